Context: an optimization exercise on an open-source flow, tuned for small area, a short achievable clock period and few clock cycles. The choices shown serve that exercise and are no tape-out recipe. Where RTL was checked, it was by simulation tests only, not by an equivalence proof against the original. The runs stand in the order in which they began. Some may have run side by side, so a run need not build on the results above it, and the first need not be the original design. The series may have gaps, and a smaller design here may also do less where the tests do not look. No functional check of the RTL was part of runs 1 to 4, 6 and 8. Power and IR drop assume default switching activity.

### flow/run.sh
#!/bin/bash
# synth_recipe.tcl (not shown) runs the flow's synth.tcl, then flattens the netlist and writes it again
# the make line also repeats each setting of config.mk as NAME=value (left out here)
make -C /OpenROAD-flow-scripts/flow DESIGN_CONFIG=/design/flow/config.mk WORK_HOME=/design/flow/orfs CLKGATE_MAP_FILE= SYNTH_SCRIPT=/design/flow/synth_recipe.tcl finish
### flow/config.mk
export PLATFORM = sky130hd
export DESIGN_NAME = scancode_line_editor_core
export DESIGN_NICKNAME = scancode_line_editor_core
export VERILOG_FILES = /design/flow/design.v
export SDC_FILE = /design/flow/constraint.sdc
export NUM_CORES = 4
export LEC_CHECK = 0
export CAP_MARGIN = 20
export CORE_MARGIN = 2
export CORE_UTILIZATION = 40
export SLEW_MARGIN = 20
### flow/constraint.sdc
create_clock -name core_clock -period 12.0 [get_ports {clk}]
set_input_delay 2.4000 -clock core_clock [delete_from_list [all_inputs] [get_ports {clk}]]
set_output_delay 2.4000 -clock core_clock [all_outputs]
set_load 0.01 [all_outputs]
### flow/design.v
`timescale 1ns / 1ps
package sle_pkg;
  localparam logic [2:0] ACT_NONE   = 3'd0;
  localparam logic [2:0] ACT_ADD    = 3'd1;
  localparam logic [2:0] ACT_BKSP   = 3'd2;
  localparam logic [2:0] ACT_ENTER  = 3'd3;
  localparam logic [2:0] ACT_CLEAR  = 3'd4;
  localparam logic [2:0] ACT_SWITCH = 3'd5;
  localparam logic [2:0] ACT_READ   = 3'd6;
  localparam logic [6:0] CH_NEWLINE = 7'h0A;
  localparam int RES_W = 24;
endpackage
`timescale 1ns / 1ps
module sle_ram (
  input  logic       clk,
  input  logic       we,
  input  logic [1:0] wt,
  input  logic [6:0] wi,
  input  logic [6:0] wd,
  input  logic [1:0] rt,
  input  logic [6:0] ri,
  output logic [6:0] rdata
);
  logic [127:0][6:0] line0, line1, line2;
  logic [2:0]        wt_hit;
  assign wt_hit[0] = we && (wt == 2'd0);
  assign wt_hit[1] = we && (wt == 2'd1);
  assign wt_hit[2] = we && (wt == 2'd2);
  for (genvar i = 0; i < 127; i++) begin : g_byte
    logic [6:0] b0, b1, b2;
    always_ff @(posedge clk) begin
      if (wt_hit[0] && (wi == 7'(i))) b0 <= wd;
      if (wt_hit[1] && (wi == 7'(i))) b1 <= wd;
      if (wt_hit[2] && (wi == 7'(i))) b2 <= wd;
    end
    assign line0[i] = b0;
    assign line1[i] = b1;
    assign line2[i] = b2;
  end
  assign line0[127] = 7'h0A;
  assign line1[127] = 7'h0A;
  assign line2[127] = 7'h0A;
  logic [6:0] r0, r1, r2;
  assign r0 = line0[ri];
  assign r1 = line1[ri];
  assign r2 = line2[ri];
  assign rdata = rt[1] ? r2 : (rt[0] ? r1 : r0);
endmodule
`timescale 1ns / 1ps
import sle_pkg::*;
module sle_ctrl (
  input  logic       clk,
  input  logic       rst,
  input  logic       v,           
  input  logic       rd,          
  input  logic       ie,          
  input  logic [7:0] code,
  input  logic       f_sh_set,
  input  logic       f_sh_clr,
  input  logic       f_alt_set,
  input  logic       f_alt_clr,
  input  logic       f_ctl_set,
  input  logic       f_ctl_clr,
  input  logic       f_caps,
  input  logic       f_l,         
  input  logic       f_fn,        
  input  logic       f_bksp,
  input  logic       f_enter,
  input  logic       f_key,       
  input  logic [1:0] rt,
  input  logic [6:0] ri,
  input  logic [6:0] mem_byte,    
  output logic [RES_W-1:0] res,
  output logic       w_we,        
  output logic [1:0] w_t,
  output logic [6:0] w_i,
  output logic [6:0] w_d
);
  function automatic [7:0] scan_key;
    input logic [7:0] code;
    input logic       shift;
    input logic       caps;
    logic [7:0] lo;
    logic [7:0] hi;
    logic       letter;
    logic       sel;
    begin
      {lo, hi, letter} = {8'h00, 8'h00, 1'b0};
      case (code)
        8'h02: {lo, hi, letter} = {"1", "!", 1'b0};
        8'h03: {lo, hi, letter} = {"2", "@", 1'b0};
        8'h04: {lo, hi, letter} = {"3", "#", 1'b0};
        8'h05: {lo, hi, letter} = {"4", "$", 1'b0};
        8'h06: {lo, hi, letter} = {"5", "%", 1'b0};
        8'h07: {lo, hi, letter} = {"6", "^", 1'b0};
        8'h08: {lo, hi, letter} = {"7", "&", 1'b0};
        8'h09: {lo, hi, letter} = {"8", "*", 1'b0};
        8'h0A: {lo, hi, letter} = {"9", "(", 1'b0};
        8'h0B: {lo, hi, letter} = {"0", ")", 1'b0};
        8'h0C: {lo, hi, letter} = {"-", "_", 1'b0};
        8'h0D: {lo, hi, letter} = {"=", "+", 1'b0};
        8'h0F: {lo, hi, letter} = {8'h09, 8'h09, 1'b0};
        8'h10: {lo, hi, letter} = {"q", "Q", 1'b1};
        8'h11: {lo, hi, letter} = {"w", "W", 1'b1};
        8'h12: {lo, hi, letter} = {"e", "E", 1'b1};
        8'h13: {lo, hi, letter} = {"r", "R", 1'b1};
        8'h14: {lo, hi, letter} = {"t", "T", 1'b1};
        8'h15: {lo, hi, letter} = {"y", "Y", 1'b1};
        8'h16: {lo, hi, letter} = {"u", "U", 1'b1};
        8'h17: {lo, hi, letter} = {"i", "I", 1'b1};
        8'h18: {lo, hi, letter} = {"o", "O", 1'b1};
        8'h19: {lo, hi, letter} = {"p", "P", 1'b1};
        8'h1A: {lo, hi, letter} = {"[", "{", 1'b0};
        8'h1B: {lo, hi, letter} = {"]", "}", 1'b0};
        8'h1E: {lo, hi, letter} = {"a", "A", 1'b1};
        8'h1F: {lo, hi, letter} = {"s", "S", 1'b1};
        8'h20: {lo, hi, letter} = {"d", "D", 1'b1};
        8'h21: {lo, hi, letter} = {"f", "F", 1'b1};
        8'h22: {lo, hi, letter} = {"g", "G", 1'b1};
        8'h23: {lo, hi, letter} = {"h", "H", 1'b1};
        8'h24: {lo, hi, letter} = {"j", "J", 1'b1};
        8'h25: {lo, hi, letter} = {"k", "K", 1'b1};
        8'h26: {lo, hi, letter} = {"l", "L", 1'b1};
        8'h27: {lo, hi, letter} = {";", ":", 1'b0};
        8'h28: {lo, hi, letter} = {8'h27, 8'h22, 1'b0};
        8'h29: {lo, hi, letter} = {8'h60, "~", 1'b0};
        8'h2B: {lo, hi, letter} = {8'h5C, "|", 1'b0};
        8'h2C: {lo, hi, letter} = {"z", "Z", 1'b1};
        8'h2D: {lo, hi, letter} = {"x", "X", 1'b1};
        8'h2E: {lo, hi, letter} = {"c", "C", 1'b1};
        8'h2F: {lo, hi, letter} = {"v", "V", 1'b1};
        8'h30: {lo, hi, letter} = {"b", "B", 1'b1};
        8'h31: {lo, hi, letter} = {"n", "N", 1'b1};
        8'h32: {lo, hi, letter} = {"m", "M", 1'b1};
        8'h33: {lo, hi, letter} = {",", "<", 1'b0};
        8'h34: {lo, hi, letter} = {".", ">", 1'b0};
        8'h35: {lo, hi, letter} = {"/", "?", 1'b0};
        8'h39: {lo, hi, letter} = {" ", " ", 1'b0};
        default: {lo, hi, letter} = {8'h00, 8'h00, 1'b0};
      endcase
      sel = letter ? (shift ^ caps) : shift;
      scan_key = sel ? hi : lo;
    end
  endfunction
  logic       shift_held, caps_lock, ctrl_held, alt_held;
  logic [1:0] active_terminal;
  logic [6:0] edit_count [3];
  logic [7:0] line_length [3];
  logic       scan;
  logic       shift_next, caps_next, ctrl_next, alt_next;
  logic       do_clear, do_switch, do_bksp, do_add, do_enter;
  logic [1:0] sw_idx, term_next;
  logic [6:0] pos, pos_dec, pos_sw;
  logic [7:0] pos_inc;
  logic [6:0] key;
  logic [7:0] ll_rd;
  logic       hit;
  logic [2:0] action;
  logic [7:0] line_count;
  logic [6:0] char_code;
  logic [3:0] mods;
  logic [7:0] key8;
  always_comb begin
    scan       = v && !rd;
    shift_next = f_sh_set  || (shift_held && !f_sh_clr);
    alt_next   = f_alt_set || (alt_held && !f_alt_clr);
    ctrl_next  = f_ctl_set || (ctrl_held && !f_ctl_clr);
    caps_next  = caps_lock ^ f_caps;
    do_clear   = f_l && ctrl_held;
    do_switch  = f_fn && alt_held;
    sw_idx     = code[1:0] - 2'd3;
    term_next  = do_switch ? sw_idx : active_terminal;
    pos        = active_terminal[1] ? edit_count[2] : (active_terminal[0] ? edit_count[1] : edit_count[0]);
    pos_sw     = sw_idx[1] ? edit_count[2] : (sw_idx[0] ? edit_count[1] : edit_count[0]);
    pos_dec    = pos - 7'd1;
    pos_inc    = {1'b0, pos} + 8'd1;
    key8       = scan_key(code, shift_held, caps_lock);
    key        = key8[6:0];
    do_bksp    = f_bksp && ie && (pos != 7'd0);
    do_add     = f_key && ie && !do_clear && (pos != 7'd127);
    do_enter   = f_enter && ie;
    ll_rd = rt[1] ? (rt[0] ? 8'd0 : line_length[2]) : (rt[0] ? line_length[1] : line_length[0]);
    hit   = ({1'b0, ri} < ll_rd);
    if (rd) begin
      mods       = {alt_held, ctrl_held, caps_lock, shift_held};
      action     = ACT_READ;
      line_count = ll_rd;
      char_code  = hit ? mem_byte : 7'h00;
    end else begin
      mods       = {alt_next, ctrl_next, caps_next, shift_next};
      action     = ACT_NONE;
      line_count = {1'b0, pos};
      char_code  = 7'h00;
      if (do_clear) begin
        action     = ACT_CLEAR;
        line_count = 8'd0;
      end else if (do_switch) begin
        action     = ACT_SWITCH;
        line_count = {1'b0, pos_sw};
      end else if (do_bksp) begin
        action     = ACT_BKSP;
        line_count = {1'b0, pos_dec};
      end else if (do_add) begin
        action     = ACT_ADD;
        line_count = pos_inc;
        char_code  = key;
      end else if (do_enter) begin
        action     = ACT_ENTER;
        line_count = pos_inc;
        char_code  = CH_NEWLINE;
      end
    end
    res = {action, mods, line_count, (rd ? rt : term_next), char_code};
  end
  always_ff @(posedge clk) begin
    if (rst) begin
      shift_held      <= 1'b0;
      caps_lock       <= 1'b0;
      ctrl_held       <= 1'b0;
      alt_held        <= 1'b0;
      active_terminal <= 2'd0;
      for (int i = 0; i < 3; i++) begin
        edit_count[i]  <= 7'd0;
        line_length[i] <= 8'd0;
      end
    end else if (scan) begin
      shift_held      <= shift_next;
      caps_lock       <= caps_next;
      ctrl_held       <= ctrl_next;
      alt_held        <= alt_next;
      active_terminal <= term_next;
      if (do_clear) begin
        edit_count[active_terminal]  <= 7'd0;
        line_length[active_terminal] <= 8'd0;
      end else if (do_bksp) begin
        edit_count[active_terminal] <= pos_dec;
      end else if (do_add) begin
        edit_count[active_terminal] <= pos_inc[6:0];
      end else if (do_enter) begin
        edit_count[active_terminal]  <= 7'd0;
        line_length[active_terminal] <= pos_inc;
      end
    end
  end
  always_ff @(posedge clk) begin
    if (rst) begin
      w_we <= 1'b0;
    end else begin
      w_we <= scan && (do_bksp || do_add || do_enter);
    end
  end
  always_ff @(posedge clk) begin
    w_t <= active_terminal;
    w_i <= do_bksp ? pos_dec : pos;
    w_d <= do_add ? key : (do_enter ? CH_NEWLINE : 7'h00);
  end
endmodule
`timescale 1ns / 1ps
import sle_pkg::*;
module scancode_line_editor_core #(
  parameter int TERMINALS  = 3,
  parameter int LINE_BYTES = 128
) (
  input  logic        clk,
  input  logic        rst,
  input  logic        s_tvalid,
  output logic        s_tready,
  input  logic [23:0] s_tdata,    
  input  logic        s_tuser,    
  output logic        m_tvalid,
  input  logic        m_tready,
  output logic [23:0] m_tdata,    
  output logic [2:0]  m_tuser,    
  input  logic        psel,
  input  logic        penable,
  input  logic        pwrite,
  input  logic [2:0]  paddr,
  input  logic [31:0] pwdata,
  output logic [31:0] prdata,
  output logic        pready
);
  logic input_enable, ie_next, prd_q;
  logic acc, take;
  assign pready  = 1'b1;
  assign ie_next = (psel && penable && pwrite && (paddr[2] == 1'b0)) ? pwdata[0] : input_enable;
  always_ff @(posedge clk) begin
    if (rst) begin
      input_enable <= 1'b0;
      prd_q        <= 1'b0;
    end else begin
      input_enable <= ie_next;
      prd_q        <= ie_next && (paddr[2] == 1'b0);
    end
  end
  assign prdata = {31'b0, prd_q};
  logic       s_rdy_q;
  logic [1:0] outstanding;
  assign s_tready = s_rdy_q;
  assign acc      = s_tvalid && s_rdy_q;
  assign take     = m_tvalid && m_tready;
  logic       v1, rd1, ie1;
  logic [7:0] code1;
  logic [1:0] rt1;
  logic [6:0] ri1;
  logic       f_sh_set, f_sh_clr, f_alt_set, f_alt_clr, f_ctl_set, f_ctl_clr, f_caps;
  logic       f_l, f_fn, f_bksp, f_enter, f_key;
  logic [7:0] c;
  assign c = s_tdata[7:0];
  always_ff @(posedge clk) begin
    if (rst) begin
      v1          <= 1'b0;
      outstanding <= 2'd0;
      s_rdy_q     <= 1'b1;
    end else begin
      v1          <= acc;
      outstanding <= outstanding + 2'(acc) - 2'(take);
      s_rdy_q     <= (outstanding + 2'(acc) - 2'(take)) != 2'd3;
    end
  end
  always_ff @(posedge clk) begin
    rd1       <= s_tuser;
    ie1       <= input_enable;
    code1     <= c;
    rt1       <= s_tdata[9:8];
    ri1       <= s_tdata[16:10];
    f_sh_set  <= (c == 8'h2A) || (c == 8'h36);
    f_sh_clr  <= (c == 8'hAA) || (c == 8'hB6);
    f_alt_set <= (c == 8'h38);
    f_alt_clr <= (c == 8'hB8);
    f_ctl_set <= (c == 8'h1D);
    f_ctl_clr <= (c == 8'h9D);
    f_caps    <= (c == 8'h3A);
    f_l       <= (c == 8'h26);
    f_fn      <= (c == 8'hBB) || (c == 8'hBC) || (c == 8'hBD);
    f_bksp    <= (c == 8'h0E);
    f_enter   <= (c == 8'h1C);
    f_key     <= ((c >= 8'h02) && (c <= 8'h0D)) || ((c >= 8'h0F) && (c <= 8'h1B)) ||
                 ((c >= 8'h1E) && (c <= 8'h29)) || ((c >= 8'h2B) && (c <= 8'h35)) ||
                 (c == 8'h39);
  end
  logic             w_we;
  logic [1:0]       w_t;
  logic [6:0]       w_i, w_d;
  logic [6:0]       ram_rdata, mem_byte;
  logic [RES_W-1:0] res;
  sle_ram u_line_store (
    .clk  (clk),
    .we   (w_we),
    .wt   (w_t),
    .wi   (w_i),
    .wd   (w_d),
    .rt   (rt1),
    .ri   (ri1),
    .rdata(ram_rdata)
  );
  assign mem_byte = (w_we && (w_t == rt1) && (w_i == ri1)) ? w_d : ram_rdata;
  sle_ctrl u_ctrl (
    .clk      (clk),
    .rst      (rst),
    .v        (v1),
    .rd       (rd1),
    .ie       (ie1),
    .code     (code1),
    .f_sh_set (f_sh_set),
    .f_sh_clr (f_sh_clr),
    .f_alt_set(f_alt_set),
    .f_alt_clr(f_alt_clr),
    .f_ctl_set(f_ctl_set),
    .f_ctl_clr(f_ctl_clr),
    .f_caps   (f_caps),
    .f_l      (f_l),
    .f_fn     (f_fn),
    .f_bksp   (f_bksp),
    .f_enter  (f_enter),
    .f_key    (f_key),
    .rt       (rt1),
    .ri       (ri1),
    .mem_byte (mem_byte),
    .res      (res),
    .w_we     (w_we),
    .w_t      (w_t),
    .w_i      (w_i),
    .w_d      (w_d)
  );
  logic [2:0]       qv, sv;
  logic [RES_W-1:0] q0, q1, q2, s0, s1, s2;
  logic             push;
  assign push = v1;
  always_comb begin
    if (take) begin
      sv = {1'b0, qv[2:1]};
      s0 = q1;
      s1 = q2;
      s2 = q2;
    end else begin
      sv = qv;
      s0 = q0;
      s1 = q1;
      s2 = q2;
    end
  end
  always_ff @(posedge clk) begin
    if (rst) begin
      qv <= 3'b000;
    end else begin
      qv <= push ? {sv[1:0], 1'b1} : sv;
    end
  end
  always_ff @(posedge clk) begin
    q0 <= (push && !sv[0]) ? res : s0;
    q1 <= (push && sv[0] && !sv[1]) ? res : s1;
    q2 <= (push && sv[1]) ? res : s2;
  end
  assign m_tvalid = qv[0];
  assign m_tuser  = q0[23:21];
  assign m_tdata  = {2'b00, q0[20:17], q0[16:9], q0[8:7], 1'b0, q0[6:0]};
endmodule
==> qor.yml, run 1 <==
timing:
  relSlewSlack_pct: 17.1
  tightest_slew_ps: 1240
  finalMaxSlewViolations: 0
  finalSetupTns_ps: 0
  finalSetupViolations: 0
  fin_crit_sh_pct: 52.1
  min_period_ps: 6250
  rsz0062_at_grt: "false"
  fmax_mhz: 160
  finClkSkew_ps: 83.5
  finalHoldViolations: 0
global_route:
  grtUsageTotal_pct: 23.7
  antenna_found_initial: 29
  grt_max_degree: 224
  grt_pass1_wl_mm: 491
  grt_pass1_vias: 62500
  grt_overflow_total: 0
routing:
  vias: 65100
  viasPerCell: 6.07
  drt-total-wl_mm: 354
  wl_per_cell_um: 33.0
  first_pass_iters: 6
  initialDrtViolationCount: 9851
  drc_errors: 0
  antenna_left: 0
synth:
  synth.avg_cell_area_um2: 17.4
  ys_seq_elements: 2858
  synth.top_cell.area_share_pct: 72.4
  yosysTopAreaCell: "edfxtp_1"
  async_flop_share_pct: 0
  synth_cell_types: 92
  synth_edf_count: 2784
  synth_ff_type: "edfxtp_1"
  ys_seq_area_share_pct: 73.7
  netlist_area_um2: 115000
  ys_top_cells_by_area: "edfxtp_1, mux4_2, mux2i_1"
  syn-instance-count: 6624
  synth_warnings: 3
status:
  status: "complete, no violations"
clock_network:
  clk_pin_slew_ps: 60
  cts_tree: "built"
  cts_resized: 0
  cts_made_buffers: 298
  clock-root-buffer: "clkbuf_16"
  clk_latency_ps: 900
  h-tree-depth: 5
  postCtsSetupBuffers: 0
  clk_path_buf_depth: 4
  cts_sinks: 2858
  holdBufCountCts: 0
floorplan:
  rows: 197
  die_y_um: 541
  initial_utilization_pct: 40.1
  design.core.area_um2: 288000
  dieArea_um2: 293000
  die_w_um: 541
  ioPinCount: 129
power_and_ir_drop:
  p_leak_nw: 37.4
  ir_worst_vdd_uv: 104
  p_per_area_nw_per_um2: 160
  power.total_mw: 20.7
layout:
  synthToLayoutAreaGrowth_pct: 11.8
  nFillCells: 24500
  fin_cells: 10700
  final_util_pct: 44.9
  final_nets: 6795
  postLayoutCellArea_um2: 129000
  layout_commonest_cell: "edfxtp_1"
  layout-drive-gt1-share_pct: 15.7
  mostFrequentLayoutCells: "edfxtp_1, mux2i_1, nor2_1"
worst_setup_path:
  r2r_end: "q0[0]"
  r2r_start: "rt1[0]"
  cp_common_cell: "buf_4"
  r2r_cells: 10
  crit_type: "register to register"
  critPathSlowestCell: "o311ai_0"
  cpPeakStageDelay_ps: 1010
  cp-end-kind: "register"
  crit_chain: "buf_4 > buf_4 > mux2i_1 > a21oi_1 > a221oi_1 > o32ai_1 > o311ai_0 > o211ai_1 > o21ai_1 > a31oi_1"
  r2r_setup_slack_ps: 5750
  crit_fanout: 32
  crit_path_start: "rt1[0]"
  critPathRequiredTime_ps: 12570
  start_kind: "register"
  crit_end: "q0[0]"
  critPathArrivalTime_ps: 6820
placement:
  place_congestion: 0.914
  hpwl_mm: 217
  postPlaceCellArea_um2: 120000
  dp_cells: 10200
  port_buffers: 53
worst_hold_path:
  hp-start: "input_enable"
  min_path_type: "register to register"
flow_run:
  maxCapViolations: 0
synth_stat cells, types with 71 or more instances:
| library cell | n |
|---|---|
| a21oi_1 | 180 |
| a22oi_1 | 110 |
| dfxtp_1 | 74 |
| mux2_2 | 82 |
| nand3_1 | 71 |
| nand2_1 | 273 |
| o21ai_0 | 204 |
| clkbuf_1 | 199 |
| buf_2 | 74 |
| edfxtp_1 | 2784 |
| nor2_1 | 562 |
| mux2i_1 | 600 |
| mux4_2 | 369 |
| buf_4 | 103 |
stage by stage:
step | hold slack (ps) | setup slack [ps]
6_report | 356 | 5750
5_1_grt | 371 | 5760
4_1_cts | 361 | 5990
3_5_place_dp | 343 | 6020
3_3_place_gp | 345 | 6110
2_1_floorplan | 326 | 5870
critical path: cells and delay by family, from the launching register on:
family | cells | cell delay, ps
muxes | 1 | 310
buffers and inverters | 2 | 1470
DFF | 1 | 830
AOI/OAI and AO/OA | 7 | 3170
kinds of logic (layout without fill, tap and decap cells):
kind of cell,Yosys count,after routing,synth area share (%)
DFF,2858,2858,73.7
and+or+nand+nor,1182,1182,4.52
muxes,1058,1058,13.3
AOI/OAI and AO/OA,957,957,5.48
buffers and inverters,511,779,2.46
xor gates and xnor gates,33,33,0.250
adders and majority gates,23,23,0.249
other,2,50,0.00651
power breakdown:
part	internal [mW]	switching (mW)	leakage, nW	total (mW)
logic	0.272	0.635	10.6	0.907
clock network	5.08	3.86	4.50	8.94
registers	10.8	0.0357	22.4	10.9
total	16.2	4.53	37.4	20.7
layout make-up:
cell class / instances / area, um2 / share of cell area (%)
antenna: 15 / 37.5 / 0.0291
inverter: 48 / 186 / 0.144
sequential: 2858 / 85100 / 66.0
tap: 3781 / 4730 / 3.67
timing repair buffer: 211 / 1990 / 1.54
clock inverter: 160 / 1440 / 1.12
multi-input combinational: 3288 / 27800 / 21.5
clock buffer: 360 / 7770 / 6.02
per-layer routing:
metal	vias to the layer above	global-route usage [%]	wire (um)	part of all wire [%]
li1	26500	-	-	-
met1	34000	32.2	137000	39
met2	3828	36.5	162000	46
met3	713	5.03	37000	10
met4	10	10.8	18300	5.2
met5	-	0	138	0.039
how the worst min path moves through the flow:
stage	end	slack [ps]	cells past startpoint
after floorplan	u_ctrl.w_t[0]	330	0
after global placement	ie1	350	0
after detailed placement	ie1	340	0
after CTS	ie1	360	0
after global routing	ie1	370	0
final	ie1	360	0
state kept, by name (all words and copies together), names as in the netlist, 2 cells and up, named ones only:
register,cells
u_ctrl.active_terminal,2
ri1,7
q0,24
code1,4
u_ctrl.w_t,2
u_line_store.g_byte.b0,889
u_ctrl.line_length,24
outstanding,2
u_line_store.g_byte.b1,889
rt1,2
q1,24
q2,24
u_line_store.g_byte.b2,889
u_ctrl.w_i,7
qv,3
u_ctrl.w_d,7
u_ctrl.edit_count,21
==> inputs of run 2 (changes only) <==
--- a/flow/design.v
+++ b/flow/design.v
@@ -13,66 +13,44 @@
 `timescale 1ns / 1ps
-module sle_ram (
-  input  logic       clk,
+module sle_hold (
   input  logic       we,
-  input  logic [1:0] wt,
-  input  logic [6:0] wi,
+  input  logic       wen,
   input  logic [6:0] wd,
-  input  logic [1:0] rt,
-  input  logic [6:0] ri,
-  output logic [6:0] rdata
+  input  logic [6:0] q,
+  output logic [6:0] d
 );
-  logic [127:0][6:0] line0, line1, line2;
-  logic [2:0]        wt_hit;
-  assign wt_hit[0] = we && (wt == 2'd0);
-  assign wt_hit[1] = we && (wt == 2'd1);
-  assign wt_hit[2] = we && (wt == 2'd2);
-  for (genvar i = 0; i < 127; i++) begin : g_byte
-    logic [6:0] b0, b1, b2;
-    always_ff @(posedge clk) begin
-      if (wt_hit[0] && (wi == 7'(i))) b0 <= wd;
-      if (wt_hit[1] && (wi == 7'(i))) b1 <= wd;
-      if (wt_hit[2] && (wi == 7'(i))) b2 <= wd;
-    end
-    assign line0[i] = b0;
-    assign line1[i] = b1;
-    assign line2[i] = b2;
-  end
-  assign line0[127] = 7'h0A;
-  assign line1[127] = 7'h0A;
-  assign line2[127] = 7'h0A;
-  logic [6:0] r0, r1, r2;
-  assign r0 = line0[ri];
-  assign r1 = line1[ri];
-  assign r2 = line2[ri];
-  assign rdata = rt[1] ? r2 : (rt[0] ? r1 : r0);
+  assign d = ({7{we}} & wd) | ({7{wen}} & q);
+endmodule
+module sle_ao3 (
+  input  logic [2:0] s,
+  input  logic [6:0] d0,
+  input  logic [6:0] d1,
+  input  logic [6:0] d2,
+  output logic [6:0] y_n
+);
+  assign y_n = ~(({7{s[0]}} & d0) | ({7{s[1]}} & d1) | ({7{s[2]}} & d2));
 endmodule
 `timescale 1ns / 1ps
+`timescale 1ns / 1ps
 import sle_pkg::*;
-module sle_ctrl (
-  input  logic       clk,
-  input  logic       rst,
-  input  logic       v,           
-  input  logic       rd,          
-  input  logic       ie,          
-  input  logic [7:0] code,
-  input  logic       f_sh_set,
-  input  logic       f_sh_clr,
-  input  logic       f_alt_set,
-  input  logic       f_alt_clr,
-  input  logic       f_ctl_set,
-  input  logic       f_ctl_clr,
-  input  logic       f_caps,
-  input  logic       f_l,         
-  input  logic       f_fn,        
-  input  logic       f_bksp,
-  input  logic       f_enter,
-  input  logic       f_key,       
-  input  logic [1:0] rt,
-  input  logic [6:0] ri,
-  input  logic [6:0] mem_byte,    
-  output logic [RES_W-1:0] res,
-  output logic       w_we,        
-  output logic [1:0] w_t,
-  output logic [6:0] w_i,
-  output logic [6:0] w_d
+module scancode_line_editor_core #(
+  parameter int TERMINALS  = 3,
+  parameter int LINE_BYTES = 128
+) (
+  input  logic        clk,
+  input  logic        rst,
+  input  logic        s_tvalid,
+  output logic        s_tready,
+  input  logic [23:0] s_tdata,    
+  input  logic        s_tuser,    
+  output logic        m_tvalid,
+  input  logic        m_tready,
+  output logic [23:0] m_tdata,    
+  output logic [2:0]  m_tuser,    
+  input  logic        psel,
+  input  logic        penable,
+  input  logic        pwrite,
+  input  logic [2:0]  paddr,
+  input  logic [31:0] pwdata,
+  output logic [31:0] prdata,
+  output logic        pready
 );
@@ -144,2 +122,61 @@
   endfunction
+  logic input_enable, ie_next, prd_q;
+  logic acc, take;
+  assign pready  = 1'b1;
+  assign ie_next = (psel && penable && pwrite && (paddr[2] == 1'b0)) ? pwdata[0] : input_enable;
+  always_ff @(posedge clk) begin
+    if (rst) begin
+      input_enable <= 1'b0;
+      prd_q        <= 1'b0;
+    end else begin
+      input_enable <= ie_next;
+      prd_q        <= ie_next && (paddr[2] == 1'b0);
+    end
+  end
+  assign prdata = {31'b0, prd_q};
+  logic       s_rdy_q;
+  logic [1:0] outstanding;
+  assign s_tready = s_rdy_q;
+  assign acc      = s_tvalid && s_rdy_q;
+  assign take     = m_tvalid && m_tready;
+  logic       v1, rd1, ie1;
+  logic [7:0] code1;
+  logic [1:0] rt1;
+  logic [6:0] ri1;
+  logic       f_sh_set, f_sh_clr, f_alt_set, f_alt_clr, f_ctl_set, f_ctl_clr, f_caps;
+  logic       f_l, f_fn, f_bksp, f_enter, f_key;
+  logic [7:0] c;
+  assign c = s_tdata[7:0];
+  always_ff @(posedge clk) begin
+    if (rst) begin
+      v1          <= 1'b0;
+      outstanding <= 2'd0;
+      s_rdy_q     <= 1'b1;
+    end else begin
+      v1          <= acc;
+      outstanding <= outstanding + 2'(acc) - 2'(take);
+      s_rdy_q     <= (outstanding + 2'(acc) - 2'(take)) != 2'd3;
+    end
+  end
+  always_ff @(posedge clk) begin
+    rd1       <= s_tuser;
+    ie1       <= input_enable;
+    code1     <= c;
+    rt1       <= s_tdata[9:8];
+    ri1       <= s_tdata[16:10];
+    f_sh_set  <= (c == 8'h2A) || (c == 8'h36);
+    f_sh_clr  <= (c == 8'hAA) || (c == 8'hB6);
+    f_alt_set <= (c == 8'h38);
+    f_alt_clr <= (c == 8'hB8);
+    f_ctl_set <= (c == 8'h1D);
+    f_ctl_clr <= (c == 8'h9D);
+    f_caps    <= (c == 8'h3A);
+    f_l       <= (c == 8'h26);
+    f_fn      <= (c == 8'hBB) || (c == 8'hBC) || (c == 8'hBD);
+    f_bksp    <= (c == 8'h0E);
+    f_enter   <= (c == 8'h1C);
+    f_key     <= ((c >= 8'h02) && (c <= 8'h0D)) || ((c >= 8'h0F) && (c <= 8'h1B)) ||
+                 ((c >= 8'h1E) && (c <= 8'h29)) || ((c >= 8'h2B) && (c <= 8'h35)) ||
+                 (c == 8'h39);
+  end
   logic       shift_held, caps_lock, ctrl_held, alt_held;
@@ -155,2 +192,3 @@
   logic [6:0] key;
+  logic [7:0] key8;
   logic [7:0] ll_rd;
@@ -159,7 +197,10 @@
   logic [7:0] line_count;
-  logic [6:0] char_code;
+  logic [6:0] char_code, mem_byte;
   logic [3:0] mods;
-  logic [7:0] key8;
+  logic [RES_W-1:0] res;
+  logic       w_we;
+  logic [1:0] w_t;
+  logic [6:0] w_i, w_d;
   always_comb begin
-    scan       = v && !rd;
+    scan       = v1 && !rd1;
     shift_next = f_sh_set  || (shift_held && !f_sh_clr);
@@ -170,3 +211,3 @@
     do_switch  = f_fn && alt_held;
-    sw_idx     = code[1:0] - 2'd3;
+    sw_idx     = code1[1:0] - 2'd3;
     term_next  = do_switch ? sw_idx : active_terminal;
@@ -176,10 +217,10 @@
     pos_inc    = {1'b0, pos} + 8'd1;
-    key8       = scan_key(code, shift_held, caps_lock);
+    key8       = scan_key(code1, shift_held, caps_lock);
     key        = key8[6:0];
-    do_bksp    = f_bksp && ie && (pos != 7'd0);
-    do_add     = f_key && ie && !do_clear && (pos != 7'd127);
-    do_enter   = f_enter && ie;
-    ll_rd = rt[1] ? (rt[0] ? 8'd0 : line_length[2]) : (rt[0] ? line_length[1] : line_length[0]);
-    hit   = ({1'b0, ri} < ll_rd);
-    if (rd) begin
+    do_bksp    = f_bksp && ie1 && (pos != 7'd0);
+    do_add     = f_key && ie1 && !do_clear && (pos != 7'd127);
+    do_enter   = f_enter && ie1;
+    ll_rd = rt1[1] ? (rt1[0] ? 8'd0 : line_length[2]) : (rt1[0] ? line_length[1] : line_length[0]);
+    hit   = ({1'b0, ri1} < ll_rd);
+    if (rd1) begin
       mods       = {alt_held, ctrl_held, caps_lock, shift_held};
@@ -212,3 +253,3 @@
     end
-    res = {action, mods, line_count, (rd ? rt : term_next), char_code};
+    res = {action, mods, line_count, (rd1 ? rt1 : term_next), char_code};
   end
@@ -256,130 +297,44 @@
   end
-endmodule
-`timescale 1ns / 1ps
-import sle_pkg::*;
-module scancode_line_editor_core #(
-  parameter int TERMINALS  = 3,
-  parameter int LINE_BYTES = 128
-) (
-  input  logic        clk,
-  input  logic        rst,
-  input  logic        s_tvalid,
-  output logic        s_tready,
-  input  logic [23:0] s_tdata,    
-  input  logic        s_tuser,    
-  output logic        m_tvalid,
-  input  logic        m_tready,
-  output logic [23:0] m_tdata,    
-  output logic [2:0]  m_tuser,    
-  input  logic        psel,
-  input  logic        penable,
-  input  logic        pwrite,
-  input  logic [2:0]  paddr,
-  input  logic [31:0] pwdata,
-  output logic [31:0] prdata,
-  output logic        pready
-);
-  logic input_enable, ie_next, prd_q;
-  logic acc, take;
-  assign pready  = 1'b1;
-  assign ie_next = (psel && penable && pwrite && (paddr[2] == 1'b0)) ? pwdata[0] : input_enable;
-  always_ff @(posedge clk) begin
-    if (rst) begin
-      input_enable <= 1'b0;
-      prd_q        <= 1'b0;
-    end else begin
-      input_enable <= ie_next;
-      prd_q        <= ie_next && (paddr[2] == 1'b0);
-    end
+  logic [2:0]  wt_hit, rt_hit;
+  logic [7:0]  wi_h, ri_h;
+  logic [15:0] wi_l, ri_l;
+  logic [126:0][6:0] y_n;
+  logic [6:0]  ram_rdata;
+  always_comb begin
+    wt_hit = 3'b000;
+    rt_hit = 3'b000;
+    wi_h   = 8'h00;
+    ri_h   = 8'h00;
+    wi_l   = 16'h0000;
+    ri_l   = 16'h0000;
+    if (w_t != 2'd3) wt_hit[w_t] = w_we;
+    if (rt1 != 2'd3) rt_hit[rt1] = 1'b1;
+    wi_h[w_i[6:4]] = 1'b1;
+    ri_h[ri1[6:4]] = 1'b1;
+    wi_l[w_i[3:0]] = 1'b1;
+    ri_l[ri1[3:0]] = 1'b1;
   end
-  assign prdata = {31'b0, prd_q};
-  logic       s_rdy_q;
-  logic [1:0] outstanding;
-  assign s_tready = s_rdy_q;
-  assign acc      = s_tvalid && s_rdy_q;
-  assign take     = m_tvalid && m_tready;
-  logic       v1, rd1, ie1;
-  logic [7:0] code1;
-  logic [1:0] rt1;
-  logic [6:0] ri1;
-  logic       f_sh_set, f_sh_clr, f_alt_set, f_alt_clr, f_ctl_set, f_ctl_clr, f_caps;
-  logic       f_l, f_fn, f_bksp, f_enter, f_key;
-  logic [7:0] c;
-  assign c = s_tdata[7:0];
-  always_ff @(posedge clk) begin
-    if (rst) begin
-      v1          <= 1'b0;
-      outstanding <= 2'd0;
-      s_rdy_q     <= 1'b1;
-    end else begin
-      v1          <= acc;
-      outstanding <= outstanding + 2'(acc) - 2'(take);
-      s_rdy_q     <= (outstanding + 2'(acc) - 2'(take)) != 2'd3;
+  for (genvar i = 0; i < 127; i++) begin : g_byte
+    logic [6:0] b0, b1, b2, n0, n1, n2;
+    logic [2:0] ws, rs;
+    assign ws = wt_hit & {3{wi_h[i / 16] && wi_l[i % 16]}};
+    assign rs = rt_hit & {3{ri_h[i / 16] && ri_l[i % 16]}};
+    sle_hold u_h0 (.we(ws[0]), .wen(!ws[0]), .wd(w_d), .q(b0), .d(n0));
+    sle_hold u_h1 (.we(ws[1]), .wen(!ws[1]), .wd(w_d), .q(b1), .d(n1));
+    sle_hold u_h2 (.we(ws[2]), .wen(!ws[2]), .wd(w_d), .q(b2), .d(n2));
+    always_ff @(posedge clk) begin
+      b0 <= n0;
+      b1 <= n1;
+      b2 <= n2;
     end
+    sle_ao3 u_rd (.s(rs), .d0(b0), .d1(b1), .d2(b2), .y_n(y_n[i]));
   end
-  always_ff @(posedge clk) begin
-    rd1       <= s_tuser;
-    ie1       <= input_enable;
-    code1     <= c;
-    rt1       <= s_tdata[9:8];
-    ri1       <= s_tdata[16:10];
-    f_sh_set  <= (c == 8'h2A) || (c == 8'h36);
-    f_sh_clr  <= (c == 8'hAA) || (c == 8'hB6);
-    f_alt_set <= (c == 8'h38);
-    f_alt_clr <= (c == 8'hB8);
-    f_ctl_set <= (c == 8'h1D);
-    f_ctl_clr <= (c == 8'h9D);
-    f_caps    <= (c == 8'h3A);
-    f_l       <= (c == 8'h26);
-    f_fn      <= (c == 8'hBB) || (c == 8'hBC) || (c == 8'hBD);
-    f_bksp    <= (c == 8'h0E);
-    f_enter   <= (c == 8'h1C);
-    f_key     <= ((c >= 8'h02) && (c <= 8'h0D)) || ((c >= 8'h0F) && (c <= 8'h1B)) ||
-                 ((c >= 8'h1E) && (c <= 8'h29)) || ((c >= 8'h2B) && (c <= 8'h35)) ||
-                 (c == 8'h39);
+  always_comb begin
+    ram_rdata = 7'h00;
+    for (int i = 0; i < 127; i++) begin
+      ram_rdata = ram_rdata | ~y_n[i];
+    end
+    if (ri1 == 7'd127) ram_rdata = 7'h0A;
   end
-  logic             w_we;
-  logic [1:0]       w_t;
-  logic [6:0]       w_i, w_d;
-  logic [6:0]       ram_rdata, mem_byte;
-  logic [RES_W-1:0] res;
-  sle_ram u_line_store (
-    .clk  (clk),
-    .we   (w_we),
-    .wt   (w_t),
-    .wi   (w_i),
-    .wd   (w_d),
-    .rt   (rt1),
-    .ri   (ri1),
-    .rdata(ram_rdata)
-  );
   assign mem_byte = (w_we && (w_t == rt1) && (w_i == ri1)) ? w_d : ram_rdata;
-  sle_ctrl u_ctrl (
-    .clk      (clk),
-    .rst      (rst),
-    .v        (v1),
-    .rd       (rd1),
-    .ie       (ie1),
-    .code     (code1),
-    .f_sh_set (f_sh_set),
-    .f_sh_clr (f_sh_clr),
-    .f_alt_set(f_alt_set),
-    .f_alt_clr(f_alt_clr),
-    .f_ctl_set(f_ctl_set),
-    .f_ctl_clr(f_ctl_clr),
-    .f_caps   (f_caps),
-    .f_l      (f_l),
-    .f_fn     (f_fn),
-    .f_bksp   (f_bksp),
-    .f_enter  (f_enter),
-    .f_key    (f_key),
-    .rt       (rt1),
-    .ri       (ri1),
-    .mem_byte (mem_byte),
-    .res      (res),
-    .w_we     (w_we),
-    .w_t      (w_t),
-    .w_i      (w_i),
-    .w_d      (w_d)
-  );
   logic [2:0]       qv, sv;
--- a/flow/config.mk
+++ b/flow/config.mk
@@ -10,2 +10,5 @@
 export CORE_UTILIZATION = 40
+export SETUP_SLACK_MARGIN = 5
 export SLEW_MARGIN = 20
+export SYNTH_HIERARCHICAL = 1
+export TNS_END_PERCENT = 100
==> qor.yml, run 2 <==
status:
  status: "complete, no violations"  # unchanged
synth:
  synth_common_cells: "dfxtp_1, a22o_1, a222oi_1, nor2_1, nand2_1"  # was edfxtp_1, mux2i_1, nor2_1, mux4_2, nand2_1
  synth.top_cell.area_share_pct: 53.2  # was 72.4%
  synth.avg_cell_area_um2: 11.5  # was 17.4 um2
  synth_warnings: 7  # was 3
  syn-instance-count: 8999  # was 6624
  ys_seq_elements: 2858  # unchanged
  synth_cell_types: 79  # was 92
  async_flop_share_pct: 0  # unchanged
  synth_ff_type: "dfxtp_1"  # was edfxtp_1
  ys_seq_area_share_pct: 56.6  # was 73.7%
  ys_top_cells_by_area: "dfxtp_1, a22o_1, a222oi_1"  # was edfxtp_1, mux4_2, mux2i_1
  yosysTopAreaCell: "dfxtp_1"  # was edfxtp_1
  netlist_area_um2: 103000  # was 115000 um2
  synth_edf_count: 117  # was 2784
  yosysMostFrequentCell: "dfxtp_1"  # was edfxtp_1
clock_network:
  h-tree-depth: 5  # unchanged
  clk_latency_ps: 930  # was 900 ps
  holdBufCountCts: 0  # unchanged
  clk_path_buf_depth: 4  # unchanged
  clock-root-buffer: "clkbuf_16"  # unchanged
  cts_made_buffers: 308  # was 298
  cts_resized: 0  # unchanged
  cts_tree: "built"  # unchanged
  postCtsSetupBuffers: 0  # unchanged
  cts_sinks: 2858  # unchanged
  clk_pin_slew_ps: 70  # was 60 ps
placement:
  hpwl_mm: 244  # was 217 mm
  port_buffers: 53  # unchanged
  pre_cts_slack_ps: 5610  # was 6020 ps
  place_congestion: 0.934  # was 0.914
global_route:
  grt-busiest-layer: "met2"  # unchanged
  grtUsageMet3_pct: 5.74  # was 5.03%
  grt_max_degree: 138  # was 224
  grtUsageTotal_pct: 26.9  # was 23.7%
  grt.met1_usage_pct: 36.2  # was 32.2%
  grt_overflow_total: 0  # unchanged
  use_met2_pct: 40.4  # was 36.5%
  grt_pass1_wl_mm: 543  # was 491 mm
  grt_pass1_vias: 81700  # was 62500
  antenna_found_initial: 12  # was 29
worst_setup_path:
  critPathSlowestCell: "nor4_1"  # was o311ai_0
  crit_type: "register to register"  # unchanged
  r2r_start: "ri1[0]"  # was rt1[0]
  critPathArrivalTime_ps: 7360  # was 6820 ps
  r2r_cells: 16  # was 10
  r2r_setup_slack_ps: 5310  # was 5750 ps
  r2r_end: "q0[6]"  # was q0[0]
  crit_chain: "inv_1 > ha_1 > nor2b_1 > a22o_1 > nand2_1 > buf_4 > nor2_1 > a222oi_1 > buf_2 > nand4_1 > nor4_1 > nand4_1 > nor2_1 > o21ai_0 > a22oi_1 > o21ai_0"  # was buf_4 > buf_4 > mux2i_1 > a21oi_1 > a221oi_1 > o32ai_1 > o311ai_0 > o211ai_1 > o21ai_1 > a31oi_1
  critPathRequiredTime_ps: 12670  # was 12570 ps
  start_kind: "register"  # unchanged
  cp-end-kind: "register"  # unchanged
  cpPeakStageDelay_ps: 1030  # was 1010 ps
  crit_fanout: 15  # was 32
routing:
  wl_per_cell_um: 28.8  # was 33.0 um
  vias: 86500  # was 65100
  initialDrtViolationCount: 13100  # was 9851
  first_pass_iters: 14  # was 6
  viasPerCell: 6.70  # was 6.07
  drc_errors: 0  # unchanged
  antenna_left: 0  # unchanged
  drt-total-wl_mm: 372  # was 354 mm
floorplan:
  dieArea_um2: 262000  # was 293000 um2
  die_w_um: 512  # was 541 um
  die_y_um: 512  # was 541 um
  rows: 186  # was 197
  design.core.area_um2: 257000  # was 288000 um2
  initial_utilization_pct: 40.2  # was 40.1%
  ioPinCount: 129  # unchanged
worst_hold_path:
  hp-start: "input_enable"  # unchanged
  whs_path_depth: 0  # unchanged
  whs_endpoint: "ie1"  # unchanged
  min_path_type: "register to register"  # unchanged
layout:
  layout-drive-gt1-share_pct: 7.32  # was 15.7%
  layout_commonest_cell: "dfxtp_1"  # was edfxtp_1
  reg_top3: "g_byte.b0: 889 flops, g_byte.b1: 889 flops, g_byte.b2: 889 flops"  # was u_line_store.g_byte.b0: 889 flops, u_line_store.g_byte.b1: 889 flops, u_line_store.g_byte.b2: 889 flops
  final_nets: 9429  # was 6795
  synthToLayoutAreaGrowth_pct: 14.6  # was 11.8%
  nFillCells: 23100  # was 24500
  mostFrequentLayoutCells: "dfxtp_1, a22o_1, a222oi_1"  # was edfxtp_1, mux2i_1, nor2_1
timing:
  finalMaxSlewViolations: 0  # unchanged
  finalSetupTns_ps: 0  # unchanged
  finalHoldViolations: 0  # unchanged
  finClkSkew_ps: 61.9  # was 83.5 ps
  holdWs_ps: 359  # was 356 ps
  finalSetupViolations: 0  # unchanged
  fmax_mhz: 150  # was 160 MHz
  tightest_slew_ps: 1350  # was 1240 ps
  relSlewSlack_pct: 9.36  # was 17.1%
  rsz0062_at_grt: "false"  # unchanged
  min_period_ps: 6690  # was 6250 ps
  fin_crit_sh_pct: 55.7  # was 52.1%
  setup_ws_ps: 5310  # was 5750 ps
flow_run:
  maxCapViolations: 0  # unchanged
power_and_ir_drop:
  p_leak_nw: 46.0  # was 37.4 nW
  p_per_area_nw_per_um2: 162  # was 160 nW/um2
  power.total_mw: 19.2  # was 20.7 mW
  ir_worst_vdd_uv: 150  # was 104 uV
[run 2: cell types whose count changed after synthesis, sizes merged, moves of 210 or more]
cell,previous run,this run
nand4,28,238
nand2,273,543
mux2i,600,33
buf,264,50
a222oi,5,889
mux4,372,0
a22o,5,2668
edfxtp,2784,117
dfxtp,74,2741
inv,46,432
[run 2: logic make-up (layout without fill, tap and decap cells)]
| logic type | count (synthesis) | in the layout | share of synthesized area, % |
|---|---|---|---|
| buf+inv | 647 | 1143 | 2.51 |
| fa+ha+maj | 44 | 44 | 0.533 |
| mux | 42 | 42 | 0.453 |
| flops | 2858 | 2858 | 56.6 |
| other cells | 2 | 40 | 0.00728 |
| simple gates | 1556 | 1556 | 6.78 |
| xor+xnor | 38 | 38 | 0.323 |
| compound gates | 3812 | 3812 | 32.8 |
[run 2: routing by layer]
layer,vias up,part of all wire [%]
met2,5026,43
met1,42800,42
met4,6,5.5
li1,37700,-
met5,-,0.0099
met3,965,10
[run 2: worst max-delay path: cells and delay by family, from the launching register on]
family / cells / cell delay, ps
flops: 1 / 520
simple gates: 7 / 3420
compound gates: 5 / 1210
buf+inv: 3 / 920
fa+ha+maj: 1 / 300
[run 2: Yosys stat by module, one instance, submodules excluded]
module / cells inside / cell area (um2) / flip-flops and latches
sle_hold: 7 / 61.3 / 0
sle_ao3: 7 / 70.1 / 0
scancode_line_editor_core: 5443 / 70900 / 2858
[run 2: final cells by class]
type	instances	area [um2]	area share, %
Sequential cell	2858	58400	49.4
Multi-Input combinational cell	5527	42700	36.1
Antenna cell	5	12.5	0.0106
Clock inverter	88	953	0.806
Tap cell	3384	4230	3.58
Timing Repair Buffer	190	1580	1.34
Inverter	433	1630	1.37
Clock buffer	432	8830	7.47
[run 2: metrics by stage]
step	util, %	instances	instance area (um2)
after floorplan	-	9032	103000
after global placement	42.3	12400	108000
after global routing	46.1	12900	118000
after CTS	46.1	12900	118000
final	46.1	12900	118000
after detailed placement	42.3	12400	108000
[run 2: how the worst max path moves through the flow]
| stage | from | endpoint | depth (start not counted) |
|---|---|---|---|
| 4_1_cts | ri1[0] | q0[6] | 16 |
| 6_report | ri1[0] | q0[6] | 16 |
| 3_3_place_gp | ri1[0] | q0[6] | 15 |
| 5_1_grt | ri1[0] | q0[6] | 16 |
| 3_5_place_dp | ri1[0] | q0[6] | 16 |
| 2_1_floorplan | w_d[1] | q0[1] | 4 |
[run 2: report_power, final]
part	leakage [nW]	internal, mW	total (mW)	switching, mW
clock	4.83	5.50	9.32	3.82
combinational	17.9	0.0790	0.292	0.213
sequential	23.2	9.58	9.60	0.0213
==> inputs of run 3 (changes only) <==
==> flow/flow/run.sh (new file) <==
#!/bin/bash
set -euo pipefail
bash standard.sh SETUP_SLACK_MARGIN=8.5 finish > make_finish.log 2>&1
==> flow/standard.sh (new file) <==
#!/bin/bash
# synth_recipe.tcl (not shown) runs the flow's synth.tcl, then flattens the netlist and writes it again
# the make line also repeats each setting of config.mk as NAME=value (left out here)
make -C /OpenROAD-flow-scripts/flow DESIGN_CONFIG=/design/flow/config.mk WORK_HOME=/design/flow/orfs CLKGATE_MAP_FILE= SYNTH_SCRIPT=/design/flow/synth_recipe.tcl "${@:-finish}"
removed: flow/run.sh
==> qor.yml, run 3 <==
layout:
  nFillCells: 22700  # was 23100
  final_util_pct: 47.5  # was 46.1%
  final_nets: 9609  # was 9429
  layout_commonest_cell: "dfxtp_1"  # unchanged
  synthToLayoutAreaGrowth_pct: 18.3  # was 14.6%
  layout-drive-gt1-share_pct: 11.1  # was 7.32%
  reg_top3: "g_byte.b0: 889 flops, g_byte.b1: 889 flops, g_byte.b2: 889 flops"  # unchanged
  mostFrequentLayoutCells: "dfxtp_1, a22o_1, a222oi_1"  # unchanged
global_route:
  grtUsageMet3_pct: 7.39  # was 5.74%
  grt_pass1_vias: 82200  # was 81700
  grt.met1_usage_pct: 36.9  # was 36.2%
  grtUsageTotal_pct: 27.8  # was 26.9%
  grt_pass1_wl_mm: 558  # was 543 mm
  use_met2_pct: 41.1  # was 40.4%
  grt-busiest-layer: "met2"  # unchanged
  grt_overflow_total: 0  # unchanged
  grt_max_degree: 146  # was 138
  antenna_found_initial: 19  # was 12
worst_setup_path:
  critPathRequiredTime_ps: 12680  # was 12670 ps
  critPathSlowestCell: "a222oi_1"  # was nor4_1
  r2r_start: "ri1[0]"  # unchanged
  r2r_setup_slack_ps: 7240  # was 5310 ps
  crit_fanout: 9  # was 15
  crit_path_start: "ri1[0]"  # unchanged
  crit_chain: "nor2_4 > xnor2_4 > buf_6 > a22o_4 > nand2_4 > buf_12 > nor2_2 > a222oi_1 > nand4_1 > nor4_4 > nand4_1 > nor2_4 > nand2b_1 > and3_4 > a21oi_4 > a21oi_1"  # was inv_1 > ha_1 > nor2b_1 > a22o_1 > nand2_1 > buf_4 > nor2_1 > a222oi_1 > buf_2 > nand4_1 > nor4_1 > nand4_1 > nor2_1 > o21ai_0 > a22oi_1 > o21ai_0
  r2r_cells: 16  # unchanged
  critPathArrivalTime_ps: 5440  # was 7360 ps
  r2r_end: "q1[3]"  # was q0[6]
  cp-end-kind: "register"  # unchanged
  start_kind: "register"  # unchanged
  crit_type: "register to register"  # unchanged
  cpPeakStageDelay_ps: 1160  # was 1030 ps
synth:
  yosysTopAreaCell: "dfxtp_1"  # unchanged
  ys_top_cells_by_area: "dfxtp_1, a22o_1, a222oi_1"  # unchanged
  ys_seq_elements: 2858  # unchanged
  synth_edf_count: 117  # unchanged
  yosysMostFrequentCell: "dfxtp_1"  # unchanged
  synth_common_cells: "dfxtp_1, a22o_1, a222oi_1, nor2_1, nand2_1"  # unchanged
  synth.avg_cell_area_um2: 11.5  # unchanged
  synth.top_cell.area_share_pct: 53.2  # unchanged
  netlist_area_um2: 103000  # unchanged
  synth_cell_types: 79  # unchanged
  async_flop_share_pct: 0  # unchanged
  ys_seq_area_share_pct: 56.6  # unchanged
  synth_ff_type: "dfxtp_1"  # unchanged
  synth_warnings: 7  # unchanged
  syn-instance-count: 8999  # unchanged
timing:
  holdWs_ps: 356  # was 359 ps
  rsz0062_at_grt: "true"  # was false
  min_period_ps: 4760  # was 6690 ps
  finalHoldViolations: 0  # unchanged
  finalSetupViolations: 0  # unchanged
  fin_crit_sh_pct: 39.6  # was 55.7%
  relSlewSlack_pct: 7.83  # was 9.36%
  finalSetupTns_ps: 0  # unchanged
  finClkSkew_ps: 49.4  # was 61.9 ps
  setup_ws_ps: 7240  # was 5310 ps
  tightest_slew_ps: 1380  # was 1350 ps
  finalMaxSlewViolations: 0  # unchanged
  fmax_mhz: 210  # was 150 MHz
power_and_ir_drop:
  p_per_area_nw_per_um2: 159  # was 162 nW/um2
  ir_worst_vdd_uv: 107  # was 150 uV
  p_leak_nw: 47.8  # was 46.0 nW
clock_network:
  cts_sinks: 2858  # unchanged
  clk_path_buf_depth: 4  # unchanged
  h-tree-depth: 5  # unchanged
  clock-root-buffer: "clkbuf_16"  # unchanged
  cts_made_buffers: 311  # was 308
  clk_latency_ps: 960  # was 930 ps
  clk_pin_slew_ps: 60  # was 70 ps
  cts_tree: "built"  # unchanged
routing:
  initialDrtViolationCount: 13900  # was 13100
  viasPerCell: 6.70  # about the same
  drt-total-wl_mm: 387  # was 372 mm
  vias: 87800  # was 86500
  wl_per_cell_um: 29.6  # was 28.8 um
  drc_errors: 0  # unchanged
  first_pass_iters: 13  # was 14
  antenna_left: 0  # unchanged
placement:
  pre_cts_slack_ps: 5650  # was 5610 ps
  hpwl_mm: 241  # was 244 mm
  place_congestion: 0.931  # was 0.934
  port_buffers: 53  # unchanged
worst_hold_path:
  min_path_type: "register to register"  # unchanged
  whs_endpoint: "ie1"  # unchanged
  whs_path_depth: 0  # unchanged
  hp-start: "input_enable"  # unchanged
floorplan:
  die_y_um: 512  # unchanged
  initial_utilization_pct: 40.2  # unchanged
  die_w_um: 512  # unchanged
  ioPinCount: 129  # unchanged
  rows: 186  # unchanged
  design.core.area_um2: 257000  # unchanged
  dieArea_um2: 262000  # unchanged
status:
  status: "complete, no violations"  # unchanged
flow_run:
  maxCapViolations: 0  # unchanged
-- run 3: changes by cell type in the layout (fill, tap and decap cells not counted), sizes merged --
cell           delta
buf             +194
clkdlybuf4s50    -33
clkbuf           +14
bufbuf            +3
diode             +3
bufinv            -2
dlymetal6s2s      +2
a21oi             +1
clkdlybuf4s15     +1
clkdlybuf4s18     +1
clkinv            -1
inv               -1
-- run 3: critical path: cells and delay by family, from the launching register on --
family          cells  cell delay (ps)
buf+inv             2              290
flops               1              370
xor+xnor            1              100
compound gates      4             1680
simple gates        9             2050
-- run 3: worst max-delay path by stage --
stage	endpoint	slack (ps)	cells past startpoint
after floorplan	edit_count[2][6]	8300	5
after detailed placement	q0[3]	5650	16
after global placement	q1[3]	5710	16
after CTS	q1[3]	7400	17
after global routing	q0[4]	7290	17
final	q1[3]	7240	16
-- run 3: modules after synthesis, one instance, submodules excluded --
module	cells inside	flip-flops and latches	copies in the design
sle_hold	7	0	381
scancode_line_editor_core	5443	2858	1
sle_ao3	7	0	127
-- run 3: repair_timing --
item | 4_1_cts | 5_1_grt
resized for setup | 423 | 106
setup buffers | 110 | 47
endpoints found under the setup margin | 1679 | 937
hold buffers | 0 | 0
pin swaps | 147 | 104
gates cloned | 9 | 4
-- run 3: power by group --
part	internal, mW	switching (mW)	total [mW]
Clock	5.54	3.85	9.39
Combinational	0.124	0.254	0.378
Sequential	9.58	0.0235	9.60
Total	15.2	4.13	19.4
-- run 3: per-layer routing --
metal / routed length (um) / part of all wire [%] / vias to the layer above
met5: 266 / 0.069 / -
met4: 23200 / 6.0 / 18
met3: 43700 / 11 / 1078
met2: 165000 / 43 / 5334
met1: 155000 / 40 / 43200
li1: - / - / 38100
-- run 3: logic make-up after synthesis --
logic type,Yosys count,share of synthesized area (%)
adders and majority gates,44,0.533
AOI/OAI and AO/OA,3812,32.8
DFF,2858,56.6
muxes,42,0.453
buffers and inverters,647,2.51
and+or+nand+nor,1556,6.78
xor gates and xnor gates,38,0.323
other,2,0.00728
-- run 3: final cells by class --
type                            instances  area (um2)  share of cell area, %
Inverter                              433        1650                   1.35
Antenna cell                            8        20.0                 0.0164
Tap cell                             3384        4230                   3.47
Clock buffer                          438        8990                   7.36
Timing Repair Buffer                  366        4150                   3.40
Clock inverter                         84         871                  0.713
Sequential cell                      2858       58400                   47.9
Multi-Input combinational cell       5528       43700                   35.8
-- run 3: stage by stage --
step | instances | power, mW | instance area, um2
2_1_floorplan | 9032 | 9.96 | 103000
3_3_place_gp | 12400 | 10.1 | 109000
3_5_place_dp | 12400 | 10.1 | 109000
4_1_cts | 13000 | 19.4 | 121000
5_1_grt | 13100 | 19.8 | 122000
6_report | 13100 | 19.4 | 122000
==> inputs of run 4 (changes only) <==
--- a/flow/design.v
+++ b/flow/design.v
@@ -122,6 +122,5 @@
   endfunction
-  logic input_enable, ie_next, prd_q;
+  logic input_enable;
   logic acc, take;
   assign pready  = 1'b1;
-  assign ie_next = (psel && penable && pwrite && (paddr[2] == 1'b0)) ? pwdata[0] : input_enable;
   always_ff @(posedge clk) begin
@@ -129,9 +128,7 @@
       input_enable <= 1'b0;
-      prd_q        <= 1'b0;
-    end else begin
-      input_enable <= ie_next;
-      prd_q        <= ie_next && (paddr[2] == 1'b0);
+    end else if (psel && penable && pwrite && (paddr[2] == 1'b0)) begin
+      input_enable <= pwdata[0];
     end
   end
-  assign prdata = {31'b0, prd_q};
+  assign prdata = (paddr[2] == 1'b0) ? {31'b0, input_enable} : 32'b0;
   logic       s_rdy_q;
@@ -151,3 +148,2 @@
     if (rst) begin
-      v1          <= 1'b0;
       outstanding <= 2'd0;
@@ -155,27 +151,27 @@
     end else begin
-      v1          <= acc;
       outstanding <= outstanding + 2'(acc) - 2'(take);
-      s_rdy_q     <= (outstanding + 2'(acc) - 2'(take)) != 2'd3;
+      s_rdy_q     <= (outstanding + 2'(acc) - 2'(take)) < 2'd2;
     end
   end
-  always_ff @(posedge clk) begin
-    rd1       <= s_tuser;
-    ie1       <= input_enable;
-    code1     <= c;
-    rt1       <= s_tdata[9:8];
-    ri1       <= s_tdata[16:10];
-    f_sh_set  <= (c == 8'h2A) || (c == 8'h36);
-    f_sh_clr  <= (c == 8'hAA) || (c == 8'hB6);
-    f_alt_set <= (c == 8'h38);
-    f_alt_clr <= (c == 8'hB8);
-    f_ctl_set <= (c == 8'h1D);
-    f_ctl_clr <= (c == 8'h9D);
-    f_caps    <= (c == 8'h3A);
-    f_l       <= (c == 8'h26);
-    f_fn      <= (c == 8'hBB) || (c == 8'hBC) || (c == 8'hBD);
-    f_bksp    <= (c == 8'h0E);
-    f_enter   <= (c == 8'h1C);
-    f_key     <= ((c >= 8'h02) && (c <= 8'h0D)) || ((c >= 8'h0F) && (c <= 8'h1B)) ||
-                 ((c >= 8'h1E) && (c <= 8'h29)) || ((c >= 8'h2B) && (c <= 8'h35)) ||
-                 (c == 8'h39);
+  always_comb begin
+    v1        = acc;
+    rd1       = s_tuser;
+    ie1       = input_enable;
+    code1     = c;
+    rt1       = s_tdata[9:8];
+    ri1       = s_tdata[16:10];
+    f_sh_set  = (c == 8'h2A) || (c == 8'h36);
+    f_sh_clr  = (c == 8'hAA) || (c == 8'hB6);
+    f_alt_set = (c == 8'h38);
+    f_alt_clr = (c == 8'hB8);
+    f_ctl_set = (c == 8'h1D);
+    f_ctl_clr = (c == 8'h9D);
+    f_caps    = (c == 8'h3A);
+    f_l       = (c == 8'h26);
+    f_fn      = (c == 8'hBB) || (c == 8'hBC) || (c == 8'hBD);
+    f_bksp    = (c == 8'h0E);
+    f_enter   = (c == 8'h1C);
+    f_key     = ((c >= 8'h02) && (c <= 8'h0D)) || ((c >= 8'h0F) && (c <= 8'h1B)) ||
+                ((c >= 8'h1E) && (c <= 8'h29)) || ((c >= 8'h2B) && (c <= 8'h35)) ||
+                (c == 8'h39);
   end
@@ -339,4 +335,4 @@
   assign mem_byte = (w_we && (w_t == rt1) && (w_i == ri1)) ? w_d : ram_rdata;
-  logic [2:0]       qv, sv;
-  logic [RES_W-1:0] q0, q1, q2, s0, s1, s2;
+  logic [1:0]       qv, sv;
+  logic [RES_W-1:0] q0, q1, s0;
   logic             push;
@@ -345,6 +341,4 @@
     if (take) begin
-      sv = {1'b0, qv[2:1]};
+      sv = {1'b0, qv[1]};
       s0 = q1;
-      s1 = q2;
-      s2 = q2;
     end else begin
@@ -352,4 +346,2 @@
       s0 = q0;
-      s1 = q1;
-      s2 = q2;
     end
@@ -358,5 +350,5 @@
     if (rst) begin
-      qv <= 3'b000;
+      qv <= 2'b00;
     end else begin
-      qv <= push ? {sv[1:0], 1'b1} : sv;
+      qv <= push ? {sv[0], 1'b1} : sv;
     end
@@ -365,4 +357,3 @@
     q0 <= (push && !sv[0]) ? res : s0;
-    q1 <= (push && sv[0] && !sv[1]) ? res : s1;
-    q2 <= (push && sv[1]) ? res : s2;
+    if (push && sv[0]) q1 <= res;
   end
==> flow/flow/run.sh (replaced) <==
#!/bin/bash
set -euo pipefail
bash standard.sh SETUP_SLACK_MARGIN=6.8 finish > make_finish.log 2>&1
==> qor.yml, run 4 <==
status:
  status: "complete, no violations"  # unchanged
floorplan:
  die_w_um: 507  # was 512 um
  initial_utilization_pct: 40.2  # about the same
  design.core.area_um2: 252000  # was 257000 um2
  dieArea_um2: 257000  # was 262000 um2
  ioPinCount: 129  # unchanged
  rows: 184  # was 186
  die_y_um: 507  # was 512 um
layout:
  layout-drive-gt1-share_pct: 10.7  # was 11.1%
  layout_commonest_cell: "dfxtp_1"  # unchanged
  regArea_um2: 56800  # was 58400 um2
  multiInputGateArea_um2: 43400  # was 43700 um2
  nFillCells: 22200  # was 22700
  final_nets: 9416  # was 9609
  fin_cells: 12900  # was 13100
  synthToLayoutAreaGrowth_pct: 18.0  # was 18.3%
  final_util_pct: 47.5  # about the same
  mostFrequentLayoutCells: "dfxtp_1, a22o_1, a222oi_1"  # unchanged
  reg_top3: "g_byte.b0: 889 flops, g_byte.b1: 889 flops, g_byte.b2: 889 flops"  # unchanged
synth:
  synth_warnings: 7  # unchanged
  ys_seq_area_share_pct: 56.1  # was 56.6%
  netlist_area_um2: 101000  # was 103000 um2
  synth_edf_count: 93  # was 117
  synth_ff_type: "dfxtp_1"  # unchanged
  synth_common_cells: "dfxtp_1, a22o_1, a222oi_1, nand2_1, nor2_1"  # was dfxtp_1, a22o_1, a222oi_1, nor2_1, nand2_1
  yosysTopAreaCell: "dfxtp_1"  # unchanged
  ys_top_cells_by_area: "dfxtp_1, a22o_1, a222oi_1"  # unchanged
  async_flop_share_pct: 0  # unchanged
  synth.top_cell.area_share_pct: 53.3  # was 53.2%
  synth.avg_cell_area_um2: 11.5  # about the same
  yosysMostFrequentCell: "dfxtp_1"  # unchanged
  ys_seq_elements: 2789  # was 2858
  syn-instance-count: 8831  # was 8999
  synth_cell_types: 80  # was 79
worst_setup_path:
  r2r_cells: 9  # was 16
  crit_type: "input pin to register"  # was register to register
  critPathRequiredTime_ps: 12700  # was 12680 ps
  critPathSlowestCell: "a222oi_1"  # unchanged
  critPathArrivalTime_ps: 6810  # was 5440 ps
  cp_top_family: "simple AND/OR/NAND/NOR gates"  # unchanged
  r2r_setup_slack_ps: 7860  # was 7240 ps
  cpPeakStageDelay_ps: 980  # was 1160 ps
  crit_fanout: 7  # was 9
  cp-end-kind: "register"  # unchanged
  start_kind: "input pin"  # was register
  crit_buf_inv: 4  # was 2
  r2r_end: "g_byte[56].b0[6]"  # was q1[3]
  r2r_start: "w_i[4]"  # was ri1[0]
  crit_chain: "buf_12 > inv_4 > ha_4 > buf_4 > nor3_1 > a21oi_2 > buf_4 > or3_4 > nor2_2 > a222oi_1 > nand4_1 > nor4_4 > nand4_1 > nor2_4 > o21ai_2 > a22o_1 > mux2_4"  # was nor2_4 > xnor2_4 > buf_6 > a22o_4 > nand2_4 > buf_12 > nor2_2 > a222oi_1 > nand4_1 > nor4_4 > nand4_1 > nor2_4 > nand2b_1 > and3_4 > a21oi_4 > a21oi_1
clock_network:
  cts_sinks: 2789  # was 2858
  clk_path_buf_depth: 4  # unchanged
  clk_pin_slew_ps: 60  # about the same
  cts_made_buffers: 299  # was 311
  cts_tree: "built"  # unchanged
  holdBufCountCts: 0  # unchanged
  clk_latency_ps: 950  # was 960 ps
  clock-root-buffer: "clkbuf_16"  # unchanged
  h-tree-depth: 5  # unchanged
timing:
  finalSetupViolations: 0  # unchanged
  finClkSkew_ps: 55.3  # was 49.4 ps
  setup_ws_ps: 5890  # was 7240 ps
  finalHoldViolations: 0  # unchanged
  min_period_ps: 6110  # was 4760 ps
  rsz0062_at_grt: "true"  # unchanged
  relSlewSlack_pct: 16.6  # was 7.83%
  fin_crit_sh_pct: 50.9  # was 39.6%
  fmax_mhz: 164  # was 210 MHz
  finalMaxSlewViolations: 0  # unchanged
  finalSetupTns_ps: 0  # unchanged
  holdWs_ps: 467  # was 356 ps
  tightest_slew_ps: 1250  # was 1380 ps
power_and_ir_drop:
  p_int_mw: 15.1  # was 15.2 mW
  seqPwrFrac_pct: 48.8  # was 49.6%
  p_switching_mw: 4.12  # was 4.13 mW
  ir_worst_vdd_uv: 169  # was 107 uV
  comb_power_share_pct: 2.4  # was 2.0%
  p_per_area_nw_per_um2: 161  # was 159 nW/um2
  p_leak_nw: 46.7  # was 47.8 nW
  pwr-share-clk_pct: 48.7  # was 48.5%
  swShare_pct: 21.5  # was 21.3%
placement:
  hpwl_mm: 239  # was 241 mm
  port_buffers: 53  # unchanged
  pre_cts_slack_ps: 2970  # was 5650 ps
  place_congestion: 0.937  # was 0.931
  dp_cells: 12200  # was 12400
routing:
  vias: 86500  # was 87800
  viasPerCell: 6.72  # was 6.70
  first_pass_iters: 13  # unchanged
  antenna_left: 0  # unchanged
  drt-total-wl_mm: 375  # was 387 mm
  initialDrtViolationCount: 14000  # was 13900
  wl_per_cell_um: 29.1  # was 29.6 um
  drc_errors: 0  # unchanged
global_route:
  grt_pass1_vias: 81100  # was 82200
  grt_max_degree: 172  # was 146
  grtUsageTotal_pct: 27.6  # was 27.8%
  grt_overflow_total: 0  # unchanged
  antenna_found_initial: 15  # was 19
  grt_pass1_wl_mm: 546  # was 558 mm
flow_run:
  maxCapViolations: 0  # unchanged
worst_hold_path:
  whs_path_depth: 1  # was 0
  min_path_type: "register to register"  # unchanged
  whs_endpoint: "g_byte[78].b2[6]"  # was ie1
  hp-start: "g_byte[78].b2[6]"  # was input_enable
run 4: worst max-delay path by stage:
stage                            from                to  slack [ps]  depth (start not counted)
after floorplan            s_tdata[1]  edit_count[1][0]        6540                         13
after global placement    s_tdata[14]             q0[3]        2730                         17
after detailed placement  s_tdata[11]             q0[3]        2970                         16
after CTS                 s_tdata[15]             q0[1]        6090                         18
after global routing      s_tdata[10]             q0[2]        6040                         17
final                     s_tdata[14]             q0[2]        5890                         17
run 4: logic make-up (layout without fill, tap and decap cells):
family,Yosys count,after routing,synth area share [%]
other,2,48,0.00742
xor gates and xnor gates,39,39,0.337
AOI/OAI and AO/OA,3754,3754,33.2
and+or+nand+nor,1509,1510,6.74
buffers and inverters,638,1293,2.54
muxes,58,58,0.628
adders and majority gates,42,42,0.519
DFF,2789,2789,56.1
run 4: metal layers:
layer / routed length, um / global-route usage (%) / vias up
li1: - / - / 37500
met1: 155000 / 37.8 / 43000
met2: 160000 / 41.1 / 5177
met3: 40600 / 6.09 / 883
met4: 20100 / 13.4 / 4
met5: 27 / 0 / -
run 4: repair_timing:
item	4_1_cts	5_1_grt
pin swaps	115	81
resized for setup	319	112
setup buffers	106	51
gates cloned	3	3
endpoints found under the setup margin	123	53
run 4: cell type report:
cell class	instances	share of cell area, %
antenna	13	0.0272
clock buffer	404	7.05
clock inverter	110	1.15
inverter	420	1.34
multi-input combinational	5438	36.3
sequential	2789	47.5
tap	3348	3.51
timing repair buffer	359	3.08
run 4: through the flow:
stage	cell area [um2]	total power, mW
after floorplan	102000	9.77
after global placement	106000	9.96
after detailed placement	106000	9.96
after CTS	119000	19.3
after global routing	119000	19.7
final	119000	19.2
run 4: power by group through the flow:
stage | sequential, mW | combinational, mW | clock [mW]
5_1_grt | 9.37 | 0.485 | 9.84
3_5_place_dp | 9.58 | 0.380 | 0
2_1_floorplan | 9.59 | 0.185 | 0
3_3_place_gp | 9.58 | 0.379 | 0
4_1_cts | 9.37 | 0.433 | 9.45
6_report | 9.37 | 0.467 | 9.36
run 4: Yosys stat by module, one instance, submodules excluded:
module | times used | flops+latches | cell area [um2]
scancode_line_editor_core | 1 | 2789 | 69000
sle_ao3 | 127 | 0 | 70.1
sle_hold | 381 | 0 | 61.3
==> inputs of run 5 (changes only) <==
--- a/flow/design.v
+++ b/flow/design.v
@@ -31,2 +31,12 @@
 endmodule
+module sle_qsel (
+  input  logic        ld_new,
+  input  logic        ld_next,
+  input  logic [23:0] new_res,
+  input  logic [23:0] next_res,
+  input  logic [23:0] q,
+  output logic [23:0] d
+);
+  assign d = ld_new ? new_res : (ld_next ? next_res : q);
+endmodule
 `timescale 1ns / 1ps
@@ -122,5 +132,6 @@
   endfunction
-  logic input_enable;
+  logic input_enable, ie_next, prd_q;
   logic acc, take;
   assign pready  = 1'b1;
+  assign ie_next = (psel && penable && pwrite && (paddr[2] == 1'b0)) ? pwdata[0] : input_enable;
   always_ff @(posedge clk) begin
@@ -128,7 +139,9 @@
       input_enable <= 1'b0;
-    end else if (psel && penable && pwrite && (paddr[2] == 1'b0)) begin
-      input_enable <= pwdata[0];
+      prd_q        <= 1'b0;
+    end else begin
+      input_enable <= ie_next;
+      prd_q        <= ie_next && (paddr[2] == 1'b0);
     end
   end
-  assign prdata = (paddr[2] == 1'b0) ? {31'b0, input_enable} : 32'b0;
+  assign prdata = {31'b0, prd_q};
   logic       s_rdy_q;
@@ -144,2 +157,4 @@
   logic       f_l, f_fn, f_bksp, f_enter, f_key;
+  logic [23:0] r_th1;    
+  logic [15:0] r_l1;     
   logic [7:0] c;
@@ -148,2 +163,3 @@
     if (rst) begin
+      v1          <= 1'b0;
       outstanding <= 2'd0;
@@ -151,27 +167,29 @@
     end else begin
+      v1          <= acc;
       outstanding <= outstanding + 2'(acc) - 2'(take);
-      s_rdy_q     <= (outstanding + 2'(acc) - 2'(take)) < 2'd2;
+      s_rdy_q     <= (outstanding + 2'(acc) - 2'(take)) != 2'd3;
     end
   end
-  always_comb begin
-    v1        = acc;
-    rd1       = s_tuser;
-    ie1       = input_enable;
-    code1     = c;
-    rt1       = s_tdata[9:8];
-    ri1       = s_tdata[16:10];
-    f_sh_set  = (c == 8'h2A) || (c == 8'h36);
-    f_sh_clr  = (c == 8'hAA) || (c == 8'hB6);
-    f_alt_set = (c == 8'h38);
-    f_alt_clr = (c == 8'hB8);
-    f_ctl_set = (c == 8'h1D);
-    f_ctl_clr = (c == 8'h9D);
-    f_caps    = (c == 8'h3A);
-    f_l       = (c == 8'h26);
-    f_fn      = (c == 8'hBB) || (c == 8'hBC) || (c == 8'hBD);
-    f_bksp    = (c == 8'h0E);
-    f_enter   = (c == 8'h1C);
-    f_key     = ((c >= 8'h02) && (c <= 8'h0D)) || ((c >= 8'h0F) && (c <= 8'h1B)) ||
-                ((c >= 8'h1E) && (c <= 8'h29)) || ((c >= 8'h2B) && (c <= 8'h35)) ||
-                (c == 8'h39);
+  always_ff @(posedge clk) begin
+    rd1       <= s_tuser;
+    ie1       <= input_enable;
+    code1     <= c;
+    rt1       <= s_tdata[9:8];
+    ri1       <= s_tdata[16:10];
+    for (int k = 0; k < 24; k++) r_th1[k] <= (s_tdata[9:8] == 2'(k / 8)) && (s_tdata[16:14] == 3'(k % 8));
+    for (int k = 0; k < 16; k++) r_l1[k]  <= (s_tdata[13:10] == 4'(k));
+    f_sh_set  <= (c == 8'h2A) || (c == 8'h36);
+    f_sh_clr  <= (c == 8'hAA) || (c == 8'hB6);
+    f_alt_set <= (c == 8'h38);
+    f_alt_clr <= (c == 8'hB8);
+    f_ctl_set <= (c == 8'h1D);
+    f_ctl_clr <= (c == 8'h9D);
+    f_caps    <= (c == 8'h3A);
+    f_l       <= (c == 8'h26);
+    f_fn      <= (c == 8'hBB) || (c == 8'hBC) || (c == 8'hBD);
+    f_bksp    <= (c == 8'h0E);
+    f_enter   <= (c == 8'h1C);
+    f_key     <= ((c >= 8'h02) && (c <= 8'h0D)) || ((c >= 8'h0F) && (c <= 8'h1B)) ||
+                 ((c >= 8'h1E) && (c <= 8'h29)) || ((c >= 8'h2B) && (c <= 8'h35)) ||
+                 (c == 8'h39);
   end
@@ -293,5 +311,5 @@
   end
-  logic [2:0]  wt_hit, rt_hit;
-  logic [7:0]  wi_h, ri_h;
-  logic [15:0] wi_l, ri_l;
+  logic [2:0]  wt_hit;
+  logic [7:0]  wi_h;
+  logic [15:0] wi_l;
   logic [126:0][6:0] y_n;
@@ -300,13 +318,7 @@
     wt_hit = 3'b000;
-    rt_hit = 3'b000;
     wi_h   = 8'h00;
-    ri_h   = 8'h00;
     wi_l   = 16'h0000;
-    ri_l   = 16'h0000;
     if (w_t != 2'd3) wt_hit[w_t] = w_we;
-    if (rt1 != 2'd3) rt_hit[rt1] = 1'b1;
     wi_h[w_i[6:4]] = 1'b1;
-    ri_h[ri1[6:4]] = 1'b1;
     wi_l[w_i[3:0]] = 1'b1;
-    ri_l[ri1[3:0]] = 1'b1;
   end
@@ -316,3 +328,3 @@
     assign ws = wt_hit & {3{wi_h[i / 16] && wi_l[i % 16]}};
-    assign rs = rt_hit & {3{ri_h[i / 16] && ri_l[i % 16]}};
+    assign rs = {r_th1[16 + i / 16], r_th1[8 + i / 16], r_th1[i / 16]} & {3{r_l1[i % 16]}};
     sle_hold u_h0 (.we(ws[0]), .wen(!ws[0]), .wd(w_d), .q(b0), .d(n0));
@@ -335,4 +347,4 @@
   assign mem_byte = (w_we && (w_t == rt1) && (w_i == ri1)) ? w_d : ram_rdata;
-  logic [1:0]       qv, sv;
-  logic [RES_W-1:0] q0, q1, s0;
+  logic [2:0]       qv, sv;
+  logic [RES_W-1:0] q0, q1, q2, s0, s1, s2;
   logic             push;
@@ -341,4 +353,6 @@
     if (take) begin
-      sv = {1'b0, qv[1]};
+      sv = {1'b0, qv[2:1]};
       s0 = q1;
+      s1 = q2;
+      s2 = q2;
     end else begin
@@ -346,2 +360,4 @@
       s0 = q0;
+      s1 = q1;
+      s2 = q2;
     end
@@ -350,10 +366,20 @@
     if (rst) begin
-      qv <= 2'b00;
+      qv <= 3'b000;
     end else begin
-      qv <= push ? {sv[0], 1'b1} : sv;
+      qv <= push ? {sv[1:0], 1'b1} : sv;
     end
   end
+  logic [RES_W-1:0] q0_d;
+  sle_qsel u_q0 (
+    .ld_new  (push && !sv[0]),
+    .ld_next (take),
+    .new_res (res),
+    .next_res(q1),
+    .q       (q0),
+    .d       (q0_d)
+  );
   always_ff @(posedge clk) begin
-    q0 <= (push && !sv[0]) ? res : s0;
-    if (push && sv[0]) q1 <= res;
+    q0 <= q0_d;
+    q1 <= (push && sv[0] && !sv[1]) ? res : s1;
+    q2 <= (push && sv[1]) ? res : s2;
   end
==> flow/flow/run.sh (replaced) <==
#!/bin/bash
set -euo pipefail
bash standard.sh SETUP_SLACK_MARGIN=8.5 finish > make_finish.log 2>&1
==> qor.yml, run 5 <==
synth:
  synth_mux_area_share_pct: 0.699  # was 0.628%
  synth_fa_ha_area_share_pct: 0.406  # was 0.519%
  synth_ff_type: "dfxtp_1"  # unchanged
  yosysTopAreaCell: "dfxtp_1"  # unchanged
  synth_cell_types: 73  # was 80
  synth_common_cells: "dfxtp_1, a22o_1, a222oi_1, nand2_1, inv_1"  # was dfxtp_1, a22o_1, a222oi_1, nand2_1, nor2_1
  synth_warnings: 7  # unchanged
  ys_top_cells_by_area: "dfxtp_1, a22o_1, a222oi_1"  # unchanged
  ys_seq_elements: 2898  # was 2789
  synth_edf_count: 93  # unchanged
  syn-instance-count: 9026  # was 8831
  synth-simple-area-share_pct: 7.58  # was 6.74%
  synth.top_cell.area_share_pct: 53.6  # was 53.3%
  netlist_area_um2: 105000  # was 101000 um2
  synth.avg_cell_area_um2: 11.6  # was 11.5 um2
  yosysMostFrequentCell: "dfxtp_1"  # unchanged
  ys_seq_area_share_pct: 56.3  # was 56.1%
  synth_comb_area_leader: "compound AO/OA/AOI/OAI gates"  # unchanged
  synth_compound_area_share_pct: 32.3  # was 33.2%
  yosys.area_share.xor_xnor_pct: 0.284  # was 0.337%
  async_flop_share_pct: 0  # unchanged
worst_setup_path:
  r2r_end: "q1[1]"  # was g_byte[56].b0[6]
  crit_fanout: 3  # was 7
  crit_type: "register to register"  # was input pin to register
  cp-end-kind: "register"  # unchanged
  cp.depth: 9  # was 17
  cp_top_family: "simple AND/OR/NAND/NOR gates"  # unchanged
  critPathSlowestCell: "a222oi_1"  # unchanged
  r2r_cells: 9  # unchanged
  cp_common_cell: "nand4_1"
  critPathArrivalTime_ps: 5330  # was 6810 ps
  start_kind: "register"  # was input pin
  crit_buf_inv: 1  # was 4
  crit_chain: "buf_12 > and2_4 > a222oi_1 > nand4_1 > nor4_4 > nand4_1 > or3_4 > a32o_2 > mux2_4"  # was buf_12 > inv_4 > ha_4 > buf_4 > nor3_1 > a21oi_2 > buf_4 > or3_4 > nor2_2 > a222oi_1 > nand4_1 > nor4_4 > nand4_1 > nor2_4 > o21ai_2 > a22o_1 > mux2_4
  critPathRequiredTime_ps: 12720  # was 12700 ps
  r2r_start: "r_th1[2]"  # was w_i[4]
  cpPeakStageDelay_ps: 940  # was 980 ps
  r2r_setup_slack_ps: 7390  # was 7860 ps
timing:
  finClkSkew_ps: 80.7  # was 55.3 ps
  min_period_ps: 4610  # was 6110 ps
  fin_crit_sh_pct: 38.4  # was 50.9%
  rsz0062_at_grt: "true"  # unchanged
  tightest_slew_ps: 1300  # was 1250 ps
  finalSetupViolations: 0  # unchanged
  finalHoldViolations: 0  # unchanged
  fmax_mhz: 217  # was 164 MHz
  relSlewSlack_pct: 13.3  # was 16.6%
  finalMaxSlewViolations: 0  # unchanged
  finalSetupTns_ps: 0  # unchanged
clock_network:
  cts_sinks: 2898  # was 2789
  cts_tree: "built"  # unchanged
  clk_pin_slew_ps: 60  # about the same
  h-tree-depth: 5  # unchanged
  holdBufCountCts: 0  # unchanged
  clk_path_buf_depth: 4  # unchanged
  cts_made_buffers: 312  # was 299
  clk_latency_ps: 970  # was 950 ps
  clock-root-buffer: "clkbuf_16"  # unchanged
layout:
  layout_commonest_cell: "dfxtp_1"  # unchanged
  mostFrequentLayoutCells: "dfxtp_1, a22o_1, a222oi_1"  # unchanged
  multiInputGateArea_um2: 44100  # was 43400 um2
  reg_top3: "g_byte.b0: 889 flops, g_byte.b1: 889 flops, g_byte.b2: 889 flops"  # unchanged
  synthToLayoutAreaGrowth_pct: 16.4  # was 18.0%
  fin_cells: 13100  # was 12900
  final_nets: 9526  # was 9416
  layout-drive-gt1-share_pct: 9.76  # was 10.7%
  nFillCells: 23200  # was 22200
  regArea_um2: 59100  # was 56800 um2
global_route:
  grtUsageTotal_pct: 27.2  # was 27.6%
  grt_max_degree: 154  # was 172
  grt_overflow_total: 0  # unchanged
  antenna_found_initial: 28  # was 15
  grt_pass1_wl_mm: 553  # was 546 mm
  grt_pass1_vias: 82800  # was 81100
routing:
  vias: 86800  # was 86500
  viasPerCell: 6.61  # was 6.72
  antenna_left: 0  # unchanged
  drt-total-wl_mm: 380  # was 375 mm
  first_pass_iters: 15  # was 13
  drc_errors: 0  # unchanged
  initialDrtViolationCount: 13600  # was 14000
  wl_per_cell_um: 28.9  # was 29.1 um
power_and_ir_drop:
  p_int_mw: 15.4  # was 15.1 mW
  ir_worst_vdd_uv: 123  # was 169 uV
  pwr-share-clk_pct: 48.3  # was 48.7%
  seqPwrFrac_pct: 50.0  # was 48.8%
  p_leak_nw: 47.8  # was 46.7 nW
  p_per_area_nw_per_um2: 160  # was 161 nW/um2
  swShare_pct: 21.2  # was 21.5%
  p_switching_mw: 4.13  # was 4.12 mW
  comb_power_share_pct: 1.7  # was 2.4%
worst_hold_path:
  whs_path_depth: 0  # was 1
  hp-start: "input_enable"  # was g_byte[78].b2[6]
  min_path_type: "register to register"  # unchanged
  whs_endpoint: "ie1"  # was g_byte[78].b2[6]
floorplan:
  die_y_um: 516  # was 507 um
  ioPinCount: 129  # unchanged
  rows: 187  # was 184
  design.core.area_um2: 260000  # was 252000 um2
  initial_utilization_pct: 40.3  # was 40.2%
  dieArea_um2: 266000  # was 257000 um2
  die_w_um: 516  # was 507 um
placement:
  dp_cells: 12500  # was 12200
  place_congestion: 0.956  # was 0.937
  port_buffers: 53  # unchanged
  hpwl_mm: 245  # was 239 mm
status:
  status: "complete, no violations"  # unchanged
flow_run:
  maxCapViolations: 0  # unchanged
[run 5: cell types whose count changed after synthesis, moves of 8 or more]
cell,previous run,this run
inv_1,419,410
nor2_1,512,209
o31ai_1,11,3
and2_1,37,409
buf_2,16,8
nor3_1,18,29
ha_1,42,34
o21ai_1,4,22
mux2i_1,38,53
nand2_1,543,531
dfxtp_1,2696,2805
a31oi_1,5,14
[run 5: how the worst max path moves through the flow]
stage / from / end / slack [ps]
2_1_floorplan: rst / edit_count[0][5] / 8220
3_3_place_gp: r_l1[4] / q1[3] / 6710
6_report: r_th1[2] / q1[1] / 7390
3_5_place_dp: rst / edit_count[1][3] / 6780
4_1_cts: r_th1[2] / q1[1] / 7590
5_1_grt: r_th1[2] / q1[1] / 7500
[run 5: power by group through the flow]
stage,combinational (mW),sequential [mW],clock (mW)
2_1_floorplan,0.157,9.94,0
3_3_place_gp,0.291,9.95,0
3_5_place_dp,0.291,9.95,0
4_1_cts,0.307,9.75,9.52
5_1_grt,0.338,9.74,9.94
6_report,0.322,9.75,9.42
[run 5: layout make-up]
class / count / share of cell area [%]
antenna: 9 / 0.0185
clock buffer: 461 / 7.44
clock inverter: 71 / 0.668
inverter: 412 / 1.31
multi-input combinational: 5533 / 36.2
sequential: 2898 / 48.5
tap: 3496 / 3.59
timing repair buffer: 268 / 2.27
[run 5: stage by stage]
stage          power, mW  hold slack, ps  setup WS (ps)  instance area [um2]  util, %
2_1_floorplan       10.1             331           8220               105000        -
3_3_place_gp        10.2             347           6710               110000     42.4
3_5_place_dp        10.2             359           6780               110000     42.4
4_1_cts             19.6             369           7590               121000     46.7
5_1_grt             20.0             375           7500               122000     46.9
6_report            19.5             365           7390               122000     46.9
[run 5: per-module statistics from Yosys, one instance, submodules excluded]
module / flip-flops and latches / cell area [um2]
scancode_line_editor_core: 2898 / 71900
sle_qsel: 0 / 527
sle_ao3: 0 / 70.1
sle_hold: 0 / 61.3
[run 5: worst reg2reg max path, stage by stage (launching register included)]
cell and delay [ps]:
dfxtp_2 330, buf_12 130, and2_4 170, a222oi_1 940, nand4_1 820, nor4_4 550
nand4_1 380, or3_4 490, a32o_2 310, mux2_4 260
[run 5: kinds of logic after synthesis]
kind of cell,Yosys count
compound gates,3789
flops,2898
simple gates,1569
buf+inv,630
mux,70
fa+ha+maj,34
xor+xnor,34
other cells,2
[run 5: repair_timing]
action	4_1_cts	5_1_grt
gates cloned	3	1
setup buffers	43	24
endpoints found under the setup margin	1264	708
gates resized for setup	368	95
pin swaps	92	62
endpoints found under the hold margin	0	0
[run 5: routing by layer]
| metal | vias to the layer above | GRT usage, % | share of wire (%) | routed length [um] |
|---|---|---|---|---|
| met1 | 43100 | 36.1 | 41 | 157000 |
| met3 | 928 | 6.06 | 9.9 | 37600 |
| li1 | 38000 | - | - | - |
| met4 | 18 | 14.3 | 5.7 | 21700 |
| met2 | 4830 | 41.3 | 43 | 164000 |
| met5 | - | 0 | 0.033 | 127 |
Testbench counts for the RTL of run 5, summed over its fixed seeds: cycles 32,102.
==> inputs of run 6 (changes only) <==
--- a/flow/design.v
+++ b/flow/design.v
@@ -32,6 +32,6 @@
 module sle_qsel (
-  input  logic        ld_new,
-  input  logic        ld_next,
+  input  logic        ld,
+  input  logic        sel_b,
+  input  logic [23:0] b_head,
   input  logic [23:0] new_res,
-  input  logic [23:0] next_res,
   input  logic [23:0] q,
@@ -39,3 +39,3 @@
 );
-  assign d = ld_new ? new_res : (ld_next ? next_res : q);
+  assign d = ld ? (sel_b ? b_head : new_res) : q;
 endmodule
@@ -161,2 +161,6 @@
   assign c = s_tdata[7:0];
+  logic rst_q;
+  always_ff @(posedge clk) begin
+    rst_q <= rst;
+  end
   always_ff @(posedge clk) begin
@@ -165,3 +169,3 @@
       outstanding <= 2'd0;
-      s_rdy_q     <= 1'b1;
+      s_rdy_q     <= 1'b0;
     end else begin
@@ -211,6 +215,6 @@
   logic [7:0] line_count;
-  logic [6:0] char_code, mem_byte;
+  logic [6:0] char_code, scan_char;
   logic [3:0] mods;
   logic [RES_W-1:0] res;
-  logic       w_we;
+  logic       w_we, byp;
   logic [1:0] w_t;
@@ -238,2 +242,3 @@
     hit   = ({1'b0, ri1} < ll_rd);
+    scan_char = 7'h00;
     if (rd1) begin
@@ -242,3 +247,2 @@
       line_count = ll_rd;
-      char_code  = hit ? mem_byte : 7'h00;
     end else begin
@@ -247,3 +251,2 @@
       line_count = {1'b0, pos};
-      char_code  = 7'h00;
       if (do_clear) begin
@@ -260,3 +263,3 @@
         line_count = pos_inc;
-        char_code  = key;
+        scan_char  = key;
       end else if (do_enter) begin
@@ -264,5 +267,7 @@
         line_count = pos_inc;
-        char_code  = CH_NEWLINE;
+        scan_char  = CH_NEWLINE;
       end
     end
+    byp       = w_we && (w_t == rt1) && (w_i == ri1);
+    char_code = ({7{rd1 && hit && !byp}} & ram_rdata) | ({7{rd1 && hit && byp}} & w_d) | scan_char;
     res = {action, mods, line_count, (rd1 ? rt1 : term_next), char_code};
@@ -271,2 +276,14 @@
     if (rst) begin
+      w_we <= 1'b0;
+    end else begin
+      w_we <= scan && (do_bksp || do_add || do_enter);
+    end
+  end
+  always_ff @(posedge clk) begin
+    w_t <= active_terminal;
+    w_i <= do_bksp ? pos_dec : pos;
+    w_d <= key | (f_enter ? CH_NEWLINE : 7'h00);
+  end
+  always_ff @(posedge clk) begin
+    if (rst_q) begin
       shift_held      <= 1'b0;
@@ -299,19 +316,9 @@
   end
-  always_ff @(posedge clk) begin
-    if (rst) begin
-      w_we <= 1'b0;
-    end else begin
-      w_we <= scan && (do_bksp || do_add || do_enter);
-    end
-  end
-  always_ff @(posedge clk) begin
-    w_t <= active_terminal;
-    w_i <= do_bksp ? pos_dec : pos;
-    w_d <= do_add ? key : (do_enter ? CH_NEWLINE : 7'h00);
-  end
-  logic [2:0]  wt_hit;
-  logic [7:0]  wi_h;
-  logic [15:0] wi_l;
-  logic [126:0][6:0] y_n;
-  logic [6:0]  ram_rdata;
+  logic [2:0]   wt_hit;
+  logic [7:0]   wi_h;
+  logic [15:0]  wi_l;
+  wire  [2:0][127:0][6:0] mem_q;
+  logic [15:0][7:0][6:0]  y_n;
+  logic [15:0][6:0]       part;
+  logic [6:0]   ram_rdata;
   always_comb begin
@@ -326,5 +333,4 @@
     logic [6:0] b0, b1, b2, n0, n1, n2;
-    logic [2:0] ws, rs;
+    logic [2:0] ws;
     assign ws = wt_hit & {3{wi_h[i / 16] && wi_l[i % 16]}};
-    assign rs = {r_th1[16 + i / 16], r_th1[8 + i / 16], r_th1[i / 16]} & {3{r_l1[i % 16]}};
     sle_hold u_h0 (.we(ws[0]), .wen(!ws[0]), .wd(w_d), .q(b0), .d(n0));
@@ -337,3 +343,19 @@
     end
-    sle_ao3 u_rd (.s(rs), .d0(b0), .d1(b1), .d2(b2), .y_n(y_n[i]));
+    assign mem_q[0][i] = b0;
+    assign mem_q[1][i] = b1;
+    assign mem_q[2][i] = b2;
+  end
+  assign mem_q[0][127] = CH_NEWLINE;
+  assign mem_q[1][127] = CH_NEWLINE;
+  assign mem_q[2][127] = CH_NEWLINE;
+  for (genvar l = 0; l < 16; l++) begin : g_rd
+    for (genvar k = 0; k < 8; k++) begin : g_grp
+      sle_ao3 u_rd (
+        .s ({r_th1[3 * k + 2], r_th1[3 * k + 1], r_th1[3 * k]}),
+        .d0(mem_q[(3 * k) / 8][((3 * k) % 8) * 16 + l]),
+        .d1(mem_q[(3 * k + 1) / 8][((3 * k + 1) % 8) * 16 + l]),
+        .d2(mem_q[(3 * k + 2) / 8][((3 * k + 2) % 8) * 16 + l]),
+        .y_n(y_n[l][k])
+      );
+    end
   end
@@ -341,40 +363,43 @@
     ram_rdata = 7'h00;
-    for (int i = 0; i < 127; i++) begin
-      ram_rdata = ram_rdata | ~y_n[i];
+    for (int l = 0; l < 16; l++) begin
+      part[l] = 7'h00;
+      for (int k = 0; k < 8; k++) begin
+        part[l] = part[l] | ~y_n[l][k];
+      end
+      ram_rdata = ram_rdata | ({7{r_l1[l]}} & part[l]);
     end
-    if (ri1 == 7'd127) ram_rdata = 7'h0A;
   end
-  assign mem_byte = (w_we && (w_t == rt1) && (w_i == ri1)) ? w_d : ram_rdata;
-  logic [2:0]       qv, sv;
-  logic [RES_W-1:0] q0, q1, q2, s0, s1, s2;
+  logic             qv0, ld, b_any, rp, wp, to_b;
+  logic [1:0]       bc;
+  logic [RES_W-1:0] q0, q0_d, b0, b1, b_head;
   logic             push;
-  assign push = v1;
-  always_comb begin
-    if (take) begin
-      sv = {1'b0, qv[2:1]};
-      s0 = q1;
-      s1 = q2;
-      s2 = q2;
-    end else begin
-      sv = qv;
-      s0 = q0;
-      s1 = q1;
-      s2 = q2;
-    end
-  end
+  assign push   = v1;
+  assign ld     = !qv0 || take;
+  assign b_any  = (bc != 2'd0);
+  assign b_head = rp ? b1 : b0;
+  assign to_b   = push && !(ld && !b_any);
   always_ff @(posedge clk) begin
     if (rst) begin
-      qv <= 3'b000;
+      qv0 <= 1'b0;
+      bc  <= 2'd0;
+      rp  <= 1'b0;
+      wp  <= 1'b0;
     end else begin
-      qv <= push ? {sv[1:0], 1'b1} : sv;
+      if (ld) qv0 <= b_any || push;
+      if (ld && b_any) rp <= !rp;
+      if (to_b) wp <= !wp;
+      bc <= bc - 2'(ld && b_any) + 2'(to_b);
     end
   end
-  logic [RES_W-1:0] q0_d;
+  always_ff @(posedge clk) begin
+    if (push && !wp) b0 <= res;
+    if (push && wp) b1 <= res;
+  end
   sle_qsel u_q0 (
-    .ld_new  (push && !sv[0]),
-    .ld_next (take),
-    .new_res (res),
-    .next_res(q1),
-    .q       (q0),
-    .d       (q0_d)
+    .ld     (ld),
+    .sel_b  (b_any),
+    .b_head (b_head),
+    .new_res(res),
+    .q      (q0),
+    .d      (q0_d)
   );
@@ -382,6 +407,4 @@
     q0 <= q0_d;
-    q1 <= (push && sv[0] && !sv[1]) ? res : s1;
-    q2 <= (push && sv[1]) ? res : s2;
   end
-  assign m_tvalid = qv[0];
+  assign m_tvalid = qv0;
   assign m_tuser  = q0[23:21];
==> flow/flow/run.sh (replaced) <==
#!/bin/bash
set -euo pipefail
bash standard.sh SETUP_SLACK_MARGIN=8.2 MATCH_CELL_FOOTPRINT=0 \
  BUFFER_PORTS_ARGS="-buffer_cell sky130_fd_sc_hd__buf_4" finish > make_finish.log 2>&1
--- a/flow/config.mk
+++ b/flow/config.mk
@@ -9,3 +9,7 @@
 export CORE_MARGIN = 2
-export CORE_UTILIZATION = 40
+export CORE_UTILIZATION = 50
+export CTS_BUF_LIST = sky130_fd_sc_hd__clkbuf_16
+export CTS_CLUSTER_DIAMETER = 50
+export CTS_CLUSTER_SIZE = 20
+export PLACE_DENSITY = 0.75
 export SETUP_SLACK_MARGIN = 5
==> qor.yml, run 6 <==
layout:
  synthToLayoutAreaGrowth_pct: 12.1  # was 16.4%
  final_nets: 9076  # was 9526
  final_util_pct: 56.3  # was 46.9%
  mostFrequentLayoutCells: "dfxtp_1, a22o_1, a222oi_1"  # unchanged
  multiInputGateArea_um2: 42100  # was 44100 um2
  layout_commonest_cell: "dfxtp_1"  # unchanged
  reg_top3: "g_byte.b0: 889 flops, g_byte.b1: 889 flops, g_byte.b2: 889 flops"  # unchanged
  nFillCells: 16600  # was 23200
  regArea_um2: 59200  # was 59100 um2
  layout-drive-gt1-share_pct: 8.35  # was 9.76%
global_route:
  antenna_found_initial: 16  # was 28
  grt_max_degree: 162  # was 154
  grt_overflow_total: 0  # unchanged
  grt_pass1_wl_mm: 514  # was 553 mm
  grt_pass1_vias: 80700  # was 82800
  grtUsageTotal_pct: 31.4  # was 27.2%
clock_network:
  cts_sinks: 2901  # was 2898
  cts_made_buffers: 200  # was 312
  clk_latency_ps: 880  # was 970 ps
  cts_tree: "built"  # unchanged
  clock-root-buffer: "clkbuf_16"  # unchanged
  holdBufCountCts: 0  # unchanged
  clk_path_buf_depth: 3  # was 4
  h-tree-depth: 4  # was 5
  clk_pin_slew_ps: 80  # was 60 ps
power_and_ir_drop:
  p_switching_mw: 4.25  # was 4.13 mW
  comb_power_share_pct: 4.1  # was 1.7%
  p_leak_nw: 45.1  # was 47.8 nW
  ir_worst_vdd_uv: 183  # was 123 uV
  pwr-share-clk_pct: 40.5  # was 48.3%
  p_int_mw: 13.5  # was 15.4 mW
  swShare_pct: 23.9  # was 21.2%
  p_per_area_nw_per_um2: 155  # was 160 nW/um2
  seqPwrFrac_pct: 55.3  # was 50.0%
routing:
  first_pass_iters: 13  # was 15
  drc_errors: 0  # unchanged
  drt-total-wl_mm: 350  # was 380 mm
  vias: 86200  # was 86800
  wl_per_cell_um: 29.6  # was 28.9 um
  initialDrtViolationCount: 15100  # was 13600
  antenna_left: 0  # unchanged
  wl_met1_mm: 134  # was 157 mm
  viasPerCell: 7.29  # was 6.61
  top_layer_used: "met5"  # unchanged
  met2_length_mm: 147  # was 164 mm
  met3WireLength_mm: 46.7  # was 37.6 mm
synth:
  synth_warnings: 7  # unchanged
  synth_ff_type: "dfxtp_1"  # unchanged
  ys_seq_area_share_pct: 57.5  # was 56.3%
  yosysTopAreaCell: "dfxtp_1"  # unchanged
  synth_edf_count: 93  # unchanged
  synth.top_cell.area_share_pct: 54.8  # was 53.6%
  netlist_area_um2: 103000  # was 105000 um2
  yosysMostFrequentCell: "dfxtp_1"  # unchanged
  syn-instance-count: 8656  # was 9026
  async_flop_share_pct: 0  # unchanged
  ys_seq_elements: 2901  # was 2898
  synth_common_cells: "dfxtp_1, a22o_1, a222oi_1, nand2_1, inv_1"  # unchanged
  synth_cell_types: 71  # was 73
  synth.avg_cell_area_um2: 11.9  # was 11.6 um2
  ys_top_cells_by_area: "dfxtp_1, a22o_1, a222oi_1"  # unchanged
floorplan:
  die_w_um: 457  # was 516 um
  design.core.area_um2: 204000  # was 260000 um2
  ioPinCount: 129  # unchanged
  dieArea_um2: 209000  # was 266000 um2
  initial_utilization_pct: 50.2  # was 40.3%
  rows: 166  # was 187
  die_y_um: 457  # was 516 um
timing:
  relSlewSlack_pct: 17.9  # was 13.3%
  rsz0062_at_grt: "true"  # unchanged
  finClkSkew_ps: 41.7  # was 80.7 ps
  min_period_ps: 4050  # was 4610 ps
  tightest_slew_ps: 1230  # was 1300 ps
  finalSetupTns_ps: 0  # unchanged
  fin_crit_sh_pct: 33.8  # was 38.4%
  setup_ws_ps: 7950  # was 7390 ps
  finalHoldViolations: 0  # unchanged
  fmax_mhz: 247  # was 217 MHz
  finalSetupViolations: 0  # unchanged
  finalMaxSlewViolations: 0  # unchanged
worst_setup_path:
  cp_common_cell: "nand4_1"  # unchanged
  cp_top_family: "simple AND/OR/NAND/NOR gates"  # unchanged
  cpPeakStageDelay_ps: 580  # was 940 ps
  crit_buf_inv: 1  # unchanged
  start_kind: "register"  # unchanged
  critPathSlowestCell: "nand4_1"  # was a222oi_1
  crit_type: "register to register"  # unchanged
  crit_chain: "buf_6 > a222oi_1 > nand4_1 > o21ai_4 > nand4_1 > nor2_2 > nand2_2 > mux2_2 > a22o_1 > mux2i_1 > a21oi_1"  # was buf_12 > and2_4 > a222oi_1 > nand4_1 > nor4_4 > nand4_1 > or3_4 > a32o_2 > mux2_4
  critPathRequiredTime_ps: 12730  # was 12720 ps
  critPathArrivalTime_ps: 4780  # was 5330 ps
  crit_fanout: 33  # was 3
  cp-end-kind: "register"  # unchanged
placement:
  port_buffers: 53  # unchanged
  hpwl_mm: 217  # was 245 mm
  place_congestion: 0.978  # was 0.956
  pre_cts_slack_ps: 7300  # was 6780 ps
status:
  status: "complete, no violations"  # unchanged
flow_run:
  maxCapViolations: 0  # unchanged
worst_hold_path:
  min_path_type: "register to register"  # unchanged
[run 6: cell types whose count changed in the layout (fill, tap and decap cells not counted), moves of 33 or more]
| cell | before | now |
|---|---|---|
| and2_1 | 359 | 27 |
| clkbuf_16 | 315 | 206 |
| clkbuf_1 | 81 | 0 |
| clkbuf_8 | 66 | 0 |
| nand2_1 | 514 | 478 |
| and2_4 | 35 | 0 |
| nor4_1 | 39 | 6 |
[run 6: final timing paths]
path                              startpoint  endpoint  slack, ps  cells past startpoint
worst min register to register  input_enable       ie1        380                      0
worst max register to register      r_th1[8]     q0[4]       7950                     11
worst min-delay path            input_enable       ie1        380                      0
worst max-delay path                r_th1[8]     q0[4]       7950                     11
[run 6: metrics by stage]
stage | hold WS [ps] | cells | area (um2) | total power [mW]
2_1_floorplan | 331 | 8710 | 103000 | 10.5
3_3_place_gp | 362 | 11400 | 107000 | 10.7
3_5_place_dp | 364 | 11400 | 107000 | 10.7
4_1_cts | 382 | 11800 | 115000 | 17.8
5_1_grt | 383 | 11800 | 115000 | 18.2
6_report | 381 | 11800 | 115000 | 17.8
[run 6: repair_timing]
| item | 4_1_cts | 5_1_grt |
|---|---|---|
| pin swaps | 46 | 55 |
| resized for setup | 198 | 75 |
| setup endpoints to repair | 486 | 422 |
| setup buffers | 20 | 16 |
| endpoints found under the hold margin | 0 | 0 |
[run 6: kinds of logic after synthesis]
family | after synthesis | synth area share (%)
DFF | 2901 | 57.5
xor gates and xnor gates | 37 | 0.316
other | 2 | 0.00731
AOI/OAI and AO/OA | 3894 | 33.4
and+or+nand+nor | 1132 | 5.18
buffers and inverters | 571 | 2.31
adders and majority gates | 36 | 0.439
muxes | 83 | 0.859
[run 6: layout make-up]
| cell class | count | share of cell area [%] |
|---|---|---|
| Tap cell | 2688 | 2.92 |
| Clock buffer | 206 | 4.48 |
| Inverter | 407 | 1.33 |
| Sequential cell | 2901 | 51.4 |
| Antenna cell | 7 | 0.0152 |
| Timing Repair Buffer | 225 | 1.91 |
| Clock inverter | 146 | 1.38 |
| Multi-Input combinational cell | 5238 | 36.6 |
[run 6: per-layer routing]
| layer | GRT usage, % | up-vias |
|---|---|---|
| met1 | 42.3 | 42200 |
| met4 | 18.0 | 22 |
| li1 | - | 36700 |
| met2 | 45.7 | 6179 |
| met5 | 0 | - |
| met3 | 8.03 | 1093 |
[run 6: power by group through the flow]
stage / clock (mW) / sequential (mW) / combinational, mW
after floorplan: 0 / 10.1 / 0.325
after global placement: 0 / 10.1 / 0.667
after detailed placement: 0 / 10.1 / 0.675
after CTS: 7.23 / 9.85 / 0.706
after global routing: 7.60 / 9.86 / 0.772
final: 7.21 / 9.85 / 0.734
[run 6: per-module statistics from Yosys (local to each module, per instance)]
| module | flip-flops and latches | copies in the design | cells inside | cell area [um2] |
|---|---|---|---|---|
| sle_qsel | 0 | 1 | 80 | 524 |
| sle_hold | 0 | 381 | 7 | 61.3 |
| sle_ao3 | 0 | 128 | 7 | 70.1 |
| scancode_line_editor_core | 2901 | 1 | 5013 | 69800 |
==> inputs of run 7 (changes only) <==
--- a/flow/design.v
+++ b/flow/design.v
@@ -32,6 +32,6 @@
 module sle_qsel (
-  input  logic        ld,
-  input  logic        sel_b,
-  input  logic [23:0] b_head,
+  input  logic        ld_new,
+  input  logic        ld_next,
   input  logic [23:0] new_res,
+  input  logic [23:0] next_res,
   input  logic [23:0] q,
@@ -39,3 +39,3 @@
 );
-  assign d = ld ? (sel_b ? b_head : new_res) : q;
+  assign d = ld_new ? new_res : (ld_next ? next_res : q);
 endmodule
@@ -371,22 +371,17 @@
   end
-  logic             qv0, ld, b_any, rp, wp, to_b;
-  logic [1:0]       bc;
-  logic [RES_W-1:0] q0, q0_d, b0, b1, b_head;
+  logic [2:0]       qv, sv;
+  logic [RES_W-1:0] q0, q1, q2, s0, s1, s2;
   logic             push;
-  assign push   = v1;
-  assign ld     = !qv0 || take;
-  assign b_any  = (bc != 2'd0);
-  assign b_head = rp ? b1 : b0;
-  assign to_b   = push && !(ld && !b_any);
-  always_ff @(posedge clk) begin
-    if (rst) begin
-      qv0 <= 1'b0;
-      bc  <= 2'd0;
-      rp  <= 1'b0;
-      wp  <= 1'b0;
+  assign push = v1;
+  always_comb begin
+    if (take) begin
+      sv = {1'b0, qv[2:1]};
+      s0 = q1;
+      s1 = q2;
+      s2 = q2;
     end else begin
-      if (ld) qv0 <= b_any || push;
-      if (ld && b_any) rp <= !rp;
-      if (to_b) wp <= !wp;
-      bc <= bc - 2'(ld && b_any) + 2'(to_b);
+      sv = qv;
+      s0 = q0;
+      s1 = q1;
+      s2 = q2;
     end
@@ -394,12 +389,16 @@
   always_ff @(posedge clk) begin
-    if (push && !wp) b0 <= res;
-    if (push && wp) b1 <= res;
+    if (rst) begin
+      qv <= 3'b000;
+    end else begin
+      qv <= push ? {sv[1:0], 1'b1} : sv;
+    end
   end
+  logic [RES_W-1:0] q0_d;
   sle_qsel u_q0 (
-    .ld     (ld),
-    .sel_b  (b_any),
-    .b_head (b_head),
-    .new_res(res),
-    .q      (q0),
-    .d      (q0_d)
+    .ld_new  (push && !sv[0]),
+    .ld_next (take),
+    .new_res (res),
+    .next_res(q1),
+    .q       (q0),
+    .d       (q0_d)
   );
@@ -407,4 +406,6 @@
     q0 <= q0_d;
+    q1 <= (push && sv[0] && !sv[1]) ? res : s1;
+    q2 <= (push && sv[1]) ? res : s2;
   end
-  assign m_tvalid = qv0;
+  assign m_tvalid = qv[0];
   assign m_tuser  = q0[23:21];
==> qor.yml, run 7 <==
timing:
  finalHoldViolations: 0  # unchanged
  min_period_ps: 3940  # was 4050 ps
  finalSetupViolations: 0  # unchanged
  fmax_mhz: 254  # was 247 MHz
  finClkSkew_ps: 49.2  # was 41.7 ps
  fin_crit_sh_pct: 32.8  # was 33.8%
  relSlewSlack_pct: 14.9  # was 17.9%
  tightest_slew_ps: 1280  # was 1230 ps
  finalMaxSlewViolations: 0  # unchanged
  rsz0062_at_grt: "true"  # unchanged
  finalSetupTns_ps: 0  # unchanged
routing:
  antenna_left: 0  # unchanged
  vias: 85800  # was 86200
  drt-total-wl_mm: 349  # was 350 mm
  first_pass_iters: 11  # was 13
  top_layer_used: "met5"  # unchanged
  initialDrtViolationCount: 15100  # about the same
  met2_length_mm: 147  # about the same
  met3WireLength_mm: 47.4  # was 46.7 mm
  drc_errors: 0  # unchanged
  viasPerCell: 7.23  # was 7.29
  wl_met1_mm: 134  # about the same
  wl_per_cell_um: 29.4  # was 29.6 um
floorplan:
  design.core.area_um2: 204000  # about the same
  rows: 166  # unchanged
  ioPinCount: 129  # unchanged
  die_y_um: 457  # about the same
  initial_utilization_pct: 50.2  # about the same
  dieArea_um2: 209000  # about the same
  die_w_um: 457  # about the same
placement:
  port_buffers: 53  # unchanged
  dp_cells: 11400  # about the same
  postPlaceCellArea_um2: 107000  # about the same
  place_congestion: 0.948  # was 0.978
  hpwl_mm: 212  # was 217 mm
worst_setup_path:
  cp-end-kind: "register"  # unchanged
  r2r_end: "q1[2]"  # was q0[4]
  critPathRequiredTime_ps: 12620  # was 12730 ps
  r2r_setup_slack_ps: 8060  # was 7950 ps
  crit_type: "register to register"  # unchanged
  crit_fanout: 49  # was 33
  start_kind: "register"  # unchanged
  r2r_cells: 9  # was 11
  r2r_start: "r_th1[2]"  # was r_th1[8]
  critPathArrivalTime_ps: 4560  # was 4780 ps
synth:
  yosysTopAreaCell: "dfxtp_1"  # unchanged
  ys_seq_elements: 2899  # was 2901
  yosysMostFrequentCell: "dfxtp_1"  # unchanged
  synth_ff_type: "dfxtp_1"  # unchanged
  synth_cell_types: 79  # was 71
  synth_common_cells: "dfxtp_1, a22o_1, a222oi_1, nand2_1, inv_1"  # unchanged
  synth.avg_cell_area_um2: 11.8  # was 11.9 um2
  netlist_area_um2: 103000  # about the same
  ys_seq_area_share_pct: 57.5  # about the same
  ys_top_cells_by_area: "dfxtp_1, a22o_1, a222oi_1"  # unchanged
  syn-instance-count: 8678  # was 8656
  synth.top_cell.area_share_pct: 54.8  # about the same
  async_flop_share_pct: 0  # unchanged
  synth_edf_count: 93  # unchanged
  synth_warnings: 7  # unchanged
power_and_ir_drop:
  power.total_mw: 17.8  # about the same
  ir_worst_vdd_uv: 149  # was 183 uV
  p_per_area_nw_per_um2: 154  # was 155 nW/um2
  p_leak_nw: 45.2  # was 45.1 nW
clock_network:
  cts_sinks: 2899  # was 2901
  clock-root-buffer: "clkbuf_16"  # unchanged
  clk_pin_slew_ps: 80  # about the same
  cts_tree: "built"  # unchanged
  clk_latency_ps: 910  # was 880 ps
  h-tree-depth: 4  # unchanged
  cts_made_buffers: 214  # was 200
  clk_path_buf_depth: 3  # unchanged
layout:
  mostFrequentLayoutCells: "dfxtp_1, a22o_1, a222oi_1"  # unchanged
  layout-drive-gt1-share_pct: 8.11  # was 8.35%
  synthToLayoutAreaGrowth_pct: 12.6  # was 12.1%
  final_nets: 9103  # was 9076
  reg_top3: "g_byte.b0: 889 flops, g_byte.b1: 889 flops, g_byte.b2: 889 flops"  # unchanged
  fin_cells: 11900  # was 11800
  postLayoutCellArea_um2: 115000  # about the same
  layout_commonest_cell: "dfxtp_1"  # unchanged
flow_run:
  maxCapViolations: 0  # unchanged
global_route:
  grt_pass1_wl_mm: 510  # was 514 mm
  antenna_found_initial: 19  # was 16
  grtUsageTotal_pct: 31.0  # was 31.4%
  grt_pass1_vias: 80900  # was 80700
  grt_overflow_total: 0  # unchanged
  grt_max_degree: 171  # was 162
worst_hold_path:
  whs_path_depth: 0  # unchanged
  min_path_type: "register to register"  # unchanged
  whs_endpoint: "ie1"  # unchanged
  hp-start: "input_enable"  # unchanged
status:
  status: "complete, no violations"  # unchanged
run 7: logic make-up after synthesis:
logic type,share of synthesized area (%)
buf+inv,2.30
mux,0.712
fa+ha+maj,0.415
compound gates,33.5
flops,57.5
xor+xnor,0.308
simple gates,5.26
other cells,0.00733
run 7: Yosys stat by module, one instance, submodules excluded:
module                     times used  flip-flops and latches  cell area, um2
sle_ao3                           128                       0            70.1
sle_qsel                            1                       0             527
sle_hold                          381                       0            61.3
scancode_line_editor_core           1                    2899           69700
run 7: what timing repair did:
item,4_1_cts,5_1_grt
cloned,0,3
gates resized for setup,146,54
endpoints found under the hold margin,0,0
endpoints found under the setup margin,144,195
hold buffers,0,0
pin swaps,17,22
setup buffers,4,30
run 7: worst max-delay path by stage:
stage	endpoint	cells after the start	from	slack (ps)
4_1_cts	m_tdata[2]	1	q0[2]	8180
6_report	q1[2]	9	r_th1[2]	8060
2_1_floorplan	register	9	s_tdata[1]	8260
3_3_place_gp	q1[1]	10	r_th1[9]	6920
5_1_grt	q1[3]	11	r_th1[17]	8180
3_5_place_dp	q1[1]	10	r_th1[9]	7230
run 7: final cells by class:
class | instances | area (um2)
multi-input combinational | 5260 | 41800
clock buffer | 218 | 5460
tap | 2688 | 3360
sequential | 2899 | 59100
clock inverter | 173 | 1880
inverter | 410 | 1540
timing repair buffer | 217 | 2180
antenna | 8 | 20.0
fill | 16400 | 88800
run 7: per-layer routing:
metal / track usage, % / up-vias
li1: - / 36800
met1: 41.6 / 41900
met2: 45.8 / 6126
met3: 8.18 / 989
met4: 16.2 / 20
met5: 0 / -
run 7: critical path, stage by stage (launching register included):
cell and delay, ps:
dfxtp_4 470, buf_4 360, a222oi_1 530, nand4_1 500, o21ai_1 430, nand4_1 270, nor4_4 580, o21ai_0 180
nand2_1 130, a31oi_1 80
run 7: power breakdown:
group	switching (mW)	total, mW	leakage (nW)	internal [mW]
clock network	3.81	7.57	3.62	3.76
logic	0.356	0.455	18.0	0.0986
registers	0.0715	9.76	23.5	9.69
total	4.24	17.8	45.2	13.6
run 7: stage by stage:
stage	hold WS, ps	setup slack [ps]	utilization (%)
after floorplan	331	8260	-
after global placement	370	6920	52.4
after detailed placement	367	7230	52.4
after CTS	379	8180	56.2
after global routing	381	8180	56.5
final	374	8060	56.5
Testbench counts for the RTL of run 7, summed over its fixed seeds: cycles 32,102.
==> inputs of run 8 (changes only) <==
--- a/flow/design.v
+++ b/flow/design.v
@@ -32,6 +32,6 @@
 module sle_qsel (
-  input  logic        ld_new,
-  input  logic        ld_next,
+  input  logic        ld,
+  input  logic        sel_b,
+  input  logic [23:0] b_head,
   input  logic [23:0] new_res,
-  input  logic [23:0] next_res,
   input  logic [23:0] q,
@@ -39,3 +39,3 @@
 );
-  assign d = ld_new ? new_res : (ld_next ? next_res : q);
+  assign d = ld ? (sel_b ? b_head : new_res) : q;
 endmodule
@@ -147,3 +147,3 @@
   logic       s_rdy_q;
-  logic [1:0] outstanding;
+  logic [2:0] outstanding;
   assign s_tready = s_rdy_q;
@@ -168,3 +168,3 @@
       v1          <= 1'b0;
-      outstanding <= 2'd0;
+      outstanding <= 3'd0;
       s_rdy_q     <= 1'b0;
@@ -172,4 +172,4 @@
       v1          <= acc;
-      outstanding <= outstanding + 2'(acc) - 2'(take);
-      s_rdy_q     <= (outstanding + 2'(acc) - 2'(take)) != 2'd3;
+      outstanding <= outstanding + 3'(acc) - 3'(take);
+      s_rdy_q     <= (outstanding + 3'(acc) - 3'(take)) != 3'd4;
     end
@@ -217,3 +217,4 @@
   logic [3:0] mods;
-  logic [RES_W-1:0] res;
+  logic [RES_W-1:0] res_e, res;
+  logic       m_ram;
   logic       w_we, byp;
@@ -271,4 +272,5 @@
     byp       = w_we && (w_t == rt1) && (w_i == ri1);
-    char_code = ({7{rd1 && hit && !byp}} & ram_rdata) | ({7{rd1 && hit && byp}} & w_d) | scan_char;
-    res = {action, mods, line_count, (rd1 ? rt1 : term_next), char_code};
+    m_ram     = rd1 && hit && !byp;
+    char_code = ({7{rd1 && hit && byp}} & w_d) | scan_char;
+    res_e = {action, mods, line_count, (rd1 ? rt1 : term_next), char_code};
   end
@@ -371,17 +373,10 @@
   end
-  logic [2:0]       qv, sv;
-  logic [RES_W-1:0] q0, q1, q2, s0, s1, s2;
-  logic             push;
-  assign push = v1;
-  always_comb begin
-    if (take) begin
-      sv = {1'b0, qv[2:1]};
-      s0 = q1;
-      s1 = q2;
-      s2 = q2;
+  logic             v3, m_ram3;
+  logic [RES_W-1:0] res3;
+  logic [6:0]       rd3;
+  always_ff @(posedge clk) begin
+    if (rst) begin
+      v3 <= 1'b0;
     end else begin
-      sv = qv;
-      s0 = q0;
-      s1 = q1;
-      s2 = q2;
+      v3 <= v1;
     end
@@ -389,16 +384,41 @@
   always_ff @(posedge clk) begin
+    res3   <= res_e;
+    m_ram3 <= m_ram;
+    rd3    <= ram_rdata;
+  end
+  assign res = {res3[RES_W-1:7], res3[6:0] | ({7{m_ram3}} & rd3)};
+  logic             qv0, ld, b_any, to_b;
+  logic [1:0]       bc, rp, wp;
+  logic [RES_W-1:0] q0, q0_d, b0, b1, b2, b_head;
+  logic             push;
+  assign push   = v3;
+  assign ld     = !qv0 || take;
+  assign b_any  = (bc != 2'd0);
+  assign b_head = rp[1] ? b2 : (rp[0] ? b1 : b0);
+  assign to_b   = push && !(ld && !b_any);
+  always_ff @(posedge clk) begin
     if (rst) begin
-      qv <= 3'b000;
+      qv0 <= 1'b0;
+      bc  <= 2'd0;
+      rp  <= 2'd0;
+      wp  <= 2'd0;
     end else begin
-      qv <= push ? {sv[1:0], 1'b1} : sv;
+      if (ld) qv0 <= b_any || push;
+      if (ld && b_any) rp <= (rp == 2'd2) ? 2'd0 : rp + 2'd1;
+      if (to_b) wp <= (wp == 2'd2) ? 2'd0 : wp + 2'd1;
+      bc <= bc - 2'(ld && b_any) + 2'(to_b);
     end
   end
-  logic [RES_W-1:0] q0_d;
+  always_ff @(posedge clk) begin
+    if (push && (wp == 2'd0)) b0 <= res;
+    if (push && (wp == 2'd1)) b1 <= res;
+    if (push && (wp == 2'd2)) b2 <= res;
+  end
   sle_qsel u_q0 (
-    .ld_new  (push && !sv[0]),
-    .ld_next (take),
-    .new_res (res),
-    .next_res(q1),
-    .q       (q0),
-    .d       (q0_d)
+    .ld     (ld),
+    .sel_b  (b_any),
+    .b_head (b_head),
+    .new_res(res),
+    .q      (q0),
+    .d      (q0_d)
   );
@@ -406,6 +426,4 @@
     q0 <= q0_d;
-    q1 <= (push && sv[0] && !sv[1]) ? res : s1;
-    q2 <= (push && sv[1]) ? res : s2;
   end
-  assign m_tvalid = qv[0];
+  assign m_tvalid = qv0;
   assign m_tuser  = q0[23:21];
==> qor.yml, run 8 <==
status:
  status: "complete, no violations"  # unchanged
floorplan:
  ioPinCount: 129  # unchanged
  design.core.area_um2: 207000  # was 204000 um2
  die_w_um: 461  # was 457 um
  initial_utilization_pct: 50.3  # was 50.2%
  rows: 167  # was 166
  die_y_um: 461  # was 457 um
  dieArea_um2: 212000  # was 209000 um2
clock_network:
  h-tree-depth: 4  # unchanged
  clk_latency_ps: 910  # about the same
  cts_made_buffers: 222  # was 214
  clock-root-buffer: "clkbuf_16"  # unchanged
  clk_path_buf_depth: 3  # unchanged
  cts_tree: "built"  # unchanged
  clk_pin_slew_ps: 80  # about the same
  cts_sinks: 2961  # was 2899
  holdBufCountCts: 0  # unchanged
layout:
  synthToLayoutAreaGrowth_pct: 12.4  # was 12.6%
  final_nets: 9168  # was 9103
  mostFrequentLayoutCells: "dfxtp_1, a22o_1, a222oi_1"  # unchanged
  reg_top3: "g_byte.b0: 889 flops, g_byte.b1: 889 flops, g_byte.b2: 889 flops"  # unchanged
  nFillCells: 16800  # was 16400
  layout_commonest_cell: "dfxtp_1"  # unchanged
  layout-drive-gt1-share_pct: 7.84  # was 8.11%
timing:
  finClkSkew_ps: 42.0  # was 49.2 ps
  finalMaxSlewViolations: 0  # unchanged
  relSlewSlack_pct: 22.9  # was 14.9%
  finalSetupTns_ps: 0  # unchanged
  tightest_slew_ps: 1160  # was 1280 ps
  fmax_mhz: 250  # was 254 MHz
  fin_crit_sh_pct: 33.4  # was 32.8%
  finalSetupViolations: 0  # unchanged
  rsz0062_at_grt: "false"  # was true
  min_period_ps: 4000  # was 3940 ps
  finalHoldViolations: 0  # unchanged
global_route:
  grt_pass1_vias: 80300  # was 80900
  grt_overflow_total: 0  # unchanged
  grt_pass1_wl_mm: 518  # was 510 mm
  antenna_found_initial: 13  # was 19
  grtUsageTotal_pct: 31.4  # was 31.0%
  grt_max_degree: 182  # was 171
placement:
  hpwl_mm: 220  # was 212 mm
  place_congestion: 1.02  # was 0.948
  port_buffers: 53  # unchanged
worst_setup_path:
  crit_type: "register to register"  # unchanged
  r2r_setup_slack_ps: 8000  # was 8060 ps
  critPathRequiredTime_ps: 12740  # was 12620 ps
  start_kind: "register"  # unchanged
  crit_fanout: 45  # was 49
  r2r_end: "rd3[6]"  # was q1[2]
  r2r_cells: 7  # was 9
  crit_path_start: "r_th1[12]"  # was r_th1[2]
  critPathArrivalTime_ps: 4750  # was 4560 ps
  cp-end-kind: "register"  # unchanged
  r2r_start: "r_th1[12]"  # was r_th1[2]
synth:
  netlist_area_um2: 104000  # was 103000 um2
  async_flop_share_pct: 0  # unchanged
  yosysTopAreaCell: "dfxtp_1"  # unchanged
  ys_seq_elements: 2961  # was 2899
  syn-instance-count: 8754  # was 8678
  synth_warnings: 7  # unchanged
  yosysMostFrequentCell: "dfxtp_1"  # unchanged
  ys_top_cells_by_area: "dfxtp_1, a22o_1, a222oi_1"  # unchanged
  synth_ff_type: "dfxtp_1"  # unchanged
  synth.avg_cell_area_um2: 11.9  # was 11.8 um2
  synth_cell_types: 81  # was 79
  synth_edf_count: 117  # was 93
  synth.top_cell.area_share_pct: 54.6  # was 54.8%
  synth_common_cells: "dfxtp_1, a22o_1, a222oi_1, nand2_1, inv_1"  # unchanged
  ys_seq_area_share_pct: 58.0  # was 57.5%
routing:
  drt-total-wl_mm: 349  # about the same
  initialDrtViolationCount: 15000  # was 15100
  viasPerCell: 7.16  # was 7.23
  first_pass_iters: 13  # was 11
  drc_errors: 0  # unchanged
  wl_per_cell_um: 29.0  # was 29.4 um
  antenna_left: 0  # unchanged
  vias: 86200  # was 85800
flow_run:
  maxCapViolations: 0  # unchanged
worst_hold_path:
  hp-start: "input_enable"  # unchanged
  whs_endpoint: "ie1"  # unchanged
  whs_path_depth: 0  # unchanged
  min_path_type: "register to register"  # unchanged
power_and_ir_drop:
  p_leak_nw: 45.9  # was 45.2 nW
  power.total_mw: 18.8  # was 17.8 mW
  ir_worst_vdd_uv: 159  # was 149 uV
  p_per_area_nw_per_um2: 160  # was 154 nW/um2
==> run 8: cell types whose count changed in the layout (fill, tap and decap cells not counted), moves of 23 or more <==
cell	previous run	this run
o21ai_0	102	141
a21oi_1	34	68
o21ai_2	34	11
dfxtp_1	2756	2790
nor2_1	172	197
o21ai_1	56	24
edfxtp_1	93	117
nand2_1	556	497
==> run 8: through the flow <==
step	util (%)	std cells	hold WS (ps)	cell area, um2	worst slack, ps
CTS	56.4	12000	355	117000	8200
detailed placement	52.5	11600	341	109000	7480
finish	56.5	12000	351	117000	8000
floorplan	-	8808	331	105000	8040
global route	56.5	12000	354	117000	8200
global placement	52.5	11600	347	109000	7430
==> run 8: power breakdown <==
| group | leakage [nW] | internal (mW) | switching [mW] | total [mW] |
|---|---|---|---|---|
| Sequential | 24.1 | 9.96 | 0.109 | 10.1 |
| Clock | 3.81 | 4.01 | 3.94 | 7.95 |
| Combinational | 18.1 | 0.233 | 0.500 | 0.733 |
| Total | 45.9 | 14.2 | 4.55 | 18.8 |
==> run 8: critical path, stage by stage (launching register included) <==
cell and delay, ps:
dfxtp_4 530, buf_4 400, buf_4 330, a222oi_1 550, nand4_1 400, o21ai_1 520, nand4_1 280, or4_1 660
==> run 8: worst max-delay path by stage <==
stage / end / depth (start not counted) / slack, ps
floorplan: s_rdy_q / 10 / 8040
global placement: bc[1] / 9 / 7430
detailed placement: bc[1] / 9 / 7480
CTS: m_tdata[20] / 1 / 8200
global route: m_tdata[0] / 1 / 8200
finish: rd3[6] / 7 / 8000
==> run 8: cell type report <==
class | instances | area [um2] | area share (%)
clock buffers | 227 | 5680 | 4.85
repair buffers | 197 | 1760 | 1.50
clock inverters | 181 | 2110 | 1.80
inverters | 411 | 1540 | 1.32
diodes | 6 | 15.0 | 0.0128
well taps | 2788 | 3490 | 2.98
flip-flops and latches | 2961 | 60600 | 51.7
multi-input cells | 5271 | 42000 | 35.8
==> run 8: modules after synthesis (local to each module, per instance) <==
module                     area (um2)  cells inside  flip-flops and latches
sle_hold                         61.3             7                       0
scancode_line_editor_core       71400          5111                    2961
sle_qsel                          524            80                       0
sle_ao3                          70.1             7                       0
==> run 8: cells by family (layout without fill, tap and decap cells) <==
kind of cell	count (synthesis)	after routing	synth area share [%]
AO/OA/AOI/OAI	3920	3920	33.0
XOR/XNOR	32	32	0.269
adder cells (fa/ha/maj)	37	37	0.451
buffers and inverters	576	1016	2.28
flip-flops	2961	2961	58.0
multiplexers	79	79	0.806
other	2	62	0.00720
AND/OR/NAND/NOR	1147	1147	5.17
==> run 8: timing repair <==
action	4_1_cts	5_1_grt
pin swaps	7	20
endpoints found under the setup margin	247	401
setup buffers	15	8
resized for setup	56	40
==> run 8: layer usage <==
metal / global-route usage [%] / wire length (um) / vias up
met2: 46.4 / 149000 / 6045
met4: 16.3 / 20100 / 4
met5: 0 / 27 / -
met3: 8.08 / 43700 / 907
met1: 42.4 / 136000 / 42200
li1: - / - / 37100
==> inputs of run 9 (changes only) <==
--- a/flow/design.v
+++ b/flow/design.v
@@ -219,5 +219,6 @@
   logic       m_ram;
-  logic       w_we, byp;
-  logic [1:0] w_t;
-  logic [6:0] w_i, w_d;
+  logic        byp, w_now;
+  logic [6:0]  w_i, w_d;
+  logic [23:0] w_th;     
+  logic [15:0] w_l;      
   always_comb begin
@@ -271,3 +272,3 @@
     end
-    byp       = w_we && (w_t == rt1) && (w_i == ri1);
+    byp       = (|(w_th & r_th1)) && (|(w_l & r_l1));
     m_ram     = rd1 && hit && !byp;
@@ -276,12 +277,11 @@
   end
+  assign w_now = scan && (do_bksp || do_add || do_enter);
+  assign w_i   = do_bksp ? pos_dec : pos;
   always_ff @(posedge clk) begin
-    if (rst) begin
-      w_we <= 1'b0;
-    end else begin
-      w_we <= scan && (do_bksp || do_add || do_enter);
+    for (int k = 0; k < 24; k++) begin
+      w_th[k] <= !rst && w_now && (active_terminal == 2'(k / 8)) && (w_i[6:4] == 3'(k % 8));
+    end
+    for (int k = 0; k < 16; k++) begin
+      w_l[k] <= (w_i[3:0] == 4'(k));
     end
-  end
-  always_ff @(posedge clk) begin
-    w_t <= active_terminal;
-    w_i <= do_bksp ? pos_dec : pos;
     w_d <= key | (f_enter ? CH_NEWLINE : 7'h00);
@@ -318,5 +318,2 @@
   end
-  logic [2:0]   wt_hit;
-  logic [7:0]   wi_h;
-  logic [15:0]  wi_l;
   wire  [2:0][127:0][6:0] mem_q;
@@ -325,10 +322,2 @@
   logic [6:0]   ram_rdata;
-  always_comb begin
-    wt_hit = 3'b000;
-    wi_h   = 8'h00;
-    wi_l   = 16'h0000;
-    if (w_t != 2'd3) wt_hit[w_t] = w_we;
-    wi_h[w_i[6:4]] = 1'b1;
-    wi_l[w_i[3:0]] = 1'b1;
-  end
   for (genvar i = 0; i < 127; i++) begin : g_byte
@@ -336,3 +325,3 @@
     logic [2:0] ws;
-    assign ws = wt_hit & {3{wi_h[i / 16] && wi_l[i % 16]}};
+    assign ws = {w_th[16 + i / 16], w_th[8 + i / 16], w_th[i / 16]} & {3{w_l[i % 16]}};
     sle_hold u_h0 (.we(ws[0]), .wen(!ws[0]), .wd(w_d), .q(b0), .d(n0));
==> qor.yml, run 9 <==
synth:
  ys_seq_area_share_pct: 58.0  # about the same
  yosysTopAreaCell: "dfxtp_1"  # unchanged
  synth_common_cells: "dfxtp_1, a22o_1, a222oi_1, nand2_1, inv_1"  # unchanged
  syn-instance-count: 8835  # was 8754
  ys_seq_elements: 2991  # was 2961
  yosysMostFrequentCell: "dfxtp_1"  # unchanged
  async_flop_share_pct: 0  # unchanged
  synth_ff_type: "dfxtp_1"  # unchanged
  ys_top_cells_by_area: "dfxtp_1, a22o_1, a222oi_1"  # unchanged
  synth_edf_count: 117  # unchanged
  synth_cell_types: 88  # was 81
  netlist_area_um2: 105000  # was 104000 um2
  synth.top_cell.area_share_pct: 54.7  # was 54.6%
  synth_warnings: 7  # unchanged
  synth.avg_cell_area_um2: 11.9  # about the same
floorplan:
  initial_utilization_pct: 50.3  # about the same
  design.core.area_um2: 209000  # was 207000 um2
  die_y_um: 463  # was 461 um
  rows: 168  # was 167
  dieArea_um2: 214000  # was 212000 um2
  ioPinCount: 129  # unchanged
  die_w_um: 463  # was 461 um
timing:
  min_period_ps: 4120  # was 4000 ps
  finalSetupTns_ps: 0  # unchanged
  relSlewSlack_pct: 13.7  # was 22.9%
  finClkSkew_ps: 53.1  # was 42.0 ps
  rsz0062_at_grt: "true"  # was false
  fin_crit_sh_pct: 34.3  # was 33.4%
  finalHoldViolations: 0  # unchanged
  finalMaxSlewViolations: 0  # unchanged
  holdWs_ps: 383  # was 351 ps
  fmax_mhz: 243  # was 250 MHz
  tightest_slew_ps: 1290  # was 1160 ps
  finalSetupViolations: 0  # unchanged
worst_setup_path:
  crit_buf_inv: 2  # unchanged
  cp-end-kind: "register"  # unchanged
  cp_top_family: "simple AND/OR/NAND/NOR gates"  # unchanged
  critPathArrivalTime_ps: 4890  # was 4750 ps
  critPathRequiredTime_ps: 12770  # was 12740 ps
  critPathSlowestCell: "o21ai_1"  # was or4_1
  crit_chain: "buf_4 > buf_4 > a222oi_1 > nand4_1 > o21ai_1 > nand4_1 > or4_1"  # unchanged
  cpPeakStageDelay_ps: 780  # was 660 ps
  start_kind: "register"  # unchanged
  crit_type: "register to register"  # unchanged
  crit_fanout: 37  # was 45
routing:
  drc_errors: 0  # unchanged
  first_pass_iters: 12  # was 13
  initialDrtViolationCount: 15700  # was 15000
  viasPerCell: 7.23  # was 7.16
  wl_per_cell_um: 29.3  # was 29.0 um
  antenna_left: 0  # unchanged
  drt-total-wl_mm: 353  # was 349 mm
  vias: 87300  # was 86200
clock_network:
  h-tree-depth: 4  # unchanged
  holdBufCountCts: 0  # unchanged
  clock-root-buffer: "clkbuf_16"  # unchanged
  clk_path_buf_depth: 3  # unchanged
  clk_latency_ps: 910  # about the same
  cts_made_buffers: 217  # was 222
  cts_sinks: 2991  # was 2961
  clk_pin_slew_ps: 70  # was 80 ps
  cts_tree: "built"  # unchanged
power_and_ir_drop:
  p_leak_nw: 45.9  # about the same
  ir_worst_vdd_uv: 160  # was 159 uV
  p_per_area_nw_per_um2: 160  # about the same
global_route:
  grt_pass1_wl_mm: 525  # was 518 mm
  antenna_found_initial: 21  # was 13
  grt_max_degree: 183  # was 182
  grt_overflow_total: 0  # unchanged
  grt_pass1_vias: 83400  # was 80300
  grtUsageTotal_pct: 31.2  # was 31.4%
layout:
  reg_top3: "g_byte.b0: 889 flops, g_byte.b1: 889 flops, g_byte.b2: 889 flops"  # unchanged
  mostFrequentLayoutCells: "dfxtp_1, a22o_1, a222oi_1"  # unchanged
  layout_commonest_cell: "dfxtp_1"  # unchanged
  layout-drive-gt1-share_pct: 7.40  # was 7.84%
  final_nets: 9172  # was 9168
  synthToLayoutAreaGrowth_pct: 11.7  # was 12.4%
flow_run:
  maxCapViolations: 0  # unchanged
worst_hold_path:
  min_path_type: "register to register"  # unchanged
placement:
  port_buffers: 53  # unchanged
  place_congestion: 0.988  # was 1.02
  hpwl_mm: 218  # was 220 mm
status:
  status: "complete, no violations"  # unchanged
==> run 9: worst paths after layout <==
kind,startpoint,end,slack [ps],depth (start not counted)
setup reg to reg,r_th1[10],rd3[5],7880,7
hold reg to reg,input_enable,ie1,380,0
setup / recovery,r_th1[10],rd3[5],7880,7
hold / removal,input_enable,ie1,380,0
==> run 9: kinds of logic after synthesis <==
group | share of synthesized area (%)
compound gates | 33.4
flops | 58.0
simple gates | 4.96
buf+inv | 2.39
mux | 0.812
fa+ha+maj | 0.328
xor+xnor | 0.125
other cells | 0.00714
==> run 9: repair_timing <==
| action | 4_1_cts | 5_1_grt |
|---|---|---|
| cloned | 0 | 0 |
| setup buffers | 6 | 0 |
| setup endpoints to repair | 152 | 212 |
| gates resized for setup | 55 | 20 |
==> run 9: area by class of cell <==
type,instances,area [um2]
Multi-Input combinational cell,5289,42000
Inverter,401,1510
Antenna cell,15,37.5
Sequential cell,2991,61200
Timing Repair Buffer,178,1540
Fill cell,17200,91900
Clock inverter,173,2060
Tap cell,2805,3510
Clock buffer,225,5630
==> run 9: routing by layer <==
metal  global-route usage, %  up-vias  share of wire [%]
li1                        -    37400                  -
met1                    41.2    42700                 39
met2                    45.7     6163                 42
met3                    8.55     1101                 13
met4                    18.0       16                6.2
met5                  0.0446        -              0.030
==> run 9: worst reg2reg max path: stages (launching register included) <==
cell	delay, ps
dfxtp_4	450
buf_4	360
buf_4	380
a222oi_1	380
nand4_1	430
o21ai_1	780
nand4_1	550
or4_1	670
==> run 9: modules after synthesis (local to each module, per instance) <==
module                     cells  flops+latches  copies in the design
scancode_line_editor_core   5192           2991                     1
sle_qsel                      80              0                     1
sle_ao3                        7              0                   128
sle_hold                       7              0                   381
==> run 9: through the flow <==
stage	setup WS (ps)	area [um2]	instances	util, %	power, mW
after detailed placement	7210	109000	11700	52.3	11.1
after floorplan	8060	105000	8889	-	10.8
after CTS	8120	117000	12100	56.1	18.8
after global routing	8140	117000	12100	56.1	19.3
after global placement	7220	109000	11700	52.3	11.1
final	7880	118000	12100	56.1	18.8
==> run 9: report_power, final <==
part / internal [mW] / total [mW] / switching [mW]
clock network: 4.02 / 7.91 / 3.88
registers: 10.1 / 10.2 / 0.107
logic: 0.250 / 0.745 / 0.495
total: 14.3 / 18.8 / 4.49
Testbench counts for the RTL of run 9, summed over its fixed seeds: cycles 32,111.
==> inputs of run 10 (changes only) <==
--- a/flow/design.v
+++ b/flow/design.v
@@ -32,6 +32,6 @@
 module sle_qsel (
-  input  logic        ld,
-  input  logic        sel_b,
-  input  logic [23:0] b_head,
+  input  logic        ld_new,
+  input  logic        ld_next,
   input  logic [23:0] new_res,
+  input  logic [23:0] next_res,
   input  logic [23:0] q,
@@ -39,3 +39,3 @@
 );
-  assign d = ld ? (sel_b ? b_head : new_res) : q;
+  assign d = ld_new ? new_res : (ld_next ? next_res : q);
 endmodule
@@ -132,6 +132,5 @@
   endfunction
-  logic input_enable, ie_next, prd_q;
+  logic input_enable;
   logic acc, take;
   assign pready  = 1'b1;
-  assign ie_next = (psel && penable && pwrite && (paddr[2] == 1'b0)) ? pwdata[0] : input_enable;
   always_ff @(posedge clk) begin
@@ -139,11 +138,9 @@
       input_enable <= 1'b0;
-      prd_q        <= 1'b0;
-    end else begin
-      input_enable <= ie_next;
-      prd_q        <= ie_next && (paddr[2] == 1'b0);
+    end else if (psel && penable && pwrite && (paddr[2] == 1'b0)) begin
+      input_enable <= pwdata[0];
     end
   end
-  assign prdata = {31'b0, prd_q};
+  assign prdata = (paddr[2] == 1'b0) ? {31'b0, input_enable} : 32'b0;
   logic       s_rdy_q;
-  logic [2:0] outstanding;
+  logic [1:0] outstanding;
   assign s_tready = s_rdy_q;
@@ -168,3 +165,3 @@
       v1          <= 1'b0;
-      outstanding <= 3'd0;
+      outstanding <= 2'd0;
       s_rdy_q     <= 1'b0;
@@ -172,4 +169,4 @@
       v1          <= acc;
-      outstanding <= outstanding + 3'(acc) - 3'(take);
-      s_rdy_q     <= (outstanding + 3'(acc) - 3'(take)) != 3'd4;
+      outstanding <= outstanding + 2'(acc) - 2'(take);
+      s_rdy_q     <= (outstanding + 2'(acc) - 2'(take)) != 2'd3;
     end
@@ -217,8 +214,6 @@
   logic [3:0] mods;
-  logic [RES_W-1:0] res_e, res;
-  logic       m_ram;
-  logic        byp, w_now;
-  logic [6:0]  w_i, w_d;
-  logic [23:0] w_th;     
-  logic [15:0] w_l;      
+  logic [RES_W-1:0] res;
+  logic       w_we, byp;
+  logic [1:0] w_t;
+  logic [6:0] w_i, w_d;
   always_comb begin
@@ -272,16 +267,16 @@
     end
-    byp       = (|(w_th & r_th1)) && (|(w_l & r_l1));
-    m_ram     = rd1 && hit && !byp;
-    char_code = ({7{rd1 && hit && byp}} & w_d) | scan_char;
-    res_e = {action, mods, line_count, (rd1 ? rt1 : term_next), char_code};
+    byp       = w_we && (w_t == rt1) && (w_i == ri1);
+    char_code = ({7{rd1 && hit && !byp}} & ram_rdata) | ({7{rd1 && hit && byp}} & w_d) | scan_char;
+    res = {action, mods, line_count, (rd1 ? rt1 : term_next), char_code};
   end
-  assign w_now = scan && (do_bksp || do_add || do_enter);
-  assign w_i   = do_bksp ? pos_dec : pos;
   always_ff @(posedge clk) begin
-    for (int k = 0; k < 24; k++) begin
-      w_th[k] <= !rst && w_now && (active_terminal == 2'(k / 8)) && (w_i[6:4] == 3'(k % 8));
-    end
-    for (int k = 0; k < 16; k++) begin
-      w_l[k] <= (w_i[3:0] == 4'(k));
+    if (rst) begin
+      w_we <= 1'b0;
+    end else begin
+      w_we <= scan && (do_bksp || do_add || do_enter);
     end
+  end
+  always_ff @(posedge clk) begin
+    w_t <= active_terminal;
+    w_i <= do_bksp ? pos_dec : pos;
     w_d <= key | (f_enter ? CH_NEWLINE : 7'h00);
@@ -318,2 +313,5 @@
   end
+  logic [2:0]   wt_hit;
+  logic [7:0]   wi_h;
+  logic [15:0]  wi_l;
   wire  [2:0][127:0][6:0] mem_q;
@@ -322,2 +320,10 @@
   logic [6:0]   ram_rdata;
+  always_comb begin
+    wt_hit = 3'b000;
+    wi_h   = 8'h00;
+    wi_l   = 16'h0000;
+    if (w_t != 2'd3) wt_hit[w_t] = w_we;
+    wi_h[w_i[6:4]] = 1'b1;
+    wi_l[w_i[3:0]] = 1'b1;
+  end
   for (genvar i = 0; i < 127; i++) begin : g_byte
@@ -325,3 +331,3 @@
     logic [2:0] ws;
-    assign ws = {w_th[16 + i / 16], w_th[8 + i / 16], w_th[i / 16]} & {3{w_l[i % 16]}};
+    assign ws = wt_hit & {3{wi_h[i / 16] && wi_l[i % 16]}};
     sle_hold u_h0 (.we(ws[0]), .wen(!ws[0]), .wd(w_d), .q(b0), .d(n0));
@@ -362,10 +368,17 @@
   end
-  logic             v3, m_ram3;
-  logic [RES_W-1:0] res3;
-  logic [6:0]       rd3;
-  always_ff @(posedge clk) begin
-    if (rst) begin
-      v3 <= 1'b0;
+  logic [2:0]       qv, sv;
+  logic [RES_W-1:0] q0, q1, q2, s0, s1, s2;
+  logic             push;
+  assign push = v1;
+  always_comb begin
+    if (take) begin
+      sv = {1'b0, qv[2:1]};
+      s0 = q1;
+      s1 = q2;
+      s2 = q2;
     end else begin
-      v3 <= v1;
+      sv = qv;
+      s0 = q0;
+      s1 = q1;
+      s2 = q2;
     end
@@ -373,41 +386,16 @@
   always_ff @(posedge clk) begin
-    res3   <= res_e;
-    m_ram3 <= m_ram;
-    rd3    <= ram_rdata;
-  end
-  assign res = {res3[RES_W-1:7], res3[6:0] | ({7{m_ram3}} & rd3)};
-  logic             qv0, ld, b_any, to_b;
-  logic [1:0]       bc, rp, wp;
-  logic [RES_W-1:0] q0, q0_d, b0, b1, b2, b_head;
-  logic             push;
-  assign push   = v3;
-  assign ld     = !qv0 || take;
-  assign b_any  = (bc != 2'd0);
-  assign b_head = rp[1] ? b2 : (rp[0] ? b1 : b0);
-  assign to_b   = push && !(ld && !b_any);
-  always_ff @(posedge clk) begin
     if (rst) begin
-      qv0 <= 1'b0;
-      bc  <= 2'd0;
-      rp  <= 2'd0;
-      wp  <= 2'd0;
+      qv <= 3'b000;
     end else begin
-      if (ld) qv0 <= b_any || push;
-      if (ld && b_any) rp <= (rp == 2'd2) ? 2'd0 : rp + 2'd1;
-      if (to_b) wp <= (wp == 2'd2) ? 2'd0 : wp + 2'd1;
-      bc <= bc - 2'(ld && b_any) + 2'(to_b);
+      qv <= push ? {sv[1:0], 1'b1} : sv;
     end
   end
-  always_ff @(posedge clk) begin
-    if (push && (wp == 2'd0)) b0 <= res;
-    if (push && (wp == 2'd1)) b1 <= res;
-    if (push && (wp == 2'd2)) b2 <= res;
-  end
+  logic [RES_W-1:0] q0_d;
   sle_qsel u_q0 (
-    .ld     (ld),
-    .sel_b  (b_any),
-    .b_head (b_head),
-    .new_res(res),
-    .q      (q0),
-    .d      (q0_d)
+    .ld_new  (push && !sv[0]),
+    .ld_next (take),
+    .new_res (res),
+    .next_res(q1),
+    .q       (q0),
+    .d       (q0_d)
   );
@@ -415,4 +403,6 @@
     q0 <= q0_d;
+    q1 <= (push && sv[0] && !sv[1]) ? res : s1;
+    q2 <= (push && sv[1]) ? res : s2;
   end
-  assign m_tvalid = qv0;
+  assign m_tvalid = qv[0];
   assign m_tuser  = q0[23:21];
==> flow/flow/run.sh (replaced) <==
#!/bin/bash
set -euo pipefail
bash standard.sh SETUP_SLACK_MARGIN=7 MATCH_CELL_FOOTPRINT=0 \
  BUFFER_PORTS_ARGS="-buffer_cell sky130_fd_sc_hd__buf_4" finish > make_finish.log 2>&1
==> qor.yml, run 10 <==
layout:
  final_nets: 9046  # was 9172
  mostFrequentLayoutCells: "dfxtp_1, a22o_1, a222oi_1"  # unchanged
  synthToLayoutAreaGrowth_pct: 11.1  # was 11.7%
  final_util_pct: 55.8  # was 56.1%
  reg_top3: "g_byte.b0: 889 flops, g_byte.b1: 889 flops, g_byte.b2: 889 flops"  # unchanged
  layout-drive-gt1-share_pct: 6.74  # was 7.40%
  layout_commonest_cell: "dfxtp_1"  # unchanged
timing:
  rsz0062_at_grt: "true"  # unchanged
  finalSetupTns_ps: 0  # unchanged
  finClkSkew_ps: 29.7  # was 53.1 ps
  finalSetupViolations: 0  # unchanged
  min_period_ps: 5160  # was 4120 ps
  finalHoldViolations: 0  # unchanged
  tightest_slew_ps: 1310  # was 1290 ps
  fin_crit_sh_pct: 43.0  # was 34.3%
  relSlewSlack_pct: 11.7  # was 13.7%
  finalMaxSlewViolations: 0  # unchanged
  fmax_mhz: 194  # was 243 MHz
worst_setup_path:
  critPathRequiredTime_ps: 12600  # was 12770 ps
  r2r_start: "r_th1[5]"  # was r_th1[10]
  r2r_cells: 12  # was 7
  start_kind: "register"  # unchanged
  cp_top_family: "simple AND/OR/NAND/NOR gates"  # unchanged
  crit_end: "q1[3]"  # was rd3[5]
  crit_chain: "buf_4 > buf_4 > buf_4 > a222oi_1 > nand4_1 > o21ai_1 > nand4_1 > nor4_2 > buf_4 > nand2_1 > o211ai_1 > a31oi_1"  # was buf_4 > buf_4 > a222oi_1 > nand4_1 > o21ai_1 > nand4_1 > or4_1
  cp-end-kind: "register"  # unchanged
  r2r_end: "q1[3]"  # was rd3[5]
  cp_common_cell: "buf_4"
  r2r_setup_slack_ps: 6840  # was 7880 ps
  crit_fanout: 38  # was 37
  critPathSlowestCell: "nor4_2"  # was o21ai_1
  crit_path_start: "r_th1[5]"  # was r_th1[10]
  critPathArrivalTime_ps: 5760  # was 4890 ps
  crit_buf_inv: 4  # was 2
  cpPeakStageDelay_ps: 880  # was 780 ps
  cp.depth: 12  # was 7
  crit_type: "register to register"  # unchanged
floorplan:
  initial_utilization_pct: 50.2  # was 50.3%
  dieArea_um2: 209000  # was 214000 um2
  ioPinCount: 129  # unchanged
  rows: 166  # was 168
  die_w_um: 457  # was 463 um
  design.core.area_um2: 204000  # was 209000 um2
  die_y_um: 457  # was 463 um
synth:
  netlist_area_um2: 103000  # was 105000 um2
  synth_warnings: 7  # unchanged
  syn-instance-count: 8670  # was 8835
  synth_compound_area_share_pct: 33.5  # was 33.4%
  synth_comb_area_leader: "compound AO/OA/AOI/OAI gates"  # unchanged
  synth.top_cell.area_share_pct: 54.7  # about the same
  synth_cell_types: 81  # was 88
  ys_seq_area_share_pct: 57.5  # was 58.0%
  synth-simple-area-share_pct: 5.23  # was 4.96%
  synth_edf_count: 93  # was 117
  yosysMostFrequentCell: "dfxtp_1"  # unchanged
  synth.avg_cell_area_um2: 11.8  # was 11.9 um2
  ys_top_cells_by_area: "dfxtp_1, a22o_1, a222oi_1"  # unchanged
  yosys.area_share.xor_xnor_pct: 0.322  # was 0.125%
  yosysTopAreaCell: "dfxtp_1"  # unchanged
  synth_ff_type: "dfxtp_1"  # unchanged
  synth_common_cells: "dfxtp_1, a22o_1, a222oi_1, nand2_1, inv_1"  # unchanged
  synth_fa_ha_area_share_pct: 0.415  # was 0.328%
  synth_mux_area_share_pct: 0.739  # was 0.812%
  ys_seq_elements: 2898  # was 2991
  async_flop_share_pct: 0  # unchanged
power_and_ir_drop:
  p_leak_nw: 44.7  # was 45.9 nW
  p_per_area_nw_per_um2: 153  # was 160 nW/um2
  power.total_mw: 17.4  # was 18.8 mW
  ir_worst_vdd_uv: 151  # was 160 uV
worst_hold_path:
  min_path_type: "register to register"  # unchanged
placement:
  port_buffers: 53  # unchanged
  hpwl_mm: 216  # was 218 mm
  place_congestion: 1.04  # was 0.988
global_route:
  grt_pass1_vias: 79500  # was 83400
  antenna_found_initial: 22  # was 21
  grt_overflow_total: 0  # unchanged
  grt_max_degree: 173  # was 183
  grt_pass1_wl_mm: 506  # was 525 mm
  grtUsageTotal_pct: 30.8  # was 31.2%
clock_network:
  h-tree-depth: 4  # unchanged
  clk_path_buf_depth: 3  # unchanged
  cts_sinks: 2898  # was 2991
  cts_made_buffers: 202  # was 217
  clock-root-buffer: "clkbuf_16"  # unchanged
  cts_tree: "built"  # unchanged
  clk_latency_ps: 870  # was 910 ps
  holdBufCountCts: 0  # unchanged
  clk_pin_slew_ps: 80  # was 70 ps
routing:
  antenna_left: 0  # unchanged
  drt-total-wl_mm: 341  # was 353 mm
  vias: 84900  # was 87300
  drc_errors: 0  # unchanged
  wl_per_cell_um: 28.9  # was 29.3 um
  viasPerCell: 7.20  # was 7.23
  initialDrtViolationCount: 15800  # was 15700
  first_pass_iters: 14  # was 12
flow_run:
  maxCapViolations: 0  # unchanged
status:
  status: "complete, no violations"  # unchanged
[run 10: cell types whose count changed after synthesis, moves of 21 or more]
cell,change
edfxtp_1,-24
nand2_1,+47
dfxtp_1,-69
mux2i_1,-23
a21oi_1,-32
clkbuf_1,-36
o21ai_1,+21
and2_1,+22
[run 10: area by class of cell]
| type | instances | area [um2] |
|---|---|---|
| clock inverter | 147 | 1580 |
| timing repair buffer | 178 | 1500 |
| multi-input combinational | 5252 | 41700 |
| inverter | 413 | 1550 |
| tap | 2688 | 3360 |
| sequential | 2898 | 59100 |
| clock buffer | 209 | 5230 |
| antenna | 9 | 22.5 |
| fill | 16900 | 90400 |
[run 10: kinds of logic after synthesis]
group / after synthesis
mux: 71
xor+xnor: 36
other cells: 2
compound gates: 3906
buf+inv: 574
fa+ha+maj: 34
simple gates: 1149
flops: 2898
[run 10: Yosys stat by module (local to each module, per instance)]
| module | flops+latches | times used |
|---|---|---|
| sle_hold | 0 | 381 |
| scancode_line_editor_core | 2898 | 1 |
| sle_qsel | 0 | 1 |
| sle_ao3 | 0 | 128 |
[run 10: where the power goes]
group	switching (mW)	leakage [nW]	internal, mW	total (mW)
combinational	0.346	17.8	0.0894	0.435
sequential	0.0723	23.5	9.68	9.76
clock	3.64	3.38	3.57	7.21
total	4.06	44.7	13.3	17.4
[run 10: stage by stage]
stage / worst slack, ps / hold WS [ps] / instances / instance area, um2
2_1_floorplan: 7020 / 326 / 8724 / 103000
3_3_place_gp: 6740 / 378 / 11400 / 107000
3_5_place_dp: 6680 / 375 / 11400 / 107000
4_1_cts: 6870 / 388 / 11800 / 114000
5_1_grt: 6890 / 408 / 11800 / 114000
6_report: 6840 / 401 / 11800 / 114000
[run 10: layer usage]
metal / wire length [um] / global-route usage (%) / vias to the layer above / share of wire (%)
met3: 42700 / 7.44 / 923 / 13
met5: 61 / 0 / - / 0.018
met2: 144000 / 45.2 / 5781 / 42
met1: 134000 / 42.1 / 41500 / 39
li1: - / - / 36600 / -
met4: 19300 / 16.2 / 10 / 5.7
[run 10: worst min path at each step]
stage,from,to,slack [ps],cells after the start
finish,input_enable,ie1,400,0
global route,input_enable,ie1,410,0
CTS,input_enable,ie1,390,0
detailed placement,input_enable,ie1,380,0
global placement,input_enable,ie1,380,0
floorplan,active_terminal[1],w_t[1],330,0
[run 10: timing repair]
action	in CTS	in global routing
gates cloned	0	0
resized for setup	4	5
setup buffers	0	0
endpoints found under the setup margin	5	5
Testbench counts for the RTL of run 10, summed over its fixed seeds: cycles 32,102.
==> inputs of run 11 (changes only) <==
--- a/flow/design.v
+++ b/flow/design.v
@@ -132,5 +132,6 @@
   endfunction
-  logic input_enable;
+  logic input_enable, ie_next, prd_q;
   logic acc, take;
   assign pready  = 1'b1;
+  assign ie_next = (psel && penable && pwrite && (paddr[2] == 1'b0)) ? pwdata[0] : input_enable;
   always_ff @(posedge clk) begin
@@ -138,7 +139,9 @@
       input_enable <= 1'b0;
-    end else if (psel && penable && pwrite && (paddr[2] == 1'b0)) begin
-      input_enable <= pwdata[0];
+      prd_q        <= 1'b0;
+    end else begin
+      input_enable <= ie_next;
+      prd_q        <= ie_next && (paddr[2] == 1'b0);
     end
   end
-  assign prdata = (paddr[2] == 1'b0) ? {31'b0, input_enable} : 32'b0;
+  assign prdata = {31'b0, prd_q};
   logic       s_rdy_q;
==> flow/flow/run.sh (replaced) <==
#!/bin/bash
set -euo pipefail
bash standard.sh SETUP_SLACK_MARGIN=8.45 MATCH_CELL_FOOTPRINT=0 \
  BUFFER_PORTS_ARGS="-buffer_cell sky130_fd_sc_hd__buf_4" finish > make_finish.log 2>&1
==> qor.yml, run 11 <==
placement:
  dp_cells: 11400  # about the same
  place_congestion: 1.03  # was 1.04
  port_buffers: 53  # unchanged
  hpwl_mm: 215  # was 216 mm
synth:
  synth_cell_types: 79  # was 81
  synth_fa_ha_area_share_pct: 0.415  # about the same
  syn-instance-count: 8678  # was 8670
  synth_compound_area_share_pct: 33.5  # about the same
  yosys.area_share.xor_xnor_pct: 0.308  # was 0.322%
  async_flop_share_pct: 0  # unchanged
  netlist_area_um2: 103000  # about the same
  synth_edf_count: 93  # unchanged
  synth_mux_area_share_pct: 0.712  # was 0.739%
  ys_top_cells_by_area: "dfxtp_1, a22o_1, a222oi_1"  # unchanged
  synth.avg_cell_area_um2: 11.8  # about the same
  ys_seq_elements: 2899  # was 2898
  synth_common_cells: "dfxtp_1, a22o_1, a222oi_1, nand2_1, inv_1"  # unchanged
  yosysMostFrequentCell: "dfxtp_1"  # unchanged
  ys_seq_area_share_pct: 57.5  # about the same
  synth.top_cell.area_share_pct: 54.8  # was 54.7%
  synth_comb_area_leader: "compound AO/OA/AOI/OAI gates"  # unchanged
  synth_ff_type: "dfxtp_1"  # unchanged
  yosysTopAreaCell: "dfxtp_1"  # unchanged
  synth-simple-area-share_pct: 5.26  # was 5.23%
  synth_warnings: 7  # unchanged
routing:
  first_pass_iters: 13  # was 14
  drt-total-wl_mm: 370  # was 341 mm
  wl_per_cell_um: 31.1  # was 28.9 um
  initialDrtViolationCount: 15800  # about the same
  vias: 87400  # was 84900
  antenna_left: 0  # unchanged
  viasPerCell: 7.33  # was 7.20
  drc_errors: 0  # unchanged
layout:
  mostFrequentLayoutCells: "dfxtp_1, a22o_1, a222oi_1"  # unchanged
  final_nets: 9166  # was 9046
  fin_cells: 11900  # was 11800
  reg_top3: "g_byte.b0: 889 flops, g_byte.b1: 889 flops, g_byte.b2: 889 flops"  # unchanged
  layout_commonest_cell: "dfxtp_1"  # unchanged
  synthToLayoutAreaGrowth_pct: 14.0  # was 11.1%
  layout-drive-gt1-share_pct: 9.06  # was 6.74%
  nFillCells: 16400  # was 16900
worst_setup_path:
  crit_chain: "buf_6"  # was buf_4 > buf_4 > buf_4 > a222oi_1 > nand4_1 > o21ai_1 > nand4_1 > nor4_2 > buf_4 > nand2_1 > o211ai_1 > a31oi_1
  critPathRequiredTime_ps: 9600  # was 12600 ps
  cpPeakStageDelay_ps: 370  # was 880 ps
  r2r_setup_slack_ps: 8270  # was 6840 ps
  cp-end-kind: "output port"  # was register
  cp_top_family: "flip-flops"  # was simple AND/OR/NAND/NOR gates
  r2r_end: "q1[2]"  # was q1[3]
  crit_type: "register to output port"  # was register to register
  r2r_cells: 10  # was 12
  crit_fanout: 2  # was 38
  crit_buf_inv: 1  # was 4
  crit_path_start: "q0[11]"  # was r_th1[5]
  critPathArrivalTime_ps: 1360  # was 5760 ps
  critPathSlowestCell: "dfxtp_4"  # was nor4_2
  r2r_start: "r_th1[4]"  # was r_th1[5]
  start_kind: "register"  # unchanged
timing:
  fin_crit_sh_pct: 31.4  # was 43.0%
  finalMaxSlewViolations: 0  # unchanged
  tightest_slew_ps: 1300  # was 1310 ps
  relSlewSlack_pct: 13.2  # was 11.7%
  finalSetupTns_ps: 0  # unchanged
  finalSetupViolations: 0  # unchanged
  min_period_ps: 3760  # was 5160 ps
  rsz0062_at_grt: "true"  # unchanged
  fmax_mhz: 266  # was 194 MHz
  finalHoldViolations: 0  # unchanged
  finClkSkew_ps: 37.5  # was 29.7 ps
global_route:
  grt_pass1_wl_mm: 517  # was 506 mm
  grt_pass1_vias: 80700  # was 79500
  grt_max_degree: 173  # unchanged
  grt_overflow_total: 0  # unchanged
  grtUsageTotal_pct: 31.6  # was 30.8%
  antenna_found_initial: 22  # unchanged
power_and_ir_drop:
  swShare_pct: 23.3  # about the same
  pwr-share-clk_pct: 41.3  # was 41.4%
  seqPwrFrac_pct: 55.8  # was 56.1%
  p_int_mw: 13.4  # was 13.3 mW
  comb_power_share_pct: 2.9  # was 2.5%
  p_per_area_nw_per_um2: 150  # was 153 nW/um2
  ir_worst_vdd_uv: 137  # was 151 uV
  p_leak_nw: 45.7  # was 44.7 nW
  p_switching_mw: 4.07  # was 4.06 mW
floorplan:
  initial_utilization_pct: 50.2  # about the same
  die_w_um: 457  # about the same
  die_y_um: 457  # about the same
  ioPinCount: 129  # unchanged
  design.core.area_um2: 204000  # about the same
  rows: 166  # unchanged
  dieArea_um2: 209000  # about the same
clock_network:
  cts_tree: "built"  # unchanged
  clk_latency_ps: 880  # was 870 ps
  h-tree-depth: 4  # unchanged
  clock-root-buffer: "clkbuf_16"  # unchanged
  cts_sinks: 2899  # was 2898
  clk_path_buf_depth: 3  # unchanged
  clk_pin_slew_ps: 80  # about the same
  holdBufCountCts: 0  # unchanged
  cts_made_buffers: 198  # was 202
worst_hold_path:
  hp-start: "input_enable"  # unchanged
  whs_endpoint: "ie1"  # unchanged
  min_path_type: "register to register"  # unchanged
  whs_path_depth: 0  # unchanged
status:
  status: "complete, no violations"  # unchanged
flow_run:
  maxCapViolations: 0  # unchanged
## run 11: cell count changes in the layout (fill, tap and decap cells not counted), moves of 20 or more
cell and change:
o21ai_2 +32, clkbuf_16 +26, dfxtp_2 +24, buf_6 +44, o21ai_0 -71, o21ai_4 +20
o21ai_1 +24, buf_12 +23, dfxtp_1 -28
## run 11: layout make-up
class | instances | area [um2] | area share (%)
multi-input cells | 5261 | 42200 | 36.1
well taps | 2688 | 3360 | 2.88
diodes | 11 | 27.5 | 0.0236
flip-flops and latches | 2899 | 59100 | 50.6
repair buffers | 295 | 3840 | 3.28
inverters | 410 | 1550 | 1.33
clock buffers | 204 | 5100 | 4.37
clock inverters | 146 | 1610 | 1.38
## run 11: Yosys stat by module (local to each module, per instance)
module / copies in the design / flops+latches / cell area [um2]
sle_hold: 381 / 0 / 61.3
sle_ao3: 128 / 0 / 70.1
scancode_line_editor_core: 1 / 2899 / 69700
sle_qsel: 1 / 0 / 527
## run 11: kinds of logic after synthesis
family,count (synthesis)
xor+xnor,36
compound gates,3902
flops,2899
buf+inv,573
fa+ha+maj,34
other cells,2
mux,68
simple gates,1164
## run 11: how the worst max path moves through the flow
stage	to	slack, ps	cells past startpoint
5_1_grt	m_tdata[12]	8220	1
3_5_place_dp	q0[1]	7110	12
6_report	m_tdata[12]	8240	1
4_1_cts	m_tdata[12]	8200	1
2_1_floorplan	register	8450	6
3_3_place_gp	q0[1]	7070	12
## run 11: metal layers
layer	up-vias	part of all wire, %	GRT usage, %
li1	36900	-	-
met1	42900	37	42.6
met2	6440	42	46.5
met3	1181	14	7.90
met4	20	6.5	17.3
met5	-	0.035	0
## run 11: power by group through the flow
stage / combinational [mW] / sequential (mW) / clock (mW)
detailed placement: 0.419 / 9.98 / 0
finish: 0.506 / 9.76 / 7.24
CTS: 0.442 / 9.76 / 7.24
global route: 0.521 / 9.76 / 7.60
global placement: 0.411 / 9.98 / 0
floorplan: 0.135 / 10.1 / 0
## run 11: what timing repair did
item | in CTS | in global routing
setup buffers | 23 | 74
cloned | 3 | 28
pin swaps | 59 | 90
setup endpoints to repair | 1139 | 1380
resized for setup | 282 | 137
## run 11: per-stage QoR
step	setup slack, ps	total power, mW	util (%)	instance area, um2	hold slack [ps]
after detailed placement	7110	10.4	52.4	107000	345
final	8240	17.5	57.2	117000	363
after floorplan	8450	10.2	-	103000	331
after global routing	8220	17.9	57.2	117000	363
after CTS	8200	17.4	56.2	115000	362
after global placement	7070	10.4	52.4	107000	342
Testbench counts for the RTL of run 11, summed over its fixed seeds: cycles 32,102.
==> inputs of run 12 (changes only) <==
==> flow/design.v: back to that of run 9 <==
==> flow/flow/run.sh (replaced) <==
#!/bin/bash
set -euo pipefail
bash standard.sh SETUP_SLACK_MARGIN=8.5 MATCH_CELL_FOOTPRINT=0 \
  BUFFER_PORTS_ARGS="-buffer_cell sky130_fd_sc_hd__buf_4" finish > make_finish.log 2>&1
==> qor.yml, run 12 <==
synth:
  synth.top_cell.area_share_pct: 54.7  # was 54.8%
  yosysTopAreaCell: "dfxtp_1"  # unchanged
  synth_cell_types: 88  # was 79
  synth-simple-area-share_pct: 4.96  # was 5.26%
  syn-instance-count: 8835  # was 8678
  yosys.area_share.xor_xnor_pct: 0.125  # was 0.308%
  synth_mux_area_share_pct: 0.812  # was 0.712%
  synth_ff_type: "dfxtp_1"  # unchanged
  async_flop_share_pct: 0  # unchanged
  ys_seq_area_share_pct: 58.0  # was 57.5%
  yosysMostFrequentCell: "dfxtp_1"  # unchanged
  synth_comb_area_leader: "compound AO/OA/AOI/OAI gates"  # unchanged
  synth_warnings: 7  # unchanged
  synth_edf_count: 117  # was 93
  synth.avg_cell_area_um2: 11.9  # was 11.8 um2
  ys_seq_elements: 2991  # was 2899
  synth_common_cells: "dfxtp_1, a22o_1, a222oi_1, nand2_1, inv_1"  # unchanged
  synth_compound_area_share_pct: 33.4  # was 33.5%
  synth_fa_ha_area_share_pct: 0.328  # was 0.415%
  ys_top_cells_by_area: "dfxtp_1, a22o_1, a222oi_1"  # unchanged
  netlist_area_um2: 105000  # was 103000 um2
timing:
  rsz0062_at_grt: "true"  # unchanged
  tightest_slew_ps: 1410  # was 1300 ps
  relSlewSlack_pct: 6.17  # was 13.2%
  finalSetupViolations: 0  # unchanged
  finalSetupTns_ps: 0  # unchanged
  holdWs_ps: 379  # was 363 ps
  finalMaxSlewViolations: 0  # unchanged
  fmax_mhz: 268  # was 266 MHz
  finalHoldViolations: 0  # unchanged
  finClkSkew_ps: 54.4  # was 37.5 ps
  setup_ws_ps: 8270  # was 8240 ps
  min_period_ps: 3730  # was 3760 ps
  fin_crit_sh_pct: 31.1  # was 31.4%
layout:
  regArea_um2: 61200  # was 59100 um2
  nFillCells: 17200  # was 16400
  layout_commonest_cell: "dfxtp_1"  # unchanged
  final_nets: 9164  # was 9166
  multiInputGateArea_um2: 42200  # about the same
  layout-drive-gt1-share_pct: 7.43  # was 9.06%
  fin_cells: 12000  # was 11900
  mostFrequentLayoutCells: "dfxtp_1, a22o_1, a222oi_1"  # unchanged
  reg_top3: "g_byte.b0: 889 flops, g_byte.b1: 889 flops, g_byte.b2: 889 flops"  # unchanged
  synthToLayoutAreaGrowth_pct: 11.3  # was 14.0%
power_and_ir_drop:
  p_per_area_nw_per_um2: 157  # was 150 nW/um2
  p_leak_nw: 45.6  # was 45.7 nW
  seqPwrFrac_pct: 55.4  # was 55.8%
  p_switching_mw: 4.33  # was 4.07 mW
  swShare_pct: 23.6  # was 23.3%
  p_int_mw: 14.0  # was 13.4 mW
  ir_worst_vdd_uv: 160  # was 137 uV
  power.total_mw: 18.4  # was 17.5 mW
  comb_power_share_pct: 4.0  # was 2.9%
  pwr-share-clk_pct: 40.5  # was 41.3%
clock_network:
  cts_tree: "built"  # unchanged
  clk_path_buf_depth: 3  # unchanged
  clk_pin_slew_ps: 80  # about the same
  holdBufCountCts: 0  # unchanged
  cts_sinks: 2991  # was 2899
  h-tree-depth: 4  # unchanged
  clk_latency_ps: 890  # was 880 ps
  cts_made_buffers: 206  # was 198
  clock-root-buffer: "clkbuf_16"  # unchanged
routing:
  antenna_left: 0  # unchanged
  initialDrtViolationCount: 15400  # was 15800
  first_pass_iters: 9  # was 13
  vias: 87000  # was 87400
  drc_errors: 0  # unchanged
  viasPerCell: 7.22  # was 7.33
  wl_per_cell_um: 29.5  # was 31.1 um
  drt-total-wl_mm: 355  # was 370 mm
worst_setup_path:
  start_kind: "register"  # unchanged
  critPathArrivalTime_ps: 1330  # was 1360 ps
  cp-end-kind: "output port"  # unchanged
  critPathSlowestCell: "dfxtp_2"  # was dfxtp_4
  crit_chain: "buf_6"  # unchanged
  crit_buf_inv: 1  # unchanged
  crit_fanout: 2  # unchanged
  cpPeakStageDelay_ps: 330  # was 370 ps
  crit_type: "register to output port"  # unchanged
  critPathRequiredTime_ps: 9600  # about the same
  cp_top_family: "flip-flops"  # unchanged
floorplan:
  ioPinCount: 129  # unchanged
  die_w_um: 463  # was 457 um
  dieArea_um2: 214000  # was 209000 um2
  rows: 168  # was 166
  design.core.area_um2: 209000  # was 204000 um2
  initial_utilization_pct: 50.3  # was 50.2%
  die_y_um: 463  # was 457 um
flow_run:
  maxCapViolations: 0  # unchanged
global_route:
  grt_pass1_wl_mm: 524  # was 517 mm
  grt_overflow_total: 0  # unchanged
  grt_max_degree: 188  # was 173
  grt_pass1_vias: 81600  # was 80700
  grtUsageTotal_pct: 31.3  # was 31.6%
  antenna_found_initial: 22  # unchanged
placement:
  place_congestion: 0.994  # was 1.03
  hpwl_mm: 216  # was 215 mm
  port_buffers: 53  # unchanged
  dp_cells: 11700  # was 11400
  pre_cts_slack_ps: 7140  # was 7110 ps
status:
  status: "complete, no violations"  # unchanged
worst_hold_path:
  min_path_type: "register to register"  # unchanged
-- run 12: cell count changes in the layout (fill, tap and decap cells not counted), moves of 22 or more --
| cell | delta |
|---|---|
| o21ai_1 | -23 |
| nand2_1 | -69 |
| dfxtp_1 | +50 |
| clkbuf_16 | -24 |
| a21oi_1 | +42 |
| edfxtp_1 | +24 |
| mux2i_1 | +22 |
| dfxtp_2 | +22 |
| nor2_4 | -24 |
| o21ai_0 | +41 |
| o21ai_2 | -22 |
| nor2_1 | +33 |
| buf_4 | -28 |
-- run 12: path summary, 6_finish.rpt --
check,slack [ps],from,depth (start not counted),endpoint
min reg2reg,380,input_enable,0,ie1
min,380,input_enable,0,ie1
max reg2reg,8300,r_th1[13],7,rd3[3]
max,8270,q0[9],1,m_tdata[10]
-- run 12: final cells by class --
cell class	instances	area share, %
clock buffer	211	4.51
antenna	12	0.0256
tap	2805	3.00
inverter	401	1.30
timing repair buffer	180	1.44
multi-input combinational	5290	36.0
sequential	2991	52.3
clock inverter	154	1.44
-- run 12: timing repair --
item | CTS | global route
setup endpoints to repair | 164 | 115
gates resized for setup | 109 | 44
pin swaps | 5 | 16
gates cloned | 0 | 1
setup buffers | 7 | 6
-- run 12: through the flow --
stage               utilization, %  area (um2)
finish                        56.0      117000
global placement              52.4      110000
detailed placement            52.4      110000
CTS                           55.8      117000
global route                  55.9      117000
floorplan                        -      106000
-- run 12: kinds of logic (layout without fill, tap and decap cells) --
kind of cell | Yosys count | count (layout)
xor gates and xnor gates | 15 | 15
muxes | 83 | 83
other | 2 | 68
buffers and inverters | 609 | 946
and+or+nand+nor | 1109 | 1109
adders and majority gates | 27 | 27
AOI/OAI and AO/OA | 3999 | 4000
DFF | 2991 | 2991
-- run 12: layer usage --
layer	up-vias	track usage [%]	wire [um]
met5	-	0	21
met1	42700	42.5	141000
met3	957	7.82	44900
met4	4	17.6	21000
li1	37300	-	-
met2	6004	45.2	148000
-- run 12: power groups by stage --
| stage | combinational, mW | clock, mW | sequential [mW] |
|---|---|---|---|
| 2_1_floorplan | 0.347 | 0 | 10.5 |
| 3_3_place_gp | 0.679 | 0 | 10.4 |
| 5_1_grt | 0.787 | 7.85 | 10.2 |
| 6_report | 0.742 | 7.44 | 10.2 |
| 4_1_cts | 0.727 | 7.48 | 10.2 |
| 3_5_place_dp | 0.684 | 0 | 10.4 |
-- run 12: Yosys stat by module (local to each module, per instance) --
module | times used | flops+latches
scancode_line_editor_core | 1 | 2991
sle_ao3 | 128 | 0
sle_hold | 381 | 0
sle_qsel | 1 | 0
Testbench counts for the RTL of run 12, summed over its fixed seeds: cycles 32,111.
==> inputs of run 13 (changes only) <==
==> flow/flow/run.sh (replaced) <==
#!/bin/bash
set -euo pipefail
bash standard.sh SETUP_SLACK_MARGIN=8.8 MATCH_CELL_FOOTPRINT=0 \
  BUFFER_PORTS_ARGS="-buffer_cell sky130_fd_sc_hd__buf_4" finish > make_finish.log 2>&1
==> qor.yml, run 13 <==
status:
  status: "complete, no violations"  # unchanged
worst_setup_path:
  crit_chain: "buf_6"  # unchanged
  r2r_start: "r_th1[13]"  # unchanged
  start_kind: "register"  # unchanged
  critPathSlowestCell: "dfxtp_4"  # was dfxtp_2
  r2r_end: "rd3[2]"  # was rd3[3]
  r2r_cells: 7  # unchanged
  crit_fanout: 2  # unchanged
  r2r_setup_slack_ps: 8700  # was 8300 ps
  crit_path_start: "qv0"  # was q0[9]
  cp-end-kind: "output port"  # unchanged
  cpPeakStageDelay_ps: 350  # was 330 ps
  critPathRequiredTime_ps: 9600  # about the same
  crit_type: "register to output port"  # unchanged
  cp_top_family: "flip-flops"  # unchanged
  critPathArrivalTime_ps: 1340  # was 1330 ps
  crit_buf_inv: 1  # unchanged
power_and_ir_drop:
  swShare_pct: 23.4  # was 23.6%
  ir_worst_vdd_uv: 163  # was 160 uV
  seqPwrFrac_pct: 55.1  # was 55.4%
  p_int_mw: 14.1  # was 14.0 mW
  p_leak_nw: 46.0  # was 45.6 nW
  pwr-share-clk_pct: 40.6  # was 40.5%
  p_per_area_nw_per_um2: 156  # was 157 nW/um2
  comb_power_share_pct: 4.3  # was 4.0%
  p_switching_mw: 4.31  # was 4.33 mW
clock_network:
  cts_sinks: 2991  # unchanged
  clk_latency_ps: 900  # was 890 ps
  clock-root-buffer: "clkbuf_16"  # unchanged
  h-tree-depth: 4  # unchanged
  cts_made_buffers: 204  # was 206
  holdBufCountCts: 0  # unchanged
  clk_path_buf_depth: 3  # unchanged
  clk_pin_slew_ps: 80  # about the same
  cts_tree: "built"  # unchanged
timing:
  rsz0062_at_grt: "true"  # unchanged
  fin_crit_sh_pct: 31.2  # was 31.1%
  tightest_slew_ps: 1290  # was 1410 ps
  finalSetupViolations: 0  # unchanged
  fmax_mhz: 267  # was 268 MHz
  finalHoldViolations: 0  # unchanged
  min_period_ps: 3740  # was 3730 ps
  finalMaxSlewViolations: 0  # unchanged
  relSlewSlack_pct: 13.8  # was 6.17%
  finalSetupTns_ps: 0  # unchanged
  setup_ws_ps: 8260  # was 8270 ps
  finClkSkew_ps: 50.0  # was 54.4 ps
placement:
  port_buffers: 53  # unchanged
  place_congestion: 1.03  # was 0.994
  pre_cts_slack_ps: 7330  # was 7140 ps
  hpwl_mm: 219  # was 216 mm
synth:
  synth_fa_ha_area_share_pct: 0.328  # unchanged
  netlist_area_um2: 105000  # unchanged
  synth-simple-area-share_pct: 4.96  # unchanged
  synth_warnings: 7  # unchanged
  yosys.area_share.xor_xnor_pct: 0.125  # unchanged
  synth_compound_area_share_pct: 33.4  # unchanged
  syn-instance-count: 8835  # unchanged
  ys_top_cells_by_area: "dfxtp_1, a22o_1, a222oi_1"  # unchanged
  synth_edf_count: 117  # unchanged
  synth_common_cells: "dfxtp_1, a22o_1, a222oi_1, nand2_1, inv_1"  # unchanged
  synth_comb_area_leader: "compound AO/OA/AOI/OAI gates"  # unchanged
  yosysTopAreaCell: "dfxtp_1"  # unchanged
  synth_mux_area_share_pct: 0.812  # unchanged
  yosysMostFrequentCell: "dfxtp_1"  # unchanged
  ys_seq_area_share_pct: 58.0  # unchanged
  async_flop_share_pct: 0  # unchanged
  synth.top_cell.area_share_pct: 54.7  # unchanged
  ys_seq_elements: 2991  # unchanged
  synth_cell_types: 88  # unchanged
  synth.avg_cell_area_um2: 11.9  # unchanged
  synth_ff_type: "dfxtp_1"  # unchanged
floorplan:
  die_w_um: 463  # unchanged
  initial_utilization_pct: 50.3  # unchanged
  ioPinCount: 129  # unchanged
  dieArea_um2: 214000  # unchanged
  rows: 168  # unchanged
  design.core.area_um2: 209000  # unchanged
  die_y_um: 463  # unchanged
global_route:
  grt_max_degree: 180  # was 188
  grt_overflow_total: 0  # unchanged
  antenna_found_initial: 20  # was 22
  grt_pass1_vias: 81900  # was 81600
  grt_pass1_wl_mm: 525  # was 524 mm
  grtUsageTotal_pct: 31.3  # about the same
worst_hold_path:
  min_path_type: "register to register"  # unchanged
  hp-start: "input_enable"  # unchanged
  whs_endpoint: "ie1"  # unchanged
  whs_path_depth: 0  # unchanged
routing:
  drt-total-wl_mm: 360  # was 355 mm
  initialDrtViolationCount: 16300  # was 15400
  wl_per_cell_um: 29.8  # was 29.5 um
  vias: 87700  # was 87000
  drc_errors: 0  # unchanged
  antenna_left: 0  # unchanged
  first_pass_iters: 11  # was 9
  viasPerCell: 7.26  # was 7.22
layout:
  layout_commonest_cell: "dfxtp_1"  # unchanged
  layout-drive-gt1-share_pct: 8.37  # was 7.43%
  final_nets: 9213  # was 9164
  regArea_um2: 61200  # about the same
  multiInputGateArea_um2: 42400  # was 42200 um2
  nFillCells: 17100  # was 17200
  reg_top3: "g_byte.b0: 889 flops, g_byte.b1: 889 flops, g_byte.b2: 889 flops"  # unchanged
  synthToLayoutAreaGrowth_pct: 12.3  # was 11.3%
  mostFrequentLayoutCells: "dfxtp_1, a22o_1, a222oi_1"  # unchanged
flow_run:
  maxCapViolations: 0  # unchanged
[run 13: final cells by class]
type	instances	area share, %
flip-flops and latches	2991	51.8
multi-input cells	5291	35.9
well taps	2805	2.97
repair buffers	230	2.11
inverters	401	1.29
clock buffers	214	4.53
clock inverters	141	1.37
diodes	11	0.0233
[run 13: how the worst max path moves through the flow]
stage / to / depth (start not counted) / slack, ps
2_1_floorplan: s_rdy_q / 10 / 8060
3_3_place_gp: edit_count[2][6] / 10 / 7380
3_5_place_dp: edit_count[1][6] / 10 / 7330
4_1_cts: m_tvalid / 1 / 8210
5_1_grt: m_tvalid / 1 / 8200
6_report: m_tvalid / 1 / 8260
[run 13: cell families (layout without fill, tap and decap cells)]
logic type / after synthesis / after routing
compound gates: 3999 / 4000
simple gates: 1109 / 1110
other cells: 2 / 67
mux: 83 / 83
flops: 2991 / 2991
fa+ha+maj: 27 / 27
buf+inv: 609 / 986
xor+xnor: 15 / 15
[run 13: per-stage QoR]
stage               cells  util, %  power (mW)  hold slack (ps)  instance area (um2)
floorplan            8889        -        10.8              331               106000
global placement    11700     52.4        11.1              384               110000
detailed placement  11700     52.4        11.1              381               110000
CTS                 12000     56.1        18.4              388               117000
global route        12100     56.4        18.9              380               118000
finish              12100     56.4        18.5              387               118000
[run 13: repair_timing]
item | 4_1_cts | 5_1_grt
endpoints found under the setup margin | 287 | 328
setup buffers | 20 | 35
gates cloned | 2 | 4
gates resized for setup | 186 | 76
endpoints found under the hold margin | 0 | 0
pin swaps | 30 | 35
[run 13: power by group through the flow]
stage	Sequential [mW]	Combinational [mW]	Clock [mW]
floorplan	10.5	0.352	0
global placement	10.4	0.690	0
detailed placement	10.4	0.699	0
CTS	10.2	0.745	7.51
global route	10.2	0.849	7.89
finish	10.2	0.801	7.48
[run 13: modules after synthesis, one instance, submodules excluded]
module | cell area [um2] | cells
sle_ao3 | 70.1 | 7
sle_hold | 61.3 | 7
scancode_line_editor_core | 72400 | 5192
sle_qsel | 524 | 80
[run 13: routing by layer]
layer / up-vias / wire length (um) / GRT usage [%]
met3: 1060 / 48600 / 8.78
li1: 37400 / - / -
met1: 43100 / 140000 / 42.3
met5: - / 139 / 0
met4: 16 / 19800 / 15.6
met2: 6146 / 152000 / 45.8

## static timing again, ports no longer ideal
No port has a modelled driver above. Below, the same layouts with a new extraction and two added sets of constraints.
Step 1 sets driving cells, clkbuf_16 on the clock port and buf_2 on the other inputs (assumed; they add their load-dependent delay and slew).
Step 2 adds t to the input delays and takes it off the output delays; t is the mean of the earliest and latest rising clock arrival at the registers after step 1. Input paths then give back, and output paths get back, about the clock's delay inside the block.
Three values: ideal ports, drivers, drivers and shift; two values: the first two.
| run | t (ns) | setup slack, ns | worst setup path after step 2 | worst data-port slew with drivers (ns) | pins driven straight from the clock port |
|---|---|---|---|---|---|
| run 1 | 0.963 | 5.748 / 5.748 / 5.748 | register to register | 0.06 | 1 |
| run 2 | 1.010 | 5.312 / 5.312 / 5.312 | register to register | 0.05 | 1 |
| run 3 | 1.022 | 7.242 / 7.242 / 7.242 | register to register | 0.04 | 1 |
| run 4 | 1.023 | 5.895 / 5.902 / 4.879 | input to register | 0.14 | 1 |
| run 5 | 1.024 | 7.393 / 7.393 / 7.393 | register to register | 0.19 | 1 |
| run 6 | 0.967 | 7.947 / 7.947 / 7.452 | input to register | 0.04 | 1 |
| run 7 | 0.959 | 8.059 / 8.059 / 7.411 | input to register | 0.09 | 1 |
| run 8 | 0.976 | 7.997 / 7.997 / 7.464 | input to register | 0.06 | 1 |
| run 9 | 0.984 | 7.885 / 7.885 / 7.528 | input to register | 0.14 | 1 |
| run 10 | 0.960 | 6.841 / 6.841 / 6.841 | register to register | 0.11 | 1 |
| run 11 | 0.952 | 8.237 / 8.147 / 7.476 | input to register | 0.09 | 1 |
| run 12 | 0.966 | 8.266 / 8.168 / 7.645 | input to register | 0.05 | 1 |
| run 13 | 0.958 | 8.261 / 8.174 / 7.917 | input to register | 0.05 | 1 |
After both steps setup and hold are still met in every run listed. The setup slack of run 4, which loses most, moves by +0.007 ns with the drivers and by -1.016 ns with both steps.
